From an optimization exercise on the open Yosys and OpenROAD flow, aimed at small area and a short achievable clock period; shortcuts taken in it are not production practice. In this exercise RTL edits were held to simulation tests only and were not proved equivalent to the original. Order is by start time. A run may have started before the one above it ended, and the first run may already hold edits. The series may have gaps, and a smaller design here may also do less where the tests do not look. Power and IR drop assume default switching activity.

==> flow/design.v <==
`default_nettype none
module vc_input_buffer #(
    parameter int FLIT_WIDTH = 64,
    parameter int DEPTH      = 16,
    parameter int NUM_VC     = 2,
    parameter int OFF_THRESH = DEPTH - 2,
    parameter int ON_THRESH  = 2,
    localparam int VC_W      = (NUM_VC > 1) ? $clog2(NUM_VC) : 1,
    localparam int CNT_W     = $clog2(DEPTH + 1)
) (
    input  logic                    clk,
    input  logic                    rst,
    input  logic [FLIT_WIDTH-1:0]   flit_in,
    input  logic                    push,
    input  logic [VC_W-1:0]         push_vc,
    input  logic                    pop,
    input  logic [VC_W-1:0]         pop_vc,
    input  logic                    err_clr,
    output logic [FLIT_WIDTH-1:0]   flit_o,
    output logic [NUM_VC-1:0]       full,
    output logic [NUM_VC-1:0]       empty,
    output logic [NUM_VC-1:0]       vc_on,
    output logic [NUM_VC*CNT_W-1:0] count,
    output logic [NUM_VC-1:0]       overflow_err,
    output logic [NUM_VC-1:0]       underflow_err
);
    localparam int PTR_W = $clog2(DEPTH);
    localparam logic [CNT_W-1:0] C_DEPTH = CNT_W'(DEPTH);
    localparam logic [CNT_W-1:0] C_OFF   = CNT_W'(OFF_THRESH);
    localparam logic [CNT_W-1:0] C_ON    = CNT_W'(ON_THRESH);
    logic [FLIT_WIDTH-1:0] w_head [NUM_VC];
    for (genvar v = 0; v < NUM_VC; v++) begin : g_vc
        logic [FLIT_WIDTH-1:0] r_mem [DEPTH];
        logic [PTR_W-1:0]      r_wr_ptr;
        logic [PTR_W-1:0]      r_rd_ptr;
        logic [CNT_W-1:0]      r_count;
        logic                  r_full;
        logic                  r_empty;
        logic                  r_vc_on;
        logic                  r_ovf;
        logic                  r_unf;
        logic                  w_push_sel;
        logic                  w_pop_sel;
        logic                  w_pop_acc;
        logic                  w_push_acc;
        logic                  w_ovf_evt;
        logic                  w_unf_evt;
        logic [CNT_W-1:0]      w_count_next;
        assign w_push_sel = push && (push_vc == VC_W'(v));
        assign w_pop_sel  = pop  && (pop_vc  == VC_W'(v));
        assign w_pop_acc  = w_pop_sel && (r_count != '0);
        assign w_push_acc = w_push_sel && ((r_count != C_DEPTH) || w_pop_acc);
        assign w_ovf_evt  = w_push_sel && !w_push_acc;
        assign w_unf_evt  = w_pop_sel && !w_pop_acc;
        assign w_count_next = r_count + CNT_W'(w_push_acc) - CNT_W'(w_pop_acc);
        always_ff @(posedge clk) begin
            if (w_push_acc) begin
                r_mem[r_wr_ptr] <= flit_in;
            end
        end
        always_ff @(posedge clk) begin
            if (rst) begin
                r_wr_ptr <= '0;
                r_rd_ptr <= '0;
                r_count  <= '0;
                r_full   <= 1'b0;
                r_empty  <= 1'b1;
                r_vc_on  <= 1'b1;
                r_ovf    <= 1'b0;
                r_unf    <= 1'b0;
            end else begin
                if (w_push_acc) begin
                    r_wr_ptr <= r_wr_ptr + PTR_W'(1);
                end
                if (w_pop_acc) begin
                    r_rd_ptr <= r_rd_ptr + PTR_W'(1);
                end
                r_count <= w_count_next;
                r_full  <= (w_count_next == C_DEPTH);
                r_empty <= (w_count_next == '0);
                if (w_count_next >= C_OFF) begin
                    r_vc_on <= 1'b0;
                end else if (w_count_next <= C_ON) begin
                    r_vc_on <= 1'b1;
                end
                if (w_ovf_evt) begin
                    r_ovf <= 1'b1;
                end else if (err_clr) begin
                    r_ovf <= 1'b0;
                end
                if (w_unf_evt) begin
                    r_unf <= 1'b1;
                end else if (err_clr) begin
                    r_unf <= 1'b0;
                end
            end
        end
        assign w_head[v]                  = r_mem[r_rd_ptr];
        assign count[v*CNT_W +: CNT_W]    = r_count;
        assign full[v]                    = r_full;
        assign empty[v]                   = r_empty;
        assign vc_on[v]                   = r_vc_on;
        assign overflow_err[v]            = r_ovf;
        assign underflow_err[v]           = r_unf;
    end
    always_comb begin
        flit_o = '0;
        for (int v = 0; v < NUM_VC; v++) begin
            if (pop_vc == VC_W'(v)) begin
                flit_o = w_head[v];
            end
        end
    end
endmodule
`default_nettype wire
==> flow/run.sh <==
#!/bin/bash
# synth_recipe.tcl (not shown) runs the flow's synth.tcl, then flattens the netlist and writes it again
# the make line also repeats each setting of config.mk as NAME=value (left out here)
make -C /OpenROAD-flow-scripts/flow DESIGN_CONFIG=/design/flow/config.mk WORK_HOME=/design/flow/orfs CLKGATE_MAP_FILE= SYNTH_SCRIPT=/design/flow/synth_recipe.tcl finish
==> flow/config.mk <==
export PLATFORM = sky130hd
export DESIGN_NAME = vc_input_buffer
export DESIGN_NICKNAME = vc_input_buffer
export VERILOG_FILES = /design/flow/design.v
export SDC_FILE = /design/flow/constraint.sdc
export NUM_CORES = 4
export LEC_CHECK = 0
export CAP_MARGIN = 20
export CORE_MARGIN = 2
export CORE_UTILIZATION = 40
export SLEW_MARGIN = 20
==> flow/constraint.sdc <==
create_clock -name core_clock -period 4.2 [get_ports {clk}]
set_input_delay 0.8400 -clock core_clock [delete_from_list [all_inputs] [get_ports {clk}]]
set_output_delay 0.8400 -clock core_clock [all_outputs]
set_load 0.01 [all_outputs]
==> tab_implementation.tex, run 1 <==
\begin{tabular}{lr}
\hline
Metric & Value \\
\hline
\multicolumn{2}{l}{\textbf{GRT}} \\
Global-route wire length before repair & between 300 and 400 mm \\
GR Util All Layers & 21.91\% \\
Initial antenna violation count & 12 \\
Total congestion overflow after global routing & 0 \\
Number of global-route vias before repair & $\sim$44k \\
Pin count of the biggest net entering global routing & 69 \\
\multicolumn{2}{l}{\textbf{Placed design}} \\
Worst setup slack before clock tree synthesis & 97.46 ps \\
\# port buffers & roughly 150 \\
Final Wtd Congestion & roughly 0.77 \\
Placed wire-length estimate & 121.3 mm \\
\multicolumn{2}{l}{\textbf{Synthesis}} \\
Fraction of the yosys area taken by sequential cells & 76.45\% \\
Library cells used by synthesis & 54 \\
Post-Syn Nets & 4,736 \\
Register bit total from synthesis & 2,092 \\
Number of synthesized flops with an enable pin & 2,048 \\
Share of synthesized flip-flops with an asynchronous set or reset & 0\% \\
Synth Flop Type & sky130\_fd\_sc\_hd\_\_edfxtp\_1 \\
Largest cells by area after synthesis & sky130\_fd\_sc\_hd\_\_edfxtp\_1, sky130\_fd\_sc\_hd\_\_mux2i\_1, sky130\_fd\_sc\_hd\_\_a22oi\_1 \\
Mapped Avg Cell Area & 17.58 µm² \\
Synthesized cell area & 81,600 µm² \\
Share of Yosys cell area claimed by the top area cell type & 75.37\% \\
Post-Synthesis Cells & 4,641 \\
Synthesis warning total & 2 \\
Most area-hungry cell type in the Yosys netlist & sky130\_fd\_sc\_hd\_\_edfxtp\_1 \\
\multicolumn{2}{l}{\textbf{Floorplan}} \\
Count of pins on the block boundary & 155 \\
Core region area & 202,500 µm² \\
Die area & 207,600 µm² \\
Overall die height & approximately 460 µm \\
Site Rows & between 150 and 200 \\
Die X-Extent & 455.7 µm \\
Initial cell density of the core & $\sim$40\% \\
\multicolumn{2}{l}{\textbf{Finish}} \\
Number of filler instances in the final layout & 16.89k \\
Post-layout util & 47.19\% \\
Total Nets Final & 5,081 \\
Layout area overhead & 17.12\% \\
Layout cell share with drive strength beyond 1 & approximately 12\% \\
\multicolumn{2}{l}{\textbf{Timing}} \\
Setup repair after global routing missed its margin & yes \\
Highest attainable clock frequency & 0.2410 GHz \\
Worst clock skew on the final layout & 37.31 ps \\
Relative max-transition margin & 27.35\% \\
Ratio of final minimum period to clock period & 98.81\% \\
Final-layout worst hold slack & just under 500 ps \\
Final Hold Fails & 0 \\
Min cycle time layout & a little over 4000 ps \\
Max-slew violation count & 0 \\
Slew @ Worst Pin & 1086 ps \\
Total of endpoints with negative setup slack in the final report & 0 \\
Post-route setup slack & 49.86 ps \\
\multicolumn{2}{l}{\textbf{Critical path}} \\
CP Capture Type & primary output \\
Crit-path most repeated cell & sky130\_fd\_sc\_hd\_\_buf\_16 \\
Maximum cell stage delay along the critical path & 560 ps \\
WP data required & 3360 ps \\
Crit path buf inv count & 3 \\
Crit path cell chain & buf\_16, buf\_16, mux2i\_1, a22oi\_1, nand3\_1, nand4\_1, clkdlybuf4s50\_1 \\
Worst-path fanout max & 30 \\
Startpoint types & flop \\
Critical path type & reg2out \\
CP arrival & $\sim$3300 ps \\
Critical-path cell with the highest stage delay & sky130\_fd\_sc\_hd\_\_clkdlybuf4s50\_1 \\
Crit-path leading delay family & buffers and inverters \\
\multicolumn{2}{l}{\textbf{Routing}} \\
Avg Vias per Cell & 5.754 \\
Routed wire length & 234.2 mm \\
Remaining number of nets flagged by the antenna check after routing & 0 \\
First-iteration detailed-routing DRC count & 5,216 \\
DRC violation count after routing & 0 \\
Detailed-router iteration count before antenna repair & 5 \\
Routed via count & 45.09k \\
Routed length per instance & about 30 µm \\
\multicolumn{2}{l}{\textbf{CTS}} \\
Clock latency of the later-clocked register in the worst-skew pair & between 800 and 900 ps \\
Cell at the root of the clock tree & sky130\_fd\_sc\_hd\_\_clkbuf\_16 \\
Clk sink count & 2,092 \\
H-tree lvl count & 4 \\
Maximum count of clock buffers along a single path & 3 \\
Number of buffers added by the clock tree synthesis step & 207 \\
TritonCTS clock tree & built \\
CTS clock-pin slew for the worst setup and hold paths & around 70 ps \\
\multicolumn{2}{l}{\textbf{Pwr}} \\
Static leakage power & 28.73 nW \\
Worst ir drop on vdd & 0.3682 mV \\
Power density of the placed cells & between 400 and 500 nW/µm² \\
\multicolumn{2}{l}{\textbf{Status}} \\
Run status & no timing/DRC/antenna violations \\
\multicolumn{2}{l}{\textbf{Run}} \\
Number of max-cap violations & 0 \\
\multicolumn{2}{l}{\textbf{Worst hold path}} \\
Type of the tightest min-delay check & in2reg \\
\hline
\end{tabular}
-- path summary, 6_finish.rpt --
path                                         start                   end  slack, ps  cells after the start
worst max-delay path                          flop            flit_o[36]         50                      7
worst min-delay path                   flit_in[37]  g_vc[1].r_mem[7][37]        490                      1
worst max register to register  g_vc[1].r_count[3]        g_vc[1].r_full       1150                     12
worst min register to register       g_vc[0].r_unf         g_vc[0].r_unf        500                      2
-- synthesized netlist by cell type (2+ instances only) --
cell                       instances
sky130_fd_sc_hd__and3_1            3
sky130_fd_sc_hd__xor2_1            3
sky130_fd_sc_hd__clkbuf_1         59
sky130_fd_sc_hd__a311oi_1          4
sky130_fd_sc_hd__ha_1             22
sky130_fd_sc_hd__nor4b_2           2
sky130_fd_sc_hd__nor3b_2           2
sky130_fd_sc_hd__nor2_1           42
sky130_fd_sc_hd__o21bai_1          2
sky130_fd_sc_hd__xnor2_1          16
sky130_fd_sc_hd__a22oi_1         320
sky130_fd_sc_hd__nand2b_1          5
sky130_fd_sc_hd__edfxtp_1       2048
sky130_fd_sc_hd__nor2b_1          14
sky130_fd_sc_hd__a21oi_1         202
sky130_fd_sc_hd__nor3b_1           3
sky130_fd_sc_hd__nand2_1         204
sky130_fd_sc_hd__dfxtp_1          44
sky130_fd_sc_hd__buf_1            16
sky130_fd_sc_hd__inv_1            22
sky130_fd_sc_hd__nor2_2            2
sky130_fd_sc_hd__fa_1              2
sky130_fd_sc_hd__nor3_1            9
sky130_fd_sc_hd__a21o_1            2
sky130_fd_sc_hd__nand3b_1          2
sky130_fd_sc_hd__mux2i_1        1026
sky130_fd_sc_hd__nand4_1          64
sky130_fd_sc_hd__and2_1           18
sky130_fd_sc_hd__nor2_4            2
sky130_fd_sc_hd__nand3_1         262
sky130_fd_sc_hd__o21ai_0           3
sky130_fd_sc_hd__buf_4            90
sky130_fd_sc_hd__buf_6            23
sky130_fd_sc_hd__buf_2            83
-- sequential cells by signal (all words and copies together) (netlist names), named ones only --
name           flops
g_vc.r_vc_on       2
g_vc.r_count      10
g_vc.r_empty       2
g_vc.r_mem      2048
g_vc.r_full        2
g_vc.r_wr_ptr      8
g_vc.r_ovf         2
g_vc.r_rd_ptr      8
g_vc.r_unf         2
-- per-layer routing --
metal | vias to the layer above | GRT usage [%] | part of all wire (%)
met5 | - | 0 | 0.0034
met4 | 2 | 5.554 | 2.5
met3 | 315 | 3.455 | 7.6
met2 | 1953 | 35.21 | 47
met1 | 23720 | 31.17 | 43
li1 | 19100 | - | -
-- cell type report --
| cell class | count | area [µm²] | share of cell area, % |
|---|---|---|---|
| Sequential cell | 2092 | 62400 | 65.30 |
| Multi-Input combinational cell | 2257 | 17850 | 18.68 |
| Timing Repair Buffer | 406 | 5490 | 5.745 |
| Clock buffer | 270 | 5416 | 5.668 |
| Tap cell | 2672 | 3343 | 3.498 |
| Clock inverter | 113 | 974.7 | 1.020 |
| Inverter | 22 | 82.58 | 0.08641 |
| Antenna cell | 4 | 10.01 | 0.01047 |
-- logic make-up (layout without fill, tap and decap cells) --
kind of cell    Yosys count  in the layout  share of synthesized area, %
xor+xnor                 19             19                        0.2039
other cells               0              4                             0
mux                    1027           1027                         12.60
fa+ha+maj                24             24                        0.3864
simple gates            642            643                         3.833
flops                  2092           2092                         76.45
compound gates          544            544                         4.425
buf+inv                 293            811                         2.101
-- stage by stage --
step,cells,area (µm²),setup TNS (ps),power (mW)
2_1_floorplan,4641,81630,-565100,26.04
3_3_place_gp,7388,88150,0,28.27
4_1_cts,7815,95420,-170.6,45.87
6_report,7836,95570,0,45.64
5_1_grt,7835,95570,-168.3,46.97
3_5_place_dp,7388,88140,0,28.30
-- what timing repair did --
| action | 4_1_cts | 5_1_grt |
|---|---|---|
| endpoints found under the setup margin | 64 | 27 |
| gates cloned | 15 | 4 |
| hold buffers | 0 | 0 |
| setup buffers | 29 | 10 |
| resized for setup | 47 | 24 |
| pin swaps | 9 | 3 |
-- report_power, final --
part	total [mW]	internal, mW	switching [mW]	leakage [nW]
Sequential	23.4	23.2	0.153	18.8
Clock	17.5	9.59	7.96	3.10
Combinational	4.73	1.74	2.99	6.83
-- cells in the final DEF (no fill, tap or decap), types with 37 or more instances in the layout --
cell type and n:
sky130_fd_sc_hd__nand2_1 203, sky130_fd_sc_hd__a22oi_1 314, sky130_fd_sc_hd__buf_12 115, sky130_fd_sc_hd__mux2i_1 1026, sky130_fd_sc_hd__clkinv_2 37, sky130_fd_sc_hd__nand4_1 64
sky130_fd_sc_hd__clkbuf_1 63, sky130_fd_sc_hd__buf_4 91, sky130_fd_sc_hd__clkbuf_16 211, sky130_fd_sc_hd__clkinv_1 46, sky130_fd_sc_hd__a21oi_1 201, sky130_fd_sc_hd__nand3_1 262
sky130_fd_sc_hd__clkdlybuf4s50_1 118, sky130_fd_sc_hd__edfxtp_1 2048, sky130_fd_sc_hd__dfxtp_1 38
==> run 2: changes to the inputs <==
--- a/flow/design.v
+++ b/flow/design.v
@@ -24,18 +24,20 @@
     output logic [NUM_VC-1:0]       overflow_err,
     output logic [NUM_VC-1:0]       underflow_err
 );
-    localparam int PTR_W = $clog2(DEPTH);
+    localparam int BDEPTH = DEPTH - 1;    
     localparam logic [CNT_W-1:0] C_DEPTH = CNT_W'(DEPTH);
     localparam logic [CNT_W-1:0] C_OFF   = CNT_W'(OFF_THRESH);
     localparam logic [CNT_W-1:0] C_ON    = CNT_W'(ON_THRESH);
     logic [FLIT_WIDTH-1:0] w_head [NUM_VC];
     for (genvar v = 0; v < NUM_VC; v++) begin : g_vc
-        logic [FLIT_WIDTH-1:0] r_mem [DEPTH];
-        logic [PTR_W-1:0]      r_wr_ptr;
-        logic [PTR_W-1:0]      r_rd_ptr;
+        logic [FLIT_WIDTH-1:0] r_mem [BDEPTH];
+        logic [FLIT_WIDTH-1:0] r_head;
+        logic [BDEPTH-1:0]     r_wr_oh;    
+        logic [BDEPTH-1:0]     r_rd_oh;    
         logic [CNT_W-1:0]      r_count;
         logic                  r_full;
         logic                  r_empty;
+        logic                  r_one;      
         logic                  r_vc_on;
         logic                  r_ovf;
         logic                  r_unf;
@@ -45,39 +47,63 @@
         logic                  w_push_acc;
         logic                  w_ovf_evt;
         logic                  w_unf_evt;
+        logic                  w_head_in;    
+        logic                  w_head_en;
+        logic                  w_rd_adv;
+        logic                  w_wr_adv;
         logic [CNT_W-1:0]      w_count_next;
+        logic [FLIT_WIDTH-1:0] w_buf_out;
         assign w_push_sel = push && (push_vc == VC_W'(v));
         assign w_pop_sel  = pop  && (pop_vc  == VC_W'(v));
-        assign w_pop_acc  = w_pop_sel && (r_count != '0);
-        assign w_push_acc = w_push_sel && ((r_count != C_DEPTH) || w_pop_acc);
+        assign w_pop_acc  = w_pop_sel && !r_empty;
+        assign w_push_acc = w_push_sel && (!r_full || w_pop_sel);
         assign w_ovf_evt  = w_push_sel && !w_push_acc;
-        assign w_unf_evt  = w_pop_sel && !w_pop_acc;
+        assign w_unf_evt  = w_pop_sel && r_empty;
+        assign w_head_in = w_push_acc && (r_empty || (w_pop_acc && r_one));
+        assign w_head_en = w_pop_acc || (w_push_acc && r_empty);
+        assign w_rd_adv  = w_pop_acc && !r_one;
+        assign w_wr_adv  = w_push_acc && !r_empty && !(w_pop_acc && r_one);
         assign w_count_next = r_count + CNT_W'(w_push_acc) - CNT_W'(w_pop_acc);
+        always_comb begin
+            w_buf_out = '0;
+            for (int i = 0; i < BDEPTH; i++) begin
+                w_buf_out = w_buf_out | ({FLIT_WIDTH{r_rd_oh[i]}} & r_mem[i]);
+            end
+        end
+        for (genvar i = 0; i < BDEPTH; i++) begin : g_ent
+            always_ff @(posedge clk) begin
+                if (w_push_acc && r_wr_oh[i]) begin
+                    r_mem[i] <= flit_in;
+                end
+            end
+        end
         always_ff @(posedge clk) begin
-            if (w_push_acc) begin
-                r_mem[r_wr_ptr] <= flit_in;
+            if (w_head_en) begin
+                r_head <= w_head_in ? flit_in : w_buf_out;
             end
         end
         always_ff @(posedge clk) begin
             if (rst) begin
-                r_wr_ptr <= '0;
-                r_rd_ptr <= '0;
+                r_wr_oh  <= BDEPTH'(1);
+                r_rd_oh  <= BDEPTH'(1);
                 r_count  <= '0;
                 r_full   <= 1'b0;
                 r_empty  <= 1'b1;
+                r_one    <= 1'b0;
                 r_vc_on  <= 1'b1;
                 r_ovf    <= 1'b0;
                 r_unf    <= 1'b0;
             end else begin
-                if (w_push_acc) begin
-                    r_wr_ptr <= r_wr_ptr + PTR_W'(1);
+                if (w_wr_adv) begin
+                    r_wr_oh <= {r_wr_oh[BDEPTH-2:0], r_wr_oh[BDEPTH-1]};
                 end
-                if (w_pop_acc) begin
-                    r_rd_ptr <= r_rd_ptr + PTR_W'(1);
+                if (w_rd_adv) begin
+                    r_rd_oh <= {r_rd_oh[BDEPTH-2:0], r_rd_oh[BDEPTH-1]};
                 end
                 r_count <= w_count_next;
                 r_full  <= (w_count_next == C_DEPTH);
                 r_empty <= (w_count_next == '0);
+                r_one   <= (w_count_next == CNT_W'(1));
                 if (w_count_next >= C_OFF) begin
                     r_vc_on <= 1'b0;
                 end else if (w_count_next <= C_ON) begin
@@ -95,7 +121,7 @@
                 end
             end
         end
-        assign w_head[v]                  = r_mem[r_rd_ptr];
+        assign w_head[v]                  = r_head;
         assign count[v*CNT_W +: CNT_W]    = r_count;
         assign full[v]                    = r_full;
         assign empty[v]                   = r_empty;
==> run 2 against run 1 <==
  * Non-clock buffer count is 84 lower
  * Design area shrank 6.7%
  * Via count is 2.5% lower
  * Combinational power shrank 18%
  * Largest cell class unchanged
  * Still clean
  * Wire length up 0.40%
  * Die area fell by 5.9%
  * Clock skew grew 26 ps
  * Sequential power is 4% higher
  * Clock power is 3% higher
  * Power rose by 1.4%
  * Critical path depth is 3 lower
  * Global-route usage grew 1.6 points
==> tab_implementation.tex, run 2 <==
\begin{tabular}{lr}
\hline
Metric & Value \\
\hline
\multicolumn{2}{l}{\textbf{Status}} \\
Run status & no timing/DRC/antenna violations \\
\multicolumn{2}{l}{\textbf{Floorplan}} \\
Count of pins on the block boundary & 155 (unchanged) \\
Die X-Extent & 442.0 µm (-3.0\%) \\
Site Rows & 160 (-3.0\%) \\
Initial cell density of the core & 40.30\% (about the same) \\
Die area & 195,300 µm² (-5.9\%) \\
Overall die height & 442.0 µm (-3.0\%) \\
Core region area & 190,400 µm² (-6.0\%) \\
\multicolumn{2}{l}{\textbf{Pwr}} \\
Fraction of power consumed by the clock network & 38.9\% (+0.5 points) \\
Switching power share of the total & 23.37\% (-0.94 points) \\
Internal power & 35.44 mW (+2.6\%) \\
Combinational share of power & 8.3\% (-2.1 points) \\
Part of the total power dissipated in sequential elements & 52.8\% (+1.6 points) \\
Net switching power figure & 10.81 mW (-2.6\%) \\
Worst ir drop on vdd & 0.4418 mV (+20\%) \\
Static leakage power & 27.51 nW (-4.2\%) \\
Overall power consumption & 46.25 mW (+1.4\%) \\
Power density of the placed cells & 518.7 nW/µm² (+8.6\%) \\
\multicolumn{2}{l}{\textbf{Finish}} \\
Most common library cell in the layout ignoring fill and taps & sky130\_fd\_sc\_hd\_\_edfxtp\_1 \\
Layout cell share with drive strength beyond 1 & 13.26\% (+0.95 points) \\
Filler-free cell count of the finished design & 7,005 (-11\%) \\
Registers with the highest flip-flop counts & g\_vc.r\_mem x1920, g\_vc.r\_head x128 \\
Total Nets Final & 4,391 (-14\%) \\
Commonest cells after routing, fill and taps aside & sky130\_fd\_sc\_hd\_\_edfxtp\_1, sky130\_fd\_sc\_hd\_\_a22oi\_1, sky130\_fd\_sc\_hd\_\_clkbuf\_16 \\
Layout area overhead & 16.23\% \\
Biggest register & g\_vc.r\_mem \\
Flip-flop count of the largest register, all copies and words added & 1,920 (-6.3\%) \\
\multicolumn{2}{l}{\textbf{Timing}} \\
Total of endpoints with negative setup slack in the final report & 0 (unchanged) \\
Highest attainable clock frequency & 0.2958 GHz (+23\%) \\
Slew @ Worst Pin & 1151 ps (+64.71 ps) \\
Min cycle time layout & 3381 ps (-769.2 ps) \\
Ratio of final minimum period to clock period & 80.50\% (-18 points) \\
Max-slew violation count & 0 (unchanged) \\
Final Hold Fails & 0 (unchanged) \\
Setup repair after global routing missed its margin & no \\
Final sum of negative setup slack & 0 ps (unchanged) \\
Worst clock skew on the final layout & 63.63 ps (+26.32 ps) \\
Relative max-transition margin & 23.26\% (-4.1 points) \\
\multicolumn{2}{l}{\textbf{CTS}} \\
Cell at the root of the clock tree & sky130\_fd\_sc\_hd\_\_clkbuf\_16 \\
Count of instances resized after the clock tree is built & 0 (-100\%) \\
Number of buffers added by the clock tree synthesis step & 207 (unchanged) \\
Hold bufs inserted after CTS & 0 (unchanged) \\
Clock latency of the later-clocked register in the worst-skew pair & 860 ps (about the same) \\
Maximum count of clock buffers along a single path & 3 (unchanged) \\
Post-CTS setup repair buffer count & 0 (-100\%) \\
TritonCTS clock tree & built \\
CTS clock-pin slew for the worst setup and hold paths & 60 ps (about the same) \\
H-tree lvl count & 4 (unchanged) \\
Clk sink count & 2,130 (+1.8\%) \\
\multicolumn{2}{l}{\textbf{Routing}} \\
First-iteration detailed-routing DRC count & 6,667 (+28\%) \\
Avg Vias per Cell & 6.274 (+9.0\%) \\
DRC violation count after routing & 0 (unchanged) \\
Remaining number of nets flagged by the antenna check after routing & 0 (unchanged) \\
Detailed-router iteration count before antenna repair & 6 (+1) \\
Routed length per instance & 33.57 µm (+12\%) \\
Routed via count & 43.95k (-2.5\%) \\
Routed wire length & 235.1 mm (+0.40\%) \\
\multicolumn{2}{l}{\textbf{Placed design}} \\
Count of placed standard cells including taps & 6,609 (-11\%) \\
Placed wire-length estimate & 128.0 mm (+5.5\%) \\
\# port buffers & 154 (unchanged) \\
Final Wtd Congestion & 0.7921 (+3.1\%) \\
\multicolumn{2}{l}{\textbf{Synthesis}} \\
Synth Flop Type & sky130\_fd\_sc\_hd\_\_edfxtp\_1 \\
Post-Synthesis Cells & 4,056 (-13\%) \\
Share of Yosys cell area claimed by the top area cell type & 80.15\% (+4.8 points) \\
Post-Syn Nets & 4,139 (-13\%) \\
Largest cells by area after synthesis & sky130\_fd\_sc\_hd\_\_edfxtp\_1, sky130\_fd\_sc\_hd\_\_a22oi\_1, sky130\_fd\_sc\_hd\_\_dfxtp\_1 \\
Fraction of the yosys area taken by sequential cells & 82.29\% (+5.8 points) \\
Mapped Avg Cell Area & 18.92 µm² (+7.6\%) \\
Share of synthesized flip-flops with an asynchronous set or reset & 0\% (unchanged) \\
Synthesized cell area & 76,730 µm² (-6.0\%) \\
Register bit total from synthesis & 2,130 (+1.8\%) \\
Number of synthesized flops with an enable pin & 2,048 (unchanged) \\
Most area-hungry cell type in the Yosys netlist & sky130\_fd\_sc\_hd\_\_edfxtp\_1 \\
Most used standard cell by instance count after synthesis & sky130\_fd\_sc\_hd\_\_edfxtp\_1 \\
Commonest cells in the netlist & sky130\_fd\_sc\_hd\_\_edfxtp\_1, sky130\_fd\_sc\_hd\_\_a22oi\_1, sky130\_fd\_sc\_hd\_\_clkbuf\_1, sky130\_fd\_sc\_hd\_\_nand3\_1 \\
Synthesis warning total & 4 (+2) \\
Library cells used by synthesis & 47 (-13\%) \\
\multicolumn{2}{l}{\textbf{Worst hold path}} \\
Hold path startpoint & pop\_vc[0] \\
Type of the tightest min-delay check & in2reg \\
\multicolumn{2}{l}{\textbf{Critical path}} \\
Worst-path fanout max & 66 (+120\%) \\
WP data required & 3360 ps (about the same) \\
CP Capture Type & primary output \\
Crit path cell chain & buf\_4, buf\_12, mux2\_2, clkdlybuf4s50\_1 \\
Crit path buf inv count & 3 (unchanged) \\
Crit-path leading delay family & buffers and inverters \\
Critical path type & in2out \\
Critical-path cell with the highest stage delay & sky130\_fd\_sc\_hd\_\_clkdlybuf4s50\_1 \\
Worst reg2reg startpoint & g\_vc[1].r\_full \\
Startpoint types & input port \\
Maximum cell stage delay along the critical path & 570 ps (about the same) \\
First element of the critical path & pop\_vc[0] \\
CP arrival & 2540 ps (-770 ps) \\
\multicolumn{2}{l}{\textbf{GRT}} \\
GR Util All Layers & 23.55\% (+1.6 points) \\
Pin count of the biggest net entering global routing & 73 (+5.8\%) \\
Global-route wire length before repair & 328.7 mm (+0.50\%) \\
Number of global-route vias before repair & 43.02k (-1.6\%) \\
Initial antenna violation count & 17 (+5) \\
Total congestion overflow after global routing & 0 (unchanged) \\
\multicolumn{2}{l}{\textbf{Run}} \\
Number of max-cap violations & 0 (unchanged) \\
\hline
\end{tabular}
run 2: changes by cell type in the layout (fill, tap and decap cells not counted), sizes merged, moves of 82 or more:
cell / change
mux2i: -997
a22oi: +198
a21oi: -163
nand2: -138
nand3: -129
a222oi: +128
a221oi: +126
a22o: +126
o22a: +126
buf: -82
run 2: layout make-up:
cell class / instances / area, µm²
Antenna cell: 7 / 17.52
Clock buffer: 258 / 5391
Clock inverter: 130 / 1167
Fill cell: 15710 / 101200
Inverter: 16 / 60.06
Multi-Input combinational cell: 1631 / 12570
Sequential cell: 2130 / 63250
Tap cell: 2511 / 3142
Timing Repair Buffer: 322 / 3576
run 2: power by group through the flow:
stage | Combinational (mW) | Clock (mW) | Sequential, mW
2_1_floorplan | 2.00 | 0 | 24.6
3_3_place_gp | 3.82 | 0 | 24.9
3_5_place_dp | 3.84 | 0 | 24.9
4_1_cts | 3.88 | 18.1 | 24.4
5_1_grt | 4.12 | 19.0 | 24.4
6_report | 3.86 | 18.0 | 24.4
run 2: logic make-up after synthesis:
group / after synthesis / share of synthesized area (%)
AOI/OAI and AO/OA: 1093 / 11.64
xor gates and xnor gates: 8 / 0.09132
adders and majority gates: 12 / 0.2152
buffers and inverters: 295 / 1.536
DFF: 2130 / 82.29
muxes: 93 / 1.318
and+or+nand+nor: 425 / 2.912
run 2: worst paths after layout:
kind	endpoint	cells past startpoint	slack (ps)
setup / recovery	flit_o[13]	4	820
hold / removal	g_vc[1].r_unf	3	390
setup reg to reg	g_vc[1].r_vc_on	11	1410
hold reg to reg	g_vc[0].r_ovf	2	500
run 2: stage by stage:
step	cell area, µm²	hold WS [ps]	setup WS, ps	util, %
2_1_floorplan	76730	455.0	391.7	-
3_3_place_gp	82680	475.5	339.2	43.43
3_5_place_dp	82680	487.6	282.6	43.43
4_1_cts	89230	328.9	801.3	46.87
5_1_grt	89180	376.9	792.6	46.84
6_report	89180	385.8	819.0	46.84
run 2: worst reg2reg max path: cells and delay by family, from the launching register on:
family                     cells  cell delay (ps)
DFF                            1              360
buffers and inverters          2              140
AOI/OAI and AO/OA              5             1120
adders and majority gates      3              940
and+or+nand+nor                1              140
run 2: routing by layer:
layer | part of all wire, % | global-route usage [%] | up-vias
met5 | 0.015 | 0 | -
met1 | 40 | 33.09 | 23100
li1 | - | - | 17820
met2 | 48 | 37.38 | 2688
met4 | 2.3 | 6.486 | 6
met3 | 10 | 4.728 | 335
==> run 3: changes to the inputs <==
--- a/flow/design.v
+++ b/flow/design.v
@@ -63,7 +63,43 @@
         assign w_head_en = w_pop_acc || (w_push_acc && r_empty);
         assign w_rd_adv  = w_pop_acc && !r_one;
         assign w_wr_adv  = w_push_acc && !r_empty && !(w_pop_acc && r_one);
-        assign w_count_next = r_count + CNT_W'(w_push_acc) - CNT_W'(w_pop_acc);
+        logic              w_inc;
+        logic              w_dec;
+        logic [CNT_W-1:0]  w_cnt_up;
+        logic [CNT_W-1:0]  w_cnt_dn;
+        logic              w_full_next;
+        logic              w_empty_next;
+        logic              w_one_next;
+        logic              w_off_next;
+        logic              w_on_next;
+        assign w_inc    = w_push_acc && !w_pop_acc;
+        assign w_dec    = w_pop_acc && !w_push_acc;
+        assign w_cnt_up = r_count + CNT_W'(1);
+        assign w_cnt_dn = r_count - CNT_W'(1);
+        always_comb begin
+            if (w_inc) begin
+                w_count_next = w_cnt_up;
+                w_full_next  = (w_cnt_up == C_DEPTH);
+                w_empty_next = 1'b0;
+                w_one_next   = r_empty;
+                w_off_next   = (w_cnt_up >= C_OFF);
+                w_on_next    = (w_cnt_up <= C_ON);
+            end else if (w_dec) begin
+                w_count_next = w_cnt_dn;
+                w_full_next  = 1'b0;
+                w_empty_next = r_one;
+                w_one_next   = (w_cnt_dn == CNT_W'(1));
+                w_off_next   = (w_cnt_dn >= C_OFF);
+                w_on_next    = (w_cnt_dn <= C_ON);
+            end else begin
+                w_count_next = r_count;
+                w_full_next  = r_full;
+                w_empty_next = r_empty;
+                w_one_next   = r_one;
+                w_off_next   = (r_count >= C_OFF);
+                w_on_next    = (r_count <= C_ON);
+            end
+        end
         always_comb begin
             w_buf_out = '0;
             for (int i = 0; i < BDEPTH; i++) begin
@@ -101,12 +137,12 @@
                     r_rd_oh <= {r_rd_oh[BDEPTH-2:0], r_rd_oh[BDEPTH-1]};
                 end
                 r_count <= w_count_next;
-                r_full  <= (w_count_next == C_DEPTH);
-                r_empty <= (w_count_next == '0);
-                r_one   <= (w_count_next == CNT_W'(1));
-                if (w_count_next >= C_OFF) begin
+                r_full  <= w_full_next;
+                r_empty <= w_empty_next;
+                r_one   <= w_one_next;
+                if (w_off_next) begin
                     r_vc_on <= 1'b0;
-                end else if (w_count_next <= C_ON) begin
+                end else if (w_on_next) begin
                     r_vc_on <= 1'b1;
                 end
                 if (w_ovf_evt) begin
--- a/flow/config.mk
+++ b/flow/config.mk
@@ -7,5 +7,8 @@
 export LEC_CHECK = 0
 export CAP_MARGIN = 20
 export CORE_MARGIN = 2
-export CORE_UTILIZATION = 40
+export CORE_UTILIZATION = 55
+export CTS_BUF_LIST = sky130_fd_sc_hd__clkbuf_8
+export CTS_CLUSTER_SIZE = 20
+export SETUP_SLACK_MARGIN = 1.6
 export SLEW_MARGIN = 20
==> run 3 against run 2 <==
  * Clock skew shrank 23 ps
  * Die area down 27%
  * Core utilization grew 16 points
  * Clock-buffer cell count increased by 105
  * Largest cell class unchanged
  * Global-route usage grew 10 points
  * Critical path type is now reg2out
  * Via count grew 4.9%
  * Combinational power decreased by 58%
==> tab_implementation.tex, run 3 <==
\begin{tabular}{lr}
\hline
Metric & Value \\
\hline
\multicolumn{2}{l}{\textbf{Pwr}} \\
Worst ir drop on vdd & 0.3254 mV (-26\%) \\
Static leakage power & 28.22 nW (+2.6\%) \\
Fraction of power consumed by the clock network & 38.7\% (-0.2 points) \\
Internal power & 32.22 mW (-9.1\%) \\
Power density of the placed cells & 468.9 nW/µm² (-9.6\%) \\
Part of the total power dissipated in sequential elements & 57.4\% (+4.6 points) \\
Switching power share of the total & 22.02\% (-1.4 points) \\
Combinational share of power & 3.9\% (-4.4 points) \\
Net switching power figure & 9.099 mW (-16\%) \\
\multicolumn{2}{l}{\textbf{Worst hold path}} \\
Min-Delay Endpoint & g\_vc[1].r\_mem[9][25] \\
Type of the tightest min-delay check & in2reg \\
Hold path startpoint & flit\_in[25] \\
Instance count along the most critical hold path & 1 (-2) \\
\multicolumn{2}{l}{\textbf{GRT}} \\
GR Util All Layers & 33.70\% (+10 points) \\
Number of global-route vias before repair & 44.84k (+4.2\%) \\
Total congestion overflow after global routing & 0 (unchanged) \\
Global-route wire length before repair & 335.6 mm (+2.1\%) \\
Pin count of the biggest net entering global routing & 65 (-11\%) \\
Initial antenna violation count & 13 (-4) \\
\multicolumn{2}{l}{\textbf{CTS}} \\
Number of buffers added by the clock tree synthesis step & 349 (+69\%) \\
Clock latency of the later-clocked register in the worst-skew pair & 1030 ps (+170 ps) \\
H-tree lvl count & 5 (+1) \\
Hold bufs inserted after CTS & 0 (unchanged) \\
TritonCTS clock tree & built \\
Cell at the root of the clock tree & sky130\_fd\_sc\_hd\_\_clkbuf\_8 \\
CTS clock-pin slew for the worst setup and hold paths & 60 ps (about the same) \\
Maximum count of clock buffers along a single path & 4 (+1) \\
Clk sink count & 2,130 (unchanged) \\
\multicolumn{2}{l}{\textbf{Critical path}} \\
CP Capture Type & primary output \\
Worst reg2reg startpoint & g\_vc[1].r\_rd\_oh[10] \\
Worst-path fanout max & 1 (-98\%) \\
Critical path type & reg2out \\
R2R Setup Slk & 1810 ps (+400 ps) \\
CP arrival & 2090 ps (-450 ps) \\
End of the worst register-to-register path & g\_vc[1].r\_head[18] \\
WP data required & 3360 ps (about the same) \\
FF-to-FF path depth & 5 (-6) \\
Startpoint types & flop \\
\multicolumn{2}{l}{\textbf{Routing}} \\
Met3 WL post-DR & 28.60 mm (+19\%) \\
First-iteration detailed-routing DRC count & 7,314 (+9.7\%) \\
Avg Vias per Cell & 6.912 (+10\%) \\
Met1 wire length & 94.91 mm (+1.1\%) \\
Remaining number of nets flagged by the antenna check after routing & 0 (unchanged) \\
Routed via count & 46.09k (+4.9\%) \\
Routed length on met2 & 110.5 mm (-1.2\%) \\
Routed length per instance & 36.07 µm (+7.5\%) \\
DRC violation count after routing & 0 (unchanged) \\
Detailed-router iteration count before antenna repair & 9 (+3) \\
Top layer reached by signal wires & met5 \\
Routed wire length & 240.5 mm (+2.3\%) \\
\multicolumn{2}{l}{\textbf{Placed design}} \\
Placed wire-length estimate & 123.7 mm (-3.4\%) \\
Final Wtd Congestion & 0.8137 (+2.7\%) \\
\# port buffers & 154 (unchanged) \\
\multicolumn{2}{l}{\textbf{Finish}} \\
Flip-flop count of the largest register, all copies and words added & 1,920 (unchanged) \\
Registers with the highest flip-flop counts & g\_vc.r\_mem x1920, g\_vc.r\_head x128 \\
Biggest register & g\_vc.r\_mem \\
Total Nets Final & 4,614 (+5.1\%) \\
Layout cell share with drive strength beyond 1 & 16.39\% (+3.1 points) \\
Layout area overhead & 14.21\% \\
Post-layout util & 63.24\% (+16 points) \\
Commonest cells after routing, fill and taps aside & sky130\_fd\_sc\_hd\_\_edfxtp\_1, sky130\_fd\_sc\_hd\_\_a22oi\_1, sky130\_fd\_sc\_hd\_\_clkbuf\_8 \\
Most common library cell in the layout ignoring fill and taps & sky130\_fd\_sc\_hd\_\_edfxtp\_1 \\
\multicolumn{2}{l}{\textbf{Floorplan}} \\
Count of pins on the block boundary & 155 (unchanged) \\
Die X-Extent & 378.6 µm (-14\%) \\
Die area & 143,300 µm² (-27\%) \\
Overall die height & 378.6 µm (-14\%) \\
Core region area & 139,400 µm² (-27\%) \\
Site Rows & 137 (-14\%) \\
Initial cell density of the core & 55.37\% (+15 points) \\
\multicolumn{2}{l}{\textbf{Synthesis}} \\
Mapped Avg Cell Area & 18.47 µm² (-2.4\%) \\
Commonest cells in the netlist & sky130\_fd\_sc\_hd\_\_edfxtp\_1, sky130\_fd\_sc\_hd\_\_a22oi\_1, sky130\_fd\_sc\_hd\_\_clkbuf\_1, sky130\_fd\_sc\_hd\_\_nand2\_1, sky130\_fd\_sc\_hd\_\_nand3\_1 \\
Library cells used by synthesis & 47 (unchanged) \\
Synthesis warning total & 4 (unchanged) \\
Largest cells by area after synthesis & sky130\_fd\_sc\_hd\_\_edfxtp\_1, sky130\_fd\_sc\_hd\_\_a22oi\_1, sky130\_fd\_sc\_hd\_\_dfxtp\_1 \\
Share of synthesized flip-flops with an asynchronous set or reset & 0\% (unchanged) \\
Share of Yosys cell area claimed by the top area cell type & 79.70\% (-0.45 points) \\
Synthesized cell area & 77,170 µm² (+0.57\%) \\
Post-Synthesis Cells & 4,179 (+3.0\%) \\
Fraction of the yosys area taken by sequential cells & 81.83\% (-0.46 points) \\
Most used standard cell by instance count after synthesis & sky130\_fd\_sc\_hd\_\_edfxtp\_1 \\
Number of synthesized flops with an enable pin & 2,048 (unchanged) \\
Most area-hungry cell type in the Yosys netlist & sky130\_fd\_sc\_hd\_\_edfxtp\_1 \\
Synth Flop Type & sky130\_fd\_sc\_hd\_\_edfxtp\_1 \\
Post-Syn Nets & 4,264 (+3.0\%) \\
Register bit total from synthesis & 2,130 (unchanged) \\
\multicolumn{2}{l}{\textbf{Timing}} \\
Ratio of final minimum period to clock period & 69.81\% (-11 points) \\
Final sum of negative setup slack & 0 ps (unchanged) \\
Final Hold Fails & 0 (unchanged) \\
Min cycle time layout & 2932 ps (-448.9 ps) \\
Relative max-transition margin & 20.37\% (-2.9 points) \\
Highest attainable clock frequency & 0.3411 GHz (+15\%) \\
Max-slew violation count & 0 (unchanged) \\
Slew @ Worst Pin & 1194 ps (+43.40 ps) \\
Worst clock skew on the final layout & 41.12 ps (-22.51 ps) \\
Total of endpoints with negative setup slack in the final report & 0 (unchanged) \\
Setup repair after global routing missed its margin & yes \\
\multicolumn{2}{l}{\textbf{Status}} \\
Run status & no timing/DRC/antenna violations \\
\multicolumn{2}{l}{\textbf{Run}} \\
Number of max-cap violations & 0 (unchanged) \\
\hline
\end{tabular}
## run 3: cells by family after synthesis
| logic type | count (synthesis) | synth area share (%) |
|---|---|---|
| XOR/XNOR | 13 | 0.1476 |
| AO/OA/AOI/OAI | 1142 | 11.89 |
| multiplexers | 66 | 0.9599 |
| adder cells (fa/ha/maj) | 14 | 0.2270 |
| AND/OR/NAND/NOR | 507 | 3.334 |
| flip-flops | 2130 | 81.83 |
| buffers and inverters | 307 | 1.617 |
## run 3: final cells by class
class,instances,area (µm²)
clock buffer,363,4996
tap,1876,2347
sequential,2130,63300
multi-input combinational,1742,13120
inverter,15,56.30
clock inverter,242,1035
antenna,9,22.52
timing repair buffer,291,3253
fill,9958,51230
## run 3: what timing repair did
item,in CTS,in global routing
setup buffers,4,2
cloned,1,0
gates resized for setup,459,8
setup endpoints to repair,84,71
## run 3: worst max path at each step
| stage | cells past startpoint | endpoint | slack (ps) | start |
|---|---|---|---|---|
| floorplan | 10 | g_vc[0].r_count[3] | 1530 | pop_vc[0] |
| global placement | 4 | flit_o[8] | 530 | pop_vc[0] |
| detailed placement | 4 | flit_o[7] | 480 | pop_vc[0] |
| CTS | 2 | flit_o[31] | 1190 | g_vc[0].r_head[31] |
| global route | 2 | flit_o[31] | 1180 | g_vc[0].r_head[31] |
| finish | 2 | flit_o[31] | 1270 | g_vc[0].r_head[31] |
## run 3: per-stage QoR
stage               power [mW]  instance area [µm²]  std cells  hold WS [ps]  setup WS [ps]
floorplan                24.71                77250       4179         436.7           1528
global placement         25.65                81770       6047         450.2          525.4
detailed placement       25.67                81760       6047         453.8          475.3
CTS                      41.51                88240       6657         301.2           1187
global route             42.55                88120       6665         303.8           1177
finish                   41.32                88130       6668         342.5           1268
## run 3: metal layers
| layer | global-route usage, % | up-vias |
|---|---|---|
| met5 | 0 | - |
| met4 | 9.855 | 8 |
| met3 | 7.576 | 406 |
| met2 | 51.06 | 3173 |
| met1 | 49.38 | 24090 |
| li1 | - | 18410 |
## run 3: critical path, cell delays in order (launching register included)
cell and delay (ps):
sky130_fd_sc_hd__edfxtp_1 600, sky130_fd_sc_hd__mux2_4 360, sky130_fd_sc_hd__buf_6 120
## run 3: power by group through the flow
stage                     clock (mW)  sequential (mW)  combinational (mW)
final                           16.0             23.7                1.61
after global routing            17.1             23.7                1.72
after CTS                       16.2             23.7                1.60
after detailed placement           0             24.2                1.51
after global placement             0             24.2                1.48
after floorplan                    0             24.0               0.704
==> run 4: changes to the inputs <==
--- a/flow/config.mk
+++ b/flow/config.mk
@@ -8,7 +8,7 @@
 export CAP_MARGIN = 20
 export CORE_MARGIN = 2
 export CORE_UTILIZATION = 55
-export CTS_BUF_LIST = sky130_fd_sc_hd__clkbuf_8
-export CTS_CLUSTER_SIZE = 20
+export CTS_BUF_LIST = sky130_fd_sc_hd__clkbuf_4
+export CTS_CLUSTER_SIZE = 12
 export SETUP_SLACK_MARGIN = 1.6
 export SLEW_MARGIN = 20
==> run 4 against run 3 <==
  * Power up 3.0%
  * Combinational power is 2% higher
  * Critical path type unchanged
  * Global-route usage is 0.15 points higher
  * First-iteration DRC count down 1.7%
  * Design area up 0.77%
  * Largest cell class unchanged
  * Sequential power about the same
  * Synthesized cell count stayed put
  * Critical endpoint is now flit_o[62]
  * Wire length up 0.44%
  * Sequential share of layout area fell by 0.54 points
==> tab_implementation.tex, run 4 <==
\begin{tabular}{lr}
\hline
Metric & Value \\
\hline
\multicolumn{2}{l}{\textbf{Status}} \\
Run status & no timing/DRC/antenna violations \\
\multicolumn{2}{l}{\textbf{CTS}} \\
Clk sink count & 2,130 (unchanged) \\
Clock latency of the later-clocked register in the worst-skew pair & 1310 ps (+280 ps) \\
Number of buffers added by the clock tree synthesis step & 559 (+60\%) \\
CTS clock-pin slew for the worst setup and hold paths & 60 ps (about the same) \\
Cell at the root of the clock tree & sky130\_fd\_sc\_hd\_\_clkbuf\_4 \\
TritonCTS clock tree & built \\
Maximum count of clock buffers along a single path & 4 (unchanged) \\
H-tree lvl count & 6 (+1) \\
\multicolumn{2}{l}{\textbf{Worst hold path}} \\
Hold path startpoint & flit\_in[48] \\
Min-Delay Endpoint & g\_vc[1].r\_mem[2][48] \\
Instance count along the most critical hold path & 1 (unchanged) \\
Type of the tightest min-delay check & in2reg \\
\multicolumn{2}{l}{\textbf{Synthesis}} \\
Largest cells by area after synthesis & sky130\_fd\_sc\_hd\_\_edfxtp\_1, sky130\_fd\_sc\_hd\_\_a22oi\_1, sky130\_fd\_sc\_hd\_\_dfxtp\_1 \\
Mapped Avg Cell Area & 18.47 µm² (unchanged) \\
Compound-gate portion of the synthesized area & 11.89\% (unchanged) \\
Main combinational cell family by area after synthesis & compound AO/OA/AOI/OAI gates \\
Post-synthesis share of cell area spent on xor and xnor gates & 0.1476\% (unchanged) \\
Arithmetic-cell share of the synthesized area counting full adders, half adders and majority gates & 0.2270\% (unchanged) \\
Fraction of the yosys area taken by sequential cells & 81.83\% (unchanged) \\
Synth Flop Type & sky130\_fd\_sc\_hd\_\_edfxtp\_1 \\
Number of synthesized flops with an enable pin & 2,048 (unchanged) \\
Simple-gate portion of the synthesized area & 3.334\% (unchanged) \\
Library cells used by synthesis & 47 (unchanged) \\
Share of Yosys cell area claimed by the top area cell type & 79.70\% (unchanged) \\
Register bit total from synthesis & 2,130 (unchanged) \\
Synthesis warning total & 4 (unchanged) \\
Most area-hungry cell type in the Yosys netlist & sky130\_fd\_sc\_hd\_\_edfxtp\_1 \\
Share of synthesized flip-flops with an asynchronous set or reset & 0\% (unchanged) \\
Most used standard cell by instance count after synthesis & sky130\_fd\_sc\_hd\_\_edfxtp\_1 \\
Fraction of synthesized area in multiplexers & 0.9599\% (unchanged) \\
Post-Synthesis Cells & 4,179 (unchanged) \\
Commonest cells in the netlist & sky130\_fd\_sc\_hd\_\_edfxtp\_1, sky130\_fd\_sc\_hd\_\_a22oi\_1, sky130\_fd\_sc\_hd\_\_clkbuf\_1, sky130\_fd\_sc\_hd\_\_nand2\_1, sky130\_fd\_sc\_hd\_\_nand3\_1 \\
Post-Syn Nets & 4,264 (unchanged) \\
Synthesized cell area & 77,170 µm² (unchanged) \\
\multicolumn{2}{l}{\textbf{Routing}} \\
Detailed-router iteration count before antenna repair & 8 (-1) \\
Remaining number of nets flagged by the antenna check after routing & 0 (unchanged) \\
First-iteration detailed-routing DRC count & 7,191 (-1.7\%) \\
Routed wire length & 241.6 mm (+0.44\%) \\
Routed via count & 47.41k (+2.9\%) \\
Avg Vias per Cell & 6.809 (-1.5\%) \\
Routed length per instance & 34.70 µm (-3.8\%) \\
DRC violation count after routing & 0 (unchanged) \\
\multicolumn{2}{l}{\textbf{Timing}} \\
Highest attainable clock frequency & 0.3101 GHz (-9.1\%) \\
Worst clock skew on the final layout & 71.62 ps (+30.51 ps) \\
Final-layout worst hold slack & 70.25 ps (-272.3 ps) \\
Min cycle time layout & 3224 ps (+292.3 ps) \\
Setup repair after global routing missed its margin & yes \\
Total of endpoints with negative setup slack in the final report & 0 (unchanged) \\
Final Hold Fails & 0 (unchanged) \\
Ratio of final minimum period to clock period & 76.77\% (+7.0 points) \\
Slew @ Worst Pin & 1211 ps (+17.04 ps) \\
Max-slew violation count & 0 (unchanged) \\
Relative max-transition margin & 18.98\% (-1.4 points) \\
Final sum of negative setup slack & 0 ps (unchanged) \\
\multicolumn{2}{l}{\textbf{GRT}} \\
Global-route wire length before repair & 338.2 mm (+0.77\%) \\
Total congestion overflow after global routing & 0 (unchanged) \\
GR Util All Layers & 33.85\% (+0.15 points) \\
Number of global-route vias before repair & 46.71k (+4.2\%) \\
Pin count of the biggest net entering global routing & 65 (unchanged) \\
Initial antenna violation count & 12 (-1) \\
\multicolumn{2}{l}{\textbf{Pwr}} \\
Fraction of power consumed by the clock network & 40.4\% (+1.7 points) \\
Switching power share of the total & 21.63\% (-0.39 points) \\
Combinational share of power & 3.9\% (about the same) \\
Static leakage power & 28.69 nW (+1.6\%) \\
Power density of the placed cells & 479.1 nW/µm² (+2.2\%) \\
Net switching power figure & 9.203 mW (+1.1\%) \\
Worst ir drop on vdd & 0.2951 mV (-9.3\%) \\
Internal power & 33.34 mW (+3.5\%) \\
Part of the total power dissipated in sequential elements & 55.7\% (-1.7 points) \\
\multicolumn{2}{l}{\textbf{Finish}} \\
Biggest register & g\_vc.r\_mem \\
Most common library cell in the layout ignoring fill and taps & sky130\_fd\_sc\_hd\_\_edfxtp\_1 \\
Total Nets Final & 4,838 (+4.9\%) \\
Post-layout util & 63.73\% (+0.49 points) \\
Commonest cells after routing, fill and taps aside & sky130\_fd\_sc\_hd\_\_edfxtp\_1, sky130\_fd\_sc\_hd\_\_clkbuf\_4, sky130\_fd\_sc\_hd\_\_a22oi\_1 \\
Flip-flop count of the largest register, all copies and words added & 1,920 (unchanged) \\
Registers with the highest flip-flop counts & g\_vc.r\_mem x1920, g\_vc.r\_head x128 \\
Filler-free cell count of the finished design & 6,963 (+4.4\%) \\
Number of filler instances in the final layout & 10.12k (+1.6\%) \\
Layout area overhead & 15.09\% \\
Footprint of the multi-input gates & 13,120 µm² (unchanged) \\
Layout cell share with drive strength beyond 1 & 24.37\% (+8.0 points) \\
Sequential cell area in the final layout & 63,310 µm² (about the same) \\
Non-Filler Cell Area, Final & 88,810 µm² (+0.77\%) \\
\multicolumn{2}{l}{\textbf{Floorplan}} \\
Site Rows & 137 (unchanged) \\
Die area & 143,300 µm² (unchanged) \\
Overall die height & 378.6 µm (unchanged) \\
Core region area & 139,400 µm² (unchanged) \\
Count of pins on the block boundary & 155 (unchanged) \\
Initial cell density of the core & 55.37\% (unchanged) \\
Die X-Extent & 378.6 µm (unchanged) \\
\multicolumn{2}{l}{\textbf{Critical path}} \\
Worst reg2reg startpoint & g\_vc[0].r\_empty \\
R2R Setup Slk & 1760 ps (-50 ps) \\
FF-to-FF path depth & 6 (+1) \\
WP data required & 3360 ps (about the same) \\
Startpoint types & flop \\
Worst-path fanout max & 1 (unchanged) \\
CP Capture Type & primary output \\
Critical path type & reg2out \\
CP arrival & 2380 ps (+290 ps) \\
End of the worst register-to-register path & g\_vc[0].r\_head[8] \\
\multicolumn{2}{l}{\textbf{Placed design}} \\
\# port buffers & 154 (unchanged) \\
Count of placed standard cells including taps & 6,047 (unchanged) \\
Final Wtd Congestion & 0.8137 (unchanged) \\
Cell Area, Placed & 81,760 µm² (unchanged) \\
Placed wire-length estimate & 123.7 mm (unchanged) \\
\multicolumn{2}{l}{\textbf{Run}} \\
Number of max-cap violations & 0 (unchanged) \\
\hline
\end{tabular}
[run 4: worst max-delay path by stage]
stage / end / slack [ps] / from
finish: flit_o[62] / 980 / g_vc[1].r_head[62]
global route: flit_o[62] / 850 / g_vc[1].r_head[62]
CTS: flit_o[62] / 860 / g_vc[1].r_head[62]
detailed placement: flit_o[7] / 480 / pop_vc[0]
global placement: flit_o[8] / 530 / pop_vc[0]
floorplan: g_vc[0].r_count[3] / 1530 / pop_vc[0]
[run 4: power groups by stage]
stage	logic [mW]	registers, mW	clock network (mW)
final	1.65	23.7	17.2
after global routing	1.77	23.7	18.6
after CTS	1.64	23.7	17.5
after detailed placement	1.51	24.2	0
after global placement	1.48	24.2	0
after floorplan	0.704	24.0	0
[run 4: metal layers]
layer | GRT usage, % | up-vias | part of all wire [%]
met3 | 8.570 | 402 | 13
met2 | 51.34 | 3495 | 46
met5 | 0 | - | 0.017
met1 | 48.63 | 24340 | 39
met4 | 10.44 | 4 | 2.5
li1 | - | 19170 | -
[run 4: cell families after synthesis]
logic type                 count (synthesis)
DFF                                     2130
AOI/OAI and AO/OA                       1142
and+or+nand+nor                          507
buffers and inverters                    307
muxes                                     66
adders and majority gates                 14
xor gates and xnor gates                  13
[run 4: worst max-delay path: stages (launching register included)]
cell                       delay (ps)
sky130_fd_sc_hd__edfxtp_1         620
sky130_fd_sc_hd__mux2_4           360
sky130_fd_sc_hd__buf_6            120
[run 4: what timing repair did]
item | CTS | global route
hold buffers | 3 | 0
endpoints found under the setup margin | 84 | 84
resized for setup | 530 | 5
setup buffers | 18 | 0
hold endpoints to repair | 19 | 0
[run 4: final cells by class]
type | instances | area share (%)
Clock buffer | 777 | 6.568
Sequential cell | 2130 | 71.29
Clock inverter | 106 | 0.8439
Timing Repair Buffer | 305 | 3.784
Antenna cell | 12 | 0.03381
Multi-Input combinational cell | 1742 | 14.78
Inverter | 15 | 0.06340
Tap cell | 1876 | 2.643
[run 4: metrics by stage]
| stage | power (mW) | worst slack [ps] |
|---|---|---|
| after global routing | 44.00 | 848.9 |
| after global placement | 25.65 | 525.4 |
| after CTS | 42.79 | 860.7 |
| final | 42.55 | 975.7 |
| after detailed placement | 25.67 | 475.3 |
| after floorplan | 24.71 | 1528 |
==> run 5: changes to the inputs <==
--- a/flow/design.v
+++ b/flow/design.v
@@ -107,16 +107,30 @@
             end
         end
         for (genvar i = 0; i < BDEPTH; i++) begin : g_ent
+            logic                  w_we;
+            logic [FLIT_WIDTH-1:0] w_d;
+            assign w_we = w_push_acc && r_wr_oh[i];
+            for (genvar k = 0; k < FLIT_WIDTH; k = k + 4) begin : g_hold
+                vc_input_buffer_hold #(.W(4)) u_hold (
+                    .we(w_we), .we_n(!w_we), .d(flit_in[k +: 4]),
+                    .q(r_mem[i][k +: 4]), .y(w_d[k +: 4])
+                );
+            end
             always_ff @(posedge clk) begin
-                if (w_push_acc && r_wr_oh[i]) begin
-                    r_mem[i] <= flit_in;
-                end
-            end
+                r_mem[i] <= w_d;
+            end
+        end
+        logic [FLIT_WIDTH-1:0] w_head_d;
+        logic [FLIT_WIDTH-1:0] w_head_new;
+        assign w_head_new = w_head_in ? flit_in : w_buf_out;
+        for (genvar k = 0; k < FLIT_WIDTH; k = k + 4) begin : g_hhold
+            vc_input_buffer_hold #(.W(4)) u_hold (
+                .we(w_head_en), .we_n(!w_head_en), .d(w_head_new[k +: 4]),
+                .q(r_head[k +: 4]), .y(w_head_d[k +: 4])
+            );
         end
         always_ff @(posedge clk) begin
-            if (w_head_en) begin
-                r_head <= w_head_in ? flit_in : w_buf_out;
-            end
+            r_head <= w_head_d;
         end
         always_ff @(posedge clk) begin
             if (rst) begin
@@ -174,4 +188,15 @@
         end
     end
 endmodule
+module vc_input_buffer_hold #(
+    parameter int W = 64
+) (
+    input  logic         we,
+    input  logic         we_n,
+    input  logic [W-1:0] d,
+    input  logic [W-1:0] q,
+    output logic [W-1:0] y
+);
+    assign y = ({W{we}} & d) | ({W{we_n}} & q);
+endmodule
 `default_nettype wire
--- a/flow/config.mk
+++ b/flow/config.mk
@@ -8,7 +8,7 @@
 export CAP_MARGIN = 20
 export CORE_MARGIN = 2
 export CORE_UTILIZATION = 55
-export CTS_BUF_LIST = sky130_fd_sc_hd__clkbuf_4
-export CTS_CLUSTER_SIZE = 12
-export SETUP_SLACK_MARGIN = 1.6
+export CTS_CLUSTER_SIZE = 24
+export SETUP_SLACK_MARGIN = 1.8
 export SLEW_MARGIN = 20
+export SYNTH_HIERARCHICAL = 1
==> run 5 against run 4 <==
  * Sequential power shrank 7%
  * Design area grew 0.48%
  * First-iteration DRC count grew 42%
  * Hold slack gained 310 ps
  * Wire length grew 34%
  * Cell count grew 24%
  * Setup slack gained 530 ps
  * Sequential share of layout area shrank 23 points
  * Largest power group unchanged
==> tab_implementation.tex, run 5 <==
\begin{tabular}{lr}
\hline
Metric & Value \\
\hline
\multicolumn{2}{l}{\textbf{CTS}} \\
CTS clock-pin slew for the worst setup and hold paths & 60 ps (about the same) \\
Maximum count of clock buffers along a single path & 3 (-1) \\
Number of buffers added by the clock tree synthesis step & 208 (-63\%) \\
Hold bufs inserted after CTS & 0 (-3) \\
Clk sink count & 2,130 (unchanged) \\
Cell at the root of the clock tree & sky130\_fd\_sc\_hd\_\_clkbuf\_16 \\
Clock latency of the later-clocked register in the worst-skew pair & 840 ps (-470 ps) \\
TritonCTS clock tree & built \\
H-tree lvl count & 4 (-2) \\
\multicolumn{2}{l}{\textbf{Timing}} \\
Final sum of negative setup slack & 0 ps (unchanged) \\
Max-slew violation count & 0 (unchanged) \\
Min cycle time layout & 2690 ps (-534.8 ps) \\
Ratio of final minimum period to clock period & 64.04\% (-13 points) \\
Worst clock skew on the final layout & 26.41 ps (-45.21 ps) \\
Relative max-transition margin & 20.62\% (+1.6 points) \\
Highest attainable clock frequency & 0.3718 GHz (+20\%) \\
Final-layout worst hold slack & 380.9 ps (+310.7 ps) \\
Slew @ Worst Pin & 1191 ps (-20.71 ps) \\
Final Hold Fails & 0 (unchanged) \\
Total of endpoints with negative setup slack in the final report & 0 (unchanged) \\
Setup repair after global routing missed its margin & yes \\
\multicolumn{2}{l}{\textbf{Routing}} \\
Routed length per instance & 37.56 µm (+8.2\%) \\
Avg Vias per Cell & 7.720 (+13\%) \\
First-iteration detailed-routing DRC count & 10.18k (+42\%) \\
Remaining number of nets flagged by the antenna check after routing & 0 (unchanged) \\
Routed via count & 66.76k (+41\%) \\
Routed wire length & 324.7 mm (+34\%) \\
DRC violation count after routing & 0 (unchanged) \\
Detailed-router iteration count before antenna repair & 10 (+2) \\
\multicolumn{2}{l}{\textbf{Critical path}} \\
R2R Setup Slk & 1730 ps (-30 ps) \\
Startpoint types & input port \\
FF-to-FF path depth & 6 (unchanged) \\
Critical path type & in2out \\
First element of the critical path & pop\_vc[0] \\
WP data required & 3360 ps (about the same) \\
Worst-path fanout max & 8 (+7) \\
CP arrival & 1850 ps (-530 ps) \\
CP Capture Type & primary output \\
Worst reg2reg startpoint & g\_vc[0].r\_rd\_oh[10] \\
End of the worst register-to-register path & g\_vc[0].r\_head[51] \\
\multicolumn{2}{l}{\textbf{Finish}} \\
Number of filler instances in the final layout & 10.30k (+1.8\%) \\
Most common library cell in the layout ignoring fill and taps & sky130\_fd\_sc\_hd\_\_a22o\_1 \\
Non-Filler Cell Area, Final & 89,230 µm² (+0.48\%) \\
Commonest cells after routing, fill and taps aside & sky130\_fd\_sc\_hd\_\_a22o\_1, sky130\_fd\_sc\_hd\_\_dfxtp\_1, sky130\_fd\_sc\_hd\_\_a22oi\_1 \\
Biggest register & g\_vc.r\_mem \\
Total Nets Final & 6,767 (+40\%) \\
Layout cell share with drive strength beyond 1 & 14.86\% (-9.5 points) \\
Registers with the highest flip-flop counts & g\_vc.r\_mem x1920, g\_vc.r\_head x128 \\
Flip-flop count of the largest register, all copies and words added & 1,920 (unchanged) \\
Layout area overhead & 19.56\% \\
\multicolumn{2}{l}{\textbf{Pwr}} \\
Static leakage power & 34.88 nW (+22\%) \\
Overall power consumption & 45.01 mW (+5.8\%) \\
Worst ir drop on vdd & 0.4002 mV (+36\%) \\
Power density of the placed cells & 504.4 nW/µm² (+5.3\%) \\
\multicolumn{2}{l}{\textbf{Floorplan}} \\
Die area & 138,700 µm² (-3.2\%) \\
Core region area & 135,100 µm² (-3.0\%) \\
Initial cell density of the core & 55.23\% (-0.14 points) \\
Overall die height & 372.4 µm (-1.6\%) \\
Die X-Extent & 372.4 µm (-1.6\%) \\
Site Rows & 135 (-1.5\%) \\
Count of pins on the block boundary & 155 (unchanged) \\
\multicolumn{2}{l}{\textbf{Synthesis}} \\
Share of Yosys cell area claimed by the top area cell type & 57.13\% (-23 points) \\
Mapped Avg Cell Area & 11.93 µm² (-35\%) \\
Synthesized cell area & 74,630 µm² (-3.3\%) \\
Most used standard cell by instance count after synthesis & sky130\_fd\_sc\_hd\_\_a22o\_1 \\
Fraction of the yosys area taken by sequential cells & 57.13\% (-25 points) \\
Synth Flop Type & sky130\_fd\_sc\_hd\_\_dfxtp\_1 \\
Largest cells by area after synthesis & sky130\_fd\_sc\_hd\_\_dfxtp\_1, sky130\_fd\_sc\_hd\_\_a22o\_1, sky130\_fd\_sc\_hd\_\_a22oi\_1 \\
Register bit total from synthesis & 2,130 (unchanged) \\
Most area-hungry cell type in the Yosys netlist & sky130\_fd\_sc\_hd\_\_dfxtp\_1 \\
Library cells used by synthesis & 44 (-6.4\%) \\
Number of synthesized flops with an enable pin & 0 (-100\%) \\
Share of synthesized flip-flops with an asynchronous set or reset & 0\% (unchanged) \\
Commonest cells in the netlist & sky130\_fd\_sc\_hd\_\_a22o\_1, sky130\_fd\_sc\_hd\_\_dfxtp\_1, sky130\_fd\_sc\_hd\_\_a22oi\_1, sky130\_fd\_sc\_hd\_\_clkbuf\_1, sky130\_fd\_sc\_hd\_\_nand2\_1 \\
Synthesis warning total & 13 (+9) \\
Post-Synthesis Cells & 6,257 (+50\%) \\
Post-Syn Nets & 6,342 (+49\%) \\
\multicolumn{2}{l}{\textbf{GRT}} \\
Initial antenna violation count & 1 (-11) \\
Global routing usage on met3 & 13.27\% (+4.7 points) \\
Number of global-route vias before repair & 63.65k (+36\%) \\
Global-route wire length before repair & 459.1 mm (+36\%) \\
GR Util All Layers & 45.13\% (+11 points) \\
Most utilized layer in the global route result & met2 \\
Met2 track utilization from global routing & 64.20\% (+13 points) \\
Total congestion overflow after global routing & 0 (unchanged) \\
Met1 GRT Util & 61.03\% (+12 points) \\
Pin count of the biggest net entering global routing & 65 (unchanged) \\
\multicolumn{2}{l}{\textbf{Status}} \\
Run status & no timing/DRC/antenna violations \\
\multicolumn{2}{l}{\textbf{Placed design}} \\
Placed wire-length estimate & 173.0 mm (+40\%) \\
Cell Area, Placed & 80,460 µm² (-1.6\%) \\
\# port buffers & 154 (unchanged) \\
Final Wtd Congestion & 0.8889 (+9.2\%) \\
\multicolumn{2}{l}{\textbf{Worst hold path}} \\
Instance count along the most critical hold path & 3 (+2) \\
Min-Delay Endpoint & g\_vc[1].r\_unf \\
Type of the tightest min-delay check & in2reg \\
Hold path startpoint & pop\_vc[0] \\
\multicolumn{2}{l}{\textbf{Run}} \\
Number of max-cap violations & 0 (unchanged) \\
\hline
\end{tabular}
run 5: cell count changes after synthesis, moves of 2 or more:
cell                       delta
sky130_fd_sc_hd__nand2_1     +26
sky130_fd_sc_hd__inv_1       +33
sky130_fd_sc_hd__a22o_1    +2048
sky130_fd_sc_hd__buf_2        -5
sky130_fd_sc_hd__a21oi_1      +2
sky130_fd_sc_hd__edfxtp_1  -2048
sky130_fd_sc_hd__clkbuf_1     -4
sky130_fd_sc_hd__dfxtp_1   +2048
sky130_fd_sc_hd__buf_1        +9
sky130_fd_sc_hd__and2_1      -30
run 5: routing by layer:
layer | share of wire (%) | up-vias
li1 | - | 26910
met4 | 6.6 | 4
met3 | 14 | 1184
met1 | 38 | 33110
met2 | 41 | 5557
met5 | 0.016 | -
run 5: how the worst max path moves through the flow:
stage	end	slack (ps)	cells after the start
CTS	flit_o[10]	1450	4
floorplan	g_vc[0].r_head[10]	650	6
global route	flit_o[8]	1510	6
global placement	g_vc[1].r_head[20]	540	8
detailed placement	g_vc[1].r_head[12]	530	8
finish	flit_o[16]	1510	6
run 5: timing repair:
item | in CTS | in global routing
hold endpoints to repair | 0 | 0
gates cloned | 13 | 1
setup buffers | 47 | 19
setup endpoints to repair | 1638 | 522
pin swaps | 2 | 1
resized for setup | 473 | 133
run 5: cells by family after synthesis:
kind of cell,after synthesis,share of synthesized area (%)
AOI/OAI and AO/OA,3192,36.34
xor gates and xnor gates,13,0.1526
adders and majority gates,14,0.2347
buffers and inverters,339,1.824
DFF,2130,57.13
muxes,66,0.9925
and+or+nand+nor,503,3.321
run 5: per-stage QoR:
stage	utilization, %	worst slack (ps)	instances
global placement	59.54	544.1	8173
finish	66.04	1511	8647
global route	66.03	1515	8646
CTS	65.74	1454	8626
floorplan	-	645.6	6257
detailed placement	59.54	531.2	8173
run 5: area by class of cell:
| class | instances | area [µm²] | area share, % |
|---|---|---|---|
| antenna | 1 | 2.502 | 0.002804 |
| inverter | 47 | 265.3 | 0.2973 |
| multi-input combinational | 3792 | 31310 | 35.09 |
| tap | 1781 | 2228 | 2.497 |
| sequential | 2130 | 42940 | 48.12 |
| clock buffer | 306 | 6167 | 6.911 |
| timing repair buffer | 503 | 5438 | 6.094 |
| clock inverter | 87 | 877.1 | 0.9829 |
run 5: critical path, stage by stage:
cell	delay, ps
sky130_fd_sc_hd__buf_16	160
sky130_fd_sc_hd__buf_6	150
sky130_fd_sc_hd__buf_12	110
sky130_fd_sc_hd__buf_16	130
sky130_fd_sc_hd__mux2_4	300
sky130_fd_sc_hd__buf_6	120
run 5: power breakdown:
group          switching, mW  internal [mW]
Clock                   8.31           11.0
Sequential             0.811           21.1
Combinational           1.94           1.81
==> run 6: changes to the inputs <==
--- a/flow/config.mk
+++ b/flow/config.mk
@@ -8,7 +8,6 @@
 export CAP_MARGIN = 20
 export CORE_MARGIN = 2
 export CORE_UTILIZATION = 55
-export CTS_CLUSTER_SIZE = 24
 export SETUP_SLACK_MARGIN = 1.8
 export SLEW_MARGIN = 20
 export SYNTH_HIERARCHICAL = 1
==> run 6 against run 5 <==
  * Setup slack lost 3.4 ps
  * Hold slack lost 2.6 ps
  * Design area is essentially flat
  * Clock-buffer cell count shrank 2
  * Fmax shrank 0.13%
  * Critical path depth is the same
  * Core utilization is essentially flat
  * Largest power group unchanged
==> tab_implementation.tex, run 6 <==
\begin{tabular}{lr}
\hline
Metric & Value \\
\hline
\multicolumn{2}{l}{\textbf{Critical path}} \\
WP data required & 3360 ps (about the same) \\
Maximum cell stage delay along the critical path & 300 ps (about the same) \\
Critical path type & in2out \\
CP Capture Type & primary output \\
Startpoint types & input port \\
Worst reg2reg startpoint & g\_vc[0].r\_rd\_oh[10] \\
Worst-path fanout max & 8 (unchanged) \\
CP arrival & 1850 ps (about the same) \\
Crit path cell chain & buf\_16, buf\_6, buf\_12, buf\_16, mux2\_4, buf\_6 \\
Critical-path cell with the highest stage delay & sky130\_fd\_sc\_hd\_\_mux2\_4 \\
First element of the critical path & pop\_vc[0] \\
\multicolumn{2}{l}{\textbf{Finish}} \\
Layout area overhead & 19.58\% (about the same) \\
Commonest cells after routing, fill and taps aside & sky130\_fd\_sc\_hd\_\_a22o\_1, sky130\_fd\_sc\_hd\_\_dfxtp\_1, sky130\_fd\_sc\_hd\_\_a22oi\_1 \\
Most common library cell in the layout ignoring fill and taps & sky130\_fd\_sc\_hd\_\_a22o\_1 \\
Registers with the highest flip-flop counts & g\_vc.r\_mem x1920, g\_vc.r\_head x128 \\
Flip-flop count of the largest register, all copies and words added & 1,920 (unchanged) \\
Total Nets Final & 6,776 (+0.13\%) \\
Layout cell share with drive strength beyond 1 & 14.91\% (+0.055 points) \\
Number of filler instances in the final layout & 10.30k (-0.019\%) \\
Biggest register & g\_vc.r\_mem \\
\multicolumn{2}{l}{\textbf{Synthesis}} \\
Mapped Avg Cell Area & 11.93 µm² (unchanged) \\
Synthesized cell area & 74,630 µm² (unchanged) \\
Share of Yosys cell area claimed by the top area cell type & 57.13\% (unchanged) \\
Fraction of the yosys area taken by sequential cells & 57.13\% (unchanged) \\
Synth Flop Type & sky130\_fd\_sc\_hd\_\_dfxtp\_1 \\
Most used standard cell by instance count after synthesis & sky130\_fd\_sc\_hd\_\_a22o\_1 \\
Commonest cells in the netlist & sky130\_fd\_sc\_hd\_\_a22o\_1, sky130\_fd\_sc\_hd\_\_dfxtp\_1, sky130\_fd\_sc\_hd\_\_a22oi\_1, sky130\_fd\_sc\_hd\_\_clkbuf\_1, sky130\_fd\_sc\_hd\_\_nand2\_1 \\
Most area-hungry cell type in the Yosys netlist & sky130\_fd\_sc\_hd\_\_dfxtp\_1 \\
Post-Syn Nets & 6,342 (unchanged) \\
Number of synthesized flops with an enable pin & 0 (unchanged) \\
Library cells used by synthesis & 44 (unchanged) \\
Synthesis warning total & 13 (unchanged) \\
Largest cells by area after synthesis & sky130\_fd\_sc\_hd\_\_dfxtp\_1, sky130\_fd\_sc\_hd\_\_a22o\_1, sky130\_fd\_sc\_hd\_\_a22oi\_1 \\
Register bit total from synthesis & 2,130 (unchanged) \\
Share of synthesized flip-flops with an asynchronous set or reset & 0\% (unchanged) \\
Post-Synthesis Cells & 6,257 (unchanged) \\
\multicolumn{2}{l}{\textbf{Placed design}} \\
Worst setup slack before clock tree synthesis & 531.2 ps (unchanged) \\
Placed wire-length estimate & 173.0 mm (unchanged) \\
Final Wtd Congestion & 0.8889 (unchanged) \\
\# port buffers & 154 (unchanged) \\
\multicolumn{2}{l}{\textbf{CTS}} \\
TritonCTS clock tree & built \\
CTS clock-pin slew for the worst setup and hold paths & 60 ps (about the same) \\
Number of buffers added by the clock tree synthesis step & 208 (unchanged) \\
Clock latency of the later-clocked register in the worst-skew pair & 840 ps (about the same) \\
Clk sink count & 2,130 (unchanged) \\
Maximum count of clock buffers along a single path & 3 (unchanged) \\
Hold bufs inserted after CTS & 0 (unchanged) \\
H-tree lvl count & 4 (unchanged) \\
Cell at the root of the clock tree & sky130\_fd\_sc\_hd\_\_clkbuf\_16 \\
\multicolumn{2}{l}{\textbf{Timing}} \\
Post-route setup slack & 1507 ps (-3.390 ps) \\
Setup repair after global routing missed its margin & yes \\
Worst clock skew on the final layout & 25.70 ps (-0.7160 ps) \\
Final sum of negative setup slack & 0 ps (unchanged) \\
Relative max-transition margin & 21.11\% (+0.50 points) \\
Max-slew violation count & 0 (unchanged) \\
Highest attainable clock frequency & 0.3713 GHz (-0.13\%) \\
Total of endpoints with negative setup slack in the final report & 0 (unchanged) \\
Min cycle time layout & 2693 ps (+3.390 ps) \\
Final Hold Fails & 0 (unchanged) \\
Ratio of final minimum period to clock period & 64.12\% (+0.081 points) \\
Slew @ Worst Pin & 1183 ps (-7.459 ps) \\
\multicolumn{2}{l}{\textbf{Routing}} \\
Routed wire length & 325.1 mm (+0.11\%) \\
First-iteration detailed-routing DRC count & 10.37k (+1.9\%) \\
Remaining number of nets flagged by the antenna check after routing & 0 (unchanged) \\
Avg Vias per Cell & 7.725 (about the same) \\
Routed length per instance & 37.56 µm (about the same) \\
Detailed-router iteration count before antenna repair & 7 (-3) \\
Routed via count & 66.86k (+0.15\%) \\
DRC violation count after routing & 0 (unchanged) \\
\multicolumn{2}{l}{\textbf{GRT}} \\
Global-route wire length before repair & 458.9 mm (about the same) \\
Met2 track utilization from global routing & 64.15\% (about the same) \\
Pin count of the biggest net entering global routing & 65 (unchanged) \\
GR Util All Layers & 45.11\% (about the same) \\
Met1 GRT Util & 61.11\% (+0.082 points) \\
Most utilized layer in the global route result & met2 \\
Number of global-route vias before repair & 63.58k (-0.12\%) \\
Global routing usage on met3 & 13.20\% (-0.075 points) \\
Total congestion overflow after global routing & 0 (unchanged) \\
Initial antenna violation count & 2 (+1) \\
\multicolumn{2}{l}{\textbf{Floorplan}} \\
Die area & 138,700 µm² (unchanged) \\
Die X-Extent & 372.4 µm (unchanged) \\
Initial cell density of the core & 55.23\% (unchanged) \\
Core region area & 135,100 µm² (unchanged) \\
Site Rows & 135 (unchanged) \\
Overall die height & 372.4 µm (unchanged) \\
Count of pins on the block boundary & 155 (unchanged) \\
\multicolumn{2}{l}{\textbf{Pwr}} \\
Power density of the placed cells & 503.7 nW/µm² (-0.13\%) \\
Worst ir drop on vdd & 0.3994 mV (-0.20\%) \\
Static leakage power & 34.89 nW (about the same) \\
\multicolumn{2}{l}{\textbf{Status}} \\
Run status & no timing/DRC/antenna violations \\
\multicolumn{2}{l}{\textbf{Run}} \\
Number of max-cap violations & 0 (unchanged) \\
\multicolumn{2}{l}{\textbf{Worst hold path}} \\
Hold path startpoint & pop\_vc[0] \\
Type of the tightest min-delay check & in2reg \\
\hline
\end{tabular}
==> run 6: cells by family after synthesis <==
logic type / count (synthesis) / synth area share (%)
flip-flops: 2130 / 57.13
buffers and inverters: 339 / 1.824
AND/OR/NAND/NOR: 503 / 3.321
XOR/XNOR: 13 / 0.1526
multiplexers: 66 / 0.9925
AO/OA/AOI/OAI: 3192 / 36.34
adder cells (fa/ha/maj): 14 / 0.2347
==> run 6: worst paths after layout <==
kind / end / slack, ps / cells past startpoint
hold reg to reg: g_vc[0].r_mem[5][21] / 470 / 1
setup / recovery: flit_o[16] / 1510 / 6
hold / removal: g_vc[1].r_unf / 380 / 3
setup reg to reg: g_vc[0].r_head[51] / 1800 / 6
==> run 6: what timing repair did <==
item	4_1_cts	5_1_grt
gates cloned	13	1
setup endpoints to repair	1637	516
gates resized for setup	476	130
setup buffers	47	28
pin swaps	2	1
==> run 6: critical path, delay by kind of cell <==
family	cells	cell delay (ps)
buffers and inverters	5	680
muxes	1	300
==> run 6: power breakdown <==
part | total (mW) | leakage (nW) | switching [mW] | internal [mW]
Combinational | 3.78 | 14.1 | 1.96 | 1.82
Clock | 19.2 | 3.45 | 8.32 | 10.9
Sequential | 21.9 | 17.3 | 0.805 | 21.1
==> run 6: area by class of cell <==
class / count / area (µm²) / area share (%)
Multi-Input combinational cell: 3792 / 31310 / 35.08
Sequential cell: 2130 / 42940 / 48.11
Inverter: 47 / 265.3 / 0.2972
Clock buffer: 304 / 6110 / 6.846
Antenna cell: 1 / 2.502 / 0.002804
Timing Repair Buffer: 512 / 5508 / 6.171
Tap cell: 1781 / 2228 / 2.497
Clock inverter: 88 / 885.9 / 0.9926
==> run 6: metrics by stage <==
step | hold slack, ps | utilization [%] | std cells | power, mW | instance area (µm²)
floorplan | 433.5 | - | 6257 | 23.70 | 74950
global placement | 448.4 | 59.54 | 8173 | 25.60 | 80460
detailed placement | 450.2 | 59.54 | 8173 | 25.63 | 80460
CTS | 346.1 | 65.71 | 8625 | 44.63 | 88800
global route | 388.8 | 66.04 | 8654 | 45.94 | 89240
finish | 378.3 | 66.04 | 8655 | 44.95 | 89250
==> run 6: layer usage <==
metal  share of wire, %  vias up
met3                 14     1205
met1                 38    33080
met2                 41     5664
met5             0.0049        -
met4                6.7        2
li1                   -    26910
==> run 7: changes to the inputs <==
--- a/flow/design.v
+++ b/flow/design.v
@@ -31,7 +31,7 @@
     logic [FLIT_WIDTH-1:0] w_head [NUM_VC];
     for (genvar v = 0; v < NUM_VC; v++) begin : g_vc
         logic [FLIT_WIDTH-1:0] r_mem [BDEPTH];
-        logic [FLIT_WIDTH-1:0] r_head;
+        logic [FLIT_WIDTH-1:0] r_head_n;   
         logic [BDEPTH-1:0]     r_wr_oh;    
         logic [BDEPTH-1:0]     r_rd_oh;    
         logic [CNT_W-1:0]      r_count;
@@ -122,15 +122,15 @@
         end
         logic [FLIT_WIDTH-1:0] w_head_d;
         logic [FLIT_WIDTH-1:0] w_head_new;
-        assign w_head_new = w_head_in ? flit_in : w_buf_out;
+        assign w_head_new = ~(w_head_in ? flit_in : w_buf_out);
         for (genvar k = 0; k < FLIT_WIDTH; k = k + 4) begin : g_hhold
             vc_input_buffer_hold #(.W(4)) u_hold (
                 .we(w_head_en), .we_n(!w_head_en), .d(w_head_new[k +: 4]),
-                .q(r_head[k +: 4]), .y(w_head_d[k +: 4])
+                .q(r_head_n[k +: 4]), .y(w_head_d[k +: 4])
             );
         end
         always_ff @(posedge clk) begin
-            r_head <= w_head_d;
+            r_head_n <= w_head_d;
         end
         always_ff @(posedge clk) begin
             if (rst) begin
@@ -171,7 +171,7 @@
                 end
             end
         end
-        assign w_head[v]                  = r_head;
+        assign w_head[v]                  = r_head_n;
         assign count[v*CNT_W +: CNT_W]    = r_count;
         assign full[v]                    = r_full;
         assign empty[v]                   = r_empty;
@@ -180,10 +180,10 @@
         assign underflow_err[v]           = r_unf;
     end
     always_comb begin
-        flit_o = '0;
+        flit_o = '1;
         for (int v = 0; v < NUM_VC; v++) begin
             if (pop_vc == VC_W'(v)) begin
-                flit_o = w_head[v];
+                flit_o = ~w_head[v];
             end
         end
     end
--- a/flow/config.mk
+++ b/flow/config.mk
@@ -7,7 +7,7 @@
 export LEC_CHECK = 0
 export CAP_MARGIN = 20
 export CORE_MARGIN = 2
-export CORE_UTILIZATION = 55
-export SETUP_SLACK_MARGIN = 1.8
+export CORE_UTILIZATION = 65
+export SETUP_SLACK_MARGIN = 1.9
 export SLEW_MARGIN = 20
 export SYNTH_HIERARCHICAL = 1
==> run 7 against run 6 <==
  * Combinational power down 4%
  * Still clean on timing, DRC and antenna
  * Global-route usage grew 5.8 points
  * Clock-buffer cell count up 6
  * Wire length is 3.3% lower
  * Largest power group unchanged
  * Highest routed layer unchanged
  * Clock skew rose by 8.0 ps
  * Flip-flop and latch count unchanged
  * Area after synthesis decreased by 0.40%
  * First-iteration DRC count up 18%
  * Critical path type unchanged
  * Largest cell class unchanged
==> tab_implementation.tex, run 7 <==
\begin{tabular}{lr}
\hline
Metric & Value \\
\hline
\multicolumn{2}{l}{\textbf{Status}} \\
Run status & no timing/DRC/antenna violations \\
\multicolumn{2}{l}{\textbf{Floorplan}} \\
Die X-Extent & 342.2 µm (-8.1\%) \\
Count of pins on the block boundary & 155 (unchanged) \\
Site Rows & 124 (-8.1\%) \\
Die area & 117,100 µm² (-16\%) \\
Initial cell density of the core & 65.28\% (+10 points) \\
Overall die height & 342.2 µm (-8.1\%) \\
Core region area & 113,900 µm² (-16\%) \\
\multicolumn{2}{l}{\textbf{CTS}} \\
TritonCTS clock tree & built \\
Number of buffers added by the clock tree synthesis step & 202 (-2.9\%) \\
H-tree lvl count & 4 (unchanged) \\
Clk sink count & 2,130 (unchanged) \\
Clock latency of the later-clocked register in the worst-skew pair & 850 ps (about the same) \\
Cell at the root of the clock tree & sky130\_fd\_sc\_hd\_\_clkbuf\_16 \\
CTS clock-pin slew for the worst setup and hold paths & 60 ps (about the same) \\
Maximum count of clock buffers along a single path & 3 (unchanged) \\
\multicolumn{2}{l}{\textbf{Routing}} \\
Avg Vias per Cell & 8.209 (+6.3\%) \\
Routed length per instance & 37.79 µm (+0.59\%) \\
DRC violation count after routing & 0 (unchanged) \\
First-iteration detailed-routing DRC count & 12.23k (+18\%) \\
Remaining number of nets flagged by the antenna check after routing & 0 (unchanged) \\
Detailed-router iteration count before antenna repair & 7 (unchanged) \\
Routed wire length & 314.3 mm (-3.3\%) \\
Routed via count & 68.27k (+2.1\%) \\
\multicolumn{2}{l}{\textbf{GRT}} \\
Global-route wire length before repair & 444.0 mm (-3.2\%) \\
Pin count of the biggest net entering global routing & 83 (+28\%) \\
Total congestion overflow after global routing & 0 (unchanged) \\
Initial antenna violation count & 12 (+10) \\
Number of global-route vias before repair & 64.95k (+2.2\%) \\
GR Util All Layers & 50.88\% (+5.8 points) \\
\multicolumn{2}{l}{\textbf{Timing}} \\
Total of endpoints with negative setup slack in the final report & 0 (unchanged) \\
Worst clock skew on the final layout & 33.70 ps (+8.001 ps) \\
Setup repair after global routing missed its margin & yes \\
Post-route setup slack & 1427 ps (-79.89 ps) \\
Relative max-transition margin & 19.94\% (-1.2 points) \\
Highest attainable clock frequency & 0.3606 GHz (-2.9\%) \\
Ratio of final minimum period to clock period & 66.02\% (+1.9 points) \\
Final Hold Fails & 0 (unchanged) \\
Max-slew violation count & 0 (unchanged) \\
Final sum of negative setup slack & 0 ps (unchanged) \\
Slew @ Worst Pin & 1201 ps (+17.62 ps) \\
Min cycle time layout & 2773 ps (+79.89 ps) \\
\multicolumn{2}{l}{\textbf{Placed design}} \\
Placed wire-length estimate & 159.3 mm (-7.9\%) \\
\# port buffers & 154 (unchanged) \\
Count of placed standard cells including taps & 7,869 (-3.7\%) \\
Cell Area, Placed & 79,750 µm² (-0.88\%) \\
Worst setup slack before clock tree synthesis & 505.1 ps (-26.01 ps) \\
Final Wtd Congestion & 0.8773 (-1.3\%) \\
\multicolumn{2}{l}{\textbf{Synthesis}} \\
Post-Syn Nets & 6,326 (-0.25\%) \\
Fraction of the yosys area taken by sequential cells & 57.36\% (+0.23 points) \\
Mapped Avg Cell Area & 11.91 µm² (-0.14\%) \\
Library cells used by synthesis & 59 (+34\%) \\
Share of synthesized flip-flops with an asynchronous set or reset & 0\% (unchanged) \\
Most used standard cell by instance count after synthesis & sky130\_fd\_sc\_hd\_\_a22o\_1 \\
Synthesized cell area & 74,340 µm² (-0.40\%) \\
Synthesis warning total & 13 (unchanged) \\
Share of Yosys cell area claimed by the top area cell type & 57.36\% (+0.23 points) \\
Commonest cells in the netlist & sky130\_fd\_sc\_hd\_\_a22o\_1, sky130\_fd\_sc\_hd\_\_dfxtp\_1, sky130\_fd\_sc\_hd\_\_a22oi\_1, sky130\_fd\_sc\_hd\_\_clkbuf\_1, sky130\_fd\_sc\_hd\_\_nand2\_1 \\
Register bit total from synthesis & 2,130 (unchanged) \\
Most area-hungry cell type in the Yosys netlist & sky130\_fd\_sc\_hd\_\_dfxtp\_1 \\
Number of synthesized flops with an enable pin & 0 (unchanged) \\
Post-Synthesis Cells & 6,241 (-0.26\%) \\
Largest cells by area after synthesis & sky130\_fd\_sc\_hd\_\_dfxtp\_1, sky130\_fd\_sc\_hd\_\_a22o\_1, sky130\_fd\_sc\_hd\_\_a22oi\_1 \\
Synth Flop Type & sky130\_fd\_sc\_hd\_\_dfxtp\_1 \\
\multicolumn{2}{l}{\textbf{Pwr}} \\
Static leakage power & 34.45 nW (-1.3\%) \\
Power density of the placed cells & 505.1 nW/µm² (+0.27\%) \\
Worst ir drop on vdd & 0.4668 mV (+17\%) \\
\multicolumn{2}{l}{\textbf{Critical path}} \\
Maximum cell stage delay along the critical path & 260 ps (-40 ps) \\
Crit-path leading delay family & buffers and inverters \\
CP arrival & 1930 ps (+80 ps) \\
CP Capture Type & primary output \\
First element of the critical path & pop\_vc[0] \\
Worst-path fanout max & 7 (-1) \\
Crit path cell chain & buf\_16, buf\_16, buf\_16, mux2i\_2, buf\_4, buf\_6 \\
WP data required & 3360 ps (about the same) \\
Worst reg2reg startpoint & g\_vc[0].r\_rd\_oh[4] \\
Critical-path cell with the highest stage delay & sky130\_fd\_sc\_hd\_\_mux2i\_2 \\
Critical path type & in2out \\
Crit path buf inv count & 5 (unchanged) \\
R2R Setup Slk & 1850 ps (+50 ps) \\
Crit-path most repeated cell & sky130\_fd\_sc\_hd\_\_buf\_16 \\
Startpoint types & input port \\
\multicolumn{2}{l}{\textbf{Finish}} \\
Sequential cell area in the final layout & 42,820 µm² (-0.29\%) \\
Layout cell share with drive strength beyond 1 & 13.39\% (-1.5 points) \\
Number of filler instances in the final layout & 7,442 (-28\%) \\
Commonest cells after routing, fill and taps aside & sky130\_fd\_sc\_hd\_\_a22o\_1, sky130\_fd\_sc\_hd\_\_dfxtp\_1, sky130\_fd\_sc\_hd\_\_a22oi\_1 \\
Registers with the highest flip-flop counts & g\_vc.r\_mem x1920, g\_vc.r\_head\_n x128 \\
Flip-flop count of the largest register, all copies and words added & 1,920 (unchanged) \\
Total Nets Final & 6,712 (-0.94\%) \\
Footprint of the multi-input gates & 31,140 µm² (-0.54\%) \\
Filler-free cell count of the finished design & 8,317 (-3.9\%) \\
Non-Filler Cell Area, Final & 88,250 µm² (-1.1\%) \\
Layout area overhead & 18.72\% \\
Most common library cell in the layout ignoring fill and taps & sky130\_fd\_sc\_hd\_\_a22o\_1 \\
Biggest register & g\_vc.r\_mem \\
\multicolumn{2}{l}{\textbf{Worst hold path}} \\
Type of the tightest min-delay check & reg2reg \\
Hold path startpoint & g\_vc[0].r\_mem[11][52] \\
\multicolumn{2}{l}{\textbf{Run}} \\
Number of max-cap violations & 0 (unchanged) \\
\hline
\end{tabular}
run 7: layout make-up:
| cell class | instances | share of cell area (%) |
|---|---|---|
| diodes | 2 | 0.005671 |
| clock buffers | 310 | 6.939 |
| clock inverters | 70 | 0.9088 |
| inverters | 45 | 0.2722 |
| multi-input cells | 3771 | 35.29 |
| flip-flops and latches | 2130 | 48.52 |
| well taps | 1512 | 2.144 |
| repair buffers | 477 | 5.926 |
run 7: logic make-up after synthesis:
group / synth area share [%]
xor gates and xnor gates: 0.1532
muxes: 1.091
AOI/OAI and AO/OA: 35.96
and+or+nand+nor: 3.328
DFF: 57.36
buffers and inverters: 1.875
adders and majority gates: 0.2356
run 7: final timing paths:
path / end / cells after the start
worst max-delay path: flit_o[3] / 6
worst max register to register: g_vc[0].r_head_n[11] / 5
worst min register to register: g_vc[0].r_mem[11][52] / 1
worst min-delay path: g_vc[0].r_mem[11][52] / 1
run 7: through the flow:
| stage | utilization (%) | hold slack (ps) | total power [mW] |
|---|---|---|---|
| 3_5_place_dp | 70.03 | 452.6 | 25.38 |
| 5_1_grt | 77.49 | 476.7 | 45.44 |
| 4_1_cts | 77.06 | 468.2 | 44.16 |
| 2_1_floorplan | - | 436.7 | 23.64 |
| 3_3_place_gp | 70.03 | 447.5 | 25.31 |
| 6_report | 77.49 | 469.1 | 44.57 |
run 7: power by group:
part | internal, mW | switching [mW]
Clock | 11.0 | 8.04
Sequential | 21.1 | 0.810
Combinational | 1.67 | 1.93
Total | 33.8 | 10.8
run 7: timing repair:
| action | 4_1_cts | 5_1_grt |
|---|---|---|
| pin swaps | 1 | 1 |
| gates cloned | 5 | 2 |
| hold buffers | 0 | 0 |
| setup endpoints to repair | 1768 | 779 |
| gates resized for setup | 526 | 55 |
| setup buffers | 38 | 21 |
run 7: routing by layer:
| layer | routed length (µm) | track usage (%) | share of wire (%) |
|---|---|---|---|
| met5 | 202 | 0.4493 | 0.064 |
| met4 | 24530 | 31.41 | 7.8 |
| met3 | 52780 | 17.06 | 17 |
| met2 | 127900 | 72.96 | 41 |
| met1 | 108800 | 66.16 | 35 |
==> run 8: changes to the inputs <==
--- a/flow/config.mk
+++ b/flow/config.mk
@@ -7,7 +7,7 @@
 export LEC_CHECK = 0
 export CAP_MARGIN = 20
 export CORE_MARGIN = 2
-export CORE_UTILIZATION = 65
+export CORE_UTILIZATION = 55
 export SETUP_SLACK_MARGIN = 1.9
 export SLEW_MARGIN = 20
 export SYNTH_HIERARCHICAL = 1
==> run 8 against run 7 <==
  * Still clean
  * Register-to-register slack worse by 20 ps
  * Critical path depth down 1
  * First-iteration DRC count down 9.8%
  * Largest power group unchanged
==> tab_implementation.tex, run 8 <==
\begin{tabular}{lr}
\hline
Metric & Value \\
\hline
\multicolumn{2}{l}{\textbf{Synthesis}} \\
Synth Flop Type & sky130\_fd\_sc\_hd\_\_dfxtp\_1 \\
Simple-gate portion of the synthesized area & 3.328\% (unchanged) \\
Fraction of the yosys area taken by sequential cells & 57.36\% (unchanged) \\
Post-synthesis share of cell area spent on xor and xnor gates & 0.1532\% (unchanged) \\
Number of synthesized flops with an enable pin & 0 (unchanged) \\
Post-Synthesis Cells & 6,241 (unchanged) \\
Share of Yosys cell area claimed by the top area cell type & 57.36\% (unchanged) \\
Mapped Avg Cell Area & 11.91 µm² (unchanged) \\
Post-Syn Nets & 6,326 (unchanged) \\
Most area-hungry cell type in the Yosys netlist & sky130\_fd\_sc\_hd\_\_dfxtp\_1 \\
Library cells used by synthesis & 59 (unchanged) \\
Share of synthesized flip-flops with an asynchronous set or reset & 0\% (unchanged) \\
Compound-gate portion of the synthesized area & 35.96\% (unchanged) \\
Fraction of synthesized area in multiplexers & 1.091\% (unchanged) \\
Register bit total from synthesis & 2,130 (unchanged) \\
Synthesized cell area & 74,340 µm² (unchanged) \\
Commonest cells in the netlist & sky130\_fd\_sc\_hd\_\_a22o\_1, sky130\_fd\_sc\_hd\_\_dfxtp\_1, sky130\_fd\_sc\_hd\_\_a22oi\_1, sky130\_fd\_sc\_hd\_\_clkbuf\_1, sky130\_fd\_sc\_hd\_\_nand2\_1 \\
Largest cells by area after synthesis & sky130\_fd\_sc\_hd\_\_dfxtp\_1, sky130\_fd\_sc\_hd\_\_a22o\_1, sky130\_fd\_sc\_hd\_\_a22oi\_1 \\
Synthesis warning total & 13 (unchanged) \\
Main combinational cell family by area after synthesis & compound AO/OA/AOI/OAI gates \\
Most used standard cell by instance count after synthesis & sky130\_fd\_sc\_hd\_\_a22o\_1 \\
Arithmetic-cell share of the synthesized area counting full adders, half adders and majority gates & 0.2356\% (unchanged) \\
\multicolumn{2}{l}{\textbf{CTS}} \\
TritonCTS clock tree & built \\
Hold bufs inserted after CTS & 0 (unchanged) \\
Number of buffers added by the clock tree synthesis step & 207 (+2.5\%) \\
Clock latency of the later-clocked register in the worst-skew pair & 850 ps (about the same) \\
CTS clock-pin slew for the worst setup and hold paths & 60 ps (about the same) \\
Cell at the root of the clock tree & sky130\_fd\_sc\_hd\_\_clkbuf\_16 \\
H-tree lvl count & 4 (unchanged) \\
Clk sink count & 2,130 (unchanged) \\
Maximum count of clock buffers along a single path & 3 (unchanged) \\
\multicolumn{2}{l}{\textbf{Finish}} \\
Most common library cell in the layout ignoring fill and taps & sky130\_fd\_sc\_hd\_\_a22o\_1 \\
Layout area overhead & 20.73\% \\
Layout cell share with drive strength beyond 1 & 14.40\% (+1.0 points) \\
Post-layout util & 67.08\% (-10 points) \\
Biggest register & g\_vc.r\_mem \\
Registers with the highest flip-flop counts & g\_vc.r\_mem x1920, g\_vc.r\_head\_n x128 \\
Number of filler instances in the final layout & 10.05k (+35\%) \\
Commonest cells after routing, fill and taps aside & sky130\_fd\_sc\_hd\_\_a22o\_1, sky130\_fd\_sc\_hd\_\_dfxtp\_1, sky130\_fd\_sc\_hd\_\_a22oi\_1 \\
Filler-free cell count of the finished design & 8,614 (+3.6\%) \\
Flip-flop count of the largest register, all copies and words added & 1,920 (unchanged) \\
Total Nets Final & 6,755 (+0.64\%) \\
\multicolumn{2}{l}{\textbf{Routing}} \\
Routed length per instance & 37.98 µm (+0.51\%) \\
Remaining number of nets flagged by the antenna check after routing & 0 (unchanged) \\
Avg Vias per Cell & 7.765 (-5.4\%) \\
Routed via count & 66.89k (-2.0\%) \\
Detailed-router iteration count before antenna repair & 11 (+4) \\
DRC violation count after routing & 0 (unchanged) \\
First-iteration detailed-routing DRC count & 11.03k (-9.8\%) \\
Routed wire length & 327.2 mm (+4.1\%) \\
\multicolumn{2}{l}{\textbf{Pwr}} \\
Static leakage power & 34.99 nW (+1.6\%) \\
Power density of the placed cells & 497.7 nW/µm² (-1.5\%) \\
Worst ir drop on vdd & 0.4247 mV (-9.0\%) \\
\multicolumn{2}{l}{\textbf{Timing}} \\
Slew @ Worst Pin & 1155 ps (-45.97 ps) \\
Ratio of final minimum period to clock period & 63.32\% (-2.7 points) \\
Final Hold Fails & 0 (unchanged) \\
Setup repair after global routing missed its margin & yes \\
Min cycle time layout & 2659 ps (-113.4 ps) \\
Highest attainable clock frequency & 0.3760 GHz (+4.3\%) \\
Worst clock skew on the final layout & 30.83 ps (-2.871 ps) \\
Total of endpoints with negative setup slack in the final report & 0 (unchanged) \\
Relative max-transition margin & 22.76\% (+2.8 points) \\
Final sum of negative setup slack & 0 ps (unchanged) \\
Max-slew violation count & 0 (unchanged) \\
\multicolumn{2}{l}{\textbf{GRT}} \\
Number of global-route vias before repair & 63.39k (-2.4\%) \\
Initial antenna violation count & 14 (+2) \\
Total congestion overflow after global routing & 0 (unchanged) \\
Global-route wire length before repair & 450.9 mm (+1.5\%) \\
Pin count of the biggest net entering global routing & 65 (-22\%) \\
GR Util All Layers & 44.17\% (-6.7 points) \\
\multicolumn{2}{l}{\textbf{Placed design}} \\
Placed wire-length estimate & 163.0 mm (+2.3\%) \\
\# port buffers & 154 (unchanged) \\
Final Wtd Congestion & 0.8590 (-2.1\%) \\
Count of placed standard cells including taps & 8,118 (+3.2\%) \\
\multicolumn{2}{l}{\textbf{Critical path}} \\
CP Capture Type & primary output \\
Worst reg2reg startpoint & g\_vc[0].r\_rd\_oh[4] \\
Crit-path leading delay family & buffers and inverters \\
Maximum cell stage delay along the critical path & 290 ps (+30 ps) \\
WP data required & 3360 ps (about the same) \\
R2R Setup Slk & 1830 ps (-20 ps) \\
Crit-path most repeated cell & sky130\_fd\_sc\_hd\_\_buf\_16 \\
End of the worst register-to-register path & g\_vc[0].r\_head\_n[24] \\
Crit path buf inv count & 4 (-1) \\
Startpoint types & input port \\
CP arrival & 1820 ps (-110 ps) \\
Critical path type & in2out \\
Worst-path fanout max & 8 (+1) \\
Crit path cell chain & buf\_16, buf\_16, buf\_8, mux2i\_4, buf\_6 \\
FF-to-FF path depth & 5 (unchanged) \\
Critical-path cell with the highest stage delay & sky130\_fd\_sc\_hd\_\_mux2i\_4 \\
\multicolumn{2}{l}{\textbf{Worst hold path}} \\
Type of the tightest min-delay check & in2reg \\
Instance count along the most critical hold path & 3 (+2) \\
Min-Delay Endpoint & g\_vc[1].r\_ovf \\
Hold path startpoint & push \\
\multicolumn{2}{l}{\textbf{Floorplan}} \\
Count of pins on the block boundary & 155 (unchanged) \\
Die area & 138,100 µm² (+18\%) \\
Core region area & 133,800 µm² (+17\%) \\
Die X-Extent & 371.6 µm (+8.6\%) \\
Initial cell density of the core & 55.56\% (-9.7 points) \\
Site Rows & 134 (+8.1\%) \\
Overall die height & 371.6 µm (+8.6\%) \\
\multicolumn{2}{l}{\textbf{Run}} \\
Number of max-cap violations & 0 (unchanged) \\
\multicolumn{2}{l}{\textbf{Status}} \\
Run status & no timing/DRC/antenna violations \\
\hline
\end{tabular}
-- run 8: cell counts after synthesis --
No cell type changed its count.
-- run 8: per-stage QoR --
stage	instance area (µm²)	total power, mW	hold WS, ps	setup WS, ps
after floorplan	74430	23.64	436.7	514.7
after global placement	80080	25.37	451.4	194.0
after detailed placement	80080	25.41	452.2	218.3
after CTS	88460	44.35	468.0	1557
after global routing	89730	45.72	367.4	1532
final	89750	44.67	345.9	1541
-- run 8: routing by layer --
layer	GRT usage, %	vias up	part of all wire, %	wire (µm)
li1	-	26910	-	-
met1	58.18	32920	37	121200
met2	66.57	5627	42	137800
met3	11.60	1417	14	45750
met4	23.11	14	6.8	22210
met5	0	-	0.072	237
-- run 8: cells by family after synthesis --
kind of cell | count (synthesis)
flops | 2130
fa+ha+maj | 14
xor+xnor | 13
compound gates | 3177
buf+inv | 340
simple gates | 486
mux | 81
-- run 8: worst register-to-register path, delay by kind of cell, from the launching register on --
family | cells | cell delay (ps)
buffers and inverters | 1 | 580
AOI/OAI and AO/OA | 3 | 650
DFF | 1 | 850
and+or+nand+nor | 1 | 190
-- run 8: area by class of cell --
cell class	instances	area, µm²	area share, %
flip-flops and latches	2130	42840	47.73
clock inverters	73	676.9	0.7542
diodes	7	17.52	0.01952
repair buffers	513	6151	6.853
inverters	45	325.3	0.3625
multi-input cells	3773	31250	34.82
well taps	1768	2212	2.465
clock buffers	305	6281	6.998
-- run 8: worst max path at each step --
stage,start,depth (start not counted),end,slack [ps]
CTS,pop_vc[0],5,flit_o[19],1560
floorplan,pop_vc[0],7,g_vc[1].r_head_n[10],510
global route,pop_vc[0],5,flit_o[19],1530
detailed placement,pop_vc[0],4,flit_o[3],220
finish,pop_vc[0],5,flit_o[23],1540
global placement,pop_vc[0],4,flit_o[3],190
-- run 8: report_power, final --
part	switching [mW]	internal (mW)
registers	0.797	21.1
clock network	8.12	11.0
logic	1.94	1.71
-- run 8: timing repair --
item,in CTS,in global routing
resized for setup,531,104
setup buffers,39,42
pin swaps,1,9
gates cloned,11,19
endpoints found under the setup margin,2070,660
==> run 9: changes to the inputs <==
==> flow/flow/run.sh (new file) <==
#!/bin/bash
set -e
cp standard.sh standard_sh_copy.log
cp config.mk config_mk_copy.log
export IO_CONSTRAINTS=$PWD/flow/io.tcl
bash standard.sh > standard.log 2>&1
==> flow/flow/io.tcl (new file) <==
# Keep the head-flit outputs and their select together on one edge.
set_io_pin_constraint -group -order -region left:* -pin_names {flit_o[0] flit_o[1] flit_o[2] flit_o[3] flit_o[4] flit_o[5] flit_o[6] flit_o[7] flit_o[8] flit_o[9] flit_o[10] flit_o[11] flit_o[12] flit_o[13] flit_o[14] flit_o[15] flit_o[16] flit_o[17] flit_o[18] flit_o[19] flit_o[20] flit_o[21] flit_o[22] flit_o[23] flit_o[24] flit_o[25] flit_o[26] flit_o[27] flit_o[28] flit_o[29] flit_o[30] flit_o[31] pop_vc[0] flit_o[32] flit_o[33] flit_o[34] flit_o[35] flit_o[36] flit_o[37] flit_o[38] flit_o[39] flit_o[40] flit_o[41] flit_o[42] flit_o[43] flit_o[44] flit_o[45] flit_o[46] flit_o[47] flit_o[48] flit_o[49] flit_o[50] flit_o[51] flit_o[52] flit_o[53] flit_o[54] flit_o[55] flit_o[56] flit_o[57] flit_o[58] flit_o[59] flit_o[60] flit_o[61] flit_o[62] flit_o[63]}
==> flow/standard.sh (new file) <==
#!/bin/bash
# synth_recipe.tcl (not shown) runs the flow's synth.tcl, then flattens the netlist and writes it again
# the make line also repeats each setting of config.mk as NAME=value (left out here)
make -C /OpenROAD-flow-scripts/flow DESIGN_CONFIG=/design/flow/config.mk WORK_HOME=/design/flow/orfs CLKGATE_MAP_FILE= SYNTH_SCRIPT=/design/flow/synth_recipe.tcl "${@:-finish}"
removed: flow/run.sh
==> run 9 against run 8 <==
  * Core utilization is 0.27 points lower
  * Hold slack better by 120 ps
  * Synthesized cell count stayed put
  * Critical path depth stayed put
  * Still clean
  * Flip-flop and latch count stayed put
  * Critical endpoint is now flit_o[48]
  * Power is 1.6% higher
  * Sequential share of layout area is 0.36 points higher
  * Largest power group unchanged
  * First-iteration DRC count is 3.1% lower
  * Cell count hardly changed
==> tab_implementation.tex, run 9 <==
\begin{tabular}{lr}
\hline
Metric & Value \\
\hline
\multicolumn{2}{l}{\textbf{Status}} \\
Run status & no timing/DRC/antenna violations \\
\multicolumn{2}{l}{\textbf{Critical path}} \\
WP data required & 3360 ps (about the same) \\
Crit path cell chain & buf\_16, buf\_6, buf\_16, mux2i\_4, buf\_2 \\
Crit-path most repeated cell & sky130\_fd\_sc\_hd\_\_buf\_16 \\
FF-to-FF path depth & 5 (unchanged) \\
Worst-path fanout max & 7 (-1) \\
R2R Setup Slk & 1840 ps (about the same) \\
Critical-path cell with the highest stage delay & sky130\_fd\_sc\_hd\_\_mux2i\_4 \\
CP Capture Type & primary output \\
CP arrival & 1840 ps (+20 ps) \\
Startpoint types & input port \\
Critical path type & in2out \\
Maximum cell stage delay along the critical path & 360 ps (+70 ps) \\
Worst reg2reg startpoint & g\_vc[1].r\_rd\_oh[0] \\
End of the worst register-to-register path & g\_vc[1].r\_head\_n[26] \\
\multicolumn{2}{l}{\textbf{Placed design}} \\
\# port buffers & 154 (unchanged) \\
Final Wtd Congestion & 0.8775 (+2.2\%) \\
Placed wire-length estimate & 176.6 mm (+8.3\%) \\
\multicolumn{2}{l}{\textbf{Pwr}} \\
Static leakage power & 34.68 nW (-0.88\%) \\
Worst ir drop on vdd & 0.4140 mV (-2.5\%) \\
Combinational share of power & 8.5\% (+0.3 points) \\
Net switching power figure & 11.45 mW (+5.5\%) \\
Part of the total power dissipated in sequential elements & 49.4\% (+0.3 points) \\
Switching power share of the total & 25.23\% (+0.93 points) \\
Internal power & 33.93 mW (+0.34\%) \\
Fraction of power consumed by the clock network & 42.2\% (-0.6 points) \\
Power density of the placed cells & 507.6 nW/µm² (+2.0\%) \\
Overall power consumption & 45.38 mW (+1.6\%) \\
\multicolumn{2}{l}{\textbf{Synthesis}} \\
Most used standard cell by instance count after synthesis & sky130\_fd\_sc\_hd\_\_a22o\_1 \\
Synthesis warning total & 13 (unchanged) \\
Share of synthesized flip-flops with an asynchronous set or reset & 0\% (unchanged) \\
Number of synthesized flops with an enable pin & 0 (unchanged) \\
Fraction of the yosys area taken by sequential cells & 57.36\% (unchanged) \\
Mapped Avg Cell Area & 11.91 µm² (unchanged) \\
Share of Yosys cell area claimed by the top area cell type & 57.36\% (unchanged) \\
Library cells used by synthesis & 59 (unchanged) \\
Most area-hungry cell type in the Yosys netlist & sky130\_fd\_sc\_hd\_\_dfxtp\_1 \\
Register bit total from synthesis & 2,130 (unchanged) \\
Largest cells by area after synthesis & sky130\_fd\_sc\_hd\_\_dfxtp\_1, sky130\_fd\_sc\_hd\_\_a22o\_1, sky130\_fd\_sc\_hd\_\_a22oi\_1 \\
Synthesized cell area & 74,340 µm² (unchanged) \\
Commonest cells in the netlist & sky130\_fd\_sc\_hd\_\_a22o\_1, sky130\_fd\_sc\_hd\_\_dfxtp\_1, sky130\_fd\_sc\_hd\_\_a22oi\_1, sky130\_fd\_sc\_hd\_\_clkbuf\_1, sky130\_fd\_sc\_hd\_\_nand2\_1 \\
Post-Syn Nets & 6,326 (unchanged) \\
Post-Synthesis Cells & 6,241 (unchanged) \\
Synth Flop Type & sky130\_fd\_sc\_hd\_\_dfxtp\_1 \\
\multicolumn{2}{l}{\textbf{Finish}} \\
Registers with the highest flip-flop counts & g\_vc.r\_mem x1920, g\_vc.r\_head\_n x128 \\
Layout area overhead & 20.25\% \\
Post-layout util & 66.81\% (-0.27 points) \\
Total Nets Final & 6,751 (-0.059\%) \\
Commonest cells after routing, fill and taps aside & sky130\_fd\_sc\_hd\_\_a22o\_1, sky130\_fd\_sc\_hd\_\_dfxtp\_1, sky130\_fd\_sc\_hd\_\_a22oi\_1 \\
Most common library cell in the layout ignoring fill and taps & sky130\_fd\_sc\_hd\_\_a22o\_1 \\
Layout cell share with drive strength beyond 1 & 14.87\% (+0.46 points) \\
Biggest register & g\_vc.r\_mem \\
Flip-flop count of the largest register, all copies and words added & 1,920 (unchanged) \\
\multicolumn{2}{l}{\textbf{Routing}} \\
Remaining number of nets flagged by the antenna check after routing & 0 (unchanged) \\
Routed length per instance & 38.04 µm (+0.15\%) \\
Detailed-router iteration count before antenna repair & 7 (-4) \\
Avg Vias per Cell & 7.719 (-0.59\%) \\
Routed wire length & 327.5 mm (about the same) \\
First-iteration detailed-routing DRC count & 10.69k (-3.1\%) \\
Routed via count & 66.45k (-0.65\%) \\
DRC violation count after routing & 0 (unchanged) \\
\multicolumn{2}{l}{\textbf{Timing}} \\
Max-slew violation count & 0 (unchanged) \\
Final Hold Fails & 0 (unchanged) \\
Ratio of final minimum period to clock period & 63.73\% (+0.41 points) \\
Highest attainable clock frequency & 0.3736 GHz (-0.64\%) \\
Slew @ Worst Pin & 1225 ps (+69.71 ps) \\
Total of endpoints with negative setup slack in the final report & 0 (unchanged) \\
Min cycle time layout & 2677 ps (+17.22 ps) \\
Setup repair after global routing missed its margin & yes \\
Final-layout worst hold slack & 464.6 ps (+118.7 ps) \\
Relative max-transition margin & 18.36\% (-4.4 points) \\
Final sum of negative setup slack & 0 ps (unchanged) \\
Worst clock skew on the final layout & 30.70 ps (-0.1295 ps) \\
\multicolumn{2}{l}{\textbf{CTS}} \\
Number of buffers added by the clock tree synthesis step & 207 (unchanged) \\
H-tree lvl count & 4 (unchanged) \\
TritonCTS clock tree & built \\
Clock latency of the later-clocked register in the worst-skew pair & 830 ps (-20 ps) \\
Maximum count of clock buffers along a single path & 3 (unchanged) \\
Cell at the root of the clock tree & sky130\_fd\_sc\_hd\_\_clkbuf\_16 \\
CTS clock-pin slew for the worst setup and hold paths & 60 ps (about the same) \\
Clk sink count & 2,130 (unchanged) \\
Hold bufs inserted after CTS & 0 (unchanged) \\
\multicolumn{2}{l}{\textbf{GRT}} \\
Number of global-route vias before repair & 62.81k (-0.92\%) \\
Pin count of the biggest net entering global routing & 66 (+1.5\%) \\
Global-route wire length before repair & 458.2 mm (+1.6\%) \\
Initial antenna violation count & 13 (-1) \\
GR Util All Layers & 45.40\% (+1.2 points) \\
Total congestion overflow after global routing & 0 (unchanged) \\
\multicolumn{2}{l}{\textbf{Worst hold path}} \\
Min-Delay Endpoint & g\_vc[1].r\_ovf \\
Instance count along the most critical hold path & 2 (-1) \\
Type of the tightest min-delay check & reg2reg \\
Hold path startpoint & g\_vc[1].r\_ovf \\
\multicolumn{2}{l}{\textbf{Floorplan}} \\
Count of pins on the block boundary & 155 (unchanged) \\
Initial cell density of the core & 55.56\% (unchanged) \\
Site Rows & 134 (unchanged) \\
Die area & 138,100 µm² (unchanged) \\
Overall die height & 371.6 µm (unchanged) \\
Die X-Extent & 371.6 µm (unchanged) \\
Core region area & 133,800 µm² (unchanged) \\
\multicolumn{2}{l}{\textbf{Run}} \\
Number of max-cap violations & 0 (unchanged) \\
\hline
\end{tabular}
## run 9: metal layers
layer / vias up / track usage, % / share of wire (%)
li1: 26860 / - / -
met1: 33010 / 58.25 / 37
met2: 5483 / 66.89 / 42
met3: 1083 / 18.78 / 16
met4: 12 / 19.74 / 4.7
met5: - / 0 / 0.026
## run 9: worst max path at each step
stage          slack, ps              endpoint  cells past startpoint                 start
6_report            1520            flit_o[48]                      5             pop_vc[0]
2_1_floorplan        510  g_vc[1].r_head_n[10]                      7             pop_vc[0]
5_1_grt             1550            flit_o[48]                      5             pop_vc[0]
4_1_cts             1530            flit_o[50]                      2  g_vc[1].r_head_n[50]
3_5_place_dp         470            flit_o[50]                      4             pop_vc[0]
3_3_place_gp         450            flit_o[50]                      4             pop_vc[0]
## run 9: repair_timing
item / CTS / global route
gates cloned: 11 / 2
resized for setup: 627 / 82
setup buffers: 35 / 26
pin swaps: 1 / 1
setup endpoints to repair: 1687 / 543
## run 9: stage by stage
stage                     worst slack (ps)  cell area, µm²  instances
after floorplan                      514.7           74430       6241
after global placement               449.6           80200       8151
after detailed placement             469.6           80200       8151
after CTS                             1533           88660       8574
after global routing                  1549           89380       8603
final                                 1523           89390       8609
## run 9: cell type report
cell class              count  area [µm²]
diodes                      7       17.52
clock buffers             324        6402
clock inverters            53       544.3
fillers                 10080       44400
inverters                  45       246.5
multi-input cells        3772       31350
flip-flops and latches   2130       42990
well taps                1768        2212
repair buffers            509        5630
repair inverters            1       3.754
## run 9: power groups by stage
stage                     Clock, mW  Combinational, mW  Sequential, mW
after CTS                      19.1               3.56            22.3
after global routing           19.9               3.98            22.5
after detailed placement          0               3.36            22.5
final                          19.1               3.84            22.4
after floorplan                   0               1.73            21.9
after global placement            0               3.33            22.5
## run 9: kinds of logic after synthesis
| logic type | after synthesis | synth area share (%) |
|---|---|---|
| XOR/XNOR | 13 | 0.1532 |
| flip-flops | 2130 | 57.36 |
| AO/OA/AOI/OAI | 3177 | 35.96 |
| multiplexers | 81 | 1.091 |
| AND/OR/NAND/NOR | 486 | 3.328 |
| adder cells (fa/ha/maj) | 14 | 0.2356 |
| buffers and inverters | 340 | 1.875 |
## run 9: worst max-delay path: cells and delay by family
| family | cells | cell delay [ps] |
|---|---|---|
| multiplexers | 1 | 360 |
| buffers and inverters | 4 | 630 |
==> run 10: changes to the inputs <==
--- a/flow/design.v
+++ b/flow/design.v
@@ -179,13 +179,15 @@
         assign overflow_err[v]            = r_ovf;
         assign underflow_err[v]           = r_unf;
     end
-    always_comb begin
-        flit_o = '1;
-        for (int v = 0; v < NUM_VC; v++) begin
-            if (pop_vc == VC_W'(v)) begin
-                flit_o = ~w_head[v];
-            end
-        end
+    logic w_sel1;
+    logic w_sel0;
+    assign w_sel1 = (pop_vc == VC_W'(1));
+    assign w_sel0 = (pop_vc == VC_W'(0));
+    for (genvar k = 0; k < FLIT_WIDTH; k = k + 4) begin : g_out
+        vc_input_buffer_omux #(.W(4)) u_omux (
+            .s0(w_sel0), .s1(w_sel1), .a0_n(w_head[0][k +: 4]),
+            .a1_n(w_head[1][k +: 4]), .y(flit_o[k +: 4])
+        );
     end
 endmodule
 module vc_input_buffer_hold #(
@@ -199,4 +201,15 @@
 );
     assign y = ({W{we}} & d) | ({W{we_n}} & q);
 endmodule
+module vc_input_buffer_omux #(
+    parameter int W = 4
+) (
+    input  logic         s0,
+    input  logic         s1,
+    input  logic [W-1:0] a0_n,
+    input  logic [W-1:0] a1_n,
+    output logic [W-1:0] y
+);
+    assign y = ~(({W{s0}} & a0_n) | ({W{s1}} & a1_n));
+endmodule
 `default_nettype wire
==> run 10 against run 9 <==
  * Sequential power about the same
  * Clock-buffer cell count down 15
  * Clock power is 2% higher
  * Fmax shrank 2.6%
  * Hold slack lost 82 ps
  * Largest power group unchanged
  * Via count rose by 1.8%
  * Wire length up 2.1%
  * Critical endpoint is now flit_o[25]
  * Die area shrank 0.22%
  * Highest routed layer unchanged
  * Sequential share of layout area grew 0.31 points
  * Synthesized cell count is 0.13% lower
  * First-iteration DRC count increased by 3.7%
==> tab_implementation.tex, run 10 <==
\begin{tabular}{lr}
\hline
Metric & Value \\
\hline
\multicolumn{2}{l}{\textbf{Status}} \\
Run status & no timing/DRC/antenna violations \\
\multicolumn{2}{l}{\textbf{Pwr}} \\
Internal power & 33.92 mW (about the same) \\
Part of the total power dissipated in sequential elements & 49.2\% (-0.2 points) \\
Net switching power figure & 11.56 mW (+0.99\%) \\
Power density of the placed cells & 512.3 nW/µm² (+0.92\%) \\
Static leakage power & 34.35 nW (-0.95\%) \\
Worst ir drop on vdd & 0.4652 mV (+12\%) \\
Combinational share of power & 8.0\% (-0.5 points) \\
Switching power share of the total & 25.42\% (+0.19 points) \\
Fraction of power consumed by the clock network & 42.9\% (+0.7 points) \\
\multicolumn{2}{l}{\textbf{Finish}} \\
Layout cell share with drive strength beyond 1 & 15.32\% (+0.45 points) \\
Most common library cell in the layout ignoring fill and taps & sky130\_fd\_sc\_hd\_\_a22o\_1 \\
Registers with the highest flip-flop counts & g\_vc.r\_mem x1920, g\_vc.r\_head\_n x128 \\
Layout area overhead & 19.71\% \\
Total Nets Final & 6,762 (+0.16\%) \\
Commonest cells after routing, fill and taps aside & sky130\_fd\_sc\_hd\_\_a22o\_1, sky130\_fd\_sc\_hd\_\_dfxtp\_1, sky130\_fd\_sc\_hd\_\_a22oi\_1 \\
Biggest register & g\_vc.r\_mem \\
Flip-flop count of the largest register, all copies and words added & 1,920 (unchanged) \\
\multicolumn{2}{l}{\textbf{Floorplan}} \\
Core region area & 133,600 µm² (-0.12\%) \\
Initial cell density of the core & 55.51\% (about the same) \\
Overall die height & 371.2 µm (-0.11\%) \\
Die area & 137,800 µm² (-0.22\%) \\
Count of pins on the block boundary & 155 (unchanged) \\
Site Rows & 134 (unchanged) \\
Die X-Extent & 371.2 µm (-0.11\%) \\
\multicolumn{2}{l}{\textbf{Timing}} \\
Min cycle time layout & 2747 ps (+70.06 ps) \\
Final Hold Fails & 0 (unchanged) \\
Final-layout worst hold slack & 383.1 ps (-81.51 ps) \\
Setup repair after global routing missed its margin & yes \\
Max-slew violation count & 0 (unchanged) \\
Ratio of final minimum period to clock period & 65.40\% (+1.7 points) \\
Total of endpoints with negative setup slack in the final report & 0 (unchanged) \\
Highest attainable clock frequency & 0.3641 GHz (-2.6\%) \\
Slew @ Worst Pin & 1204 ps (-20.79 ps) \\
Relative max-transition margin & 19.49\% (+1.1 points) \\
Worst clock skew on the final layout & 25.95 ps (-4.742 ps) \\
Final sum of negative setup slack & 0 ps (unchanged) \\
\multicolumn{2}{l}{\textbf{Worst hold path}} \\
Type of the tightest min-delay check & in2reg \\
\multicolumn{2}{l}{\textbf{Synthesis}} \\
Number of synthesized flops with an enable pin & 0 (unchanged) \\
Fraction of the yosys area taken by sequential cells & 57.49\% (+0.13 points) \\
Post-Synthesis Cells & 6,233 (-0.13\%) \\
Library cells used by synthesis & 49 (-17\%) \\
Commonest cells in the netlist & sky130\_fd\_sc\_hd\_\_a22o\_1, sky130\_fd\_sc\_hd\_\_dfxtp\_1, sky130\_fd\_sc\_hd\_\_a22oi\_1, sky130\_fd\_sc\_hd\_\_clkbuf\_1, sky130\_fd\_sc\_hd\_\_nand2\_1 \\
Synthesized cell area & 74,170 µm² (-0.22\%) \\
Most area-hungry cell type in the Yosys netlist & sky130\_fd\_sc\_hd\_\_dfxtp\_1 \\
Synth Flop Type & sky130\_fd\_sc\_hd\_\_dfxtp\_1 \\
Share of synthesized flip-flops with an asynchronous set or reset & 0\% (unchanged) \\
Register bit total from synthesis & 2,130 (unchanged) \\
Mapped Avg Cell Area & 11.90 µm² (about the same) \\
Share of Yosys cell area claimed by the top area cell type & 57.49\% (+0.13 points) \\
Largest cells by area after synthesis & sky130\_fd\_sc\_hd\_\_dfxtp\_1, sky130\_fd\_sc\_hd\_\_a22o\_1, sky130\_fd\_sc\_hd\_\_a22oi\_1 \\
Post-Syn Nets & 6,318 (-0.13\%) \\
Most used standard cell by instance count after synthesis & sky130\_fd\_sc\_hd\_\_a22o\_1 \\
Synthesis warning total & 13 (unchanged) \\
\multicolumn{2}{l}{\textbf{GRT}} \\
Most utilized layer in the global route result & met2 \\
Number of global-route vias before repair & 62.93k (+0.20\%) \\
Met2 track utilization from global routing & 67.13\% (+0.24 points) \\
Initial antenna violation count & 22 (+9) \\
Pin count of the biggest net entering global routing & 65 (-1.5\%) \\
Total congestion overflow after global routing & 0 (unchanged) \\
Global routing usage on met3 & 17.39\% (-1.4 points) \\
Global-route wire length before repair & 467.8 mm (+2.1\%) \\
Met1 GRT Util & 61.80\% (+3.5 points) \\
GR Util All Layers & 46.57\% (+1.2 points) \\
\multicolumn{2}{l}{\textbf{CTS}} \\
H-tree lvl count & 4 (unchanged) \\
CTS clock-pin slew for the worst setup and hold paths & 60 ps (about the same) \\
Clk sink count & 2,130 (unchanged) \\
Clock latency of the later-clocked register in the worst-skew pair & 840 ps (about the same) \\
Maximum count of clock buffers along a single path & 3 (unchanged) \\
Hold bufs inserted after CTS & 0 (unchanged) \\
Cell at the root of the clock tree & sky130\_fd\_sc\_hd\_\_clkbuf\_16 \\
TritonCTS clock tree & built \\
Number of buffers added by the clock tree synthesis step & 209 (+0.97\%) \\
\multicolumn{2}{l}{\textbf{Critical path}} \\
Maximum cell stage delay along the critical path & 430 ps (+70 ps) \\
Startpoint types & input port \\
Crit path cell chain & buf\_16, clkinv\_16, buf\_16, a22oi\_2, buf\_2 \\
WP data required & 3360 ps (about the same) \\
Critical-path cell with the highest stage delay & sky130\_fd\_sc\_hd\_\_a22oi\_2 \\
R2R Setup Slk & 1880 ps (+40 ps) \\
CP arrival & 1910 ps (+70 ps) \\
Crit path buf inv count & 4 (unchanged) \\
Critical path type & in2out \\
Crit-path leading delay family & buffers and inverters \\
Worst-path fanout max & 12 (+5) \\
Crit-path most repeated cell & sky130\_fd\_sc\_hd\_\_buf\_16 \\
CP Capture Type & primary output \\
\multicolumn{2}{l}{\textbf{Routing}} \\
Routed via count & 67.67k (+1.8\%) \\
Remaining number of nets flagged by the antenna check after routing & 0 (unchanged) \\
DRC violation count after routing & 0 (unchanged) \\
Routed length per instance & 38.76 µm (+1.9\%) \\
First-iteration detailed-routing DRC count & 11.08k (+3.7\%) \\
Detailed-router iteration count before antenna repair & 8 (+1) \\
Routed wire length & 334.2 mm (+2.1\%) \\
Avg Vias per Cell & 7.847 (+1.7\%) \\
\multicolumn{2}{l}{\textbf{Run}} \\
Number of max-cap violations & 0 (unchanged) \\
\multicolumn{2}{l}{\textbf{Placed design}} \\
\# port buffers & 154 (unchanged) \\
Final Wtd Congestion & 0.8945 (+1.9\%) \\
Placed wire-length estimate & 178.6 mm (+1.2\%) \\
\hline
\end{tabular}
## run 10: cell types whose count changed after synthesis, moves of 3 or more
cell | previous run | this run
sky130_fd_sc_hd__mux2i_1 | 81 | 16
sky130_fd_sc_hd__a22oi_1 | 509 | 557
sky130_fd_sc_hd__buf_2 | 45 | 24
sky130_fd_sc_hd__a22oi_2 | 0 | 16
sky130_fd_sc_hd__xor2_1 | 6 | 13
sky130_fd_sc_hd__buf_1 | 39 | 45
sky130_fd_sc_hd__buf_4 | 12 | 16
sky130_fd_sc_hd__clkbuf_1 | 196 | 200
sky130_fd_sc_hd__inv_1 | 44 | 48
sky130_fd_sc_hd__o211ai_1 | 3 | 7
sky130_fd_sc_hd__xnor2_1 | 7 | 3
sky130_fd_sc_hd__o21ai_0 | 11 | 8
## run 10: per-layer routing
layer	wire, µm	up-vias
met5	190	-
met3	53150	1260
met1	125100	33500
li1	-	26910
met4	17980	28
met2	137800	5969
## run 10: path summary, 6_finish.rpt
path                                              to  cells after the start                from
worst max register to register  g_vc[0].r_head_n[62]                      6  g_vc[0].r_rd_oh[9]
worst min-delay path                   g_vc[1].r_ovf                      3                push
worst min register to register         g_vc[1].r_ovf                      2       g_vc[1].r_ovf
worst max-delay path                      flit_o[25]                      5           pop_vc[0]
## run 10: power groups by stage
stage / Combinational, mW / Sequential [mW] / Clock [mW]
final: 3.63 / 22.4 / 19.5
after global routing: 3.75 / 22.4 / 20.3
after CTS: 3.45 / 22.2 / 19.4
after global placement: 3.30 / 22.6 / 0
after floorplan: 1.70 / 21.9 / 0
after detailed placement: 3.33 / 22.6 / 0
## run 10: cell families after synthesis
kind of cell               synth area share (%)
AOI/OAI and AO/OA                         36.79
adders and majority gates                0.2362
muxes                                    0.2159
and+or+nand+nor                           3.257
buffers and inverters                     1.827
xor gates and xnor gates                 0.1889
DFF                                       57.49
## run 10: metrics by stage
step | instances | instance area [µm²] | setup slack (ps) | power [mW] | util [%]
global placement | 8158 | 79970 | 317.1 | 25.87 | 59.84
global route | 8617 | 88780 | 1491 | 46.41 | 66.44
detailed placement | 8158 | 79970 | 310.8 | 25.89 | 59.85
floorplan | 6233 | 74450 | 637.0 | 23.63 | -
finish | 8623 | 88790 | 1453 | 45.48 | 66.45
CTS | 8600 | 88430 | 1465 | 45.08 | 66.18
## run 10: timing repair
action,4_1_cts,5_1_grt
gates resized for setup,566,34
gates cloned,11,5
endpoints found under the setup margin,1769,977
pin swaps,54,28
setup buffers,48,12
## run 10: final cells by class
class	count	area, µm²
Tap cell	1768	2212
Timing Repair inverter	1	7.507
Clock buffer	309	6260
Clock inverter	74	839.6
Fill cell	10110	44840
Timing Repair Buffer	517	5260
Antenna cell	6	15.01
Inverter	49	306.5
Multi-Input combinational cell	3769	30910
Sequential cell	2130	42980
## run 10: worst min-delay path, cell delays in order
cell                             delay, ps
sky130_fd_sc_hd__dlymetal6s2s_1        150
sky130_fd_sc_hd__nand4_1               110
sky130_fd_sc_hd__a21oi_1                60
==> run 11: changes to the inputs <==
--- a/flow/design.v
+++ b/flow/design.v
@@ -179,15 +179,13 @@
         assign overflow_err[v]            = r_ovf;
         assign underflow_err[v]           = r_unf;
     end
-    logic w_sel1;
-    logic w_sel0;
-    assign w_sel1 = (pop_vc == VC_W'(1));
-    assign w_sel0 = (pop_vc == VC_W'(0));
-    for (genvar k = 0; k < FLIT_WIDTH; k = k + 4) begin : g_out
-        vc_input_buffer_omux #(.W(4)) u_omux (
-            .s0(w_sel0), .s1(w_sel1), .a0_n(w_head[0][k +: 4]),
-            .a1_n(w_head[1][k +: 4]), .y(flit_o[k +: 4])
-        );
+    always_comb begin
+        flit_o = '1;
+        for (int v = 0; v < NUM_VC; v++) begin
+            if (pop_vc == VC_W'(v)) begin
+                flit_o = ~w_head[v];
+            end
+        end
     end
 endmodule
 module vc_input_buffer_hold #(
@@ -201,15 +199,4 @@
 );
     assign y = ({W{we}} & d) | ({W{we_n}} & q);
 endmodule
-module vc_input_buffer_omux #(
-    parameter int W = 4
-) (
-    input  logic         s0,
-    input  logic         s1,
-    input  logic [W-1:0] a0_n,
-    input  logic [W-1:0] a1_n,
-    output logic [W-1:0] y
-);
-    assign y = ~(({W{s0}} & a0_n) | ({W{s1}} & a1_n));
-endmodule
 `default_nettype wire
==> flow/run.sh (new file) <==
#!/bin/bash
# synth_recipe.tcl (not shown) runs the flow's synth.tcl, then flattens the netlist and writes it again
# the make line also repeats each setting of config.mk as NAME=value (left out here)
make -C /OpenROAD-flow-scripts/flow DESIGN_CONFIG=/design/flow/config.mk WORK_HOME=/design/flow/orfs CLKGATE_MAP_FILE= SYNTH_SCRIPT=/design/flow/synth_recipe.tcl finish
--- a/flow/config.mk
+++ b/flow/config.mk
@@ -8,6 +8,8 @@
 export CAP_MARGIN = 20
 export CORE_MARGIN = 2
 export CORE_UTILIZATION = 55
+export CTS_CLUSTER_DIAMETER = 100
+export CTS_CLUSTER_SIZE = 30
 export SETUP_SLACK_MARGIN = 1.9
 export SLEW_MARGIN = 20
 export SYNTH_HIERARCHICAL = 1
removed: flow/flow/run.sh
removed: flow/flow/io.tcl
removed: flow/standard.sh
==> run 11 against run 10 <==
  * Highest routed layer unchanged
  * Critical path type unchanged
  * Critical endpoint is now flit_o[9]
  * Hold slack gained 70 ps
  * Core utilization decreased by 3.0 points
  * Fmax up 3.1%
  * Area after synthesis grew 0.22%
  * Wire length decreased by 3.8%
  * Design area down 4.4%
==> tab_implementation.tex, run 11 <==
\begin{tabular}{lr}
\hline
Metric & Value \\
\hline
\multicolumn{2}{l}{\textbf{Finish}} \\
Biggest register & g\_vc.r\_mem \\
Most common library cell in the layout ignoring fill and taps & sky130\_fd\_sc\_hd\_\_a22o\_1 \\
Flip-flop count of the largest register, all copies and words added & 1,920 (unchanged) \\
Layout cell share with drive strength beyond 1 & 10.99\% (-4.3 points) \\
Post-layout util & 63.47\% (-3.0 points) \\
Layout area overhead & 14.24\% \\
Commonest cells after routing, fill and taps aside & sky130\_fd\_sc\_hd\_\_a22o\_1, sky130\_fd\_sc\_hd\_\_dfxtp\_1, sky130\_fd\_sc\_hd\_\_a22oi\_1 \\
Total Nets Final & 6,629 (-2.0\%) \\
Registers with the highest flip-flop counts & g\_vc.r\_mem x1920, g\_vc.r\_head\_n x128 \\
\multicolumn{2}{l}{\textbf{Timing}} \\
Setup repair after global routing missed its margin & yes \\
Ratio of final minimum period to clock period & 63.46\% (-1.9 points) \\
Min cycle time layout & 2665 ps (-81.48 ps) \\
Highest attainable clock frequency & 0.3752 GHz (+3.1\%) \\
Final sum of negative setup slack & 0 ps (unchanged) \\
Relative max-transition margin & 22.02\% (+2.5 points) \\
Final Hold Fails & 0 (unchanged) \\
Worst clock skew on the final layout & 20.01 ps (-5.948 ps) \\
Max-slew violation count & 0 (unchanged) \\
Slew @ Worst Pin & 1166 ps (-37.87 ps) \\
Total of endpoints with negative setup slack in the final report & 0 (unchanged) \\
\multicolumn{2}{l}{\textbf{Floorplan}} \\
Initial cell density of the core & 55.56\% (about the same) \\
Count of pins on the block boundary & 155 (unchanged) \\
Site Rows & 134 (unchanged) \\
Core region area & 133,800 µm² (+0.12\%) \\
Die area & 138,100 µm² (+0.22\%) \\
Die X-Extent & 371.6 µm (+0.11\%) \\
Overall die height & 371.6 µm (+0.11\%) \\
\multicolumn{2}{l}{\textbf{Synthesis}} \\
Mapped Avg Cell Area & 11.91 µm² (about the same) \\
Post-Syn Nets & 6,326 (+0.13\%) \\
Most area-hungry cell type in the Yosys netlist & sky130\_fd\_sc\_hd\_\_dfxtp\_1 \\
Synthesized cell area & 74,340 µm² (+0.22\%) \\
Synth Flop Type & sky130\_fd\_sc\_hd\_\_dfxtp\_1 \\
Post-Synthesis Cells & 6,241 (+0.13\%) \\
Largest cells by area after synthesis & sky130\_fd\_sc\_hd\_\_dfxtp\_1, sky130\_fd\_sc\_hd\_\_a22o\_1, sky130\_fd\_sc\_hd\_\_a22oi\_1 \\
Register bit total from synthesis & 2,130 (unchanged) \\
Fraction of the yosys area taken by sequential cells & 57.36\% (-0.13 points) \\
Number of synthesized flops with an enable pin & 0 (unchanged) \\
Library cells used by synthesis & 59 (+20\%) \\
Most used standard cell by instance count after synthesis & sky130\_fd\_sc\_hd\_\_a22o\_1 \\
Share of Yosys cell area claimed by the top area cell type & 57.36\% (-0.13 points) \\
Synthesis warning total & 13 (unchanged) \\
Commonest cells in the netlist & sky130\_fd\_sc\_hd\_\_a22o\_1, sky130\_fd\_sc\_hd\_\_dfxtp\_1, sky130\_fd\_sc\_hd\_\_a22oi\_1, sky130\_fd\_sc\_hd\_\_clkbuf\_1, sky130\_fd\_sc\_hd\_\_nand2\_1 \\
Share of synthesized flip-flops with an asynchronous set or reset & 0\% (unchanged) \\
\multicolumn{2}{l}{\textbf{Pwr}} \\
Static leakage power & 32.57 nW (-5.2\%) \\
Power density of the placed cells & 418.9 nW/µm² (-18\%) \\
Worst ir drop on vdd & 0.3401 mV (-27\%) \\
\multicolumn{2}{l}{\textbf{Critical path}} \\
End of the worst register-to-register path & g\_vc[0].r\_head\_n[24] \\
Worst reg2reg startpoint & g\_vc[0].r\_rd\_oh[4] \\
CP Capture Type & primary output \\
CP arrival & 1830 ps (-80 ps) \\
FF-to-FF path depth & 5 (-1) \\
Startpoint types & input port \\
R2R Setup Slk & 1850 ps (-30 ps) \\
Worst-path fanout max & 6 (-6) \\
Critical path type & in2out \\
WP data required & 3360 ps (about the same) \\
\multicolumn{2}{l}{\textbf{CTS}} \\
H-tree lvl count & 3 (-1) \\
Clock latency of the later-clocked register in the worst-skew pair & 750 ps (-90 ps) \\
Clk sink count & 2,130 (unchanged) \\
CTS clock-pin slew for the worst setup and hold paths & 120 ps (+60 ps) \\
TritonCTS clock tree & built \\
Maximum count of clock buffers along a single path & 3 (unchanged) \\
Number of buffers added by the clock tree synthesis step & 80 (-62\%) \\
Cell at the root of the clock tree & sky130\_fd\_sc\_hd\_\_clkbuf\_16 \\
\multicolumn{2}{l}{\textbf{Routing}} \\
Avg Vias per Cell & 7.902 (+0.69\%) \\
Remaining number of nets flagged by the antenna check after routing & 0 (unchanged) \\
DRC violation count after routing & 0 (unchanged) \\
Routed wire length & 321.4 mm (-3.8\%) \\
Routed via count & 65.80k (-2.8\%) \\
Detailed-router iteration count before antenna repair & 9 (+1) \\
First-iteration detailed-routing DRC count & 10.47k (-5.5\%) \\
Routed length per instance & 38.60 µm (-0.40\%) \\
\multicolumn{2}{l}{\textbf{Status}} \\
Run status & no timing/DRC/antenna violations \\
\multicolumn{2}{l}{\textbf{GRT}} \\
Global routing usage on met3 & 10.97\% (-6.4 points) \\
Met1 GRT Util & 58.27\% (-3.5 points) \\
Number of global-route vias before repair & 61.84k (-1.7\%) \\
Global-route wire length before repair & 448.9 mm (-4.1\%) \\
Initial antenna violation count & 11 (-50\%) \\
GR Util All Layers & 44.03\% (-2.5 points) \\
Met2 track utilization from global routing & 66.70\% (-0.43 points) \\
Total congestion overflow after global routing & 0 (unchanged) \\
Most utilized layer in the global route result & met2 \\
Pin count of the biggest net entering global routing & 65 (unchanged) \\
\multicolumn{2}{l}{\textbf{Worst hold path}} \\
Hold path startpoint & push \\
Instance count along the most critical hold path & 3 (unchanged) \\
Min-Delay Endpoint & g\_vc[1].r\_ovf \\
Type of the tightest min-delay check & in2reg \\
\multicolumn{2}{l}{\textbf{Placed design}} \\
Final Wtd Congestion & 0.8590 (-4.0\%) \\
\# port buffers & 154 (unchanged) \\
Placed wire-length estimate & 163.0 mm (-8.8\%) \\
\multicolumn{2}{l}{\textbf{Run}} \\
Number of max-cap violations & 0 (unchanged) \\
\hline
\end{tabular}
run 11: cell count changes in the layout (fill, tap and decap cells not counted), moves of 36 or more:
cell,delta
sky130_fd_sc_hd__a22oi_2,-64
sky130_fd_sc_hd__buf_4,-71
sky130_fd_sc_hd__clkbuf_16,-125
sky130_fd_sc_hd__clkbuf_8,-59
sky130_fd_sc_hd__clkinv_2,-40
sky130_fd_sc_hd__dfxtp_1,+50
sky130_fd_sc_hd__dfxtp_4,-36
run 11: layout make-up:
| cell class | count | area, µm² |
|---|---|---|
| timing repair buffer | 515 | 6137 |
| clock buffer | 89 | 2142 |
| sequential | 2130 | 42830 |
| multi-input combinational | 3772 | 31250 |
| fill | 10490 | 48870 |
| clock inverter | 2 | 17.52 |
| tap | 1768 | 2212 |
| inverter | 45 | 325.3 |
| antenna | 6 | 15.01 |
run 11: logic make-up (layout without fill, tap and decap cells):
| kind of cell | after synthesis | in the layout | synth area share, % |
|---|---|---|---|
| DFF | 2130 | 2130 | 57.36 |
| and+or+nand+nor | 486 | 487 | 3.328 |
| muxes | 81 | 81 | 1.091 |
| other | 0 | 6 | 0 |
| AOI/OAI and AO/OA | 3177 | 3177 | 35.96 |
| buffers and inverters | 340 | 651 | 1.875 |
| adders and majority gates | 14 | 14 | 0.2356 |
| xor gates and xnor gates | 13 | 13 | 0.1532 |
run 11: stage by stage:
stage	total power, mW	std cells	hold slack [ps]	setup WS (ps)	cell area, µm²
4_1_cts	35.24	8292	473.0	1561	84110
3_3_place_gp	25.37	8118	451.4	194.0	80080
6_report	35.57	8327	453.5	1535	84930
5_1_grt	36.40	8322	452.8	1538	84910
3_5_place_dp	25.41	8118	452.2	218.3	80080
2_1_floorplan	23.64	6241	436.7	514.7	74430
run 11: how the worst max path moves through the flow:
stage                         start              endpoint  slack [ps]  cells after the start
after global placement    pop_vc[0]             flit_o[3]         190                      4
after floorplan           pop_vc[0]  g_vc[1].r_head_n[10]         510                      7
after CTS                 pop_vc[0]            flit_o[12]        1560                      6
after global routing      pop_vc[0]             flit_o[9]        1540                      6
final                     pop_vc[0]             flit_o[9]        1530                      6
after detailed placement  pop_vc[0]             flit_o[3]         220                      4
run 11: power breakdown:
| part | leakage, nW | total (mW) | switching [mW] | internal, mW |
|---|---|---|---|---|
| clock | 1.06 | 10.0 | 6.33 | 3.68 |
| combinational | 14.2 | 3.67 | 1.95 | 1.72 |
| sequential | 17.3 | 21.9 | 0.788 | 21.1 |
| total | 32.6 | 35.6 | 9.07 | 26.5 |
run 11: per-layer routing:
metal	routed length, µm	share of wire, %
met1	120500	37
met2	135800	42
met3	43980	14
met4	21110	6.6
met5	52	0.016
run 11: worst max-delay path: stages:
cell,delay [ps]
sky130_fd_sc_hd__buf_16,150
sky130_fd_sc_hd__buf_12,150
sky130_fd_sc_hd__buf_16,110
sky130_fd_sc_hd__buf_12,130
sky130_fd_sc_hd__mux2i_4,250
sky130_fd_sc_hd__buf_2,160
run 11: what timing repair did:
| action | 4_1_cts | 5_1_grt |
|---|---|---|
| setup buffers | 67 | 24 |
| hold buffers | 0 | 0 |
| setup endpoints to repair | 2151 | 715 |
| resized for setup | 536 | 105 |
| pin swaps | 2 | 19 |
| hold endpoints to repair | 0 | 0 |
| gates cloned | 16 | 5 |
==> run 12: changes to the inputs <==
--- a/flow/config.mk
+++ b/flow/config.mk
@@ -8,8 +8,8 @@
 export CAP_MARGIN = 20
 export CORE_MARGIN = 2
 export CORE_UTILIZATION = 55
-export CTS_CLUSTER_DIAMETER = 100
-export CTS_CLUSTER_SIZE = 30
+export CTS_CLUSTER_DIAMETER = 80
+export CTS_CLUSTER_SIZE = 24
 export SETUP_SLACK_MARGIN = 1.9
 export SLEW_MARGIN = 20
 export SYNTH_HIERARCHICAL = 1
==> run 12 against run 11 <==
  * Via count up 1.1%
  * Design area up 1.6%
  * Area after synthesis unchanged
  * Die area unchanged
  * Sequential power about the same
  * Cell count up 0.74%
  * Register-to-register slack worse by 30 ps
  * Largest power group unchanged
  * Wire length up 1.7%
  * Combinational power up 2%
  * Largest cell class unchanged
  * Core utilization up 0.98 points
  * Non-clock buffer count up 11
  * Highest routed layer unchanged
==> tab_implementation.tex, run 12 <==
\begin{tabular}{lr}
\hline
Metric & Value \\
\hline
\multicolumn{2}{l}{\textbf{Status}} \\
Run status & no timing/DRC/antenna violations \\
\multicolumn{2}{l}{\textbf{Routing}} \\
Remaining number of nets flagged by the antenna check after routing & 0 (unchanged) \\
Routed length per instance & 38.96 µm (+0.92\%) \\
DRC violation count after routing & 0 (unchanged) \\
Routed wire length & 326.8 mm (+1.7\%) \\
Routed via count & 66.52k (+1.1\%) \\
Avg Vias per Cell & 7.929 (+0.35\%) \\
First-iteration detailed-routing DRC count & 11.00k (+5.1\%) \\
Detailed-router iteration count before antenna repair & 9 (unchanged) \\
\multicolumn{2}{l}{\textbf{Finish}} \\
Layout area overhead & 16.02\% \\
Registers with the highest flip-flop counts & g\_vc.r\_mem x1920, g\_vc.r\_head\_n x128 \\
Layout cell share with drive strength beyond 1 & 12.02\% (+1.0 points) \\
Flip-flop count of the largest register, all copies and words added & 1,920 (unchanged) \\
Biggest register & g\_vc.r\_mem \\
Most common library cell in the layout ignoring fill and taps & sky130\_fd\_sc\_hd\_\_a22o\_1 \\
Number of filler instances in the final layout & 10.39k (-0.95\%) \\
Commonest cells after routing, fill and taps aside & sky130\_fd\_sc\_hd\_\_a22o\_1, sky130\_fd\_sc\_hd\_\_dfxtp\_1, sky130\_fd\_sc\_hd\_\_a22oi\_1 \\
Total Nets Final & 6,663 (+0.51\%) \\
\multicolumn{2}{l}{\textbf{Synthesis}} \\
Most used standard cell by instance count after synthesis & sky130\_fd\_sc\_hd\_\_a22o\_1 \\
Synthesized cell area & 74,340 µm² (unchanged) \\
Synth Flop Type & sky130\_fd\_sc\_hd\_\_dfxtp\_1 \\
Most area-hungry cell type in the Yosys netlist & sky130\_fd\_sc\_hd\_\_dfxtp\_1 \\
Post-Synthesis Cells & 6,241 (unchanged) \\
Share of Yosys cell area claimed by the top area cell type & 57.36\% (unchanged) \\
Post-Syn Nets & 6,326 (unchanged) \\
Commonest cells in the netlist & sky130\_fd\_sc\_hd\_\_a22o\_1, sky130\_fd\_sc\_hd\_\_dfxtp\_1, sky130\_fd\_sc\_hd\_\_a22oi\_1, sky130\_fd\_sc\_hd\_\_clkbuf\_1, sky130\_fd\_sc\_hd\_\_nand2\_1 \\
Library cells used by synthesis & 59 (unchanged) \\
Mapped Avg Cell Area & 11.91 µm² (unchanged) \\
Fraction of the yosys area taken by sequential cells & 57.36\% (unchanged) \\
Share of synthesized flip-flops with an asynchronous set or reset & 0\% (unchanged) \\
Largest cells by area after synthesis & sky130\_fd\_sc\_hd\_\_dfxtp\_1, sky130\_fd\_sc\_hd\_\_a22o\_1, sky130\_fd\_sc\_hd\_\_a22oi\_1 \\
Register bit total from synthesis & 2,130 (unchanged) \\
Synthesis warning total & 13 (unchanged) \\
Number of synthesized flops with an enable pin & 0 (unchanged) \\
\multicolumn{2}{l}{\textbf{Critical path}} \\
R2R Setup Slk & 1820 ps (-30 ps) \\
Worst-path fanout max & 8 (+2) \\
WP data required & 3360 ps (about the same) \\
Startpoint types & input port \\
Critical path type & in2out \\
CP Capture Type & primary output \\
CP arrival & 1840 ps (about the same) \\
Worst reg2reg startpoint & g\_vc[0].r\_rd\_oh[4] \\
First element of the critical path & pop\_vc[0] \\
\multicolumn{2}{l}{\textbf{CTS}} \\
H-tree lvl count & 3 (unchanged) \\
Number of buffers added by the clock tree synthesis step & 103 (+29\%) \\
Clk sink count & 2,130 (unchanged) \\
Maximum count of clock buffers along a single path & 3 (unchanged) \\
Clock latency of the later-clocked register in the worst-skew pair & 770 ps (+20 ps) \\
CTS clock-pin slew for the worst setup and hold paths & 100 ps (-20 ps) \\
Cell at the root of the clock tree & sky130\_fd\_sc\_hd\_\_clkbuf\_16 \\
TritonCTS clock tree & built \\
\multicolumn{2}{l}{\textbf{Timing}} \\
Final sum of negative setup slack & 0 ps (unchanged) \\
Worst clock skew on the final layout & 23.05 ps (+3.043 ps) \\
Post-route setup slack & 1519 ps (-15.99 ps) \\
Highest attainable clock frequency & 0.3730 GHz (-0.60\%) \\
Min cycle time layout & 2681 ps (+15.99 ps) \\
Total of endpoints with negative setup slack in the final report & 0 (unchanged) \\
Final Hold Fails & 0 (unchanged) \\
Max-slew violation count & 0 (unchanged) \\
Final-layout worst hold slack & 411.7 ps (-41.77 ps) \\
Relative max-transition margin & 20.89\% (-1.1 points) \\
Slew @ Worst Pin & 1183 ps (+16.97 ps) \\
Setup repair after global routing missed its margin & yes \\
Ratio of final minimum period to clock period & 63.84\% (+0.38 points) \\
\multicolumn{2}{l}{\textbf{GRT}} \\
Most utilized layer in the global route result & met2 \\
Pin count of the biggest net entering global routing & 65 (unchanged) \\
Number of global-route vias before repair & 62.21k (+0.60\%) \\
Global routing usage on met3 & 10.73\% (-0.24 points) \\
Initial antenna violation count & 17 (+6) \\
Total congestion overflow after global routing & 0 (unchanged) \\
Met1 GRT Util & 58.50\% (+0.23 points) \\
Met2 track utilization from global routing & 66.38\% (-0.32 points) \\
GR Util All Layers & 43.99\% (about the same) \\
Global-route wire length before repair & 448.7 mm (about the same) \\
\multicolumn{2}{l}{\textbf{Pwr}} \\
Static leakage power & 33.21 nW (+1.9\%) \\
Switching power share of the total & 25.36\% (-0.13 points) \\
Combinational share of power & 10.0\% (-0.3 points) \\
Worst ir drop on vdd & 0.3443 mV (+1.2\%) \\
Net switching power figure & 9.505 mW (+4.8\%) \\
Internal power & 27.97 mW (+5.5\%) \\
Fraction of power consumed by the clock network & 31.6\% (+3.4 points) \\
Power density of the placed cells & 434.5 nW/µm² (+3.7\%) \\
Part of the total power dissipated in sequential elements & 58.4\% (-3.1 points) \\
\multicolumn{2}{l}{\textbf{Floorplan}} \\
Overall die height & 371.6 µm (unchanged) \\
Core region area & 133,800 µm² (unchanged) \\
Initial cell density of the core & 55.56\% (unchanged) \\
Site Rows & 134 (unchanged) \\
Die area & 138,100 µm² (unchanged) \\
Count of pins on the block boundary & 155 (unchanged) \\
Die X-Extent & 371.6 µm (unchanged) \\
\multicolumn{2}{l}{\textbf{Placed design}} \\
Placed wire-length estimate & 163.0 mm (unchanged) \\
\# port buffers & 154 (unchanged) \\
Worst setup slack before clock tree synthesis & 218.3 ps (unchanged) \\
Final Wtd Congestion & 0.8590 (unchanged) \\
\multicolumn{2}{l}{\textbf{Worst hold path}} \\
Hold path startpoint & push \\
Type of the tightest min-delay check & in2reg \\
\multicolumn{2}{l}{\textbf{Run}} \\
Number of max-cap violations & 0 (unchanged) \\
\hline
\end{tabular}
## run 12: cell counts after synthesis
No cell type changed its count.
## run 12: stage by stage
step | total power, mW | util [%] | cell area, µm² | cells
CTS | 37.09 | 63.49 | 84940 | 8333
global placement | 25.37 | 59.85 | 80080 | 8118
detailed placement | 25.41 | 59.85 | 80080 | 8118
floorplan | 23.64 | - | 74430 | 6241
global route | 38.36 | 64.45 | 86230 | 8384
finish | 37.48 | 64.46 | 86240 | 8389
## run 12: critical path: stages
cell and delay (ps):
sky130_fd_sc_hd__buf_16 160, sky130_fd_sc_hd__buf_16 200, sky130_fd_sc_hd__buf_8 150, sky130_fd_sc_hd__mux2i_4 300, sky130_fd_sc_hd__buf_6 150
## run 12: repair_timing
item,in CTS,in global routing
gates resized for setup,564,105
hold buffers,0,0
endpoints found under the setup margin,2147,640
pin swaps,3,40
setup buffers,60,33
cloned,13,17
## run 12: worst paths after layout
| check | to | cells past startpoint |
|---|---|---|
| max | flit_o[23] | 5 |
| min | g_vc[1].r_ovf | 3 |
| max reg2reg | g_vc[0].r_head_n[24] | 5 |
| min reg2reg | g_vc[1].r_ovf | 2 |
## run 12: cell type report
type                            count  area [µm²]  area share (%)
Clock inverter                     22       294.0          0.3409
Antenna cell                        6       15.01         0.01741
Clock buffer                      120        2819           3.269
Timing Repair Buffer              526        6404           7.425
Tap cell                         1768        2212           2.565
Sequential cell                  2130       42830           49.66
Multi-Input combinational cell   3772       31350           36.35
Inverter                           45       322.8          0.3743
## run 12: kinds of logic after synthesis
kind of cell / count (synthesis) / synth area share [%]
AND/OR/NAND/NOR: 486 / 3.328
AO/OA/AOI/OAI: 3177 / 35.96
XOR/XNOR: 13 / 0.1532
buffers and inverters: 340 / 1.875
flip-flops: 2130 / 57.36
multiplexers: 81 / 1.091
adder cells (fa/ha/maj): 14 / 0.2356
## run 12: power by group through the flow
stage               registers, mW  logic (mW)  clock network, mW
floorplan                    21.9        1.73                  0
finish                       21.9        3.74               11.9
global placement             22.2        3.16                  0
global route                 22.0        3.90               12.5
CTS                          21.8        3.44               11.8
detailed placement           22.2        3.20                  0
## run 12: layer usage
layer | part of all wire, % | up-vias
li1 | - | 26560
met1 | 37 | 32930
met2 | 42 | 5675
met3 | 14 | 1342
met4 | 6.8 | 10
met5 | 0.020 | -
==> run 13: changes to the inputs <==
--- a/flow/config.mk
+++ b/flow/config.mk
@@ -8,8 +8,9 @@
 export CAP_MARGIN = 20
 export CORE_MARGIN = 2
 export CORE_UTILIZATION = 55
-export CTS_CLUSTER_DIAMETER = 80
-export CTS_CLUSTER_SIZE = 24
+export CTS_CLUSTER_DIAMETER = 100
+export CTS_CLUSTER_SIZE = 26
 export SETUP_SLACK_MARGIN = 1.9
 export SLEW_MARGIN = 20
 export SYNTH_HIERARCHICAL = 1
+export TNS_END_PERCENT = 10
==> run 13 against run 12 <==
  * Non-clock buffer count decreased by 24
  * Fmax up 0.34%
  * Die area unchanged
  * Still clean on timing, DRC and antenna
  * Sequential power about the same
  * Core utilization is 1.1 points lower
  * First-iteration DRC count decreased by 2.5%
==> tab_implementation.tex, run 13 <==
\begin{tabular}{lr}
\hline
Metric & Value \\
\hline
\multicolumn{2}{l}{\textbf{Placed design}} \\
Placed wire-length estimate & 163.0 mm (unchanged) \\
\# port buffers & 154 (unchanged) \\
Final Wtd Congestion & 0.8590 (unchanged) \\
Count of placed standard cells including taps & 8,118 (unchanged) \\
\multicolumn{2}{l}{\textbf{Synthesis}} \\
Register bit total from synthesis & 2,130 (unchanged) \\
Fraction of the yosys area taken by sequential cells & 57.36\% (unchanged) \\
Synth Flop Type & sky130\_fd\_sc\_hd\_\_dfxtp\_1 \\
Largest cells by area after synthesis & sky130\_fd\_sc\_hd\_\_dfxtp\_1, sky130\_fd\_sc\_hd\_\_a22o\_1, sky130\_fd\_sc\_hd\_\_a22oi\_1 \\
Share of synthesized flip-flops with an asynchronous set or reset & 0\% (unchanged) \\
Synthesized cell area & 74,340 µm² (unchanged) \\
Commonest cells in the netlist & sky130\_fd\_sc\_hd\_\_a22o\_1, sky130\_fd\_sc\_hd\_\_dfxtp\_1, sky130\_fd\_sc\_hd\_\_a22oi\_1, sky130\_fd\_sc\_hd\_\_clkbuf\_1, sky130\_fd\_sc\_hd\_\_nand2\_1 \\
Synthesis warning total & 13 (unchanged) \\
Mapped Avg Cell Area & 11.91 µm² (unchanged) \\
Most area-hungry cell type in the Yosys netlist & sky130\_fd\_sc\_hd\_\_dfxtp\_1 \\
Library cells used by synthesis & 59 (unchanged) \\
Most used standard cell by instance count after synthesis & sky130\_fd\_sc\_hd\_\_a22o\_1 \\
Number of synthesized flops with an enable pin & 0 (unchanged) \\
Post-Synthesis Cells & 6,241 (unchanged) \\
Post-Syn Nets & 6,326 (unchanged) \\
Share of Yosys cell area claimed by the top area cell type & 57.36\% (unchanged) \\
\multicolumn{2}{l}{\textbf{Finish}} \\
Layout cell share with drive strength beyond 1 & 10.65\% (-1.4 points) \\
Commonest cells after routing, fill and taps aside & sky130\_fd\_sc\_hd\_\_a22o\_1, sky130\_fd\_sc\_hd\_\_dfxtp\_1, sky130\_fd\_sc\_hd\_\_a22oi\_1 \\
Total Nets Final & 6,629 (-0.51\%) \\
Registers with the highest flip-flop counts & g\_vc.r\_mem x1920, g\_vc.r\_head\_n x128 \\
Flip-flop count of the largest register, all copies and words added & 1,920 (unchanged) \\
Filler-free cell count of the finished design & 8,324 (-0.77\%) \\
Layout area overhead & 13.96\% \\
Post-layout util & 63.32\% (-1.1 points) \\
Most common library cell in the layout ignoring fill and taps & sky130\_fd\_sc\_hd\_\_a22o\_1 \\
Biggest register & g\_vc.r\_mem \\
\multicolumn{2}{l}{\textbf{Run}} \\
Number of max-cap violations & 0 (unchanged) \\
\multicolumn{2}{l}{\textbf{GRT}} \\
Initial antenna violation count & 17 (unchanged) \\
Number of global-route vias before repair & 61.65k (-0.90\%) \\
GR Util All Layers & 43.40\% (-0.59 points) \\
Met1 GRT Util & 57.83\% (-0.67 points) \\
Global-route wire length before repair & 443.5 mm (-1.2\%) \\
Most utilized layer in the global route result & met2 \\
Met2 track utilization from global routing & 65.84\% (-0.54 points) \\
Pin count of the biggest net entering global routing & 65 (unchanged) \\
Total congestion overflow after global routing & 0 (unchanged) \\
Global routing usage on met3 & 10.67\% (-0.057 points) \\
\multicolumn{2}{l}{\textbf{Routing}} \\
Avg Vias per Cell & 7.871 (-0.74\%) \\
Routed wire length & 317.5 mm (-2.9\%) \\
Routed length per instance & 38.14 µm (-2.1\%) \\
Routed via count & 65.52k (-1.5\%) \\
DRC violation count after routing & 0 (unchanged) \\
Detailed-router iteration count before antenna repair & 7 (-2) \\
First-iteration detailed-routing DRC count & 10.73k (-2.5\%) \\
Remaining number of nets flagged by the antenna check after routing & 0 (unchanged) \\
\multicolumn{2}{l}{\textbf{Floorplan}} \\
Die X-Extent & 371.6 µm (unchanged) \\
Initial cell density of the core & 55.56\% (unchanged) \\
Count of pins on the block boundary & 155 (unchanged) \\
Site Rows & 134 (unchanged) \\
Overall die height & 371.6 µm (unchanged) \\
Die area & 138,100 µm² (unchanged) \\
Core region area & 133,800 µm² (unchanged) \\
\multicolumn{2}{l}{\textbf{CTS}} \\
CTS clock-pin slew for the worst setup and hold paths & 110 ps (about the same) \\
Maximum count of clock buffers along a single path & 3 (unchanged) \\
H-tree lvl count & 3 (unchanged) \\
Number of buffers added by the clock tree synthesis step & 91 (-12\%) \\
Clk sink count & 2,130 (unchanged) \\
TritonCTS clock tree & built \\
Cell at the root of the clock tree & sky130\_fd\_sc\_hd\_\_clkbuf\_16 \\
Hold bufs inserted after CTS & 0 (unchanged) \\
Clock latency of the later-clocked register in the worst-skew pair & 760 ps (about the same) \\
\multicolumn{2}{l}{\textbf{Pwr}} \\
Worst ir drop on vdd & 0.3115 mV (-9.5\%) \\
Power density of the placed cells & 424.9 nW/µm² (-2.2\%) \\
Static leakage power & 32.61 nW (-1.8\%) \\
Overall power consumption & 35.99 mW (-4.0\%) \\
\multicolumn{2}{l}{\textbf{Timing}} \\
Max-slew violation count & 0 (unchanged) \\
Relative max-transition margin & 23.52\% (+2.6 points) \\
Final-layout worst hold slack & 414.0 ps (+2.299 ps) \\
Min cycle time layout & 2672 ps (-9.000 ps) \\
Ratio of final minimum period to clock period & 63.62\% (-0.21 points) \\
Final Hold Fails & 0 (unchanged) \\
Highest attainable clock frequency & 0.3742 GHz (+0.34\%) \\
Total of endpoints with negative setup slack in the final report & 0 (unchanged) \\
Setup repair after global routing missed its margin & yes \\
Slew @ Worst Pin & 1144 ps (-39.32 ps) \\
Final sum of negative setup slack & 0 ps (unchanged) \\
Worst clock skew on the final layout & 16.97 ps (-6.084 ps) \\
\multicolumn{2}{l}{\textbf{Critical path}} \\
CP Capture Type & primary output \\
Crit path cell chain & buf\_16, buf\_16, buf\_8, mux2i\_4, buf\_6 \\
Maximum cell stage delay along the critical path & 300 ps (about the same) \\
Crit-path most repeated cell & sky130\_fd\_sc\_hd\_\_buf\_16 \\
Critical-path cell with the highest stage delay & sky130\_fd\_sc\_hd\_\_mux2i\_4 \\
Critical path type & in2out \\
Startpoint types & input port \\
Worst-path fanout max & 8 (unchanged) \\
WP data required & 3360 ps (about the same) \\
CP arrival & 1830 ps (about the same) \\
\multicolumn{2}{l}{\textbf{Status}} \\
Run status & no timing/DRC/antenna violations \\
\multicolumn{2}{l}{\textbf{Worst hold path}} \\
Type of the tightest min-delay check & in2reg \\
\hline
\end{tabular}
run 13: cell type report:
cell class                 count  area (µm²)
tap                         1768        2212
clock buffer                 100        2406
multi-input combinational   3773       31210
timing repair inverter         1       5.005
timing repair buffer         502        5725
sequential                  2130       42820
inverter                      45       319.1
fill                       10540       49080
clock inverter                 1       8.758
antenna                        4       10.01
run 13: cells by family (layout without fill, tap and decap cells):
group / count (synthesis) / count (layout) / share of synthesized area (%)
adders and majority gates: 14 / 14 / 0.2356
and+or+nand+nor: 486 / 488 / 3.328
AOI/OAI and AO/OA: 3177 / 3177 / 35.96
buffers and inverters: 340 / 649 / 1.875
DFF: 2130 / 2130 / 57.36
xor gates and xnor gates: 13 / 13 / 0.1532
muxes: 81 / 81 / 1.091
other: 0 / 4 / 0
run 13: worst max-delay path, delay by kind of cell:
kind	cells	cell delay, ps
buf+inv	4	660
mux	1	300
run 13: stage by stage:
step,setup WS [ps],cell area [µm²]
final,1528,84710
after global routing,1533,84700
after CTS,1535,83760
after detailed placement,218.3,80080
after global placement,194.0,80080
after floorplan,514.7,74430
run 13: repair_timing:
action                                   CTS  global route
gates resized for setup                  495            76
endpoints found under the setup margin  2151          1445
pin swaps                                  2             7
setup buffers                             40            43
gates cloned                               9             9
run 13: report_power, final:
part / total [mW] / switching, mW / internal (mW)
combinational: 3.59 / 1.91 / 1.68
clock: 10.5 / 6.42 / 4.09
sequential: 21.9 / 0.802 / 21.1
run 13: metal layers:
metal / part of all wire, % / up-vias
li1: - / 26450
met1: 38 / 32460
met2: 43 / 5360
met3: 13 / 1232
met4: 6.0 / 16
met5: 0.047 / -
run 13: worst paths after layout:
| kind | to | depth (start not counted) | slack [ps] | from |
|---|---|---|---|---|
| max reg2reg | g_vc[1].r_head_n[42] | 5 | 1820 | g_vc[1].r_rd_oh[6] |
| min | g_vc[1].r_ovf | 3 | 410 | push |
| min reg2reg | g_vc[1].r_ovf | 2 | 470 | g_vc[1].r_ovf |
| max | flit_o[19] | 5 | 1530 | pop_vc[0] |
==> run 14: changes to the inputs <==
--- a/flow/config.mk
+++ b/flow/config.mk
@@ -10,7 +10,6 @@
 export CORE_UTILIZATION = 55
 export CTS_CLUSTER_DIAMETER = 100
 export CTS_CLUSTER_SIZE = 26
-export SETUP_SLACK_MARGIN = 1.9
+export SETUP_SLACK_MARGIN = 1.6
 export SLEW_MARGIN = 20
 export SYNTH_HIERARCHICAL = 1
-export TNS_END_PERCENT = 10
==> run 14 against run 13 <==
  * First-iteration DRC count decreased by 1.1%
  * Critical path type unchanged
  * Register-to-register slack worse by 220 ps
  * Setup slack got worse by 36 ps
  * Still clean
  * Largest power group unchanged
==> tab_implementation.tex, run 14 <==
\begin{tabular}{lr}
\hline
Metric & Value \\
\hline
\multicolumn{2}{l}{\textbf{GRT}} \\
Total congestion overflow after global routing & 0 (unchanged) \\
Number of global-route vias before repair & 61.56k (-0.14\%) \\
Initial antenna violation count & 11 (-6) \\
Global-route wire length before repair & 441.3 mm (-0.50\%) \\
Pin count of the biggest net entering global routing & 65 (unchanged) \\
GR Util All Layers & 43.12\% (-0.28 points) \\
\multicolumn{2}{l}{\textbf{Synthesis}} \\
Share of synthesized flip-flops with an asynchronous set or reset & 0\% (unchanged) \\
Number of synthesized flops with an enable pin & 0 (unchanged) \\
Arithmetic-cell share of the synthesized area counting full adders, half adders and majority gates & 0.2356\% (unchanged) \\
Post-synthesis share of cell area spent on xor and xnor gates & 0.1532\% (unchanged) \\
Post-Syn Nets & 6,326 (unchanged) \\
Simple-gate portion of the synthesized area & 3.328\% (unchanged) \\
Synthesized cell area & 74,340 µm² (unchanged) \\
Synthesis warning total & 13 (unchanged) \\
Fraction of synthesized area in multiplexers & 1.091\% (unchanged) \\
Most used standard cell by instance count after synthesis & sky130\_fd\_sc\_hd\_\_a22o\_1 \\
Mapped Avg Cell Area & 11.91 µm² (unchanged) \\
Share of Yosys cell area claimed by the top area cell type & 57.36\% (unchanged) \\
Commonest cells in the netlist & sky130\_fd\_sc\_hd\_\_a22o\_1, sky130\_fd\_sc\_hd\_\_dfxtp\_1, sky130\_fd\_sc\_hd\_\_a22oi\_1, sky130\_fd\_sc\_hd\_\_clkbuf\_1, sky130\_fd\_sc\_hd\_\_nand2\_1 \\
Library cells used by synthesis & 59 (unchanged) \\
Most area-hungry cell type in the Yosys netlist & sky130\_fd\_sc\_hd\_\_dfxtp\_1 \\
Main combinational cell family by area after synthesis & compound AO/OA/AOI/OAI gates \\
Fraction of the yosys area taken by sequential cells & 57.36\% (unchanged) \\
Post-Synthesis Cells & 6,241 (unchanged) \\
Largest cells by area after synthesis & sky130\_fd\_sc\_hd\_\_dfxtp\_1, sky130\_fd\_sc\_hd\_\_a22o\_1, sky130\_fd\_sc\_hd\_\_a22oi\_1 \\
Synth Flop Type & sky130\_fd\_sc\_hd\_\_dfxtp\_1 \\
Register bit total from synthesis & 2,130 (unchanged) \\
Compound-gate portion of the synthesized area & 35.96\% (unchanged) \\
\multicolumn{2}{l}{\textbf{Routing}} \\
Routed wire length & 310.2 mm (-2.3\%) \\
Routed length per instance & 37.51 µm (-1.6\%) \\
First-iteration detailed-routing DRC count & 10.61k (-1.1\%) \\
Detailed-router iteration count before antenna repair & 13 (+6) \\
Avg Vias per Cell & 7.862 (-0.11\%) \\
DRC violation count after routing & 0 (unchanged) \\
Routed via count & 65.01k (-0.77\%) \\
Remaining number of nets flagged by the antenna check after routing & 0 (unchanged) \\
\multicolumn{2}{l}{\textbf{Worst hold path}} \\
Hold path startpoint & g\_vc[1].r\_ovf \\
Type of the tightest min-delay check & reg2reg \\
\multicolumn{2}{l}{\textbf{Floorplan}} \\
Overall die height & 371.6 µm (unchanged) \\
Initial cell density of the core & 55.56\% (unchanged) \\
Die X-Extent & 371.6 µm (unchanged) \\
Count of pins on the block boundary & 155 (unchanged) \\
Core region area & 133,800 µm² (unchanged) \\
Die area & 138,100 µm² (unchanged) \\
Site Rows & 134 (unchanged) \\
\multicolumn{2}{l}{\textbf{Timing}} \\
Final Hold Fails & 0 (unchanged) \\
Highest attainable clock frequency & 0.3692 GHz (-1.3\%) \\
Slew @ Worst Pin & 1197 ps (+53.71 ps) \\
Relative max-transition margin & 19.93\% (-3.6 points) \\
Worst clock skew on the final layout & 24.23 ps (+7.266 ps) \\
Setup repair after global routing missed its margin & yes \\
Post-route setup slack & 1491 ps (-36.40 ps) \\
Total of endpoints with negative setup slack in the final report & 0 (unchanged) \\
Max-slew violation count & 0 (unchanged) \\
Min cycle time layout & 2709 ps (+36.40 ps) \\
Ratio of final minimum period to clock period & 64.49\% (+0.87 points) \\
Final sum of negative setup slack & 0 ps (unchanged) \\
\multicolumn{2}{l}{\textbf{CTS}} \\
Maximum count of clock buffers along a single path & 3 (unchanged) \\
TritonCTS clock tree & built \\
Hold bufs inserted after CTS & 0 (unchanged) \\
CTS clock-pin slew for the worst setup and hold paths & 100 ps (about the same) \\
Number of buffers added by the clock tree synthesis step & 91 (unchanged) \\
Clock latency of the later-clocked register in the worst-skew pair & 760 ps (about the same) \\
Cell at the root of the clock tree & sky130\_fd\_sc\_hd\_\_clkbuf\_16 \\
Clk sink count & 2,130 (unchanged) \\
H-tree lvl count & 3 (unchanged) \\
\multicolumn{2}{l}{\textbf{Finish}} \\
Most common library cell in the layout ignoring fill and taps & sky130\_fd\_sc\_hd\_\_a22o\_1 \\
Total Nets Final & 6,575 (-0.81\%) \\
Layout area overhead & 12.62\% \\
Biggest register & g\_vc.r\_mem \\
Commonest cells after routing, fill and taps aside & sky130\_fd\_sc\_hd\_\_a22o\_1, sky130\_fd\_sc\_hd\_\_dfxtp\_1, sky130\_fd\_sc\_hd\_\_a22oi\_1 \\
Flip-flop count of the largest register, all copies and words added & 1,920 (unchanged) \\
Layout cell share with drive strength beyond 1 & 9.372\% (-1.3 points) \\
Non-Filler Cell Area, Final & 83,720 µm² (-1.2\%) \\
Registers with the highest flip-flop counts & g\_vc.r\_mem x1920, g\_vc.r\_head\_n x128 \\
\multicolumn{2}{l}{\textbf{Pwr}} \\
Fraction of power consumed by the clock network & 29.3\% (about the same) \\
Combinational share of power & 9.6\% (-0.4 points) \\
Net switching power figure & 9.035 mW (-1.0\%) \\
Part of the total power dissipated in sequential elements & 61.1\% (+0.3 points) \\
Static leakage power & 32.06 nW (-1.7\%) \\
Internal power & 26.78 mW (-0.33\%) \\
Worst ir drop on vdd & 0.3097 mV (-0.60\%) \\
Switching power share of the total & 25.23\% (-0.13 points) \\
Power density of the placed cells & 427.8 nW/µm² (+0.68\%) \\
\multicolumn{2}{l}{\textbf{Critical path}} \\
Worst-path fanout max & 7 (-1) \\
First element of the critical path & pop\_vc[0] \\
Startpoint types & input port \\
WP data required & 3360 ps (about the same) \\
CP arrival & 1870 ps (+40 ps) \\
CP Capture Type & primary output \\
Worst reg2reg startpoint & g\_vc[0].r\_rd\_oh[1] \\
Critical path type & in2out \\
\multicolumn{2}{l}{\textbf{Placed design}} \\
Worst setup slack before clock tree synthesis & 218.3 ps (unchanged) \\
Placed wire-length estimate & 163.0 mm (unchanged) \\
\# port buffers & 154 (unchanged) \\
Cell Area, Placed & 80,080 µm² (unchanged) \\
Final Wtd Congestion & 0.8590 (unchanged) \\
\multicolumn{2}{l}{\textbf{Status}} \\
Run status & no timing/DRC/antenna violations \\
\multicolumn{2}{l}{\textbf{Run}} \\
Number of max-cap violations & 0 (unchanged) \\
\hline
\end{tabular}
[run 14: cell counts after synthesis]
No cell type changed its count.
[run 14: metrics by stage]
stage	utilization, %	power, mW	hold slack (ps)	instances
6_report	62.57	35.81	473.5	8269
2_1_floorplan	-	23.64	436.7	6241
3_3_place_gp	59.85	25.37	451.4	8118
5_1_grt	62.57	36.73	489.8	8267
3_5_place_dp	59.85	25.41	452.2	8118
4_1_cts	62.35	35.62	473.9	8255
[run 14: repair_timing]
item / CTS / global route
cloned: 6 / 2
setup buffers: 30 / 9
gates resized for setup: 364 / 55
setup endpoints to repair: 1154 / 402
[run 14: layout make-up]
cell class	instances	area, µm²
inverter	45	259.0
clock buffer	100	2406
timing repair buffer	451	4994
multi-input combinational	3771	31030
tap	1768	2212
fill	10660	50080
antenna	3	7.507
clock inverter	1	8.758
sequential	2130	42800
[run 14: metal layers]
metal | vias up | GRT usage (%) | wire, µm
met2 | 5315 | 65.41 | 132600
met4 | 6 | 21.46 | 18660
met1 | 32120 | 57.58 | 119000
met5 | - | 0 | 33
met3 | 1223 | 10.22 | 39910
li1 | 26350 | - | -
[run 14: kinds of logic after synthesis]
kind of cell / Yosys count
AOI/OAI and AO/OA: 3177
muxes: 81
adders and majority gates: 14
and+or+nand+nor: 486
xor gates and xnor gates: 13
buffers and inverters: 340
DFF: 2130
[run 14: worst max-delay path, cell delays in order]
cell and delay (ps):
sky130_fd_sc_hd__buf_16 140, sky130_fd_sc_hd__buf_16 170, sky130_fd_sc_hd__buf_6 110, sky130_fd_sc_hd__buf_8 120, sky130_fd_sc_hd__mux2i_4 300, sky130_fd_sc_hd__buf_6 150
[run 14: final timing paths]
path                                             end  slack (ps)  depth (start not counted)
worst min-delay path                   g_vc[1].r_ovf         470                          2
worst max-delay path                      flit_o[23]        1490                          6
worst max register to register  g_vc[0].r_head_n[16]        1600                          5
worst min register to register         g_vc[1].r_ovf         470                          2
[run 14: power groups by stage]
stage	clock network, mW	registers (mW)	logic (mW)
floorplan	0	21.9	1.73
CTS	10.5	21.8	3.31
global placement	0	22.2	3.16
global route	11.2	22.0	3.62
finish	10.5	21.9	3.45
detailed placement	0	22.2	3.20
==> run 15: changes to the inputs <==
--- a/flow/config.mk
+++ b/flow/config.mk
@@ -13,3 +13,4 @@
 export SETUP_SLACK_MARGIN = 1.6
 export SLEW_MARGIN = 20
 export SYNTH_HIERARCHICAL = 1
+export TNS_END_PERCENT = 10
==> run 15 against run 14 <==
  * Critical endpoint is now g_vc[0].r_head_n[35]
  * Sequential share of layout area is 0.13 points higher
  * Power is 0.19% lower
  * Largest power group unchanged
  * Fmax is 2.3% lower
  * Clock skew is 1.4 ps higher
  * Critical path type is now in2reg
  * Combinational power is 2% lower
  * Clock-buffer cell count stayed put
  * Hold slack better by 1.2 ps
  * Clock power hardly changed
  * Still clean on timing, DRC and antenna
  * Largest cell class unchanged
  * Core utilization is 0.17 points lower
  * Synthesized cell count stayed put
==> tab_implementation.tex, run 15 <==
\begin{tabular}{lr}
\hline
Metric & Value \\
\hline
\multicolumn{2}{l}{\textbf{Placed design}} \\
\# port buffers & 154 (unchanged) \\
Placed wire-length estimate & 163.0 mm (unchanged) \\
Final Wtd Congestion & 0.8590 (unchanged) \\
\multicolumn{2}{l}{\textbf{Floorplan}} \\
Site Rows & 134 (unchanged) \\
Core region area & 133,800 µm² (unchanged) \\
Die area & 138,100 µm² (unchanged) \\
Count of pins on the block boundary & 155 (unchanged) \\
Initial cell density of the core & 55.56\% (unchanged) \\
Die X-Extent & 371.6 µm (unchanged) \\
Overall die height & 371.6 µm (unchanged) \\
\multicolumn{2}{l}{\textbf{Finish}} \\
Total Nets Final & 6,567 (-0.12\%) \\
Registers with the highest flip-flop counts & g\_vc.r\_mem x1920, g\_vc.r\_head\_n x128 \\
Most common library cell in the layout ignoring fill and taps & sky130\_fd\_sc\_hd\_\_a22o\_1 \\
Layout cell share with drive strength beyond 1 & 9.137\% (-0.23 points) \\
Flip-flop count of the largest register, all copies and words added & 1,920 (unchanged) \\
Layout area overhead & 12.32\% \\
Biggest register & g\_vc.r\_mem \\
Post-layout util & 62.40\% (-0.17 points) \\
Commonest cells after routing, fill and taps aside & sky130\_fd\_sc\_hd\_\_a22o\_1, sky130\_fd\_sc\_hd\_\_dfxtp\_1, sky130\_fd\_sc\_hd\_\_a22oi\_1 \\
\multicolumn{2}{l}{\textbf{Status}} \\
Run status & no timing/DRC/antenna violations \\
\multicolumn{2}{l}{\textbf{CTS}} \\
CTS clock-pin slew for the worst setup and hold paths & 100 ps (about the same) \\
Cell at the root of the clock tree & sky130\_fd\_sc\_hd\_\_clkbuf\_16 \\
H-tree lvl count & 3 (unchanged) \\
Clock latency of the later-clocked register in the worst-skew pair & 760 ps (about the same) \\
Maximum count of clock buffers along a single path & 3 (unchanged) \\
Hold bufs inserted after CTS & 0 (unchanged) \\
Clk sink count & 2,130 (unchanged) \\
Number of buffers added by the clock tree synthesis step & 91 (unchanged) \\
TritonCTS clock tree & built \\
\multicolumn{2}{l}{\textbf{Timing}} \\
Total of endpoints with negative setup slack in the final report & 0 (unchanged) \\
Min cycle time layout & 2772 ps (+63.92 ps) \\
Ratio of final minimum period to clock period & 66.01\% (+1.5 points) \\
Final-layout worst hold slack & 474.8 ps (+1.218 ps) \\
Relative max-transition margin & 20.00\% (+0.075 points) \\
Highest attainable clock frequency & 0.3607 GHz (-2.3\%) \\
Final sum of negative setup slack & 0 ps (unchanged) \\
Setup repair after global routing missed its margin & yes \\
Final Hold Fails & 0 (unchanged) \\
Slew @ Worst Pin & 1196 ps (-1.129 ps) \\
Max-slew violation count & 0 (unchanged) \\
Worst clock skew on the final layout & 25.64 ps (+1.411 ps) \\
\multicolumn{2}{l}{\textbf{Critical path}} \\
FF-to-FF path depth & 5 (unchanged) \\
Worst reg2reg startpoint & g\_vc[0].r\_rd\_oh[10] \\
Crit-path leading delay family & buffers and inverters \\
R2R Setup Slk & 1560 ps (-40 ps) \\
Startpoint types & input port \\
Worst-path fanout max & 22 (+15) \\
Crit path cell chain & clkdlybuf4s50\_1, buf\_4, nor2b\_1, a21o\_1, nand2\_4, buf\_12, nand4\_1, o22ai\_1, buf\_4, a22o\_1 \\
End of the worst register-to-register path & g\_vc[0].r\_head\_n[16] \\
Critical-path cell with the highest stage delay & sky130\_fd\_sc\_hd\_\_clkdlybuf4s50\_1 \\
Crit-path most repeated cell & sky130\_fd\_sc\_hd\_\_buf\_4 \\
Crit path buf inv count & 4 (-1) \\
CP arrival & 3420 ps (+1550 ps) \\
CP Capture Type & flop \\
Maximum cell stage delay along the critical path & 610 ps (+310 ps) \\
WP data required & 4850 ps (+1490 ps) \\
Critical path type & in2reg \\
\multicolumn{2}{l}{\textbf{Pwr}} \\
Switching power share of the total & 25.18\% (-0.047 points) \\
Static leakage power & 31.97 nW (-0.28\%) \\
Worst ir drop on vdd & 0.3133 mV (+1.2\%) \\
Net switching power figure & 9.002 mW (-0.37\%) \\
Fraction of power consumed by the clock network & 29.3\% (about the same) \\
Internal power & 26.75 mW (-0.12\%) \\
Part of the total power dissipated in sequential elements & 61.2\% (about the same) \\
Power density of the placed cells & 428.2 nW/µm² (about the same) \\
Combinational share of power & 9.5\% (about the same) \\
Overall power consumption & 35.75 mW (-0.19\%) \\
\multicolumn{2}{l}{\textbf{Synthesis}} \\
Share of synthesized flip-flops with an asynchronous set or reset & 0\% (unchanged) \\
Register bit total from synthesis & 2,130 (unchanged) \\
Most area-hungry cell type in the Yosys netlist & sky130\_fd\_sc\_hd\_\_dfxtp\_1 \\
Mapped Avg Cell Area & 11.91 µm² (unchanged) \\
Most used standard cell by instance count after synthesis & sky130\_fd\_sc\_hd\_\_a22o\_1 \\
Share of Yosys cell area claimed by the top area cell type & 57.36\% (unchanged) \\
Synthesized cell area & 74,340 µm² (unchanged) \\
Synth Flop Type & sky130\_fd\_sc\_hd\_\_dfxtp\_1 \\
Largest cells by area after synthesis & sky130\_fd\_sc\_hd\_\_dfxtp\_1, sky130\_fd\_sc\_hd\_\_a22o\_1, sky130\_fd\_sc\_hd\_\_a22oi\_1 \\
Post-Synthesis Cells & 6,241 (unchanged) \\
Fraction of the yosys area taken by sequential cells & 57.36\% (unchanged) \\
Synthesis warning total & 13 (unchanged) \\
Post-Syn Nets & 6,326 (unchanged) \\
Commonest cells in the netlist & sky130\_fd\_sc\_hd\_\_a22o\_1, sky130\_fd\_sc\_hd\_\_dfxtp\_1, sky130\_fd\_sc\_hd\_\_a22oi\_1, sky130\_fd\_sc\_hd\_\_clkbuf\_1, sky130\_fd\_sc\_hd\_\_nand2\_1 \\
Library cells used by synthesis & 59 (unchanged) \\
Number of synthesized flops with an enable pin & 0 (unchanged) \\
\multicolumn{2}{l}{\textbf{GRT}} \\
GR Util All Layers & 43.07\% (-0.049 points) \\
Number of global-route vias before repair & 61.45k (-0.19\%) \\
Global-route wire length before repair & 440.7 mm (-0.13\%) \\
Initial antenna violation count & 15 (+4) \\
Total congestion overflow after global routing & 0 (unchanged) \\
Pin count of the biggest net entering global routing & 65 (unchanged) \\
\multicolumn{2}{l}{\textbf{Run}} \\
Number of max-cap violations & 0 (unchanged) \\
\multicolumn{2}{l}{\textbf{Worst hold path}} \\
Type of the tightest min-delay check & reg2reg \\
Min-Delay Endpoint & g\_vc[1].r\_ovf \\
Hold path startpoint & g\_vc[1].r\_ovf \\
Instance count along the most critical hold path & 2 (unchanged) \\
\multicolumn{2}{l}{\textbf{Routing}} \\
Routed via count & 64.86k (-0.23\%) \\
DRC violation count after routing & 0 (unchanged) \\
Remaining number of nets flagged by the antenna check after routing & 0 (unchanged) \\
Routed length per instance & 37.43 µm (-0.21\%) \\
Detailed-router iteration count before antenna repair & 7 (-6) \\
Avg Vias per Cell & 7.851 (-0.15\%) \\
First-iteration detailed-routing DRC count & 10.13k (-4.5\%) \\
Routed wire length & 309.3 mm (-0.30\%) \\
\hline
\end{tabular}
run 15: metal layers:
metal  share of wire, %  up-vias  track usage [%]
met1                 38    32140            57.59
met5              0.019        -                0
li1                   -    26320                -
met3                 13     1242            10.13
met4                6.2       10            21.25
met2                 43     5156            65.39
run 15: worst max path at each step:
stage	endpoint	startpoint	slack [ps]	cells after the start
finish	g_vc[0].r_head_n[35]	pop	1430	10
global route	g_vc[0].r_mem[13][6]	push	1440	9
CTS	empty[0]	g_vc[0].r_empty	1340	1
detailed placement	flit_o[3]	pop_vc[0]	220	4
global placement	flit_o[3]	pop_vc[0]	190	4
floorplan	g_vc[1].r_head_n[10]	pop_vc[0]	510	7
run 15: what timing repair did:
action	CTS	global route
setup endpoints to repair	1154	703
resized for setup	334	24
endpoints found under the hold margin	0	0
setup buffers	25	7
gates cloned	5	2
pin swaps	0	2
run 15: worst register-to-register path: cells and delay by family, from the launching register on:
family	cells	cell delay (ps)
AOI/OAI and AO/OA	3	770
and+or+nand+nor	1	320
DFF	1	820
buffers and inverters	1	630
run 15: through the flow:
step | cell area (µm²) | std cells | worst slack (ps)
CTS | 83290 | 8249 | 1335
detailed placement | 80080 | 8118 | 218.3
global route | 83480 | 8259 | 1440
floorplan | 74430 | 6241 | 514.7
finish | 83490 | 8262 | 1428
global placement | 80080 | 8118 | 194.0
run 15: cell families (layout without fill, tap and decap cells):
family / after synthesis / count (layout) / synth area share (%)
muxes: 81 / 81 / 1.091
xor gates and xnor gates: 13 / 13 / 0.1532
adders and majority gates: 14 / 14 / 0.2356
other: 0 / 4 / 0
AOI/OAI and AO/OA: 3177 / 3177 / 35.96
DFF: 2130 / 2130 / 57.36
buffers and inverters: 340 / 589 / 1.875
and+or+nand+nor: 486 / 486 / 3.328
run 15: power by group through the flow:
| stage | Clock [mW] | Combinational, mW | Sequential [mW] |
|---|---|---|---|
| floorplan | 0 | 1.73 | 21.9 |
| global placement | 0 | 3.16 | 22.2 |
| detailed placement | 0 | 3.20 | 22.2 |
| CTS | 10.5 | 3.28 | 21.8 |
| global route | 11.2 | 3.55 | 22.0 |
| finish | 10.5 | 3.39 | 21.9 |
run 15: area by class of cell:
type | instances | area (µm²)
fill | 10670 | 50300
clock buffer | 100 | 2406
inverter | 45 | 241.5
clock inverter | 1 | 8.758
tap | 1768 | 2212
sequential | 2130 | 42790
antenna | 4 | 10.01
timing repair buffer | 443 | 4858
multi-input combinational | 3771 | 30970

-- separate check: timing with driven ports --
Ports are ideal in the flow. The routed layouts listed here were re-timed in OpenROAD.
Step 1 assumes that a clkbuf_16 drives the clock port and a buf_2 every other input.
Step 2 moves the port delays by t, midway between the first and last clock arrival at a register: inputs arrive t later, outputs are due t later. That takes back most of the time a late clock gives input paths.
Slacks: ideal ports / drivers / drivers and shift; pairs: ideal ports / drivers.
run | shift t [ns] | setup WS [ns] | hold slack, ns | clock arrival spread, ns | worst data-port slew with drivers (ns)
run 1 | 0.935 | 0.050 / -0.041 / 0.161 | 0.491 / 0.433 / 0.505 | 0.053 / 0.053 | 0.17
run 2 | 0.918 | 0.819 / 0.796 / 0.280 | 0.386 / 0.319 / 0.498 | 0.075 / 0.076 | 0.21
run 3 | 1.091 | 1.268 / 1.185 / 0.684 | 0.343 / 0.284 / 0.459 | 0.049 / 0.049 | 0.15
run 4 | 1.355 | 0.976 / 0.897 / 0.665 | 0.070 / 0.010 / 0.440 | 0.078 / 0.078 | 0.11
run 5 | 0.913 | 1.510 / 1.214 / 0.939 | 0.381 / 0.354 / 0.469 | 0.027 / 0.027 | 0.32
run 6 | 0.915 | 1.507 / 1.216 / 0.916 | 0.378 / 0.350 / 0.470 | 0.026 / 0.025 | 0.33
run 7 | 0.910 | 1.427 / 1.342 / 0.853 | 0.469 / 0.469 / 0.469 | 0.034 / 0.034 | 0.25
run 8 | 0.912 | 1.541 / 1.221 / 0.526 | 0.346 / 0.289 / 0.463 | 0.036 / 0.036 | 0.35
run 9 | 0.908 | 1.523 / 1.279 / 0.820 | 0.465 / 0.465 / 0.465 | 0.034 / 0.034 | 0.26
run 10 | 0.911 | 1.453 / 1.256 / 0.708 | 0.383 / 0.320 / 0.464 | 0.029 / 0.029 | 0.20
run 11 | 0.822 | 1.535 / 1.186 / 0.703 | 0.454 / 0.399 / 0.476 | 0.023 / 0.022 | 0.40
run 12 | 0.843 | 1.519 / 1.171 / 0.606 | 0.412 / 0.356 / 0.466 | 0.026 / 0.025 | 0.39
run 13 | 0.827 | 1.528 / 1.173 / 0.642 | 0.414 / 0.360 / 0.473 | 0.022 / 0.021 | 0.40
run 14 | 0.837 | 1.491 / 1.151 / 0.501 | 0.474 / 0.474 / 0.474 | 0.028 / 0.029 | 0.38
run 15 | 0.837 | 1.428 / 1.110 / 0.617 | 0.475 / 0.475 / 0.475 | 0.029 / 0.029 | 0.38
After both steps every run listed still meets setup and hold. The setup slack of run 8, which loses most, moves by -0.320 ns with the drivers and by -1.015 ns with both steps.
